Background: an optimization exercise with open tools, aiming at small area, a short achievable clock period and few clock cycles per item. Do not read the settings as production practice. Where RTL was checked, it was by simulation tests only, not by an equivalence proof against the original. Order is by start time. A run may have started before the one above it ended, and the first run may already hold edits. The series may have gaps, and a smaller design here may also do less where the tests do not look. The RTL of run 15 was laid out without a check of its function.

<file path="design/flow/run.sh">
#!/bin/bash
# synth_recipe.tcl (not shown) runs the flow's synth.tcl, then flattens the netlist and writes it again
# the make line also repeats each setting of config.mk as NAME=value (left out here)
make -C /OpenROAD-flow-scripts/flow DESIGN_CONFIG=/design/flow/config.mk WORK_HOME=/design/flow/orfs CLKGATE_MAP_FILE= SYNTH_SCRIPT=/design/flow/synth_recipe.tcl finish
</file>
<file path="design/flow/config.mk">
export PLATFORM = sky130hd
export DESIGN_NAME = damped_level_smoother
export DESIGN_NICKNAME = damped_level_smoother
export VERILOG_FILES = /design/flow/design.v
export SDC_FILE = /design/flow/constraint.sdc
export NUM_CORES = 4
export LEC_CHECK = 0
export CAP_MARGIN = 20
export CORE_MARGIN = 2
export CORE_UTILIZATION = 40
export SLEW_MARGIN = 20
</file>
<file path="design/flow/constraint.sdc">
create_clock -name core_clock -period 9.0 [get_ports {clk}]
set_input_delay 1.8000 -clock core_clock [delete_from_list [all_inputs] [get_ports {clk}]]
set_output_delay 1.8000 -clock core_clock [all_outputs]
set_load 0.01 [all_outputs]
</file>
<file path="design/flow/design.v">
package dls_pkg;
    localparam int DLS_LEVEL_FRAC_BITS = 30;
    localparam int COEF_W    = 17;
    localparam int COEF_FRAC = 16;
    localparam int STEP_W    = 13;
    localparam int CFG_IDX_W = 2;
    localparam int CFG_DATA_W = 17;
    localparam logic [CFG_IDX_W-1:0] REG_MODE     = 2'd0;
    localparam logic [CFG_IDX_W-1:0] REG_DECAY    = 2'd1;
    localparam logic [CFG_IDX_W-1:0] REG_STEP     = 2'd2;
    localparam logic [CFG_IDX_W-1:0] REG_BLOCKING = 2'd3;
    localparam logic [1:0] MODE_LINEAR  = 2'd0;
    localparam logic [1:0] MODE_HALF_SQ = 2'd1;
    localparam logic [1:0] MODE_SQ      = 2'd2;
    localparam logic [COEF_W-1:0] DECAY_MIN   = 17'd655;
    localparam logic [COEF_W-1:0] DECAY_MAX   = 17'd65536;
    localparam logic [COEF_W-1:0] DECAY_RESET = 17'd39322;
    localparam logic [STEP_W-1:0] STEP_MIN    = 13'd66;
    localparam logic [STEP_W-1:0] STEP_MAX    = 13'd6554;
    localparam logic [STEP_W-1:0] STEP_RESET  = 13'd6554;
    typedef struct packed {
        logic [1:0]        mode;
        logic [COEF_W-1:0] decay;
        logic [STEP_W-1:0] step_time;
        logic              blocking;
    } dls_cfg_t;
endpackage
module dls_cfg
(
    input  logic                  clk,
    input  logic                  rst_n,
    input  logic                  cfg_valid,
    output logic                  cfg_ready,
    input  logic [dls_pkg::CFG_IDX_W-1:0]  cfg_index,
    input  logic [dls_pkg::CFG_DATA_W-1:0] cfg_data,
    output logic [dls_pkg::COEF_W+dls_pkg::STEP_W+2:0] cfg
);
    dls_pkg::dls_cfg_t cfg_reg;
    dls_pkg::dls_cfg_t cfg_next;
    logic [dls_pkg::COEF_W-1:0] decay_in;
    logic [dls_pkg::STEP_W-1:0] step_in;
    assign cfg_ready = 1'b1;
    always_comb
    begin
        decay_in = cfg_data[dls_pkg::COEF_W-1:0];
        step_in  = cfg_data[dls_pkg::STEP_W-1:0];
        cfg_next = cfg_reg;
        if (cfg_valid)
        begin
            unique case (cfg_index)
                dls_pkg::REG_MODE:
                begin
                    if (cfg_data[1:0] == dls_pkg::MODE_HALF_SQ || cfg_data[1:0] == dls_pkg::MODE_SQ)
                    begin
                        cfg_next.mode = cfg_data[1:0];
                    end
                    else
                    begin
                        cfg_next.mode = dls_pkg::MODE_LINEAR;
                    end
                end
                dls_pkg::REG_DECAY:
                begin
                    if (decay_in < dls_pkg::DECAY_MIN)
                    begin
                        cfg_next.decay = dls_pkg::DECAY_MIN;
                    end
                    else if (decay_in > dls_pkg::DECAY_MAX)
                    begin
                        cfg_next.decay = dls_pkg::DECAY_MAX;
                    end
                    else
                    begin
                        cfg_next.decay = decay_in;
                    end
                end
                dls_pkg::REG_STEP:
                begin
                    if (step_in < dls_pkg::STEP_MIN)
                    begin
                        cfg_next.step_time = dls_pkg::STEP_MIN;
                    end
                    else if (step_in > dls_pkg::STEP_MAX)
                    begin
                        cfg_next.step_time = dls_pkg::STEP_MAX;
                    end
                    else
                    begin
                        cfg_next.step_time = step_in;
                    end
                end
                dls_pkg::REG_BLOCKING:
                begin
                    cfg_next.blocking = cfg_data[0];
                end
                default:
                begin
                    cfg_next = cfg_reg;
                end
            endcase
        end
    end
    always_ff @(posedge clk or negedge rst_n)
    begin
        if (!rst_n)
        begin
            cfg_reg.mode      <= dls_pkg::MODE_LINEAR;
            cfg_reg.decay     <= dls_pkg::DECAY_RESET;
            cfg_reg.step_time <= dls_pkg::STEP_RESET;
            cfg_reg.blocking  <= 1'b0;
        end
        else
        begin
            cfg_reg <= cfg_next;
        end
    end
    assign cfg = cfg_reg;
endmodule
module dls_mul
#(
    parameter int OP_W = dls_pkg::DLS_LEVEL_FRAC_BITS + 1
)
(
    input  logic              clk,
    input  logic              rst_n,
    input  logic              en,
    input  logic [OP_W-1:0]   a,
    input  logic [dls_pkg::COEF_W-1:0] b,
    output logic              done,
    output logic [OP_W-1:0]   result
);
    localparam int HALF_W = (OP_W + 1) / 2;
    localparam int PROD_W = HALF_W + dls_pkg::COEF_W;
    localparam int SUM_W  = OP_W + dls_pkg::COEF_W;
    logic              step_reg;
    logic              step_next;
    logic [PROD_W-1:0] acc_reg;
    logic [HALF_W-1:0] a_part;
    logic [PROD_W-1:0] prod;
    logic [SUM_W-1:0]  sum;
    always_comb
    begin
        if (step_reg)
        begin
            a_part = HALF_W'(a >> HALF_W);
        end
        else
        begin
            a_part = a[HALF_W-1:0];
        end
        prod = PROD_W'(a_part) * PROD_W'(b);
        sum  = SUM_W'(acc_reg) + (SUM_W'(prod) << HALF_W);
    end
    assign step_next = en ? ~step_reg : 1'b0;
    always_ff @(posedge clk or negedge rst_n)
    begin
        if (!rst_n)
        begin
            step_reg <= 1'b0;
        end
        else
        begin
            step_reg <= step_next;
        end
    end
    always_ff @(posedge clk)
    begin
        if (en && !step_reg)
        begin
            acc_reg <= prod;
        end
    end
    assign done   = en & step_reg;
    assign result = sum[OP_W+dls_pkg::COEF_FRAC-1:dls_pkg::COEF_FRAC];
endmodule
module damped_level_smoother
#(
    parameter int LEVEL_FRAC_BITS = dls_pkg::DLS_LEVEL_FRAC_BITS
)
(
    input  logic                  clk,
    input  logic                  rst_n,
    input  logic                  in_valid,
    output logic                  in_stall,
    input  logic                  func,
    input  logic [7:0]            data_value,
    output logic                  out_valid,
    input  logic                  out_stall,
    output logic [7:0]            level_byte,
    output logic [16:0]           level_q16,
    output logic                  busy_res,
    input  logic                  cfg_valid,
    output logic                  cfg_ready,
    input  logic [dls_pkg::CFG_IDX_W-1:0]  cfg_index,
    input  logic [dls_pkg::CFG_DATA_W-1:0] cfg_data
);
    localparam int LVL_W = LEVEL_FRAC_BITS + 1;
    localparam logic [LVL_W-1:0] ONE_LEVEL  = LVL_W'(1) << LEVEL_FRAC_BITS;
    localparam logic [LVL_W:0]   ONE_WIDE   = (LVL_W + 1)'(1) << LEVEL_FRAC_BITS;
    localparam logic [LVL_W-1:0] SNAP_LIMIT = LVL_W'(1) << (LEVEL_FRAC_BITS - 12);
    localparam logic [2:0] S_IDLE  = 3'd0;
    localparam logic [2:0] S_MUL   = 3'd1;
    localparam logic [2:0] S_APPLY = 3'd2;
    localparam logic [2:0] S_SNAP  = 3'd3;
    localparam logic [2:0] S_FIN   = 3'd4;
    localparam logic [1:0] PASS_DECAY  = 2'd0;
    localparam logic [1:0] PASS_STEP   = 2'd1;
    localparam logic [1:0] PASS_DECAY2 = 2'd2;
    dls_pkg::dls_cfg_t cfg;
    logic [2:0]       state_reg, state_next;
    logic [1:0]       pass_reg, pass_next;
    logic [LVL_W-1:0] level_reg, level_next;
    logic [7:0]       last_target_reg, last_target_next;
    logic             busy_reg, busy_next;
    logic [LVL_W-1:0] target_reg, target_next;
    logic             up_reg, up_next;
    logic [LVL_W-1:0] d_reg, d_next;
    logic             out_valid_reg, out_valid_next;
    logic [7:0]       level_byte_reg;
    logic [16:0]      level_q16_reg;
    logic             busy_res_reg;
    logic [LVL_W-1:0]  target_in;
    logic              in_take;
    logic              out_load;
    logic              run;
    logic              last_pass;
    logic [dls_pkg::COEF_W-1:0] coef;
    logic              mul_en;
    logic              mul_done;
    logic [LVL_W-1:0]  mul_result;
    logic [LVL_W:0]    level_up;
    logic [LVL_W-1:0]  gap;
    logic [LVL_W+7:0]  level_x255;
    dls_cfg u_cfg
    (
        .clk       (clk),
        .rst_n     (rst_n),
        .cfg_valid (cfg_valid),
        .cfg_ready (cfg_ready),
        .cfg_index (cfg_index),
        .cfg_data  (cfg_data),
        .cfg       (cfg)
    );
    dls_mul #(
        .OP_W (LVL_W)
    ) u_mul
    (
        .clk    (clk),
        .rst_n  (rst_n),
        .en     (mul_en),
        .a      (d_reg),
        .b      (coef),
        .done   (mul_done),
        .result (mul_result)
    );
    always_comb
    begin
        target_in = '0;
        for (int i = 0; i < LEVEL_FRAC_BITS; i++)
        begin
            target_in[i] = data_value[7 - ((LEVEL_FRAC_BITS - 1 - i) % 8)];
        end
        if (data_value == 8'hFF)
        begin
            target_in = ONE_LEVEL;
        end
    end
    always_comb
    begin
        if (pass_reg == PASS_STEP)
        begin
            coef = dls_pkg::COEF_W'(cfg.step_time);
        end
        else
        begin
            coef = cfg.decay;
        end
    end
    assign in_stall  = (state_reg != S_IDLE);
    assign in_take   = in_valid && !in_stall;
    assign out_load  = (state_reg == S_FIN) && (!out_valid_reg || !out_stall);
    assign mul_en    = (state_reg == S_MUL);
    assign run       = !cfg.blocking || (data_value != last_target_reg);
    assign last_pass = (cfg.mode == dls_pkg::MODE_LINEAR) ? (pass_reg == PASS_STEP)
                                                 : (pass_reg == PASS_DECAY2);
    assign level_up  = {1'b0, level_reg} + {1'b0, d_reg};
    assign gap       = (target_reg >= level_reg) ? target_reg - level_reg
                                                 : level_reg - target_reg;
    assign level_x255 = {level_reg, 8'h00} - {8'h00, level_reg};
    always_comb
    begin
        state_next       = state_reg;
        pass_next        = pass_reg;
        level_next       = level_reg;
        last_target_next = last_target_reg;
        busy_next        = busy_reg;
        target_next      = target_reg;
        up_next          = up_reg;
        d_next           = d_reg;
        unique case (state_reg)
            S_IDLE:
            begin
                if (in_take)
                begin
                    last_target_next = data_value;
                    target_next      = target_in;
                    up_next          = (target_in >= level_reg);
                    pass_next        = PASS_DECAY;
                    if (target_in >= level_reg)
                    begin
                        d_next = target_in - level_reg;
                    end
                    else
                    begin
                        d_next = level_reg - target_in;
                    end
                    if (func)
                    begin
                        level_next = target_in;
                        busy_next  = 1'b0;
                        state_next = S_FIN;
                    end
                    else
                    begin
                        busy_next  = run;
                        state_next = run ? S_MUL : S_FIN;
                    end
                end
            end
            S_MUL:
            begin
                if (mul_done)
                begin
                    if (pass_reg == PASS_DECAY && cfg.mode == dls_pkg::MODE_HALF_SQ)
                    begin
                        d_next = mul_result >> 1;
                    end
                    else
                    begin
                        d_next = mul_result;
                    end
                    pass_next = pass_reg + 2'd1;
                    if (last_pass)
                    begin
                        state_next = S_APPLY;
                    end
                end
            end
            S_APPLY:
            begin
                if (up_reg)
                begin
                    if (level_up > ONE_WIDE)
                    begin
                        level_next = ONE_LEVEL;
                        busy_next  = 1'b0;
                    end
                    else
                    begin
                        level_next = level_up[LVL_W-1:0];
                    end
                end
                else
                begin
                    if (d_reg > level_reg)
                    begin
                        level_next = '0;
                        busy_next  = 1'b0;
                    end
                    else
                    begin
                        level_next = level_reg - d_reg;
                    end
                end
                state_next = S_SNAP;
            end
            S_SNAP:
            begin
                if (gap < SNAP_LIMIT)
                begin
                    level_next = target_reg;
                    busy_next  = 1'b0;
                end
                state_next = S_FIN;
            end
            S_FIN:
            begin
                if (out_load)
                begin
                    state_next = S_IDLE;
                end
            end
            default:
            begin
                state_next = S_IDLE;
            end
        endcase
    end
    always_comb
    begin
        out_valid_next = out_valid_reg;
        if (out_load)
        begin
            out_valid_next = 1'b1;
        end
        else if (out_valid_reg && !out_stall)
        begin
            out_valid_next = 1'b0;
        end
    end
    always_ff @(posedge clk or negedge rst_n)
    begin
        if (!rst_n)
        begin
            state_reg       <= S_IDLE;
            pass_reg        <= PASS_DECAY;
            level_reg       <= '0;
            last_target_reg <= '0;
            busy_reg        <= 1'b0;
            out_valid_reg   <= 1'b0;
        end
        else
        begin
            state_reg       <= state_next;
            pass_reg        <= pass_next;
            level_reg       <= level_next;
            last_target_reg <= last_target_next;
            busy_reg        <= busy_next;
            out_valid_reg   <= out_valid_next;
        end
    end
    always_ff @(posedge clk)
    begin
        target_reg <= target_next;
        up_reg     <= up_next;
        d_reg      <= d_next;
        if (out_load)
        begin
            level_byte_reg <= level_x255[LEVEL_FRAC_BITS+7:LEVEL_FRAC_BITS];
            level_q16_reg  <= level_reg[LEVEL_FRAC_BITS:LEVEL_FRAC_BITS-16];
            busy_res_reg   <= busy_reg;
        end
    end
    assign out_valid  = out_valid_reg;
    assign level_byte = level_byte_reg;
    assign level_q16  = level_q16_reg;
    assign busy_res   = busy_res_reg;
endmodule
</file>
==> metrics.yaml, run 1 <==
synth:
  yosys.area.top_type: "fa_1"
  synth_comb_area_leader: "adder cells"
  synth_xor_area_share_pct: 3.89
  synth_seq_area_share_pct: 16.3
  synthTopCellsByArea: "fa_1 (15%), ha_1 (15%), edfxtp_1 (9.0%)"
  yosys.area_share.simple_pct: 17.2
  syn_avg_cell_area_um2: 8.06
  synth_fa_ha_area_share_pct: 30.2
  synth_top_area_share_pct: 15.3
  ys_ff_latch: 164
  synthFlopType: "edfxtp_1"
  synthMuxAreaShare_pct: 3.14
  syn_inst: 3464
  ys_types: 99
  synth_edf_count: 84
  syn_nets: 4042
  synth.cell_area_mm2: 0.0279
  synth_compound_area_share_pct: 21.4
  async_flop_share_pct: 48.8
  yosys_warnings: 3
die:
  num_rows: 96
  pin_count: 62
  coreArea_mm2: 0.0688
  die_x_um: 268
  die-area_mm2: 0.0719
  start_util_pct: 40.6
  die_y_um: 268
timing:
  max_slew.worst_pin.slew_ns: 1.09
  relSlewSlack_pct: 26.3
  period_minus_slack_ns: 8.51
  finalSetupViolations: 0
  skew_ns: 0.0313
  rsz0062_at_grt: "false"
  max_freq_mhz: 117
  period_share_pct: 94.6
  finalSetupTns_ns: 0
  hold_violations: 0
  drv_slew: 0
worst_setup_path:
  rr_endpoint: "d_reg[29]"
  crit_required_ns: 9.34
  reg2reg_depth: 24
  critPathLaunchType: "flop"
  r2r-start: "u_mul.step_reg"
  cp_max_fo: 23
  path_class: "flop to flop"
  reg2reg_slack_ns: 0.49
  cp.arrival_ns: 8.85
  endpoint_kind: "flop"
grt:
  grt_pass1_wl_um: 152000
  grt_util_met3_pct: 4.42
  antenna_found_initial: 1
  grt_max_degree: 65
  grt_usage_pct: 27.7
  met1_usage_pct: 37.4
  grtUsageMet2_pct: 44.0
  top_usage_layer: "met2"
  grt_pass1_vias: 24800
  grt_overflow: 0
clock_network:
  htree_levels: 4
  numCtsBuffers: 17
  cts_tree: "built"
  cts_sinks: 164
  root_buffer: "clkbuf_16"
  cts_buffer_depth: 2
  clk_pin_slew_ns: 0.08
  insertion_delay_ns: 0.51
cells_and_area:
  drive_above_1_share_pct: 6.18
  area_growth_pct: 8.59
  n_antenna_cell: 0
  largest_register_ffs: 33
  fin_nets: 4060
routing:
  dr.pass1.iters: 6
  ant_nets: 0
  wl_um: 99100
  drtIter0Drc: 2696
  route.vias.total: 25900
  wire_per_inst_um: 22.4
  avgViaCountPerCell: 5.86
  drc: 0
hold_path:
  min_to: "busy_res_reg"
  hold_depth: 0
  min-delay-start: "busy_reg"
  hp-class: "flop to flop"
place:
  port-buffer-count: 60
  routabilityCongestion: 1.02
  hpwlAfterDp_um: 81100
flow_run:
  max-cap-violations: 0
status:
  status: "timing/DRC/antenna clean"
final cells by class:
| cell class | count | area [um^2] |
|---|---|---|
| Fill cell | 6939 | 38500 |
| Multi-Input combinational cell | 2730 | 21200 |
| Sequential cell | 164 | 4540 |
| Inverter | 429 | 1610 |
| Timing Repair Buffer | 140 | 1220 |
| Tap cell | 931 | 1160 |
| Clock buffer | 19 | 438 |
| Clock inverter | 13 | 113 |
worst max path at each step:
stage / start / endpoint / cells past startpoint
floorplan: pass_reg[1] / d_reg[24] / 34
global placement: u_mul.step_reg / d_reg[29] / 26
detailed placement: pass_reg[1] / d_reg[19] / 32
CTS: pass_reg[1] / d_reg[19] / 32
global route: pass_reg[1] / d_reg[24] / 35
finish: u_mul.step_reg / d_reg[29] / 24
metal layers:
layer / wire (um) / part of all wire (%)
met5: 0 / 0
met3: 7930 / 8.0
met2: 45000 / 45
met1: 42000 / 42
met4: 4200 / 4.2
layout by cell type, fill, tap and decap left out, types with 28 or more instances in the layout:
| cell type | count |
|---|---|
| o21a_1 | 37 |
| nor3_1 | 76 |
| a211oi_1 | 35 |
| a21o_1 | 70 |
| o21ai_0 | 171 |
| edfxtp_1 | 84 |
| nand4_1 | 36 |
| fa_1 | 213 |
| nor2_1 | 311 |
| nand2_1 | 344 |
| buf_4 | 79 |
| inv_1 | 428 |
| xor2_1 | 29 |
| o21bai_1 | 38 |
| xnor2_1 | 93 |
| nand3_1 | 58 |
| mux2i_1 | 55 |
| a21oi_1 | 323 |
| nand2b_1 | 36 |
| clkdlybuf4s50_1 | 59 |
| a31oi_1 | 31 |
| ha_1 | 332 |
| mux2_2 | 28 |
| nor2b_1 | 39 |
| dfrtp_1 | 65 |
synth_stat cells (all sizes together), types with 28 or more instances:
cell,number
nor3,78
fa,213
nor2,314
nand4,38
o21ai,192
nand2,344
mux2i,56
buf,47
edfxtp,84
inv,428
a31oi,31
xnor2,94
a211oi,40
ha,332
clkbuf,94
dfrtp,65
a21oi,326
nand3,59
o21bai,38
mux2,28
o21a,38
xor2,29
a21o,70
nor2b,39
nand2b,36
metrics by stage:
stage / setup slack (ns) / hold slack (ns) / cell area (um^2) / cells / util [%]
2_1_floorplan: 0.585 / 0.426 / 27900 / 3464 / -
3_3_place_gp: 0.437 / 0.444 / 29800 / 4394 / 43.2
3_5_place_dp: 0.319 / 0.450 / 29800 / 4394 / 43.2
4_1_cts: 0.314 / 0.466 / 30300 / 4426 / 44.0
5_1_grt: 0.0426 / 0.496 / 30300 / 4426 / 44.0
6_report: 0.488 / 0.463 / 30300 / 4426 / 44.0
worst max-delay path, cell delays in order, from the launching register on:
cell	delay, ns
dfrtp_1	0.70
buf_12	0.23
nand2b_1	0.53
nor2_1	0.16
fa_1	0.53
fa_1	0.53
fa_1	0.53
fa_1	0.57
fa_1	0.58
inv_1	0.06
fa_1	0.54
inv_1	0.04
ha_1	0.32
and3_1	0.18
a311oi_1	0.46
and4bb_2	0.36
o21bai_1	0.15
o211ai_1	0.21
xor2_1	0.09
buf_4	0.18
nor4_4	0.40
nand4_2	0.21
or3_1	0.38
a31o_1	0.23
a22oi_2	0.17
kinds of logic after synthesis:
kind of cell	after synthesis
other	1
flip-flops	164
adder cells (fa/ha/maj)	545
AND/OR/NAND/NOR	1037
XOR/XNOR	123
multiplexers	84
AO/OA/AOI/OAI	940
buffers and inverters	570
what timing repair did:
action                                  4_1_cts  5_1_grt
hold buffers                                  0        0
resized for setup                             0        6
endpoints found under the setup margin        0       12
setup buffers                                 0        0
Testbench counts, summed over its fixed seeds: cycles 122,740, items 19,200.
Power of run 1 is not shown: default switching activity piles up to over one toggle a cycle in this logic, so the estimate is an artifact.
==> run 2: changes to the inputs <==
==> design/flow/design.v (replaced) <==
package dls_pkg;
    localparam int DLS_LEVEL_FRAC_BITS = 30;
    localparam int COEF_W    = 17;
    localparam int COEF_FRAC = 16;
    localparam int STEP_W    = 13;
    localparam int CFG_IDX_W = 2;
    localparam int CFG_DATA_W = 17;
    localparam logic [CFG_IDX_W-1:0] REG_MODE     = 2'd0;
    localparam logic [CFG_IDX_W-1:0] REG_DECAY    = 2'd1;
    localparam logic [CFG_IDX_W-1:0] REG_STEP     = 2'd2;
    localparam logic [CFG_IDX_W-1:0] REG_BLOCKING = 2'd3;
    localparam logic [1:0] MODE_LINEAR  = 2'd0;
    localparam logic [1:0] MODE_HALF_SQ = 2'd1;
    localparam logic [1:0] MODE_SQ      = 2'd2;
    localparam logic [COEF_W-1:0] DECAY_MIN   = 17'd655;
    localparam logic [COEF_W-1:0] DECAY_MAX   = 17'd65536;
    localparam logic [COEF_W-1:0] DECAY_RESET = 17'd39322;
    localparam logic [STEP_W-1:0] STEP_MIN    = 13'd66;
    localparam logic [STEP_W-1:0] STEP_MAX    = 13'd6554;
    localparam logic [STEP_W-1:0] STEP_RESET  = 13'd6554;
    typedef struct packed {
        logic [1:0]        mode;
        logic [COEF_W-1:0] decay;
        logic [STEP_W-1:0] step_time;
        logic              blocking;
    } dls_cfg_t;
endpackage
module dls_cfg
(
    input  logic                  clk,
    input  logic                  rst_n,
    input  logic                  cfg_valid,
    output logic                  cfg_ready,
    input  logic [dls_pkg::CFG_IDX_W-1:0]  cfg_index,
    input  logic [dls_pkg::CFG_DATA_W-1:0] cfg_data,
    output logic [dls_pkg::COEF_W+dls_pkg::STEP_W+2:0] cfg
);
    dls_pkg::dls_cfg_t cfg_reg;
    dls_pkg::dls_cfg_t cfg_next;
    logic [dls_pkg::COEF_W-1:0] decay_in;
    logic [dls_pkg::STEP_W-1:0] step_in;
    assign cfg_ready = 1'b1;
    always_comb
    begin
        decay_in = cfg_data[dls_pkg::COEF_W-1:0];
        step_in  = cfg_data[dls_pkg::STEP_W-1:0];
        cfg_next = cfg_reg;
        if (cfg_valid)
        begin
            unique case (cfg_index)
                dls_pkg::REG_MODE:
                begin
                    if (cfg_data[1:0] == dls_pkg::MODE_HALF_SQ || cfg_data[1:0] == dls_pkg::MODE_SQ)
                    begin
                        cfg_next.mode = cfg_data[1:0];
                    end
                    else
                    begin
                        cfg_next.mode = dls_pkg::MODE_LINEAR;
                    end
                end
                dls_pkg::REG_DECAY:
                begin
                    if (decay_in < dls_pkg::DECAY_MIN)
                    begin
                        cfg_next.decay = dls_pkg::DECAY_MIN;
                    end
                    else if (decay_in > dls_pkg::DECAY_MAX)
                    begin
                        cfg_next.decay = dls_pkg::DECAY_MAX;
                    end
                    else
                    begin
                        cfg_next.decay = decay_in;
                    end
                end
                dls_pkg::REG_STEP:
                begin
                    if (step_in < dls_pkg::STEP_MIN)
                    begin
                        cfg_next.step_time = dls_pkg::STEP_MIN;
                    end
                    else if (step_in > dls_pkg::STEP_MAX)
                    begin
                        cfg_next.step_time = dls_pkg::STEP_MAX;
                    end
                    else
                    begin
                        cfg_next.step_time = step_in;
                    end
                end
                dls_pkg::REG_BLOCKING:
                begin
                    cfg_next.blocking = cfg_data[0];
                end
                default:
                begin
                    cfg_next = cfg_reg;
                end
            endcase
        end
    end
    always_ff @(posedge clk or negedge rst_n)
    begin
        if (!rst_n)
        begin
            cfg_reg.mode      <= dls_pkg::MODE_LINEAR;
            cfg_reg.decay     <= dls_pkg::DECAY_RESET;
            cfg_reg.step_time <= dls_pkg::STEP_RESET;
            cfg_reg.blocking  <= 1'b0;
        end
        else
        begin
            cfg_reg <= cfg_next;
        end
    end
    assign cfg = cfg_reg;
endmodule
module dls_mul
#(
    parameter int OP_W = 32
)
(
    input  logic [OP_W-1:0]        a,
    input  logic [16:0]            b,
    input  logic [16:0]            c,
    input  logic [OP_W-1:0]        h,
    output logic [OP_W:0]          result
);
    localparam int ROWS  = 9;
    localparam int PP_W  = OP_W + 2;
    localparam int SUM_W = OP_W + 17;
    localparam logic [SUM_W-1:0] SIGN_FIX = SUM_W'(0) - (SUM_W'((4**ROWS - 1) / 3) << (PP_W - 1));
    logic [18:0]      bx;
    logic [SUM_W-1:0] rows [ROWS];
    logic [SUM_W-1:0] negs;
    logic [SUM_W-1:0] sum;
    logic [PP_W-1:0]  a_x;
    assign bx  = {1'b0, b, 1'b0};
    assign a_x = {{2{a[OP_W-1]}}, a};
    always_comb
    begin
        negs = '0;
        for (int i = 0; i < ROWS; i++)
        begin
            logic [2:0]      t;
            logic            one;
            logic            two;
            logic            neg;
            logic [PP_W-1:0] mag;
            logic [PP_W-1:0] pp;
            t   = bx[2*i +: 3];
            one = t[0] ^ t[1];
            two = (t == 3'b011) || (t == 3'b100);
            neg = t[2] & ~(t[1] & t[0]);
            mag = (one ? a_x : '0) | (two ? (a_x << 1) : '0);
            pp  = neg ? ~mag : mag;
            rows[i] = SUM_W'({~pp[PP_W-1], pp[PP_W-2:0]}) << (2*i);
            negs[2*i] = neg;
        end
    end
    always_comb
    begin
        sum = SIGN_FIX + SUM_W'(c) + (SUM_W'(h) << 16) + negs;
        for (int i = 0; i < ROWS; i++)
        begin
            sum = sum + rows[i];
        end
    end
    assign result = sum[SUM_W-1:16];
endmodule
module damped_level_smoother
#(
    parameter int LEVEL_FRAC_BITS = dls_pkg::DLS_LEVEL_FRAC_BITS
)
(
    input  logic                  clk,
    input  logic                  rst_n,
    input  logic                  in_valid,
    output logic                  in_stall,
    input  logic                  func,
    input  logic [7:0]            data_value,
    output logic                  out_valid,
    input  logic                  out_stall,
    output logic [7:0]            level_byte,
    output logic [16:0]           level_q16,
    output logic                  busy_res,
    input  logic                  cfg_valid,
    output logic                  cfg_ready,
    input  logic [dls_pkg::CFG_IDX_W-1:0]  cfg_index,
    input  logic [dls_pkg::CFG_DATA_W-1:0] cfg_data
);
    localparam int LVL_W = LEVEL_FRAC_BITS + 1;
    localparam int SW    = LVL_W + 1;
    localparam int SNAP  = LEVEL_FRAC_BITS - 12;
    localparam logic [2:0] S_IDLE = 3'd0;
    localparam logic [2:0] S_FIX  = 3'd1;   
    localparam logic [2:0] S_M1   = 3'd2;   
    localparam logic [2:0] S_M2   = 3'd3;   
    localparam logic [2:0] S_M3   = 3'd4;   
    localparam logic [2:0] S_WB   = 3'd5;   
    dls_pkg::dls_cfg_t cfg;
    logic [2:0]       state_reg, state_next;
    logic [LVL_W-1:0] level_reg, level_next;
    logic [7:0]       last_target_reg;
    logic             up_reg;
    logic             to_target_reg;
    logic             busy_reg, busy_next;
    logic [SW-1:0]    d_reg, d_next;
    logic [16:0]      coef_reg;
    logic             out_valid_reg, out_valid_next;
    logic             out_free;
    logic             give;
    logic             in_take;
    logic             blocked;
    logic [LVL_W-1:0] target_in;
    logic [LVL_W-1:0] target;
    logic [LVL_W-1:0] level_new;
    logic [SW-1:0]    w;
    logic             near;
    logic             mul_state;
    logic             halve;
    logic             last_mul;
    logic [16:0]      rnd;
    logic [SW-1:0]    add_l;
    logic [SW:0]      mul_r;
    logic             to_target;
    logic [SW-1:0]    w_target;
    logic [SW-1:0]    w_other;
    logic             snap;
    function automatic logic [LVL_W-1:0] byte_level(input logic [7:0] b);
        logic [LVL_W-1:0] t;
        t = '0;
        for (int i = 0; i < LEVEL_FRAC_BITS; i++)
        begin
            t[i] = b[7 - ((LEVEL_FRAC_BITS - 1 - i) % 8)];
        end
        if (b == 8'hFF)
        begin
            t = LVL_W'(1) << LEVEL_FRAC_BITS;
        end
        byte_level = t;
    endfunction
    dls_cfg u_cfg
    (
        .clk       (clk),
        .rst_n     (rst_n),
        .cfg_valid (cfg_valid),
        .cfg_ready (cfg_ready),
        .cfg_index (cfg_index),
        .cfg_data  (cfg_data),
        .cfg       (cfg)
    );
    assign target_in = byte_level(data_value);
    assign target    = byte_level(last_target_reg);
    function automatic logic is_small(input logic [SW-1:0] x);
        is_small = (x[SW-1:SNAP] == '0) || ((&x[SW-1:SNAP]) && (|x[SNAP-1:0]));
    endfunction
    assign snap = is_small({1'b0, target} - d_reg);
    always_comb
    begin
        level_new = level_reg;
        if (state_reg == S_WB)
        begin
            level_new = snap ? target : d_reg[LVL_W-1:0];
        end
        else if (state_reg == S_FIX && to_target_reg)
        begin
            level_new = target;
        end
    end
    assign mul_state = (state_reg == S_M1) || (state_reg == S_M2) || (state_reg == S_M3);
    assign out_free  = !out_valid_reg || !out_stall;
    assign give      = out_free && ((state_reg == S_FIX) || (state_reg == S_WB));
    assign in_stall  = mul_state || !out_free;
    assign in_take   = in_valid && !in_stall;
    assign blocked   = cfg.blocking && (data_value == last_target_reg);
    assign to_target = (state_reg == S_WB) ? snap : ((state_reg == S_FIX) && to_target_reg);
    assign w_target  = {1'b0, target_in} - {1'b0, target};
    assign w_other   = {1'b0, target_in} - ((state_reg == S_WB) ? d_reg : {1'b0, level_reg});
    assign w         = to_target ? w_target : w_other;
    assign near      = to_target ? is_small(w_target) : is_small(w_other);
    assign halve    = (state_reg == S_M1) && (cfg.mode == dls_pkg::MODE_HALF_SQ);
    assign last_mul = (state_reg == S_M3) ||
                      (state_reg == S_M2 && cfg.mode == dls_pkg::MODE_LINEAR);
    assign rnd      = up_reg ? 17'd0 : {halve, 16'hFFFF};
    assign add_l    = last_mul ? {1'b0, level_reg} : '0;
    dls_mul #(
        .OP_W (SW)
    ) u_mul
    (
        .a      (d_reg),
        .b      (coef_reg),
        .c      (rnd),
        .h      (add_l),
        .result (mul_r)
    );
    always_comb
    begin
        state_next = state_reg;
        level_next = level_reg;
        busy_next  = busy_reg;
        d_next     = d_reg;
        unique case (state_reg)
            S_M1:
            begin
                d_next     = halve ? mul_r[SW:1] : mul_r[SW-1:0];
                state_next = S_M2;
            end
            S_M2:
            begin
                d_next     = mul_r[SW-1:0];
                state_next = last_mul ? S_WB : S_M3;
            end
            S_M3:
            begin
                d_next     = mul_r[SW-1:0];
                state_next = S_WB;
            end
            default:
            begin
                if (give)
                begin
                    level_next = level_new;
                    busy_next  = (state_reg == S_WB) && !snap;
                    state_next = S_IDLE;
                end
            end
        endcase
        if (in_take)
        begin
            d_next     = w;
            state_next = (func || blocked || near) ? S_FIX : S_M1;
        end
    end
    always_comb
    begin
        out_valid_next = (out_valid_reg && out_stall) || give;
    end
    always_ff @(posedge clk or negedge rst_n)
    begin
        if (!rst_n)
        begin
            state_reg       <= S_IDLE;
            level_reg       <= '0;
            last_target_reg <= '0;
            busy_reg        <= 1'b0;
            out_valid_reg   <= 1'b0;
        end
        else
        begin
            state_reg     <= state_next;
            level_reg     <= level_next;
            busy_reg      <= busy_next;
            out_valid_reg <= out_valid_next;
            if (in_take)
            begin
                last_target_reg <= data_value;
            end
        end
    end
    always_ff @(posedge clk)
    begin
        d_reg <= d_next;
        coef_reg <= (state_next == S_M2) ? 17'(cfg.step_time) : cfg.decay;
        if (in_take)
        begin
            up_reg        <= !w[SW-1];
            to_target_reg <= func || (!blocked && near);
        end
    end
    logic [8:0] lvl_top;
    assign lvl_top    = level_reg[LVL_W-1:LEVEL_FRAC_BITS-8];
    assign level_byte = 8'(lvl_top - 9'({level_reg[LEVEL_FRAC_BITS-9:0], 8'h00} < 38'(level_reg)));
    assign level_q16  = level_reg[LEVEL_FRAC_BITS:LEVEL_FRAC_BITS-16];
    assign busy_res   = busy_reg;
    assign out_valid  = out_valid_reg;
endmodule
==> metrics.yaml, run 2 <==
timing:
  period_minus_slack_ns: 8.19  # -0.322 ns
  hold_violations: 0  # unchanged
  relSlewSlack_pct: 11.6  # -15 points
  max_freq_mhz: 122  # +3.9%
  drv_slew: 0  # unchanged
  finalSetupTns_ns: 0  # unchanged
  rsz0062_at_grt: "false"
  hold_ws_ns: 0.455  # -0.00808 ns
  skew_ns: 0.0195  # -0.0118 ns
  fin_ws_ns: 0.810  # +0.322 ns
  finalSetupViolations: 0  # unchanged
  max_slew.worst_pin.slew_ns: 1.32  # +0.229 ns
  period_share_pct: 91.0  # -3.6 points
cells_and_area:
  final_cells: 4039  # -8.7%
  seqCellArea_mm2: 0.00331  # -27%
  final_common_cell: "inv_1"
  largest_register_ffs: 33  # unchanged
  multiInputGateArea_mm2: 0.0217  # +2.5%
  fillers: 6863  # -1.1%
  fin_nets: 3686  # -9.2%
  drive_above_1_share_pct: 6.32  # +0.14 points
  layout_common_cells: "inv_1 (356), fa_1 (265), xnor2_1 (249), ha_1 (235), a22oi_1 (227)"
  area_growth_pct: 6.87
  n_antenna_cell: 0  # unchanged
worst_setup_path:
  critPathLaunchType: "flop"
  cp_max_fo: 17  # -26%
  reg2reg_depth: 26  # +8.3%
  endpoint_kind: "flop"
  cp.arrival_ns: 8.35  # -0.50 ns
  crit_required_ns: 9.16  # -0.18 ns
  cpPeakStageDelay_ns: 0.65  # -0.05 ns
  r2r-start: "coef_reg[3]"
  cp_slowest_cell: "ha_1"
  cp_common_cell: "fa_1"
  path_class: "flop to flop"
  path_buf_inv: 5  # +1
  rr_endpoint: "d_reg[21]"
  reg2reg_slack_ns: 0.81  # +0.32 ns
  cpLargestDelayFamily: "adder cells"
clock_network:
  cts_buffer_depth: 2  # unchanged
  clk_pin_slew_ns: 0.07  # about the same
  numCtsBuffers: 17  # unchanged
  cts_tree: "built"
  postCtsHoldBufs: 0  # unchanged
  cts-resized-gates: 0  # unchanged
  insertion_delay_ns: 0.45  # -0.06 ns
  postCtsSetupBuffers: 0  # unchanged
  cts_sinks: 128  # -22%
  htree_levels: 4  # unchanged
  root_buffer: "clkbuf_16"
synth:
  synth_top_area_share_pct: 19.4  # +4.1 points
  yosys_warnings: 4  # +1
  synth_compound_area_share_pct: 22.4  # +1.0 points
  synth.cell_area_mm2: 0.0274  # -1.8%
  yosys.area_share.simple_pct: 12.5  # -4.7 points
  synth_edf_count: 34  # -60%
  synth_fa_ha_area_share_pct: 30.1  # -0.068 points
  yosysMostFrequentCell: "inv_1"
  synth_comb_area_leader: "adder cells"
  synth_xor_area_share_pct: 11.4  # +7.6 points
  synthFlopType: "dfrtp_1"
  synthTopCellsByArea: "fa_1 (19%), ha_1 (11%), xnor2_1 (8.0%)"
  synth_seq_area_share_pct: 12.1  # -4.2 points
  ys_types: 99  # unchanged
  synthMuxAreaShare_pct: 2.72  # -0.42 points
  async_flop_share_pct: 60.2  # +11 points
  yosys.area.top_type: "fa_1"
  syn_inst: 3243  # -6.4%
  syn_avg_cell_area_um2: 8.45  # +4.9%
  ys_top_cells_by_count: "inv_1 (356), fa_1 (265), xnor2_1 (249)"
  syn_nets: 3776  # -6.6%
  ys_ff_latch: 128  # -22%
routing:
  dr.pass1.iters: 6  # unchanged
  wire_per_inst_um: 24.1  # +7.7%
  ant_nets: 0  # unchanged
  avgViaCountPerCell: 6.11  # +4.3%
  drc: 0  # unchanged
  drtIter0Drc: 2382  # -12%
  route.vias.total: 24700  # -4.8%
  wl_um: 97400  # -1.7%
die:
  pin_count: 62  # unchanged
  die-area_mm2: 0.0706  # -1.8%
  coreArea_mm2: 0.0675  # -1.9%
  num_rows: 95  # -1.0%
  die_y_um: 266  # -0.90%
  start_util_pct: 40.6  # about the same
  die_x_um: 266  # -0.90%
grt:
  top_usage_layer: "met2"
  grt_pass1_vias: 24600  # -0.92%
  grtUsageMet2_pct: 43.8  # -0.22 points
  grt_util_met3_pct: 4.40  # -0.017 points
  grt_max_degree: 68  # +4.6%
  grt_usage_pct: 27.7  # -0.059 points
  met1_usage_pct: 37.7  # +0.28 points
  grt_pass1_wl_um: 151000  # -0.29%
  antenna_found_initial: 1  # unchanged
  grt_overflow: 0  # unchanged
place:
  port-buffer-count: 60  # unchanged
  dp_cells: 4007  # -8.8%
  pre_cts_ws_ns: 0.986  # +0.668 ns
  hpwlAfterDp_um: 75100  # -7.4%
  routabilityCongestion: 1.01  # -0.83%
hold_path:
  hold_depth: 2  # +2
  min_to: "u_cfg.cfg_reg[8]"
  hp-class: "flop to flop"
  min-delay-start: "u_cfg.cfg_reg[8]"
flow_run:
  max-cap-violations: 0  # unchanged
status:
  status: "timing/DRC/antenna clean"
## run 2: cell types whose count changed in the layout (fill, tap and decap cells not counted), sizes merged, moves of 46 or more
| cell | change |
|---|---|
| fa | +52 |
| xnor2 | +155 |
| ha | -97 |
| a21oi | -166 |
| xor2 | +80 |
| edfxtp | -50 |
| o21ai | -46 |
| a22oi | +222 |
| nand2 | -118 |
| inv | -68 |
| nor2 | -166 |
## run 2: routing by layer
metal	wire [um]	vias up
li1	-	11200
met1	41600	12100
met2	43900	1198
met3	7620	218
met4	4280	2
met5	14	-
## run 2: cell families after synthesis
kind of cell               after synthesis
other                                    1
and+or+nand+nor                        694
xor gates and xnor gates               358
muxes                                   71
AOI/OAI and AO/OA                      882
buffers and inverters                  609
adders and majority gates              500
DFF                                    128
## run 2: how the worst max path moves through the flow
stage               cells past startpoint   endpoint          from  slack, ns
floorplan                              30  d_reg[26]   coef_reg[1]       1.40
global placement                       24  d_reg[21]  coef_reg[11]       1.08
detailed placement                     26  d_reg[21]   coef_reg[3]       0.99
CTS                                    26  d_reg[21]   coef_reg[3]       0.95
global route                           25  d_reg[24]   coef_reg[3]       0.48
finish                                 26  d_reg[21]   coef_reg[3]       0.81
## run 2: stage by stage
stage / instance area (um^2) / utilization (%)
detailed placement: 28700 / 42.5
floorplan: 27400 / -
global placement: 28700 / 42.5
finish: 29300 / 43.4
CTS: 29300 / 43.4
global route: 29300 / 43.4
## run 2: layout make-up
| class | instances | share of cell area (%) |
|---|---|---|
| Timing Repair Buffer | 142 | 4.14 |
| Clock buffer | 18 | 1.54 |
| Multi-Input combinational cell | 2506 | 74.3 |
| Clock inverter | 14 | 0.453 |
| Inverter | 358 | 4.59 |
| Sequential cell | 128 | 11.3 |
| Tap cell | 873 | 3.73 |
## run 2: worst min-delay path, cell delays in order (launching register included)
cell     delay (ns)
dfstp_2        0.37
nand2_1        0.05
nand2_1        0.04
Testbench counts for the RTL of run 2, summed over its fixed seeds: cycles 49,107, items 19,200.
Power of run 2 is left out for the same reason.
==> run 3: changes to the inputs <==
--- a/design/flow/config.mk
+++ b/design/flow/config.mk
@@ -5,7 +5,9 @@
 export SDC_FILE = /design/flow/constraint.sdc
 export NUM_CORES = 4
 export LEC_CHECK = 0
+export ABC_CLOCK_PERIOD_IN_PS = 6000
 export CAP_MARGIN = 20
 export CORE_MARGIN = 2
 export CORE_UTILIZATION = 40
+export SETUP_SLACK_MARGIN = 2.0
 export SLEW_MARGIN = 20
==> metrics.yaml, run 3 <==
worst_setup_path:
  cp_slowest_cell: "fa_1"
  cp_common_cell: "fa_1"
  cp_max_fo: 7  # -10
  critPathLaunchType: "flop"
  path_class: "flop to flop"
  cpPeakStageDelay_ns: 0.56  # -0.09 ns
  crit_required_ns: 9.17  # about the same
  endpoint_kind: "flop"
  cp.arrival_ns: 7.10  # -1.25 ns
routing:
  wl_um: 105000  # +7.7%
  dr.pass1.iters: 6  # unchanged
  avgViaCountPerCell: 6.20  # +1.4%
  drc: 0  # unchanged
  route.vias.total: 25600  # +3.6%
  wire_per_inst_um: 25.4  # +5.4%
  ant_nets: 0  # unchanged
  drtIter0Drc: 2753  # +16%
synth:
  synth.cell_area_mm2: 0.0274  # unchanged
  ys_types: 99  # unchanged
  ys_top_cells_by_count: "inv_1 (356), fa_1 (265), xnor2_1 (249)"
  yosys.area.top_type: "fa_1"
  synth_seq_area_share_pct: 12.1  # unchanged
  syn_nets: 3776  # unchanged
  synthTopCellsByArea: "fa_1 (19%), ha_1 (11%), xnor2_1 (8.0%)"
  syn_inst: 3243  # unchanged
  yosysMostFrequentCell: "inv_1"
  synthFlopType: "dfrtp_1"
  async_flop_share_pct: 60.2  # unchanged
  ys_ff_latch: 128  # unchanged
  syn_avg_cell_area_um2: 8.45  # unchanged
  yosys_warnings: 4  # unchanged
  synth_top_area_share_pct: 19.4  # unchanged
  synth_edf_count: 34  # unchanged
clock_network:
  clk_pin_slew_ns: 0.07  # about the same
  cts_tree: "built"
  htree_levels: 4  # unchanged
  postCtsHoldBufs: 0  # unchanged
  numCtsBuffers: 17  # unchanged
  cts_sinks: 128  # unchanged
  cts_buffer_depth: 2  # unchanged
  root_buffer: "clkbuf_16"
  insertion_delay_ns: 0.46  # about the same
timing:
  max_freq_mhz: 144  # +18%
  period_minus_slack_ns: 6.93  # -1.26 ns
  drv_slew: 0  # unchanged
  rsz0062_at_grt: "true"
  period_share_pct: 77.0  # -14 points
  max_slew.worst_pin.slew_ns: 0.951  # -0.371 ns
  hold_violations: 0  # unchanged
  skew_ns: 0.0250  # +0.00553 ns
  finalSetupTns_ns: 0  # unchanged
  finalSetupViolations: 0  # unchanged
  relSlewSlack_pct: 36.2  # +25 points
die:
  die_y_um: 266  # unchanged
  pin_count: 62  # unchanged
  die_x_um: 266  # unchanged
  start_util_pct: 40.6  # unchanged
  die-area_mm2: 0.0706  # unchanged
  coreArea_mm2: 0.0675  # unchanged
  num_rows: 95  # unchanged
cells_and_area:
  post-route-util_pct: 46.0  # +2.6 points
  layout_common_cells: "inv_1 (352), fa_1 (262), xnor2_1 (242), nand2_1 (221), a22oi_1 (210)"
  drive_above_1_share_pct: 12.5  # +6.1 points
  area_growth_pct: 13.3
  final_common_cell: "inv_1"
  fin_nets: 3773  # +2.4%
  largest_register_ffs: 33  # unchanged
status:
  status: "timing/DRC/antenna clean"
grt:
  antenna_found_initial: 1  # unchanged
  grt_pass1_vias: 24900  # +1.2%
  grt_pass1_wl_um: 156000  # +3.1%
  grt_max_degree: 50  # -26%
  grt_overflow: 0  # unchanged
  grt_usage_pct: 28.9  # +1.2 points
place:
  port-buffer-count: 60  # unchanged
  hpwlAfterDp_um: 77000  # +2.6%
  routabilityCongestion: 0.999  # -1.1%
hold_path:
  hp-class: "flop to flop"
flow_run:
  max-cap-violations: 0  # unchanged
[run 3: worst max-delay path: cells and delay by family (launching register included)]
kind,cells,cell delay [ns]
simple gates,3,0.23
mux,1,0.30
xor+xnor,2,0.26
flops,1,0.35
buf+inv,8,0.84
compound gates,9,1.51
fa+ha+maj,7,3.14
[run 3: logic make-up after synthesis]
group,count (synthesis),synth area share (%)
fa+ha+maj,500,30.1
mux,71,2.72
buf+inv,609,8.75
compound gates,882,22.4
flops,128,12.1
xor+xnor,358,11.4
other cells,1,0.0137
simple gates,694,12.5
[run 3: timing repair]
item	CTS	global route
setup endpoints to repair	28	27
cloned	4	6
gates resized for setup	66	122
setup buffers	22	44
pin swaps	7	74
endpoints found under the hold margin	0	0
[run 3: path summary, 6_finish.rpt]
kind | start | endpoint | slack, ns | cells after the start
setup / recovery | coef_reg[1] | d_reg[26] | 2.07 | 30
hold / removal | u_cfg.cfg_reg[8] | u_cfg.cfg_reg[8] | 0.45 | 2
setup reg to reg | coef_reg[1] | d_reg[26] | 2.07 | 30
hold reg to reg | u_cfg.cfg_reg[8] | u_cfg.cfg_reg[8] | 0.45 | 2
max in group asynchronous | rst_n | level_reg[3] | 6.61 | 2
min in group asynchronous | rst_n | u_cfg.cfg_reg[14] | 1.29 | 1
[run 3: cell type report]
class,instances,area [um^2]
Clock inverter,12,143
Fill cell,6563,36500
Inverter,358,1350
Clock buffer,20,479
Antenna cell,1,2.50
Tap cell,873,1090
Timing Repair Buffer,219,2020
Multi-Input combinational cell,2516,22600
Sequential cell,128,3330
[run 3: metrics by stage]
stage / hold WS [ns] / instance area (um^2) / setup WS [ns] / cells
after floorplan: 0.432 / 27400 / 2.06 / 3243
after global placement: 0.443 / 28800 / 1.27 / 4018
after detailed placement: 0.445 / 28800 / 1.18 / 4018
after CTS: 0.455 / 30000 / 1.92 / 4076
after global routing: 0.464 / 31100 / 1.81 / 4126
final: 0.454 / 31100 / 2.07 / 4127
[run 3: metal layers]
metal / vias up / global-route usage, % / share of wire, %
met5: - / 0 / 0.012
met4: 2 / 14.4 / 5.2
met3: 256 / 5.86 / 8.9
met2: 1292 / 44.4 / 44
met1: 12700 / 38.7 / 42
li1: 11400 / - / -
Power of run 3 is left out for the same reason.
==> run 4: changes to the inputs <==
--- a/design/flow/design.v
+++ b/design/flow/design.v
@@ -116,47 +116,60 @@
     end
     assign cfg = cfg_reg;
 endmodule
+module dls_booth
+(
+    input  logic [16:0] b,
+    output logic [8:0]  one,
+    output logic [8:0]  two,
+    output logic [8:0]  neg
+);
+    logic [18:0] bx;
+    assign bx = {1'b0, b, 1'b0};
+    always_comb
+    begin
+        for (int i = 0; i < 9; i++)
+        begin
+            logic [2:0] t;
+            t      = bx[2*i +: 3];
+            one[i] = t[0] ^ t[1];
+            two[i] = (t == 3'b011) || (t == 3'b100);
+            neg[i] = t[2] & ~(t[1] & t[0]);
+        end
+    end
+endmodule
 module dls_mul
 #(
     parameter int OP_W = 32
 )
 (
-    input  logic [OP_W-1:0]        a,
-    input  logic [16:0]            b,
-    input  logic [16:0]            c,
-    input  logic [OP_W-1:0]        h,
-    output logic [OP_W:0]          result
+    input  logic [OP_W-1:0] a,
+    input  logic [8:0]      one,
+    input  logic [8:0]      two,
+    input  logic [8:0]      neg,
+    input  logic [16:0]     c,
+    input  logic [OP_W-1:0] h,
+    output logic [OP_W:0]   result
 );
     localparam int ROWS  = 9;
     localparam int PP_W  = OP_W + 2;
     localparam int SUM_W = OP_W + 17;
     localparam logic [SUM_W-1:0] SIGN_FIX = SUM_W'(0) - (SUM_W'((4**ROWS - 1) / 3) << (PP_W - 1));
-    logic [18:0]      bx;
     logic [SUM_W-1:0] rows [ROWS];
     logic [SUM_W-1:0] negs;
     logic [SUM_W-1:0] sum;
     logic [PP_W-1:0]  a_x;
-    assign bx  = {1'b0, b, 1'b0};
     assign a_x = {{2{a[OP_W-1]}}, a};
     always_comb
     begin
         negs = '0;
         for (int i = 0; i < ROWS; i++)
         begin
-            logic [2:0]      t;
-            logic            one;
-            logic            two;
-            logic            neg;
             logic [PP_W-1:0] mag;
             logic [PP_W-1:0] pp;
-            t   = bx[2*i +: 3];
-            one = t[0] ^ t[1];
-            two = (t == 3'b011) || (t == 3'b100);
-            neg = t[2] & ~(t[1] & t[0]);
-            mag = (one ? a_x : '0) | (two ? (a_x << 1) : '0);
-            pp  = neg ? ~mag : mag;
+            mag = (one[i] ? a_x : '0) | (two[i] ? (a_x << 1) : '0);
+            pp  = neg[i] ? ~mag : mag;
             rows[i] = SUM_W'({~pp[PP_W-1], pp[PP_W-2:0]}) << (2*i);
-            negs[2*i] = neg;
+            negs[2*i] = neg[i];
         end
     end
     always_comb
@@ -207,7 +220,6 @@
     logic             to_target_reg;
     logic             busy_reg, busy_next;
     logic [SW-1:0]    d_reg, d_next;
-    logic [16:0]      coef_reg;
     logic             out_valid_reg, out_valid_next;
     logic             out_free;
     logic             give;
@@ -225,8 +237,9 @@
     logic [SW-1:0]    add_l;
     logic [SW:0]      mul_r;
     logic             to_target;
-    logic [SW-1:0]    w_target;
-    logic [SW-1:0]    w_other;
+    logic [16:0]      coef_next;
+    logic [8:0]       b_one, b_two, b_neg;
+    logic [8:0]       one_reg, two_reg, neg_reg;
     logic             snap;
     function automatic logic [LVL_W-1:0] byte_level(input logic [7:0] b);
         logic [LVL_W-1:0] t;
@@ -259,38 +272,49 @@
     assign snap = is_small({1'b0, target} - d_reg);
     always_comb
     begin
+        to_target = ((state_reg == S_WB) && snap) ||
+                    ((state_reg == S_FIX) && to_target_reg) ||
+                    ((state_reg == S_M1) && near);
         level_new = level_reg;
-        if (state_reg == S_WB)
+        if (to_target)
         begin
-            level_new = snap ? target : d_reg[LVL_W-1:0];
+            level_new = target;
         end
-        else if (state_reg == S_FIX && to_target_reg)
+        else if (state_reg == S_WB)
         begin
-            level_new = target;
+            level_new = d_reg[LVL_W-1:0];
         end
     end
-    assign mul_state = (state_reg == S_M1) || (state_reg == S_M2) || (state_reg == S_M3);
+    assign near      = is_small(d_reg);
+    assign mul_state = (state_reg == S_M1 && !near) || (state_reg == S_M2) || (state_reg == S_M3);
     assign out_free  = !out_valid_reg || !out_stall;
-    assign give      = out_free && ((state_reg == S_FIX) || (state_reg == S_WB));
+    assign give      = out_free && ((state_reg == S_FIX) || (state_reg == S_WB) ||
+                                    (state_reg == S_M1 && near));
     assign in_stall  = mul_state || !out_free;
     assign in_take   = in_valid && !in_stall;
     assign blocked   = cfg.blocking && (data_value == last_target_reg);
-    assign to_target = (state_reg == S_WB) ? snap : ((state_reg == S_FIX) && to_target_reg);
-    assign w_target  = {1'b0, target_in} - {1'b0, target};
-    assign w_other   = {1'b0, target_in} - ((state_reg == S_WB) ? d_reg : {1'b0, level_reg});
-    assign w         = to_target ? w_target : w_other;
-    assign near      = to_target ? is_small(w_target) : is_small(w_other);
+    assign w = {1'b0, target_in} - {1'b0, level_new};
     assign halve    = (state_reg == S_M1) && (cfg.mode == dls_pkg::MODE_HALF_SQ);
     assign last_mul = (state_reg == S_M3) ||
                       (state_reg == S_M2 && cfg.mode == dls_pkg::MODE_LINEAR);
     assign rnd      = up_reg ? 17'd0 : {halve, 16'hFFFF};
     assign add_l    = last_mul ? {1'b0, level_reg} : '0;
+    assign coef_next = (state_next == S_M2) ? 17'(cfg.step_time) : cfg.decay;
+    dls_booth u_booth
+    (
+        .b   (coef_next),
+        .one (b_one),
+        .two (b_two),
+        .neg (b_neg)
+    );
     dls_mul #(
         .OP_W (SW)
     ) u_mul
     (
         .a      (d_reg),
-        .b      (coef_reg),
+        .one    (one_reg),
+        .two    (two_reg),
+        .neg    (neg_reg),
         .c      (rnd),
         .h      (add_l),
         .result (mul_r)
@@ -304,8 +328,20 @@
         unique case (state_reg)
             S_M1:
             begin
-                d_next     = halve ? mul_r[SW:1] : mul_r[SW-1:0];
-                state_next = S_M2;
+                if (near)
+                begin
+                    if (give)
+                    begin
+                        level_next = level_new;
+                        busy_next  = 1'b0;
+                        state_next = S_IDLE;
+                    end
+                end
+                else
+                begin
+                    d_next     = halve ? mul_r[SW:1] : mul_r[SW-1:0];
+                    state_next = S_M2;
+                end
             end
             S_M2:
             begin
@@ -330,7 +366,7 @@
         if (in_take)
         begin
             d_next     = w;
-            state_next = (func || blocked || near) ? S_FIX : S_M1;
+            state_next = (func || blocked) ? S_FIX : S_M1;
         end
     end
     always_comb
@@ -362,11 +398,13 @@
     always_ff @(posedge clk)
     begin
         d_reg <= d_next;
-        coef_reg <= (state_next == S_M2) ? 17'(cfg.step_time) : cfg.decay;
+        one_reg <= b_one;
+        two_reg <= b_two;
+        neg_reg <= b_neg;
         if (in_take)
         begin
             up_reg        <= !w[SW-1];
-            to_target_reg <= func || (!blocked && near);
+            to_target_reg <= func;
         end
     end
     logic [8:0] lvl_top;
--- a/design/flow/config.mk
+++ b/design/flow/config.mk
@@ -5,9 +5,7 @@
 export SDC_FILE = /design/flow/constraint.sdc
 export NUM_CORES = 4
 export LEC_CHECK = 0
-export ABC_CLOCK_PERIOD_IN_PS = 6000
 export CAP_MARGIN = 20
 export CORE_MARGIN = 2
 export CORE_UTILIZATION = 40
-export SETUP_SLACK_MARGIN = 2.0
 export SLEW_MARGIN = 20
==> metrics.yaml, run 4 <==
routing:
  wire_per_inst_um: 25.5  # +0.38%
  dr.pass1.iters: 6  # unchanged
  drc: 0  # unchanged
  avgViaCountPerCell: 6.19  # -0.13%
  ant_nets: 0  # unchanged
  drtIter0Drc: 2943  # +6.9%
  route.vias.total: 23500  # -8.1%
  wl_um: 97000  # -7.6%
grt:
  grt_pass1_wl_um: 148000  # -5.3%
  grt_usage_pct: 29.1  # +0.16 points
  grt_overflow: 0  # unchanged
  grt_max_degree: 65  # +30%
  grt_pass1_vias: 23500  # -5.4%
  antenna_found_initial: 2  # +1
place:
  pre_cts_ws_ns: 1.04  # -0.132 ns
  routabilityCongestion: 0.989  # -1.0%
  port-buffer-count: 60  # unchanged
  hpwlAfterDp_um: 73900  # -4.0%
status:
  status: "timing/DRC/antenna clean"
worst_setup_path:
  cpPeakStageDelay_ns: 1.00  # +0.44 ns
  cp_common_cell: "fa_1"
  crit_required_ns: 9.17  # about the same
  cp_max_fo: 13  # +6
  path_class: "flop to flop"
  endpoint_kind: "flop"
  cp.arrival_ns: 8.32  # +1.22 ns
  cp_slowest_cell: "edfxtp_1"
  reg2reg_depth: 22  # -27%
  path_cells: "a22oi_1, xor2_1, fa_1, inv_1, fa_1, fa_1, fa_1, inv_1, fa_1, inv_1, ha_1, and3_1, or3b_2, nand3_1, a221o_1, a41oi_1, a311oi_1, a221o_1, a21oi_1, xnor2_1, a211oi_1, a21oi_1"
  critPathLaunchType: "flop"
  path_buf_inv: 3  # -5
  rr_endpoint: "d_reg[17]"
  reg2reg_slack_ns: 0.85  # -1.22 ns
  r2r-start: "d_reg[7]"
  cpLargestDelayFamily: "adder cells"
clock_network:
  cts_tree: "built"
  numCtsBuffers: 17  # unchanged
  clk_pin_slew_ns: 0.07  # about the same
  cts_buffer_depth: 2  # unchanged
  postCtsHoldBufs: 0  # unchanged
  postCtsSetupBuffers: 0  # -100%
  cts-resized-gates: 0  # -100%
  htree_levels: 4  # unchanged
  cts_sinks: 137  # +7.0%
  insertion_delay_ns: 0.46  # about the same
  root_buffer: "clkbuf_16"
cells_and_area:
  largest_register_ffs: 33  # unchanged
  drive_above_1_share_pct: 6.35  # -6.1 points
  fin_nets: 3449  # -8.6%
  final_common_cell: "inv_1"
  layout_common_cells: "inv_1 (346), a22oi_1 (277), fa_1 (258), ha_1 (228), nand2_1 (200)"
  area_growth_pct: 7.26
  n_antenna_cell: 0  # -1
synth:
  async_flop_share_pct: 56.2  # -4.0 points
  synthFlopType: "dfrtp_1"
  ys_ff_latch: 137  # +7.0%
  ys_top_cells_by_count: "inv_1 (346), a22oi_1 (277), fa_1 (258)"
  synth_top_area_share_pct: 19.9  # +0.59 points
  yosys_warnings: 5  # +1
  yosysMostFrequentCell: "inv_1"
  synth.cell_area_mm2: 0.0259  # -5.5%
  synth_edf_count: 34  # unchanged
  yosys.area.top_type: "fa_1"
  ys_types: 87  # -12%
  synthTopCellsByArea: "fa_1 (20%), ha_1 (11%), a22oi_1 (8.0%)"
  syn_inst: 3018  # -6.9%
  syn_nets: 3537  # -6.3%
  syn_avg_cell_area_um2: 8.58  # +1.5%
  synth_seq_area_share_pct: 13.5  # +1.4 points
die:
  die_x_um: 258  # -2.7%
  pin_count: 62  # unchanged
  start_util_pct: 40.3  # -0.27 points
  die_y_um: 258  # -2.7%
  coreArea_mm2: 0.0642  # -4.9%
  num_rows: 93  # -2.1%
  die-area_mm2: 0.0668  # -5.4%
timing:
  period_minus_slack_ns: 8.15  # +1.22 ns
  relSlewSlack_pct: 23.0  # -13 points
  hold_violations: 0  # unchanged
  finalSetupViolations: 0  # unchanged
  period_share_pct: 90.6  # +14 points
  finalSetupTns_ns: 0  # unchanged
  drv_slew: 0  # unchanged
  fin_ws_ns: 0.846  # -1.22 ns
  max_freq_mhz: 123  # -15%
  skew_ns: 0.0167  # -0.00836 ns
  rsz0062_at_grt: "false"
  max_slew.worst_pin.slew_ns: 1.15  # +0.196 ns
hold_path:
  min-delay-start: "u_cfg.cfg_reg[9]"
  min_to: "u_cfg.cfg_reg[9]"
  hold_depth: 2  # unchanged
  hp-class: "flop to flop"
flow_run:
  max-cap-violations: 0  # unchanged
## run 4: worst max path at each step
| stage | startpoint | endpoint | slack, ns | cells after the start |
|---|---|---|---|---|
| 4_1_cts | d_reg[7] | d_reg[17] | 1.02 | 22 |
| 5_1_grt | last_target_reg[4] | d_reg[30] | 0.40 | 29 |
| 6_report | d_reg[7] | d_reg[17] | 0.85 | 22 |
| 3_5_place_dp | d_reg[7] | d_reg[17] | 1.04 | 22 |
| 2_1_floorplan | d_reg[0] | d_reg[26] | 2.32 | 24 |
| 3_3_place_gp | d_reg[7] | d_reg[17] | 1.05 | 22 |
## run 4: worst min-delay path: stages (launching register included)
cell	delay (ns)
dfstp_2	0.37
nand2_1	0.04
nand2_1	0.04
## run 4: area by class of cell
| cell class | instances | area [um^2] |
|---|---|---|
| Sequential cell | 137 | 3500 |
| Multi-Input combinational cell | 2287 | 20100 |
| Tap cell | 855 | 1070 |
| Fill cell | 6309 | 36500 |
| Timing Repair Buffer | 141 | 1210 |
| Clock buffer | 17 | 425 |
| Inverter | 346 | 1300 |
| Clock inverter | 15 | 200 |
## run 4: through the flow
stage	util (%)	cells	area (um^2)	hold WS [ns]
2_1_floorplan	-	3018	25900	0.433
3_3_place_gp	42.3	3766	27200	0.441
3_5_place_dp	42.3	3766	27200	0.446
4_1_cts	43.2	3798	27800	0.457
5_1_grt	43.3	3798	27800	0.471
6_report	43.3	3798	27800	0.453
## run 4: logic make-up after synthesis
family | after synthesis | share of synthesized area, %
compound gates | 776 | 20.7
simple gates | 606 | 11.2
buf+inv | 594 | 9.07
fa+ha+maj | 486 | 31.0
xor+xnor | 348 | 11.8
flops | 137 | 13.5
mux | 70 | 2.83
other cells | 1 | 0.0145
## run 4: routing by layer
layer / track usage (%) / vias to the layer above / part of all wire [%]
met5: 0 / - / 0.024
met4: 13.6 / 4 / 5.0
met3: 6.49 / 262 / 10
met2: 43.5 / 1421 / 43
met1: 39.8 / 11600 / 42
li1: - / 10200 / -
Testbench counts for the RTL of run 4, summed over its fixed seeds: cycles 49,107, items 19,200.
Power of run 4 is left out for the same reason.
==> run 5: changes to the inputs <==
--- a/design/flow/config.mk
+++ b/design/flow/config.mk
@@ -5,7 +5,9 @@
 export SDC_FILE = /design/flow/constraint.sdc
 export NUM_CORES = 4
 export LEC_CHECK = 0
+export ABC_CLOCK_PERIOD_IN_PS = 5000
 export CAP_MARGIN = 20
 export CORE_MARGIN = 2
 export CORE_UTILIZATION = 40
+export SETUP_SLACK_MARGIN = 3.0
 export SLEW_MARGIN = 20
==> metrics.yaml, run 5 <==
routing:
  dr.pass1.iters: 6  # unchanged
  route.vias.total: 24800  # +5.7%
  ant_nets: 0  # unchanged
  drc: 0  # unchanged
  avgViaCountPerCell: 6.20  # +0.23%
  wire_per_inst_um: 25.5  # about the same
  wl_um: 102000  # +5.5%
  drtIter0Drc: 2794  # -5.1%
cells_and_area:
  n_antenna_cell: 0  # unchanged
  largest_register_ffs: 33  # unchanged
  multiInputGateArea_mm2: 0.0216  # +7.8%
  area_growth_pct: 21.2
  fin_nets: 3656  # +6.0%
  fillers: 6057  # -4.0%
  final_common_cell: "inv_1"
  seqCellArea_mm2: 0.00357  # +2.1%
  layout_common_cells: "inv_1 (332), a22oi_1 (263), fa_1 (245), buf_4 (218), nand2_1 (184)"
  drive_above_1_share_pct: 20.4  # +14 points
die:
  die-area_mm2: 0.0668  # unchanged
  num_rows: 93  # unchanged
  coreArea_mm2: 0.0642  # unchanged
  start_util_pct: 40.3  # unchanged
  pin_count: 62  # unchanged
  die_y_um: 258  # unchanged
  die_x_um: 258  # unchanged
flow_run:
  max-cap-violations: 0  # unchanged
clock_network:
  cts_sinks: 137  # unchanged
  postCtsHoldBufs: 0  # unchanged
  cts_tree: "built"
  numCtsBuffers: 17  # unchanged
  clk_pin_slew_ns: 0.07  # about the same
  root_buffer: "clkbuf_16"
  htree_levels: 4  # unchanged
  cts_buffer_depth: 2  # unchanged
  insertion_delay_ns: 0.47  # about the same
place:
  hpwlAfterDp_um: 70600  # -4.5%
  routabilityCongestion: 1.03  # +3.8%
  port-buffer-count: 60  # unchanged
synth:
  async_flop_share_pct: 56.2  # unchanged
  syn_inst: 3018  # unchanged
  yosysMostFrequentCell: "inv_1"
  synth_fa_ha_area_share_pct: 31.0  # unchanged
  ys_ff_latch: 137  # unchanged
  ys_types: 87  # unchanged
  synthTopCellsByArea: "fa_1 (20%), ha_1 (11%), a22oi_1 (8.0%)"
  synth_xor_area_share_pct: 11.8  # unchanged
  synthMuxAreaShare_pct: 2.83  # unchanged
  yosys.area.top_type: "fa_1"
  synth_seq_area_share_pct: 13.5  # unchanged
  synth_top_area_share_pct: 19.9  # unchanged
  synth_comb_area_leader: "adder cells"
  syn_nets: 3537  # unchanged
  synth.cell_area_mm2: 0.0259  # unchanged
  ys_top_cells_by_count: "inv_1 (346), a22oi_1 (277), fa_1 (258)"
  synth_compound_area_share_pct: 20.7  # unchanged
  yosys.area_share.simple_pct: 11.2  # unchanged
  yosys_warnings: 5  # unchanged
  synth_edf_count: 34  # unchanged
  syn_avg_cell_area_um2: 8.58  # unchanged
  synthFlopType: "dfrtp_1"
timing:
  relSlewSlack_pct: 30.9  # +7.9 points
  finalSetupViolations: 0  # unchanged
  skew_ns: 0.0188  # +0.00208 ns
  period_share_pct: 73.7  # -17 points
  drv_slew: 0  # unchanged
  finalSetupTns_ns: 0  # unchanged
  hold_violations: 0  # unchanged
  max_freq_mhz: 151  # +23%
  period_minus_slack_ns: 6.63  # -1.52 ns
  rsz0062_at_grt: "true"
  max_slew.worst_pin.slew_ns: 1.03  # -0.121 ns
grt:
  grt_overflow: 0  # unchanged
  grt_max_degree: 78  # +20%
  grt_pass1_vias: 25200  # +7.1%
  grt_usage_pct: 30.0  # +0.92 points
  antenna_found_initial: 0  # -2
  grt_pass1_wl_um: 153000  # +4.0%
worst_setup_path:
  cp_max_fo: 6  # -7
  critPathLaunchType: "flop"
  endpoint_kind: "flop"
  cp_slowest_cell: "or2_4"
  path_class: "flop to flop"
  cpPeakStageDelay_ns: 0.37  # -0.63 ns
  cp_common_cell: "nand4_1"
  reg2reg_depth: 30  # +36%
  crit_required_ns: 9.19  # +0.02 ns
  cp.arrival_ns: 6.82  # -1.50 ns
hold_path:
  hold_depth: 2  # unchanged
  hp-class: "flop to flop"
status:
  status: "timing/DRC/antenna clean"
run 5: worst max-delay path: cells and delay by family, from the launching register on:
family	cells	cell delay [ns]
compound gates	14	2.87
simple gates	7	1.43
fa+ha+maj	3	0.80
flops	1	0.36
xor+xnor	2	0.36
buf+inv	3	0.28
mux	1	0.25
run 5: timing repair:
action,4_1_cts,5_1_grt
pin swaps,101,101
setup buffers,154,52
cloned,3,2
endpoints found under the setup margin,37,66
resized for setup,256,109
run 5: path summary, 6_finish.rpt:
check / from / end / slack, ns
max: last_target_reg[7] / d_reg[30] / 2.37
min reg2reg: u_cfg.cfg_reg[4] / u_cfg.cfg_reg[4] / 0.45
min in group asynchronous: rst_n / level_reg[3] / 1.39
max reg2reg: last_target_reg[7] / d_reg[30] / 2.37
min: u_cfg.cfg_reg[4] / u_cfg.cfg_reg[4] / 0.45
max in group asynchronous: rst_n / state_reg[0] / 7.01
run 5: kinds of logic (layout without fill, tap and decap cells):
| logic type | after synthesis | count (layout) |
|---|---|---|
| AO/OA/AOI/OAI | 776 | 778 |
| AND/OR/NAND/NOR | 606 | 607 |
| buffers and inverters | 594 | 723 |
| adder cells (fa/ha/maj) | 486 | 486 |
| XOR/XNOR | 348 | 348 |
| flip-flops | 137 | 137 |
| multiplexers | 70 | 70 |
| other | 1 | 1 |
run 5: cell type report:
class	count	area share, %
multi-input cells	2290	68.9
flip-flops and latches	137	11.4
repair buffers	345	10.3
inverters	346	4.23
well taps	855	3.41
clock buffers	19	1.45
clock inverters	13	0.331
run 5: per-layer routing:
metal	up-vias	track usage, %	share of wire [%]
li1	10700	-	-
met1	12200	39.7	40
met2	1573	46.4	44
met3	357	6.59	11
met4	0	14.3	5.6
met5	-	0	0
run 5: through the flow:
| step | instance area, um^2 | hold slack (ns) | util [%] | setup slack (ns) | instances |
|---|---|---|---|---|---|
| 2_1_floorplan | 26500 | 0.433 | - | 2.96 | 3018 |
| 4_1_cts | 30300 | 0.457 | 47.2 | 2.53 | 3951 |
| 6_report | 31400 | 0.454 | 48.9 | 2.37 | 4005 |
| 3_5_place_dp | 27400 | 0.447 | 42.7 | 1.43 | 3762 |
| 5_1_grt | 31400 | 0.468 | 48.9 | 2.13 | 4005 |
| 3_3_place_gp | 27400 | 0.440 | 42.7 | 1.48 | 3762 |
Power of run 5 is left out for the same reason.
==> run 6: changes to the inputs <==
--- a/design/flow/config.mk
+++ b/design/flow/config.mk
@@ -5,9 +5,9 @@
 export SDC_FILE = /design/flow/constraint.sdc
 export NUM_CORES = 4
 export LEC_CHECK = 0
-export ABC_CLOCK_PERIOD_IN_PS = 5000
+export ABC_CLOCK_PERIOD_IN_PS = 4000
 export CAP_MARGIN = 20
 export CORE_MARGIN = 2
 export CORE_UTILIZATION = 40
-export SETUP_SLACK_MARGIN = 3.0
+export SETUP_SLACK_MARGIN = 4.0
 export SLEW_MARGIN = 20
==> metrics.yaml, run 6 <==
status:
  status: "timing/DRC/antenna clean"
synth:
  syn_inst: 3018  # unchanged
  synth_top_area_share_pct: 19.9  # unchanged
  synthFlopType: "dfrtp_1"
  ys_ff_latch: 137  # unchanged
  syn_avg_cell_area_um2: 8.58  # unchanged
  ys_types: 87  # unchanged
  yosys.area.top_type: "fa_1"
  syn_nets: 3537  # unchanged
  synth_seq_area_share_pct: 13.5  # unchanged
  synth_edf_count: 34  # unchanged
  synthTopCellsByArea: "fa_1 (20%), ha_1 (11%), a22oi_1 (8.0%)"
  async_flop_share_pct: 56.2  # unchanged
  yosys_warnings: 5  # unchanged
  yosysMostFrequentCell: "inv_1"
  ys_top_cells_by_count: "inv_1 (346), a22oi_1 (277), fa_1 (258)"
  synth.cell_area_mm2: 0.0259  # unchanged
timing:
  period_share_pct: 75.4  # +1.7 points
  hold_violations: 0  # unchanged
  max_slew.worst_pin.slew_ns: 0.989  # -0.0376 ns
  drv_slew: 0  # unchanged
  period_minus_slack_ns: 6.78  # +0.150 ns
  finalSetupViolations: 0  # unchanged
  rsz0062_at_grt: "true"
  relSlewSlack_pct: 33.2  # +2.3 points
  finalSetupTns_ns: 0  # unchanged
  max_freq_mhz: 147  # -2.2%
  skew_ns: 0.0190  # +0.000270 ns
cells_and_area:
  area_growth_pct: 25.1
  final_common_cell: "inv_1"
  fin_nets: 3684  # +0.77%
  largest_register_ffs: 33  # unchanged
  layout_common_cells: "inv_1 (325), a22oi_1 (254), fa_1 (241), buf_4 (224), nand2_1 (178)"
  drive_above_1_share_pct: 24.4  # +4.0 points
  n_antenna_cell: 0  # unchanged
  fillers: 5877  # -3.0%
  fin_area_mm2: 0.0324  # +3.2%
die:
  die_y_um: 258  # unchanged
  die_x_um: 258  # unchanged
  die-area_mm2: 0.0668  # unchanged
  coreArea_mm2: 0.0642  # unchanged
  num_rows: 93  # unchanged
  pin_count: 62  # unchanged
  start_util_pct: 40.3  # unchanged
place:
  hpwlAfterDp_um: 74700  # +5.7%
  post_dp_cell_area_mm2: 0.0277  # +0.83%
  port-buffer-count: 60  # unchanged
  routabilityCongestion: 0.999  # -2.6%
grt:
  top_usage_layer: "met2"
  antenna_found_initial: 0  # unchanged
  grt_pass1_vias: 25100  # -0.57%
  grt_usage_pct: 31.5  # +1.5 points
  grt_overflow: 0  # unchanged
  grt_util_met3_pct: 7.15  # +0.56 points
  grt_pass1_wl_um: 159000  # +3.7%
  met1_usage_pct: 42.4  # +2.6 points
  grt_max_degree: 65  # -17%
  grtUsageMet2_pct: 46.7  # +0.23 points
routing:
  ant_nets: 0  # unchanged
  drtIter0Drc: 3223  # +15%
  wire_per_inst_um: 26.3  # +3.1%
  avgViaCountPerCell: 6.18  # -0.36%
  dr.pass1.iters: 7  # +1
  drc: 0  # unchanged
  wl_um: 106000  # +3.8%
  route.vias.total: 24900  # +0.33%
hold_path:
  hp-class: "flop to flop"
flow_run:
  max-cap-violations: 0  # unchanged
worst_setup_path:
  path_class: "flop to flop"
  cp_max_fo: 6  # unchanged
  path_buf_inv: 3  # unchanged
  cp_slowest_cell: "dfrtp_2"
  cp.arrival_ns: 6.95  # +0.13 ns
  cpLargestDelayFamily: "compound AO/OA/AOI/OAI gates"
  crit_required_ns: 9.17  # -0.02 ns
  endpoint_kind: "flop"
  critPathLaunchType: "flop"
  cpPeakStageDelay_ns: 0.40  # +0.03 ns
clock_network:
  htree_levels: 4  # unchanged
  cts_tree: "built"
  cts_sinks: 137  # unchanged
  insertion_delay_ns: 0.46  # about the same
  cts_buffer_depth: 2  # unchanged
  root_buffer: "clkbuf_16"
  numCtsBuffers: 17  # unchanged
  clk_pin_slew_ns: 0.07  # about the same
==> run 6: repair_timing <==
action | CTS | global route
cloned | 5 | 0
setup endpoints to repair | 42 | 54
pin swaps | 121 | 140
hold endpoints to repair | 0 | 0
hold buffers | 0 | 0
setup buffers | 174 | 49
gates resized for setup | 347 | 155
==> run 6: kinds of logic after synthesis <==
| group | count (synthesis) | share of synthesized area [%] |
|---|---|---|
| muxes | 70 | 2.83 |
| AOI/OAI and AO/OA | 776 | 20.7 |
| xor gates and xnor gates | 348 | 11.8 |
| buffers and inverters | 594 | 9.07 |
| other | 1 | 0.0145 |
| DFF | 137 | 13.5 |
| adders and majority gates | 486 | 31.0 |
| and+or+nand+nor | 606 | 11.2 |
==> run 6: through the flow <==
| stage | setup WS [ns] | util (%) | cells | hold WS [ns] |
|---|---|---|---|---|
| floorplan | 2.96 | - | 3018 | 0.433 |
| CTS | 2.35 | 48.6 | 3984 | 0.454 |
| detailed placement | 1.08 | 43.1 | 3773 | 0.444 |
| finish | 2.22 | 50.4 | 4033 | 0.453 |
| global placement | 1.15 | 43.0 | 3769 | 0.442 |
| global route | 2.07 | 50.4 | 4033 | 0.481 |
==> run 6: metal layers <==
layer | up-vias | part of all wire, %
met5 | - | 0
met3 | 343 | 12
met4 | 0 | 6.3
li1 | 10700 | -
met2 | 1653 | 43
met1 | 12200 | 39
==> run 6: path summary, 6_finish.rpt <==
path	startpoint	end	slack, ns	cells after the start
max	last_target_reg[0]	d_reg[30]	2.22	29
min in group asynchronous	rst_n	u_cfg.cfg_reg[3]	1.20	1
min	u_cfg.cfg_reg[9]	u_cfg.cfg_reg[9]	0.45	2
max reg2reg	last_target_reg[0]	d_reg[30]	2.22	29
max in group asynchronous	rst_n	level_reg[1]	6.48	2
min reg2reg	u_cfg.cfg_reg[9]	u_cfg.cfg_reg[9]	0.45	2
==> run 6: worst reg2reg max path, delay by kind of cell, from the launching register on <==
kind | cells | cell delay, ns
buffers and inverters | 3 | 0.43
multiplexers | 1 | 0.33
flip-flops | 1 | 0.40
XOR/XNOR | 2 | 0.46
AND/OR/NAND/NOR | 7 | 1.36
adder cells (fa/ha/maj) | 3 | 0.86
AO/OA/AOI/OAI | 13 | 2.68
==> run 6: cell type report <==
cell class              instances  area, um^2  area share, %
clock buffers                  18         429           1.32
clock inverters                14         161          0.498
inverters                     346        1330           4.11
multi-input cells            2291       22400           69.0
flip-flops and latches        137        3590           11.1
well taps                     855        1070           3.30
repair buffers                372        3450           10.7
Power of run 6 is left out for the same reason.
==> run 7: changes to the inputs <==
--- a/design/flow/config.mk
+++ b/design/flow/config.mk
@@ -5,9 +5,8 @@
 export SDC_FILE = /design/flow/constraint.sdc
 export NUM_CORES = 4
 export LEC_CHECK = 0
-export ABC_CLOCK_PERIOD_IN_PS = 4000
 export CAP_MARGIN = 20
 export CORE_MARGIN = 2
 export CORE_UTILIZATION = 40
-export SETUP_SLACK_MARGIN = 4.0
+export SETUP_SLACK_MARGIN = 3.0
 export SLEW_MARGIN = 20
==> metrics.yaml, run 7 <==
clock_network:
  numCtsBuffers: 17  # unchanged
  root_buffer: "clkbuf_16"
  cts_sinks: 137  # unchanged
  postCtsHoldBufs: 0  # unchanged
  cts_tree: "built"
  cts_buffer_depth: 2  # unchanged
  insertion_delay_ns: 0.47  # about the same
  htree_levels: 4  # unchanged
  clk_pin_slew_ns: 0.07  # about the same
synth:
  synth_edf_count: 34  # unchanged
  syn_inst: 3018  # unchanged
  ys_top_cells_by_count: "inv_1 (346), a22oi_1 (277), fa_1 (258)"
  ys_types: 87  # unchanged
  synthTopCellsByArea: "fa_1 (20%), ha_1 (11%), a22oi_1 (8.0%)"
  syn_avg_cell_area_um2: 8.58  # unchanged
  ys_ff_latch: 137  # unchanged
  yosys_warnings: 5  # unchanged
  synth_seq_area_share_pct: 13.5  # unchanged
  async_flop_share_pct: 56.2  # unchanged
  syn_nets: 3537  # unchanged
  synthFlopType: "dfrtp_1"
  synth.cell_area_mm2: 0.0259  # unchanged
  synth_top_area_share_pct: 19.9  # unchanged
  yosysMostFrequentCell: "inv_1"
  yosys.area.top_type: "fa_1"
worst_setup_path:
  path_class: "flop to flop"
  endpoint_kind: "flop"
  cpPeakStageDelay_ns: 0.37  # -0.03 ns
  critPathLaunchType: "flop"
  cp_max_fo: 6  # unchanged
  cp.arrival_ns: 6.82  # -0.13 ns
  cp_slowest_cell: "or2_4"
  reg2reg_slack_ns: 2.37  # +0.15 ns
  cp_common_cell: "nand4_1"
  crit_required_ns: 9.19  # +0.02 ns
routing:
  dr.pass1.iters: 6  # -1
  wire_per_inst_um: 25.5  # -3.0%
  ant_nets: 0  # unchanged
  wl_um: 102000  # -3.7%
  drtIter0Drc: 2794  # -13%
  route.vias.total: 24800  # -0.33%
  avgViaCountPerCell: 6.20  # +0.36%
  drc: 0  # unchanged
die:
  die_x_um: 258  # unchanged
  die_y_um: 258  # unchanged
  num_rows: 93  # unchanged
  start_util_pct: 40.3  # unchanged
  pin_count: 62  # unchanged
  die-area_mm2: 0.0668  # unchanged
  coreArea_mm2: 0.0642  # unchanged
cells_and_area:
  drive_above_1_share_pct: 20.4  # -4.0 points
  fin_area_mm2: 0.0314  # -3.1%
  seqCellArea_mm2: 0.00357  # -0.59%
  layout_common_cells: "inv_1 (332), a22oi_1 (263), fa_1 (245), buf_4 (218), nand2_1 (184)"
  largest_register_ffs: 33  # unchanged
  multiInputGateArea_mm2: 0.0216  # -3.3%
  fin_nets: 3656  # -0.76%
  fillers: 6057  # +3.1%
  final_cells: 4005  # -0.69%
  final_common_cell: "inv_1"
  area_growth_pct: 21.2
  n_antenna_cell: 0  # unchanged
place:
  dp_cells: 3762  # -0.29%
  hpwlAfterDp_um: 70600  # -5.4%
  routabilityCongestion: 1.03  # +2.7%
  post_dp_cell_area_mm2: 0.0274  # -0.82%
  pre_cts_ws_ns: 1.43  # +0.345 ns
  port-buffer-count: 60  # unchanged
grt:
  antenna_found_initial: 0  # unchanged
  grt_pass1_vias: 25200  # +0.57%
  grt_usage_pct: 30.0  # -1.5 points
  grt_max_degree: 78  # +20%
  grt_overflow: 0  # unchanged
  grt_pass1_wl_um: 153000  # -3.5%
timing:
  fin_ws_ns: 2.37  # +0.150 ns
  max_slew.worst_pin.slew_ns: 1.03  # +0.0376 ns
  hold_violations: 0  # unchanged
  drv_slew: 0  # unchanged
  period_minus_slack_ns: 6.63  # -0.150 ns
  relSlewSlack_pct: 30.9  # -2.3 points
  rsz0062_at_grt: "true"
  finalSetupTns_ns: 0  # unchanged
  period_share_pct: 73.7  # -1.7 points
  max_freq_mhz: 151  # +2.3%
  finalSetupViolations: 0  # unchanged
  skew_ns: 0.0188  # -0.000270 ns
hold_path:
  hp-class: "flop to flop"
status:
  status: "timing/DRC/antenna clean"
flow_run:
  max-cap-violations: 0  # unchanged
run 7: worst paths after layout:
path / cells past startpoint / from / end
hold / removal: 2 / u_cfg.cfg_reg[4] / u_cfg.cfg_reg[4]
setup / recovery: 30 / last_target_reg[7] / d_reg[30]
setup reg to reg: 30 / last_target_reg[7] / d_reg[30]
max in group asynchronous: 1 / rst_n / state_reg[0]
hold reg to reg: 2 / u_cfg.cfg_reg[4] / u_cfg.cfg_reg[4]
min in group asynchronous: 1 / rst_n / level_reg[3]
run 7: cell families (layout without fill, tap and decap cells):
kind of cell    count (synthesis)  in the layout  synth area share (%)
compound gates                776            778                  20.7
buf+inv                       594            723                  9.07
other cells                     1              1                0.0145
flops                         137            137                  13.5
xor+xnor                      348            348                  11.8
fa+ha+maj                     486            486                  31.0
mux                            70             70                  2.83
simple gates                  606            607                  11.2
run 7: what timing repair did:
action | 4_1_cts | 5_1_grt
setup endpoints to repair | 37 | 66
setup buffers | 154 | 52
pin swaps | 101 | 101
gates resized for setup | 256 | 109
gates cloned | 3 | 2
run 7: cell type report:
type	count	share of cell area [%]
Tap cell	855	3.41
Inverter	346	4.23
Multi-Input combinational cell	2290	68.9
Timing Repair Buffer	345	10.3
Clock buffer	19	1.45
Clock inverter	13	0.331
Sequential cell	137	11.4
run 7: routing by layer:
layer	vias to the layer above	wire (um)	track usage (%)
met5	-	0	0
met4	0	5710	14.3
met3	357	10900	6.59
met2	1573	44800	46.4
met1	12200	40900	39.7
li1	10700	-	-
run 7: metrics by stage:
step           hold WS [ns]  utilization [%]
2_1_floorplan         0.433                -
3_3_place_gp          0.440             42.7
3_5_place_dp          0.447             42.7
4_1_cts               0.457             47.2
5_1_grt               0.468             48.9
6_report              0.454             48.9
run 7: worst max-delay path: cells and delay by family (launching register included):
kind	cells	cell delay [ns]
compound gates	14	2.87
xor+xnor	2	0.36
fa+ha+maj	3	0.80
buf+inv	3	0.28
flops	1	0.36
mux	1	0.25
simple gates	7	1.43
Power of run 7 is left out for the same reason.
==> run 8: changes to the inputs <==
--- a/design/flow/config.mk
+++ b/design/flow/config.mk
@@ -5,6 +5,7 @@
 export SDC_FILE = /design/flow/constraint.sdc
 export NUM_CORES = 4
 export LEC_CHECK = 0
+export ABC_AREA = 1
 export CAP_MARGIN = 20
 export CORE_MARGIN = 2
 export CORE_UTILIZATION = 40
==> metrics.yaml, run 8 <==
status:
  status: "timing/DRC/antenna clean"
worst_setup_path:
  path_cells: "clkinvlp_4, buf_4, o22ai_1, xor2_1, fa_1, fa_1, fa_1, fa_1, fa_1, inv_1, ha_4, a21oi_4, inv_2, a21oi_2, inv_1, a21oi_2, nor2_1, a211oi_1, o21ai_1, nand2_1, nand3_1, nand3_2, nand2_1"
  crit_required_ns: 9.19  # about the same
  cpPeakStageDelay_ns: 0.57  # +0.20 ns
  cp_slowest_cell: "fa_1"
  cp.arrival_ns: 6.29  # -0.53 ns
  cp_max_fo: 12  # +6
  path_class: "flop to flop"
  critPathLaunchType: "flop"
  cp_common_cell: "fa_1"
  endpoint_kind: "flop"
routing:
  avgViaCountPerCell: 5.80  # -6.4%
  dr.pass1.iters: 6  # unchanged
  ant_nets: 0  # unchanged
  drc: 0  # unchanged
  wire_per_inst_um: 23.1  # -9.7%
  route.vias.total: 28400  # +14%
  wl_um: 113000  # +10%
  drtIter0Drc: 3214  # +15%
cells_and_area:
  multiInputGateArea_mm2: 0.0226  # +4.3%
  largest_register_ffs: 33  # unchanged
  fillers: 6492  # +7.2%
  n_antenna_cell: 0  # unchanged
  drive_above_1_share_pct: 20.8  # +0.37 points
  final_common_cell: "nand2_1"
  seqCellArea_mm2: 0.00352  # -1.5%
  area_growth_pct: 24.3
  layout_common_cells: "nand2_1 (716), inv_1 (607), xor2_1 (275), o22ai_1 (252), fa_1 (244)"
  fin_nets: 4519  # +24%
timing:
  finalSetupTns_ns: 0  # unchanged
  max_slew.worst_pin.slew_ns: 1.08  # +0.0527 ns
  hold_violations: 0  # unchanged
  max_freq_mhz: 164  # +8.8%
  rsz0062_at_grt: "true"
  skew_ns: 0.0186  # -0.000186 ns
  drv_slew: 0  # unchanged
  relSlewSlack_pct: 28.0  # -3.0 points
  period_share_pct: 67.8  # -6.0 points
  period_minus_slack_ns: 6.10  # -0.536 ns
  finalSetupViolations: 0  # unchanged
synth:
  synth_xor_area_share_pct: 9.81  # -2.0 points
  syn_inst: 3823  # +27%
  ys_ff_latch: 137  # unchanged
  synth_compound_area_share_pct: 14.8  # -5.8 points
  synth_fa_ha_area_share_pct: 29.5  # -1.5 points
  synth_top_area_share_pct: 19.0  # -0.97 points
  yosys_warnings: 5  # unchanged
  synthTopCellsByArea: "fa_1 (19%), nand2_1 (11%), ha_1 (10%)"
  synthFlopType: "dfrtp_1"
  synth.cell_area_mm2: 0.0272  # +5.1%
  yosysMostFrequentCell: "nand2_1"
  async_flop_share_pct: 56.2  # unchanged
  synth_seq_area_share_pct: 12.8  # -0.65 points
  ys_top_cells_by_count: "nand2_1 (775), inv_1 (684), o22ai_1 (284)"
  syn_avg_cell_area_um2: 7.12  # -17%
  synth_comb_area_leader: "adder cells"
  syn_nets: 4342  # +23%
  synth_edf_count: 34  # unchanged
  yosys.area_share.simple_pct: 20.1  # +8.9 points
  synthMuxAreaShare_pct: 0.248  # -2.6 points
  ys_types: 55  # -37%
  yosys.area.top_type: "fa_1"
flow_run:
  max-cap-violations: 0  # unchanged
die:
  die-area_mm2: 0.0702  # +5.0%
  coreArea_mm2: 0.0673  # +4.7%
  die_x_um: 265  # +2.5%
  num_rows: 95  # +2.2%
  start_util_pct: 40.5  # +0.14 points
  pin_count: 62  # unchanged
  die_y_um: 265  # +2.5%
place:
  routabilityCongestion: 1.00  # -2.3%
  hpwlAfterDp_um: 82000  # +16%
  port-buffer-count: 60  # unchanged
clock_network:
  htree_levels: 4  # unchanged
  insertion_delay_ns: 0.46  # about the same
  numCtsBuffers: 17  # unchanged
  root_buffer: "clkbuf_16"
  cts_sinks: 137  # unchanged
  cts_buffer_depth: 2  # unchanged
  cts_tree: "built"
  clk_pin_slew_ns: 0.06  # about the same
  postCtsHoldBufs: 0  # unchanged
grt:
  grt_usage_pct: 31.1  # +1.2 points
  grt_pass1_vias: 27000  # +6.9%
  antenna_found_initial: 1  # +1
  grt_overflow: 0  # unchanged
  grt_pass1_wl_um: 165000  # +7.6%
  grt_max_degree: 68  # -13%
hold_path:
  hp-class: "flop to flop"
-- run 8: cell type report --
class | instances | share of cell area, %
Clock buffer | 20 | 1.32
Clock inverter | 12 | 0.344
Inverter | 701 | 8.21
Multi-Input combinational cell | 2789 | 66.7
Sequential cell | 137 | 10.4
Tap cell | 873 | 3.23
Timing Repair Buffer | 344 | 9.56
Timing Repair inverter | 10 | 0.203
-- run 8: logic make-up (layout without fill, tap and decap cells) --
family	after synthesis	in the layout
AO/OA/AOI/OAI	686	686
XOR/XNOR	305	305
adder cells (fa/ha/maj)	486	486
buffers and inverters	898	1087
flip-flops	137	137
multiplexers	6	6
other	1	1
AND/OR/NAND/NOR	1304	1305
-- run 8: path summary, 6_finish.rpt --
| kind | start | to | slack, ns | depth (start not counted) |
|---|---|---|---|---|
| max | d_reg[16] | d_reg[27] | 2.90 | 23 |
| min | u_cfg.cfg_reg[29] | u_cfg.cfg_reg[29] | 0.47 | 2 |
| max reg2reg | d_reg[16] | d_reg[27] | 2.90 | 23 |
| min reg2reg | u_cfg.cfg_reg[29] | u_cfg.cfg_reg[29] | 0.47 | 2 |
| max in group asynchronous | rst_n | level_reg[4] | 6.73 | 2 |
| min in group asynchronous | rst_n | out_valid_reg | 1.31 | 1 |
-- run 8: metrics by stage --
stage / worst slack, ns / instances / area, um^2 / util (%) / hold slack, ns
2_1_floorplan: 3.06 / 3823 / 27200 / - / 0.442
3_3_place_gp: 1.69 / 4633 / 28700 / 42.6 / 0.456
3_5_place_dp: 1.60 / 4633 / 28700 / 42.6 / 0.458
4_1_cts: 2.97 / 4810 / 31600 / 47.0 / 0.469
5_1_grt: 2.70 / 4886 / 33800 / 50.3 / 0.492
6_report: 2.90 / 4886 / 33800 / 50.3 / 0.466
-- run 8: routing by layer --
metal | vias up | routed length, um | global-route usage, %
met4 | 0 | 6450 | 15.3
met1 | 13500 | 45100 | 41.7
li1 | 12700 | - | -
met5 | - | 0 | 0
met3 | 364 | 12500 | 6.82
met2 | 1737 | 48700 | 47.5
-- run 8: critical path, delay by kind of cell (launching register included) --
family	cells	cell delay, ns
adder cells (fa/ha/maj)	6	2.74
AO/OA/AOI/OAI	6	1.18
buffers and inverters	5	0.78
flip-flops	1	0.49
AND/OR/NAND/NOR	5	0.45
XOR/XNOR	1	0.20
-- run 8: repair_timing --
| item | 4_1_cts | 5_1_grt |
|---|---|---|
| pin swaps | 62 | 132 |
| gates cloned | 11 | 1 |
| gates resized for setup | 279 | 401 |
| endpoints found under the setup margin | 33 | 33 |
| setup buffers | 134 | 74 |
| endpoints found under the hold margin | 0 | 0 |
Power of run 8 is left out for the same reason.
==> run 9: changes to the inputs <==
--- a/design/flow/config.mk
+++ b/design/flow/config.mk
@@ -8,6 +8,7 @@
 export ABC_AREA = 1
 export CAP_MARGIN = 20
 export CORE_MARGIN = 2
-export CORE_UTILIZATION = 40
+export CORE_UTILIZATION = 60
+export PLACE_DENSITY = 0.75
 export SETUP_SLACK_MARGIN = 3.0
 export SLEW_MARGIN = 20
==> metrics.yaml, run 9 <==
routing:
  wire_per_inst_um: 24.6  # +6.5%
  route.vias.total: 29500  # +4.2%
  wl_um: 113000  # about the same
  ant_nets: 0  # unchanged
  wl_met2_um: 46400  # -4.6%
  avgViaCountPerCell: 6.44  # +11%
  dr_wl_met3_um: 17500  # +40%
  met1_length_um: 40300  # -11%
  drtIter0Drc: 4425  # +38%
  dr.pass1.iters: 9  # +3
  drc: 0  # unchanged
  top_layer_used: "met5"
timing:
  skew_ns: 0.0150  # -0.00357 ns
  period_minus_slack_ns: 6.16  # +0.0609 ns
  finalSetupTns_ns: 0  # unchanged
  drv_slew: 0  # unchanged
  max_freq_mhz: 162  # -0.99%
  hold_ws_ns: 0.464  # -0.00202 ns
  finalSetupViolations: 0  # unchanged
  period_share_pct: 68.4  # +0.68 points
  max_slew.worst_pin.slew_ns: 1.10  # +0.0170 ns
  relSlewSlack_pct: 26.0  # -2.0 points
  hold_violations: 0  # unchanged
  rsz0062_at_grt: "true"
worst_setup_path:
  path_buf_inv: 3  # -2
  cp_max_fo: 8  # -4
  reg2reg_depth: 20  # -13%
  endpoint_kind: "flop"
  cpLargestDelayFamily: "adder cells"
  reg2reg_slack_ns: 2.84  # -0.06 ns
  rr_endpoint: "d_reg[23]"
  path_cells: "clkinvlp_4, buf_4, o22ai_1, xor2_1, fa_1, fa_1, fa_1, fa_1, fa_1, inv_1, ha_2, nand2_1, nor2_4, nand2_2, nor2_2, o2111ai_2, nand4_1, nand3_2, nand3_2, nand2_1"
  path_class: "flop to flop"
  cp_slowest_cell: "fa_1"
  critPathLaunchType: "flop"
  cpPeakStageDelay_ns: 0.57  # about the same
  cp.arrival_ns: 6.35  # +0.06 ns
  r2r-start: "d_reg[27]"
  cp_common_cell: "fa_1"
  crit_required_ns: 9.19  # about the same
hold_path:
  hp-class: "flop to flop"
  min-delay-start: "u_cfg.cfg_reg[25]"
  hold_depth: 2  # unchanged
  min_to: "u_cfg.cfg_reg[25]"
synth:
  yosys.area.top_type: "fa_1"
  yosys_warnings: 5  # unchanged
  syn_inst: 3823  # unchanged
  synth_compound_area_share_pct: 14.8  # unchanged
  synth.cell_area_mm2: 0.0272  # unchanged
  syn_nets: 4342  # unchanged
  syn_avg_cell_area_um2: 7.12  # unchanged
  ys_ff_latch: 137  # unchanged
  synth_fa_ha_area_share_pct: 29.5  # unchanged
  synth_comb_area_leader: "adder cells"
  synth_seq_area_share_pct: 12.8  # unchanged
  synthFlopType: "dfrtp_1"
  synthTopCellsByArea: "fa_1 (19%), nand2_1 (11%), ha_1 (10%)"
  synth_edf_count: 34  # unchanged
  synthMuxAreaShare_pct: 0.248  # unchanged
  async_flop_share_pct: 56.2  # unchanged
  ys_types: 55  # unchanged
  ys_top_cells_by_count: "nand2_1 (775), inv_1 (684), o22ai_1 (284)"
  yosys.area_share.simple_pct: 20.1  # unchanged
  synth_top_area_share_pct: 19.0  # unchanged
  yosysMostFrequentCell: "nand2_1"
  synth_xor_area_share_pct: 9.81  # unchanged
clock_network:
  cts_buffer_depth: 2  # unchanged
  htree_levels: 4  # unchanged
  cts_sinks: 137  # unchanged
  cts_tree: "built"
  postCtsHoldBufs: 0  # unchanged
  numCtsBuffers: 17  # unchanged
  clk_pin_slew_ns: 0.06  # about the same
  insertion_delay_ns: 0.45  # about the same
  root_buffer: "clkbuf_16"
cells_and_area:
  fillers: 3381  # -48%
  fin_area_mm2: 0.0335  # -0.84%
  area_growth_pct: 23.2
  final_common_cell: "nand2_1"
  drive_above_1_share_pct: 21.5  # +0.70 points
  largest_register_ffs: 33  # unchanged
  layout_common_cells: "nand2_1 (708), inv_1 (593), xor2_1 (265), fa_1 (243), o22ai_1 (229)"
  fin_nets: 4491  # -0.62%
grt:
  grt_max_degree: 68  # unchanged
  antenna_found_initial: 3  # +2
  grt_pass1_vias: 27400  # +1.6%
  grt_overflow: 0  # unchanged
  grt_usage_pct: 45.5  # +14 points
  grt_pass1_wl_um: 162000  # -2.1%
flow_run:
  max-cap-violations: 0  # unchanged
die:
  die_x_um: 217  # -18%
  die-area_mm2: 0.0471  # -33%
  num_rows: 78  # -18%
  die_y_um: 217  # -18%
  pin_count: 62  # unchanged
  coreArea_mm2: 0.0451  # -33%
  start_util_pct: 60.4  # +20 points
place:
  routabilityCongestion: 1.03  # +3.2%
  hpwlAfterDp_um: 76800  # -6.3%
  post_dp_cell_area_mm2: 0.0283  # -1.3%
  port-buffer-count: 60  # unchanged
status:
  status: "timing/DRC/antenna clean"
==> run 9: timing repair <==
action / in CTS / in global routing
pin swaps: 54 / 162
resized for setup: 240 / 492
setup endpoints to repair: 33 / 33
gates cloned: 15 / 0
setup buffers: 98 / 83
==> run 9: tightest hold or removal path: cells and delay by family (launching register included) <==
kind / cells / cell delay (ns)
AND/OR/NAND/NOR: 2 / 0.10
flip-flops: 1 / 0.37
==> run 9: area by class of cell <==
class | instances | area (um^2) | area share, %
diodes | 2 | 5.00 | 0.0149
repair buffers | 313 | 3070 | 9.16
well taps | 600 | 751 | 2.24
clock buffers | 21 | 504 | 1.50
multi-input cells | 2790 | 22700 | 67.7
clock inverters | 11 | 93.8 | 0.280
flip-flops and latches | 137 | 3530 | 10.5
inverters | 701 | 2780 | 8.27
repair inverters | 12 | 91.3 | 0.272
==> run 9: worst max-delay path by stage <==
stage | cells past startpoint | startpoint | end | slack, ns
after floorplan | 24 | neg_reg[4] | d_reg[14] | 3.06
after global placement | 35 | last_target_reg[0] | d_reg[22] | 1.87
after detailed placement | 35 | last_target_reg[0] | d_reg[22] | 1.76
after CTS | 39 | last_target_reg[0] | d_reg[30] | 2.98
after global routing | 23 | d_reg[12] | d_reg[27] | 2.69
final | 20 | d_reg[27] | d_reg[23] | 2.84
==> run 9: layer usage <==
| layer | up-vias | global-route usage (%) |
|---|---|---|
| met4 | 2 | 25.0 |
| met1 | 13800 | 59.3 |
| met3 | 632 | 16.3 |
| li1 | 12700 | - |
| met2 | 2481 | 65.6 |
| met5 | - | 0 |
==> run 9: cell families after synthesis <==
logic type      Yosys count
compound gates          686
flops                   137
buf+inv                 898
other cells               1
mux                       6
fa+ha+maj               486
xor+xnor                305
simple gates           1304
==> run 9: stage by stage <==
stage,instances,utilization (%),worst slack (ns)
final,4587,74.4,2.84
after floorplan,3823,-,3.06
after CTS,4502,68.5,2.98
after detailed placement,4357,62.8,1.76
after global routing,4585,74.4,2.69
after global placement,4357,62.8,1.87
Power of run 9 is left out for the same reason.
==> run 10: changes to the inputs <==
--- a/design/flow/config.mk
+++ b/design/flow/config.mk
@@ -8,7 +8,6 @@
 export ABC_AREA = 1
 export CAP_MARGIN = 20
 export CORE_MARGIN = 2
-export CORE_UTILIZATION = 60
-export PLACE_DENSITY = 0.75
-export SETUP_SLACK_MARGIN = 3.0
+export CORE_UTILIZATION = 40
+export SETUP_SLACK_MARGIN = 2.5
 export SLEW_MARGIN = 20
==> metrics.yaml, run 10 <==
timing:
  finalSetupViolations: 0  # unchanged
  hold_violations: 0  # unchanged
  period_minus_slack_ns: 6.33  # +0.172 ns
  period_share_pct: 70.3  # +1.9 points
  finalSetupTns_ns: 0  # unchanged
  max_freq_mhz: 158  # -2.7%
  skew_ns: 0.0169  # +0.00188 ns
  drv_slew: 0  # unchanged
  max_slew.worst_pin.slew_ns: 1.12  # +0.0209 ns
  relSlewSlack_pct: 25.5  # -0.52 points
  rsz0062_at_grt: "true"
place:
  hpwlAfterDp_um: 82000  # +6.7%
  port-buffer-count: 60  # unchanged
  routabilityCongestion: 1.00  # -3.1%
grt:
  grt_usage_pct: 30.4  # -15 points
  grt_overflow: 0  # unchanged
  grt_pass1_vias: 26200  # -4.2%
  antenna_found_initial: 2  # -1
  grt_pass1_wl_um: 161000  # -0.45%
  grt_max_degree: 68  # unchanged
worst_setup_path:
  reg2reg_slack_ns: 2.67  # -0.17 ns
  endpoint_kind: "flop"
  cp.arrival_ns: 6.51  # +0.16 ns
  path_class: "flop to flop"
  crit_required_ns: 9.18  # about the same
  cp_max_fo: 10  # +2
  critPathLaunchType: "flop"
synth:
  yosys_warnings: 5  # unchanged
  synth_top_area_share_pct: 19.0  # unchanged
  synthFlopType: "dfrtp_1"
  syn_nets: 4342  # unchanged
  syn_avg_cell_area_um2: 7.12  # unchanged
  synth.cell_area_mm2: 0.0272  # unchanged
  yosysMostFrequentCell: "nand2_1"
  ys_types: 55  # unchanged
  synth_edf_count: 34  # unchanged
  ys_ff_latch: 137  # unchanged
  ys_top_cells_by_count: "nand2_1 (775), inv_1 (684), o22ai_1 (284)"
  async_flop_share_pct: 56.2  # unchanged
  syn_inst: 3823  # unchanged
  synthTopCellsByArea: "fa_1 (19%), nand2_1 (11%), ha_1 (10%)"
  synth_seq_area_share_pct: 12.8  # unchanged
  yosys.area.top_type: "fa_1"
routing:
  route.vias.total: 27500  # -7.0%
  avgViaCountPerCell: 5.72  # -11%
  dr.pass1.iters: 6  # -3
  wire_per_inst_um: 22.5  # -8.3%
  drc: 0  # unchanged
  wl_um: 108000  # -4.0%
  drtIter0Drc: 2965  # -33%
  ant_nets: 0  # unchanged
clock_network:
  root_buffer: "clkbuf_16"
  insertion_delay_ns: 0.45  # about the same
  cts_buffer_depth: 2  # unchanged
  cts_sinks: 137  # unchanged
  clk_pin_slew_ns: 0.07  # about the same
  htree_levels: 4  # unchanged
  numCtsBuffers: 17  # unchanged
  cts_tree: "built"
cells_and_area:
  area_growth_pct: 14.8
  drive_above_1_share_pct: 11.3  # -10 points
  layout_common_cells: "nand2_1 (764), inv_1 (649), o22ai_1 (284), xor2_1 (283), fa_1 (254)"
  fin_nets: 4435  # -1.2%
  seqCellArea_mm2: 0.00350  # -0.85%
  final_common_cell: "nand2_1"
  fillers: 6888  # +100%
  largest_register_ffs: 33  # unchanged
  multiInputGateArea_mm2: 0.0209  # -8.1%
status:
  status: "timing/DRC/antenna clean"
die:
  start_util_pct: 40.5  # -20 points
  die_x_um: 265  # +22%
  pin_count: 62  # unchanged
  num_rows: 95  # +22%
  die_y_um: 265  # +22%
  coreArea_mm2: 0.0673  # +49%
  die-area_mm2: 0.0702  # +49%
hold_path:
  hp-class: "flop to flop"
flow_run:
  max-cap-violations: 0  # unchanged
==> run 10: cell types whose count changed in the layout (fill, tap and decap cells not counted), sizes merged <==
| cell | previous run | this run |
|---|---|---|
| buf | 253 | 202 |
| bufinv | 0 | 1 |
| inv | 668 | 660 |
| clkinv | 13 | 14 |
| clkbuf | 22 | 20 |
| nand3 | 166 | 165 |
| clkinvlp | 43 | 47 |
==> run 10: what timing repair did <==
item,in CTS,in global routing
cloned,8,2
setup buffers,56,70
hold endpoints to repair,0,0
setup endpoints to repair,33,33
hold buffers,0,0
pin swaps,0,17
gates resized for setup,80,130
==> run 10: worst paths after layout <==
| check | to | cells past startpoint | startpoint |
|---|---|---|---|
| setup / recovery | d_reg[15] | 22 | two_reg[5] |
| hold / removal | u_cfg.cfg_reg[26] | 2 | u_cfg.cfg_reg[26] |
| setup reg to reg | d_reg[15] | 22 | two_reg[5] |
| hold reg to reg | u_cfg.cfg_reg[26] | 2 | u_cfg.cfg_reg[26] |
| max in group asynchronous | level_reg[4] | 2 | rst_n |
| min in group asynchronous | out_valid_reg | 1 | rst_n |
==> run 10: cells by family (layout without fill, tap and decap cells) <==
| logic type | Yosys count | in the layout | synth area share, % |
|---|---|---|---|
| other cells | 1 | 3 | 0.0138 |
| simple gates | 1304 | 1305 | 20.1 |
| fa+ha+maj | 486 | 486 | 29.5 |
| xor+xnor | 305 | 305 | 9.81 |
| mux | 6 | 6 | 0.248 |
| compound gates | 686 | 686 | 14.8 |
| buf+inv | 898 | 1003 | 12.7 |
| flops | 137 | 137 | 12.8 |
==> run 10: per-stage QoR <==
stage / area (um^2) / util (%) / cells / setup WS (ns) / hold slack (ns)
CTS: 30100 / 44.7 / 4729 / 2.47 / 0.469
global route: 31300 / 46.5 / 4802 / 2.41 / 0.492
global placement: 28700 / 42.6 / 4633 / 1.69 / 0.456
detailed placement: 28700 / 42.6 / 4633 / 1.60 / 0.458
finish: 31300 / 46.5 / 4804 / 2.67 / 0.467
floorplan: 27200 / - / 3823 / 3.06 / 0.442
==> run 10: area by class of cell <==
type	count	share of cell area [%]
sequential	137	11.2
tap	873	3.49
timing repair inverter	9	0.208
clock buffer	20	1.43
timing repair buffer	261	7.58
antenna	2	0.0160
inverter	701	8.88
multi-input combinational	2789	66.8
clock inverter	12	0.372
==> run 10: worst max-delay path, stage by stage (launching register included) <==
cell	delay (ns)
dfxtp_1	0.45
clkinvlp_4	0.23
buf_12	0.20
buf_4	0.16
o22ai_1	0.17
xor2_1	0.22
fa_1	0.52
fa_1	0.58
fa_1	0.44
fa_1	0.46
fa_1	0.51
inv_1	0.05
ha_2	0.44
nand2_1	0.16
nor2_1	0.22
inv_1	0.09
o21ai_0	0.40
a21oi_1	0.07
nand2_1	0.22
nor2_1	0.07
nand3b_1	0.16
nand3_1	0.15
nand2_1	0.08
==> run 10: layer usage <==
layer / track usage [%] / vias up / part of all wire, %
li1: - / 12600 / -
met5: 0 / - / 0.012
met3: 7.34 / 301 / 11
met1: 40.7 / 13000 / 41
met4: 14.2 / 2 / 5.2
met2: 46.1 / 1552 / 43
Power of run 10 is left out for the same reason.
==> run 11: changes to the inputs <==
--- a/design/flow/config.mk
+++ b/design/flow/config.mk
@@ -9,5 +9,5 @@
 export CAP_MARGIN = 20
 export CORE_MARGIN = 2
 export CORE_UTILIZATION = 40
-export SETUP_SLACK_MARGIN = 2.5
+export SETUP_SLACK_MARGIN = 2.0
 export SLEW_MARGIN = 20
==> metrics.yaml, run 11 <==
status:
  status: "timing/DRC/antenna clean"
flow_run:
  max-cap-violations: 0  # unchanged
die:
  die_x_um: 265  # unchanged
  die-area_mm2: 0.0702  # unchanged
  pin_count: 62  # unchanged
  start_util_pct: 40.5  # unchanged
  coreArea_mm2: 0.0673  # unchanged
  num_rows: 95  # unchanged
  die_y_um: 265  # unchanged
hold_path:
  min_to: "u_cfg.cfg_reg[29]"
  hold_depth: 2  # unchanged
  hp-class: "flop to flop"
  min-delay-start: "u_cfg.cfg_reg[29]"
worst_setup_path:
  reg2reg_depth: 24  # +9.1%
  cp_max_fo: 15  # +5
  r2r-start: "d_reg[28]"
  cp.arrival_ns: 7.06  # +0.55 ns
  reg2reg_slack_ns: 2.14  # -0.53 ns
  path_class: "flop to flop"
  crit_required_ns: 9.19  # about the same
  rr_endpoint: "d_reg[27]"
  endpoint_kind: "flop"
  critPathLaunchType: "flop"
clock_network:
  htree_levels: 4  # unchanged
  cts_sinks: 137  # unchanged
  postCtsHoldBufs: 0  # unchanged
  cts_tree: "built"
  clk_pin_slew_ns: 0.07  # about the same
  numCtsBuffers: 17  # unchanged
  cts_buffer_depth: 2  # unchanged
  insertion_delay_ns: 0.45  # about the same
  root_buffer: "clkbuf_16"
cells_and_area:
  layout_common_cells: "nand2_1 (774), inv_1 (663), o22ai_1 (284), xor2_1 (283), fa_1 (257)"
  largest_register_ffs: 33  # unchanged
  fin_nets: 4348  # -2.0%
  area_growth_pct: 9.56
  drive_above_1_share_pct: 6.53  # -4.7 points
  final_common_cell: "nand2_1"
timing:
  max_slew.worst_pin.slew_ns: 1.20  # +0.0870 ns
  relSlewSlack_pct: 19.5  # -5.9 points
  max_freq_mhz: 146  # -7.8%
  finalSetupViolations: 0  # unchanged
  hold_violations: 0  # unchanged
  period_minus_slack_ns: 6.86  # +0.532 ns
  drv_slew: 0  # unchanged
  finalSetupTns_ns: 0  # unchanged
  period_share_pct: 76.3  # +5.9 points
  skew_ns: 0.0156  # -0.00133 ns
  rsz0062_at_grt: "false"
synth:
  syn_nets: 4342  # unchanged
  syn_avg_cell_area_um2: 7.12  # unchanged
  synth_xor_area_share_pct: 9.81  # unchanged
  async_flop_share_pct: 56.2  # unchanged
  synth_comb_area_leader: "adder cells"
  synthFlopType: "dfrtp_1"
  yosys.area_share.simple_pct: 20.1  # unchanged
  synth_compound_area_share_pct: 14.8  # unchanged
  ys_ff_latch: 137  # unchanged
  yosys_warnings: 5  # unchanged
  ys_types: 55  # unchanged
  yosysMostFrequentCell: "nand2_1"
  synth_fa_ha_area_share_pct: 29.5  # unchanged
  synthMuxAreaShare_pct: 0.248  # unchanged
  synth_edf_count: 34  # unchanged
  synth.cell_area_mm2: 0.0272  # unchanged
  ys_top_cells_by_count: "nand2_1 (775), inv_1 (684), o22ai_1 (284)"
  syn_inst: 3823  # unchanged
  synth_top_area_share_pct: 19.0  # unchanged
  yosys.area.top_type: "fa_1"
  synthTopCellsByArea: "fa_1 (19%), nand2_1 (11%), ha_1 (10%)"
  synth_seq_area_share_pct: 12.8  # unchanged
routing:
  wire_per_inst_um: 22.4  # -0.47%
  route.vias.total: 27000  # -1.8%
  wl_um: 106000  # -2.3%
  drtIter0Drc: 2873  # -3.1%
  dr.pass1.iters: 7  # +1
  ant_nets: 0  # unchanged
  avgViaCountPerCell: 5.72  # about the same
  drc: 0  # unchanged
grt:
  antenna_found_initial: 1  # -1
  grt_pass1_vias: 25700  # -1.9%
  grt_pass1_wl_um: 157000  # -2.8%
  grt_overflow: 0  # unchanged
  grt_usage_pct: 29.3  # -1.0 points
  grt_max_degree: 68  # unchanged
place:
  port-buffer-count: 60  # unchanged
  hpwlAfterDp_um: 82000  # unchanged
  routabilityCongestion: 1.00  # unchanged
## run 11: cell counts after synthesis
Identical to the previous run, type by type.
## run 11: repair_timing
| item | 4_1_cts | 5_1_grt |
|---|---|---|
| gates resized for setup | 5 | 57 |
| cloned | 0 | 8 |
| hold endpoints to repair | 0 | 0 |
| setup buffers | 2 | 40 |
| endpoints found under the setup margin | 14 | 27 |
## run 11: logic make-up after synthesis
group | after synthesis
buffers and inverters | 898
AO/OA/AOI/OAI | 686
other | 1
AND/OR/NAND/NOR | 1304
multiplexers | 6
flip-flops | 137
adder cells (fa/ha/maj) | 486
XOR/XNOR | 305
## run 11: worst max-delay path by stage
stage	startpoint	to	cells after the start
finish	d_reg[28]	d_reg[27]	24
CTS	last_target_reg[4]	d_reg[22]	35
floorplan	neg_reg[4]	d_reg[14]	24
detailed placement	last_target_reg[0]	d_reg[22]	35
global route	last_target_reg[4]	d_reg[25]	42
global placement	last_target_reg[4]	d_reg[22]	35
## run 11: worst max-delay path, stage by stage (launching register included)
cell      delay [ns]
edfxtp_1        0.51
inv_1           0.37
buf_4           0.36
o22ai_1         0.15
xor2_1          0.20
fa_1            0.56
inv_1           0.05
fa_1            0.51
fa_1            0.59
fa_1            0.43
fa_1            0.50
inv_1           0.04
ha_1            0.40
a21oi_1         0.40
inv_1           0.14
a21oi_1         0.23
inv_1           0.08
a21oi_1         0.21
nor2_1          0.06
a211oi_1        0.23
o21ai_0         0.15
nand2_1         0.10
nand3_1         0.08
nand3_1         0.17
nand2_1         0.07
## run 11: final cells by class
cell class                 count  area [um^2]
antenna                        1         2.50
clock buffer                  20          447
clock inverter                12          116
fill                        7016        37500
inverter                     701         2720
multi-input combinational   2790        20400
sequential                   137         3490
tap                          873         1090
timing repair buffer         176         1510
timing repair inverter         6         45.0
## run 11: routing by layer
layer | GRT usage, % | part of all wire (%) | routed length [um]
met4 | 11.5 | 4.5 | 4760
met1 | 40.6 | 42 | 44200
met5 | 0 | 0 | 0
met2 | 44.9 | 43 | 45500
met3 | 5.90 | 11 | 11300
## run 11: through the flow
stage | std cells | hold WS (ns) | worst slack (ns) | area (um^2) | util [%]
after floorplan | 3823 | 0.442 | 3.06 | 27200 | -
after global placement | 4633 | 0.456 | 1.69 | 28700 | 42.6
after detailed placement | 4633 | 0.458 | 1.60 | 28700 | 42.6
after CTS | 4667 | 0.469 | 1.97 | 29300 | 43.5
after global routing | 4715 | 0.492 | 1.98 | 29800 | 44.3
final | 4716 | 0.466 | 2.14 | 29800 | 44.3
Power of run 11 is left out for the same reason.
==> run 12: changes to the inputs <==
--- a/design/flow/config.mk
+++ b/design/flow/config.mk
@@ -8,6 +8,6 @@
 export ABC_AREA = 1
 export CAP_MARGIN = 20
 export CORE_MARGIN = 2
-export CORE_UTILIZATION = 40
-export SETUP_SLACK_MARGIN = 2.0
+export CORE_UTILIZATION = 30
+export SETUP_SLACK_MARGIN = 2.5
 export SLEW_MARGIN = 20
==> metrics.yaml, run 12 <==
grt:
  grtUsageMet2_pct: 35.9  # -9.0 points
  grt_overflow: 0  # unchanged
  antenna_found_initial: 2  # +1
  met1_usage_pct: 30.7  # -10 points
  grt_pass1_vias: 26600  # +3.3%
  grt_util_met3_pct: 4.46  # -1.4 points
  grt_usage_pct: 23.1  # -6.2 points
  top_usage_layer: "met2"
  grt_max_degree: 68  # unchanged
  grt_pass1_wl_um: 164000  # +5.1%
worst_setup_path:
  endpoint_kind: "flop"
  reg2reg_depth: 25  # +4.2%
  cp_common_cell: "fa_1"
  cpPeakStageDelay_ns: 0.58  # about the same
  cp_slowest_cell: "fa_1"
  cpLargestDelayFamily: "adder cells"
  path_buf_inv: 6  # unchanged
  rr_endpoint: "d_reg[19]"
  path_class: "flop to flop"
  critPathLaunchType: "flop"
  cp_max_fo: 4  # -11
  cp.arrival_ns: 6.53  # -0.53 ns
  r2r-start: "d_reg[13]"
  reg2reg_slack_ns: 2.66  # +0.53 ns
  crit_required_ns: 9.20  # about the same
timing:
  period_minus_slack_ns: 6.34  # -0.528 ns
  max_freq_mhz: 158  # +8.3%
  skew_ns: 0.00798  # -0.00759 ns
  finalSetupTns_ns: 0  # unchanged
  hold_violations: 0  # unchanged
  fin_ws_ns: 2.66  # +0.528 ns
  rsz0062_at_grt: "true"
  drv_slew: 0  # unchanged
  period_share_pct: 70.4  # -5.9 points
  finalSetupViolations: 0  # unchanged
  hold_ws_ns: 0.472  # +0.00629 ns
  max_slew.worst_pin.slew_ns: 1.04  # -0.163 ns
  relSlewSlack_pct: 30.6  # +11 points
synth:
  synth_xor_area_share_pct: 9.81  # unchanged
  syn_avg_cell_area_um2: 7.12  # unchanged
  synth_seq_area_share_pct: 12.8  # unchanged
  async_flop_share_pct: 56.2  # unchanged
  ys_types: 55  # unchanged
  synth.cell_area_mm2: 0.0272  # unchanged
  yosys_warnings: 5  # unchanged
  synth_comb_area_leader: "adder cells"
  synthTopCellsByArea: "fa_1 (19%), nand2_1 (11%), ha_1 (10%)"
  synth_edf_count: 34  # unchanged
  synthFlopType: "dfrtp_1"
  syn_nets: 4342  # unchanged
  ys_ff_latch: 137  # unchanged
  synth_fa_ha_area_share_pct: 29.5  # unchanged
  yosys.area_share.simple_pct: 20.1  # unchanged
  ys_top_cells_by_count: "nand2_1 (775), inv_1 (684), o22ai_1 (284)"
  synth_top_area_share_pct: 19.0  # unchanged
  yosysMostFrequentCell: "nand2_1"
  syn_inst: 3823  # unchanged
  synthMuxAreaShare_pct: 0.248  # unchanged
  synth_compound_area_share_pct: 14.8  # unchanged
  yosys.area.top_type: "fa_1"
cells_and_area:
  fin_nets: 4420  # +1.7%
  drive_above_1_share_pct: 11.2  # +4.7 points
  post-route-util_pct: 35.0  # -9.3 points
  final_common_cell: "nand2_1"
  layout_common_cells: "nand2_1 (760), inv_1 (649), o22ai_1 (283), xor2_1 (281), fa_1 (254)"
  seqCellArea_mm2: 0.00351  # +0.43%
  area_growth_pct: 15.9
  largest_register_ffs: 33  # unchanged
  multiInputGateArea_mm2: 0.0209  # +2.5%
  fillers: 9676  # +38%
  n_antenna_cell: 0  # -1
place:
  port-buffer-count: 60  # unchanged
  pre_cts_ws_ns: 1.41  # -0.197 ns
  routabilityCongestion: 1.01  # +1.1%
  hpwlAfterDp_um: 84400  # +2.9%
routing:
  route.vias.total: 27500  # +2.1%
  dr.pass1.iters: 7  # unchanged
  drtIter0Drc: 3029  # +5.4%
  wire_per_inst_um: 21.5  # -3.9%
  avgViaCountPerCell: 5.41  # -5.4%
  drc: 0  # unchanged
  ant_nets: 0  # unchanged
  wl_um: 110000  # +3.7%
clock_network:
  htree_levels: 4  # unchanged
  numCtsBuffers: 17  # unchanged
  cts_sinks: 137  # unchanged
  cts_tree: "built"
  clk_pin_slew_ns: 0.06  # about the same
  postCtsHoldBufs: 0  # unchanged
  cts_buffer_depth: 2  # unchanged
  insertion_delay_ns: 0.45  # about the same
  root_buffer: "clkbuf_16"
die:
  coreArea_mm2: 0.0900  # +34%
  die_y_um: 305  # +15%
  start_util_pct: 30.2  # -10 points
  die_x_um: 305  # +15%
  num_rows: 110  # +16%
  pin_count: 62  # unchanged
  die-area_mm2: 0.0932  # +33%
status:
  status: "timing/DRC/antenna clean"
hold_path:
  hold_depth: 2  # unchanged
  min-delay-start: "u_cfg.cfg_reg[25]"
  hp-class: "flop to flop"
  min_to: "u_cfg.cfg_reg[25]"
flow_run:
  max-cap-violations: 0  # unchanged
[run 12: cell counts after synthesis]
Identical to the previous run, type by type.
[run 12: worst max path at each step]
stage	start	cells past startpoint	endpoint	slack, ns
2_1_floorplan	neg_reg[4]	24	d_reg[14]	3.06
3_3_place_gp	last_target_reg[4]	35	d_reg[22]	1.51
3_5_place_dp	last_target_reg[1]	35	d_reg[22]	1.41
4_1_cts	neg_reg[6]	23	d_reg[29]	2.50
5_1_grt	last_target_reg[0]	41	up_reg	2.38
6_report	d_reg[13]	25	d_reg[19]	2.66
[run 12: tightest hold or removal path, delay by kind of cell (launching register included)]
family           cells  cell delay, ns
DFF                  1            0.36
and+or+nand+nor      2            0.10
[run 12: final cells by class]
type | count | share of cell area, %
Multi-Input combinational cell | 2790 | 66.3
Tap cell | 1176 | 4.66
Clock inverter | 13 | 0.381
Timing Repair Buffer | 251 | 7.25
Clock buffer | 19 | 1.40
Sequential cell | 137 | 11.1
Inverter | 701 | 8.80
Timing Repair inverter | 3 | 0.0714
[run 12: stage by stage]
stage               cell area (um^2)  cells
floorplan                      27200   3823
global placement               29100   4941
finish                         31500   5090
CTS                            30600   5045
detailed placement             29100   4941
global route                   31500   5090
[run 12: layer usage]
layer  vias up  routed length [um]
met5         -                   0
met4         0                6030
met3       304               11200
met2      1524               48000
met1     13100               44500
li1      12500                   -
[run 12: what timing repair did]
item / in CTS / in global routing
gates cloned: 4 / 1
pin swaps: 1 / 26
setup buffers: 68 / 44
gates resized for setup: 86 / 137
endpoints found under the setup margin: 33 / 31
[run 12: logic make-up (layout without fill, tap and decap cells)]
kind of cell,Yosys count,after routing
other cells,1,1
simple gates,1304,1306
flops,137,137
buf+inv,898,987
xor+xnor,305,305
fa+ha+maj,486,486
mux,6,6
compound gates,686,686
Power of run 12 is left out for the same reason.
==> run 13: changes to the inputs <==
--- a/design/flow/config.mk
+++ b/design/flow/config.mk
@@ -6,8 +6,8 @@
 export NUM_CORES = 4
 export LEC_CHECK = 0
 export ABC_AREA = 1
-export CAP_MARGIN = 20
+export CAP_MARGIN = 0
 export CORE_MARGIN = 2
-export CORE_UTILIZATION = 30
+export CORE_UTILIZATION = 40
 export SETUP_SLACK_MARGIN = 2.5
-export SLEW_MARGIN = 20
+export SLEW_MARGIN = 0
==> metrics.yaml, run 13 <==
status:
  status: "timing/DRC/antenna clean"
cells_and_area:
  final_common_cell: "nand2_1"
  fillers: 6895  # -29%
  fin_nets: 4423  # +0.068%
  largest_register_ffs: 33  # unchanged
  seqCellArea_mm2: 0.00350  # -0.25%
  multiInputGateArea_mm2: 0.0209  # about the same
  area_growth_pct: 14.5
  drive_above_1_share_pct: 11.1  # -0.14 points
  fin_area_mm2: 0.0312  # -1.2%
  layout_common_cells: "nand2_1 (764), inv_1 (650), o22ai_1 (284), xor2_1 (283), fa_1 (253)"
timing:
  hold_violations: 0  # unchanged
  max_freq_mhz: 157  # -0.57%
  rsz0062_at_grt: "true"
  max_slew.worst_pin.slew_ns: 1.17  # +0.127 ns
  period_share_pct: 70.8  # +0.40 points
  skew_ns: 0.0145  # +0.00652 ns
  drv_slew: 0  # unchanged
  period_minus_slack_ns: 6.37  # +0.0362 ns
  finalSetupViolations: 0  # unchanged
  relSlewSlack_pct: 22.0  # -8.6 points
  finalSetupTns_ns: 0  # unchanged
clock_network:
  cts_tree: "built"
  cts_sinks: 137  # unchanged
  numCtsBuffers: 17  # unchanged
  clk_pin_slew_ns: 0.06  # about the same
  htree_levels: 4  # unchanged
  root_buffer: "clkbuf_16"
  insertion_delay_ns: 0.45  # about the same
  postCtsHoldBufs: 0  # unchanged
  cts_buffer_depth: 2  # unchanged
die:
  die_y_um: 265  # -13%
  die_x_um: 265  # -13%
  die-area_mm2: 0.0702  # -25%
  pin_count: 62  # unchanged
  start_util_pct: 40.5  # +10 points
  num_rows: 95  # -14%
  coreArea_mm2: 0.0673  # -25%
synth:
  async_flop_share_pct: 56.2  # unchanged
  yosysMostFrequentCell: "nand2_1"
  synth_seq_area_share_pct: 12.8  # unchanged
  syn_inst: 3823  # unchanged
  ys_ff_latch: 137  # unchanged
  yosys.area.top_type: "fa_1"
  synth_edf_count: 34  # unchanged
  ys_types: 55  # unchanged
  synth_top_area_share_pct: 19.0  # unchanged
  ys_top_cells_by_count: "nand2_1 (775), inv_1 (684), o22ai_1 (284)"
  syn_nets: 4342  # unchanged
  synthTopCellsByArea: "fa_1 (19%), nand2_1 (11%), ha_1 (10%)"
  synthFlopType: "dfrtp_1"
  syn_avg_cell_area_um2: 7.12  # unchanged
  yosys_warnings: 5  # unchanged
  synth.cell_area_mm2: 0.0272  # unchanged
worst_setup_path:
  path_class: "flop to flop"
  cpPeakStageDelay_ns: 0.56  # -0.02 ns
  cp_common_cell: "fa_1"
  cp_slowest_cell: "fa_1"
  endpoint_kind: "flop"
  cp_max_fo: 19  # +15
  path_cells: "clkinv_1, buf_4, o22ai_1, xor2_1, fa_1, inv_1, fa_1, fa_1, fa_1, fa_1, inv_1, ha_1, nand2_1, nor2_1, inv_1, o21ai_0, a21oi_1, nand2_1, nor2_1, nand3b_1, nand3_1, nand2_1"
  critPathLaunchType: "flop"
  cp.arrival_ns: 6.56  # +0.03 ns
  crit_required_ns: 9.18  # -0.02 ns
grt:
  grt_overflow: 0  # unchanged
  grt_max_degree: 68  # unchanged
  grt_pass1_vias: 26200  # -1.3%
  grt_pass1_wl_um: 162000  # -1.8%
  antenna_found_initial: 3  # +1
  grt_usage_pct: 30.5  # +7.3 points
routing:
  dr.pass1.iters: 6  # -1
  drtIter0Drc: 3152  # +4.1%
  wl_um: 109000  # -1.0%
  wire_per_inst_um: 22.7  # +5.2%
  route.vias.total: 27500  # -0.23%
  avgViaCountPerCell: 5.73  # +6.0%
  drc: 0  # unchanged
  ant_nets: 0  # unchanged
place:
  post_dp_cell_area_mm2: 0.0287  # -1.4%
  port-buffer-count: 60  # unchanged
  hpwlAfterDp_um: 82000  # -2.8%
  routabilityCongestion: 1.00  # -1.0%
flow_run:
  max-cap-violations: 0  # unchanged
hold_path:
  hp-class: "flop to flop"
-- run 13: cell count changes in the layout (fill, tap and decap cells not counted), sizes merged --
| cell | before | now |
|---|---|---|
| clkinvlp | 36 | 48 |
| clkinv | 19 | 14 |
| buf | 192 | 188 |
| clkbuf | 19 | 20 |
| diode | 0 | 1 |
| inv | 661 | 660 |
-- run 13: metal layers --
metal  track usage (%)  up-vias  share of wire, %
met2              46.0     1581                43
li1                  -    12500                 -
met5                 0        -             0.025
met1              41.1    13000                40
met4              14.8        4               5.3
met3              6.89      309                11
-- run 13: kinds of logic (layout without fill, tap and decap cells) --
family | Yosys count | in the layout | synth area share [%]
AOI/OAI and AO/OA | 686 | 686 | 14.8
xor gates and xnor gates | 305 | 305 | 9.81
adders and majority gates | 486 | 486 | 29.5
buffers and inverters | 898 | 990 | 12.7
DFF | 137 | 137 | 12.8
muxes | 6 | 6 | 0.248
other | 1 | 2 | 0.0138
and+or+nand+nor | 1304 | 1306 | 20.1
-- run 13: timing repair --
item	4_1_cts	5_1_grt
gates cloned	9	3
resized for setup	82	131
endpoints found under the setup margin	33	33
pin swaps	0	20
setup buffers	57	56
-- run 13: final timing paths --
kind | slack (ns) | cells after the start | from | to
max in group asynchronous | 6.74 | 2 | rst_n | level_reg[4]
worst min register to register | 0.47 | 2 | u_cfg.cfg_reg[26] | u_cfg.cfg_reg[26]
min in group asynchronous | 1.31 | 1 | rst_n | out_valid_reg
worst min-delay path | 0.47 | 2 | u_cfg.cfg_reg[26] | u_cfg.cfg_reg[26]
worst max register to register | 2.63 | 22 | d_reg[25] | d_reg[15]
worst max-delay path | 2.63 | 22 | d_reg[25] | d_reg[15]
-- run 13: critical path, delay by kind of cell, from the launching register on --
family	cells	cell delay, ns
AO/OA/AOI/OAI	3	0.64
XOR/XNOR	1	0.18
adder cells (fa/ha/maj)	6	3.06
buffers and inverters	5	0.61
flip-flops	1	0.50
AND/OR/NAND/NOR	7	1.07
-- run 13: per-stage QoR --
| step | hold slack, ns | setup slack (ns) | util, % | std cells |
|---|---|---|---|---|
| after global placement | 0.456 | 1.69 | 42.6 | 4633 |
| final | 0.466 | 2.63 | 46.3 | 4791 |
| after global routing | 0.492 | 2.44 | 46.3 | 4790 |
| after CTS | 0.469 | 2.47 | 44.8 | 4731 |
| after detailed placement | 0.458 | 1.60 | 42.6 | 4633 |
| after floorplan | 0.442 | 3.06 | - | 3823 |
-- run 13: layout make-up --
cell class                 count  area share (%)
tap                          873            3.50
sequential                   137            11.2
multi-input combinational   2790            67.1
timing repair buffer         247            7.23
timing repair inverter        10           0.233
clock buffer                  20            1.43
antenna                        1         0.00803
inverter                     701            8.89
clock inverter                12           0.373
Power of run 13 is left out for the same reason.
==> run 14: changes to the inputs <==
--- a/design/flow/design.v
+++ b/design/flow/design.v
@@ -237,6 +237,10 @@
     logic [SW-1:0]    add_l;
     logic [SW:0]      mul_r;
     logic             to_target;
+    logic [LVL_W-SNAP-1:0] t_hi;
+    logic [LVL_W-SNAP-1:0] r_hi;
+    logic             lo_gt;
+    logic             lo_lt;
     logic [16:0]      coef_next;
     logic [8:0]       b_one, b_two, b_neg;
     logic [8:0]       one_reg, two_reg, neg_reg;
@@ -269,7 +273,13 @@
     function automatic logic is_small(input logic [SW-1:0] x);
         is_small = (x[SW-1:SNAP] == '0) || ((&x[SW-1:SNAP]) && (|x[SNAP-1:0]));
     endfunction
-    assign snap = is_small({1'b0, target} - d_reg);
+    assign t_hi   = target[LVL_W-1:SNAP];
+    assign r_hi   = d_reg[LVL_W-1:SNAP];
+    assign lo_gt  = d_reg[SNAP-1:0] > target[SNAP-1:0];
+    assign lo_lt  = d_reg[SNAP-1:0] < target[SNAP-1:0];
+    assign snap   = (r_hi == t_hi) ||
+                    (up_reg ? ((r_hi == t_hi - 1'b1) && lo_gt)
+                            : ((r_hi == t_hi + 1'b1) && lo_lt));
     always_comb
     begin
         to_target = ((state_reg == S_WB) && snap) ||
--- a/design/flow/config.mk
+++ b/design/flow/config.mk
@@ -6,8 +6,8 @@
 export NUM_CORES = 4
 export LEC_CHECK = 0
 export ABC_AREA = 1
-export CAP_MARGIN = 0
+export CAP_MARGIN = 20
 export CORE_MARGIN = 2
 export CORE_UTILIZATION = 40
 export SETUP_SLACK_MARGIN = 2.5
-export SLEW_MARGIN = 0
+export SLEW_MARGIN = 20
==> metrics.yaml, run 14 <==
grt:
  grtUsageMet2_pct: 43.7  # -2.3 points
  met1_usage_pct: 42.4  # +1.4 points
  grt_pass1_vias: 24500  # -6.6%
  grt_overflow: 0  # unchanged
  grt_pass1_wl_um: 152000  # -5.6%
  antenna_found_initial: 0  # -3
  grt_usage_pct: 29.7  # -0.74 points
  top_usage_layer: "met2"
  grt_max_degree: 77  # +13%
  grt_util_met3_pct: 6.63  # -0.27 points
worst_setup_path:
  critPathLaunchType: "flop"
  reg2reg_slack_ns: 2.70  # +0.07 ns
  cp.arrival_ns: 6.51  # -0.05 ns
  path_buf_inv: 6  # +1
  path_class: "flop to flop"
  cp_slowest_cell: "fa_2"
  crit_required_ns: 9.21  # +0.03 ns
  reg2reg_depth: 26  # +18%
  r2r-start: "state_reg[2]"
  endpoint: "d_reg[26]"
  cpLargestDelayFamily: "adder cells"
  endpoint_kind: "flop"
  critical_path.startpoint: "state_reg[2]"
  cp_max_fo: 7  # -12
  rr_endpoint: "d_reg[26]"
  cpPeakStageDelay_ns: 0.65  # +0.09 ns
  cp.depth: 26  # +18%
clock_network:
  numCtsBuffers: 17  # unchanged
  postCtsHoldBufs: 0  # unchanged
  root_buffer: "clkbuf_16"
  cts_buffer_depth: 2  # unchanged
  htree_levels: 4  # unchanged
  cts_sinks: 137  # unchanged
  cts_tree: "built"
  insertion_delay_ns: 0.46  # about the same
  clk_pin_slew_ns: 0.07  # about the same
flow_run:
  max-cap-violations: 0  # unchanged
cells_and_area:
  fin_nets: 4137  # -6.5%
  layout_common_cells: "inv_1 (621), nand2_1 (597), o22ai_1 (284), xor2_1 (279), fa_1 (253)"
  n_antenna_cell: 0  # -1
  final_common_cell: "inv_1"
  multiInputGateArea_mm2: 0.0198  # -5.4%
  drive_above_1_share_pct: 10.6  # -0.46 points
  largest_register_ffs: 33  # unchanged
  fillers: 6609  # -4.1%
  seqCellArea_mm2: 0.00350  # +0.21%
  area_growth_pct: 12.8
synth:
  syn_nets: 4107  # -5.4%
  synth_top_area_share_pct: 19.7  # +0.70 points
  synth_seq_area_share_pct: 13.3  # +0.53 points
  ys_top_cells_by_count: "inv_1 (646), nand2_1 (610), o22ai_1 (284)"
  async_flop_share_pct: 56.2  # unchanged
  yosysMostFrequentCell: "inv_1"
  synth_edf_count: 34  # unchanged
  ys_types: 56  # +1.8%
  synth.cell_area_mm2: 0.0261  # -3.9%
  yosys_warnings: 5  # unchanged
  ys_ff_latch: 137  # unchanged
  syn_avg_cell_area_um2: 7.26  # +1.9%
  synthTopCellsByArea: "fa_1 (20%), ha_1 (10%), xor2_1 (9.3%)"
  syn_inst: 3602  # -5.8%
  yosys.area.top_type: "fa_1"
  synthFlopType: "dfrtp_1"
timing:
  period_minus_slack_ns: 6.30  # -0.0726 ns
  drv_slew: 0  # unchanged
  period_share_pct: 70.0  # -0.81 points
  finalSetupViolations: 0  # unchanged
  max_freq_mhz: 159  # +1.2%
  finalSetupTns_ns: 0  # unchanged
  hold_violations: 0  # unchanged
  rsz0062_at_grt: "false"
  relSlewSlack_pct: 26.1  # +4.1 points
  fin_ws_ns: 2.70  # +0.0726 ns
  max_slew.worst_pin.slew_ns: 1.11  # -0.0594 ns
  skew_ns: 0.0144  # -0.000102 ns
  hold_ws_ns: 0.472  # +0.00561 ns
die:
  coreArea_mm2: 0.0646  # -4.0%
  die_x_um: 260  # -2.0%
  start_util_pct: 40.5  # about the same
  pin_count: 62  # unchanged
  die_y_um: 260  # -2.0%
  num_rows: 93  # -2.1%
  die-area_mm2: 0.0674  # -3.9%
routing:
  wire_per_inst_um: 22.5  # -0.80%
  drtIter0Drc: 3187  # +1.1%
  drc: 0  # unchanged
  wl_um: 101000  # -6.8%
  avgViaCountPerCell: 5.69  # -0.77%
  route.vias.total: 25600  # -6.8%
  dr.pass1.iters: 6  # unchanged
  ant_nets: 0  # unchanged
place:
  routabilityCongestion: 0.989  # -1.3%
  hpwlAfterDp_um: 76200  # -7.1%
  pre_cts_ws_ns: 1.68  # +0.0794 ns
  port-buffer-count: 60  # unchanged
hold_path:
  hp-class: "flop to flop"
status:
  status: "timing/DRC/antenna clean"
-- run 14: logic make-up (layout without fill, tap and decap cells) --
| family | count (synthesis) | after routing | share of synthesized area (%) |
|---|---|---|---|
| xor+xnor | 295 | 295 | 9.88 |
| simple gates | 1117 | 1118 | 17.8 |
| buf+inv | 873 | 915 | 13.0 |
| flops | 137 | 137 | 13.3 |
| fa+ha+maj | 472 | 472 | 30.0 |
| compound gates | 700 | 700 | 15.7 |
| other cells | 1 | 1 | 0.0143 |
| mux | 7 | 7 | 0.301 |
-- run 14: cell type report --
cell class,instances,area share [%]
Clock buffer,20,1.66
Inverter,676,9.14
Tap cell,855,3.63
Clock inverter,12,0.505
Timing Repair Buffer,194,5.81
Timing Repair inverter,13,0.297
Sequential cell,137,11.9
Multi-Input combinational cell,2593,67.1
-- run 14: per-layer routing --
layer	wire, um	vias up
met5	38	-
met4	4060	2
met3	11200	201
met2	42700	1441
met1	43100	12200
li1	-	11700
-- run 14: worst min path at each step --
stage | startpoint | to | cells after the start
after global placement | u_cfg.cfg_reg[29] | u_cfg.cfg_reg[29] | 2
after global routing | u_cfg.cfg_reg[26] | u_cfg.cfg_reg[26] | 2
final | u_cfg.cfg_reg[25] | u_cfg.cfg_reg[25] | 2
after detailed placement | u_cfg.cfg_reg[26] | u_cfg.cfg_reg[26] | 2
after CTS | u_cfg.cfg_reg[26] | u_cfg.cfg_reg[26] | 2
after floorplan | u_cfg.cfg_reg[30] | u_cfg.cfg_reg[30] | 2
-- run 14: what timing repair did --
action / in CTS / in global routing
setup endpoints to repair: 33 / 32
cloned: 11 / 3
endpoints found under the hold margin: 0 / 0
pin swaps: 2 / 29
resized for setup: 90 / 124
setup buffers: 47 / 40
-- run 14: worst min-delay path, stage by stage (launching register included) --
cell     delay (ns)
dfstp_2        0.37
nand2_1        0.05
nand2_1        0.05
-- run 14: per-stage QoR --
step | instance area, um^2 | instances | util, %
6_report | 29500 | 4500 | 45.7
5_1_grt | 29500 | 4500 | 45.7
4_1_cts | 28700 | 4457 | 44.5
3_5_place_dp | 27400 | 4367 | 42.4
3_3_place_gp | 27400 | 4367 | 42.4
2_1_floorplan | 26100 | 3602 | -
Testbench counts for the RTL of run 14, summed over its fixed seeds: cycles 49,107, items 19,200.
Power of run 14 is left out for the same reason.
==> run 15: changes to the inputs <==
--- a/design/flow/design.v
+++ b/design/flow/design.v
@@ -216,6 +216,7 @@
     logic [2:0]       state_reg, state_next;
     logic [LVL_W-1:0] level_reg, level_next;
     logic [7:0]       last_target_reg;
+    logic             last_full_reg;      
     logic             up_reg;
     logic             to_target_reg;
     logic             busy_reg, busy_next;
@@ -245,14 +246,14 @@
     logic [8:0]       b_one, b_two, b_neg;
     logic [8:0]       one_reg, two_reg, neg_reg;
     logic             snap;
-    function automatic logic [LVL_W-1:0] byte_level(input logic [7:0] b);
+    function automatic logic [LVL_W-1:0] byte_level(input logic [7:0] b, input logic full);
         logic [LVL_W-1:0] t;
         t = '0;
         for (int i = 0; i < LEVEL_FRAC_BITS; i++)
         begin
             t[i] = b[7 - ((LEVEL_FRAC_BITS - 1 - i) % 8)];
         end
-        if (b == 8'hFF)
+        if (full)
         begin
             t = LVL_W'(1) << LEVEL_FRAC_BITS;
         end
@@ -268,8 +269,8 @@
         .cfg_data  (cfg_data),
         .cfg       (cfg)
     );
-    assign target_in = byte_level(data_value);
-    assign target    = byte_level(last_target_reg);
+    assign target_in = byte_level(data_value, data_value == 8'hFF);
+    assign target    = byte_level(last_target_reg, last_full_reg);
     function automatic logic is_small(input logic [SW-1:0] x);
         is_small = (x[SW-1:SNAP] == '0) || ((&x[SW-1:SNAP]) && (|x[SNAP-1:0]));
     endfunction
@@ -390,6 +391,7 @@
             state_reg       <= S_IDLE;
             level_reg       <= '0;
             last_target_reg <= '0;
+            last_full_reg   <= 1'b0;
             busy_reg        <= 1'b0;
             out_valid_reg   <= 1'b0;
         end
@@ -402,6 +404,7 @@
             if (in_take)
             begin
                 last_target_reg <= data_value;
+                last_full_reg   <= (data_value == 8'hFF);
             end
         end
     end
==> metrics.yaml, run 15 <==
routing:
  dr.pass1.iters: 7  # +1
  ant_nets: 0  # unchanged
  wire_per_inst_um: 23.4  # +4.0%
  drtIter0Drc: 3206  # +0.60%
  avgViaCountPerCell: 5.73  # +0.79%
  route.vias.total: 26000  # +1.5%
  drc: 0  # unchanged
  wl_um: 106000  # +4.8%
clock_network:
  htree_levels: 4  # unchanged
  cts_sinks: 138  # +0.73%
  cts_tree: "built"
  clk_pin_slew_ns: 0.07  # about the same
  insertion_delay_ns: 0.46  # about the same
  numCtsBuffers: 17  # unchanged
  cts_buffer_depth: 2  # unchanged
  root_buffer: "clkbuf_16"
synth:
  ys_ff_latch: 138  # +0.73%
  synth.cell_area_mm2: 0.0261  # about the same
  synth_seq_area_share_pct: 13.4  # +0.10 points
  syn_avg_cell_area_um2: 7.23  # -0.37%
  synth_edf_count: 34  # unchanged
  yosysMostFrequentCell: "nand2_1"
  syn_inst: 3614  # +0.33%
  synth_top_area_share_pct: 19.7  # about the same
  ys_types: 56  # unchanged
  yosys.area.top_type: "fa_1"
  yosys_warnings: 5  # unchanged
  synthFlopType: "dfrtp_1"
  syn_nets: 4118  # +0.27%
  synthTopCellsByArea: "fa_1 (20%), ha_1 (10%), xor2_1 (9.7%)"
  async_flop_share_pct: 56.5  # +0.32 points
  ys_top_cells_by_count: "nand2_1 (658), inv_1 (635), xor2_1 (288)"
grt:
  antenna_found_initial: 2  # +2
  grt_max_degree: 75  # -2.6%
  grt_pass1_vias: 25100  # +2.6%
  grt_usage_pct: 31.5  # +1.8 points
  grt_pass1_wl_um: 160000  # +5.1%
  grt_overflow: 0  # unchanged
cells_and_area:
  fin_nets: 4167  # +0.73%
  final_common_cell: "nand2_1"
  drive_above_1_share_pct: 10.1  # -0.44 points
  fin_area_mm2: 0.0295  # about the same
  layout_common_cells: "nand2_1 (647), inv_1 (613), xor2_1 (287), o22ai_1 (280), fa_1 (251)"
  fillers: 6651  # +0.64%
  largest_register_ffs: 33  # unchanged
  area_growth_pct: 12.9  # about the same
die:
  coreArea_mm2: 0.0646  # unchanged
  die_y_um: 260  # about the same
  die-area_mm2: 0.0674  # about the same
  pin_count: 62  # unchanged
  num_rows: 93  # unchanged
  start_util_pct: 40.5  # about the same
  die_x_um: 260  # about the same
timing:
  relSlewSlack_pct: 28.1  # +2.1 points
  finalSetupTns_ns: 0  # unchanged
  rsz0062_at_grt: "true"
  period_share_pct: 70.6  # +0.59 points
  finalSetupViolations: 0  # unchanged
  max_freq_mhz: 157  # -0.84%
  period_minus_slack_ns: 6.35  # +0.0531 ns
  max_slew.worst_pin.slew_ns: 1.08  # -0.0310 ns
  drv_slew: 0  # unchanged
  hold_violations: 0  # unchanged
  skew_ns: 0.0111  # -0.00331 ns
  hold_ws_ns: 0.469  # -0.00354 ns
place:
  routabilityCongestion: 0.999  # +1.0%
  hpwlAfterDp_um: 78600  # +3.2%
  post_dp_cell_area_mm2: 0.0274  # +0.13%
  port-buffer-count: 60  # unchanged
status:
  status: "timing/DRC/antenna clean"
worst_setup_path:
  endpoint_kind: "flop"
  critPathLaunchType: "flop"
  cp_max_fo: 6  # -1
  cp.arrival_ns: 6.57  # +0.06 ns
  path_class: "flop to flop"
  crit_required_ns: 9.22  # about the same
hold_path:
  hp-class: "flop to flop"
flow_run:
  max-cap-violations: 0  # unchanged
## run 15: final timing paths
| kind | start | to | slack (ns) | cells after the start |
|---|---|---|---|---|
| setup / recovery | d_reg[22] | d_reg[20] | 2.65 | 25 |
| hold / removal | u_cfg.cfg_reg[26] | u_cfg.cfg_reg[26] | 0.47 | 2 |
| setup reg to reg | d_reg[22] | d_reg[20] | 2.65 | 25 |
| hold reg to reg | u_cfg.cfg_reg[26] | u_cfg.cfg_reg[26] | 0.47 | 2 |
| max in group asynchronous | rst_n | u_cfg.cfg_reg[6] | 6.65 | 2 |
| min in group asynchronous | rst_n | level_reg[14] | 1.32 | 1 |
## run 15: metrics by stage
step                      setup WS (ns)  util (%)  cells
after detailed placement           1.84      42.4   4392
after global routing               2.47      45.7   4531
final                              2.65      45.7   4533
after CTS                          2.49      44.3   4478
after global placement             1.81      42.4   4392
after floorplan                    3.16         -   3614
## run 15: worst max-delay path, cell delays in order, from the launching register on
cell        delay (ns)
edfxtp_1          0.47
clkinvlp_4        0.34
clkbuf_16         0.27
o22ai_1           0.15
xor2_1            0.12
fa_1              0.56
inv_1             0.07
fa_1              0.51
inv_1             0.05
fa_1              0.52
inv_1             0.06
fa_1              0.51
fa_1              0.56
inv_1             0.04
ha_2              0.37
nand2_2           0.12
nor2_4            0.18
inv_2             0.09
nor4_1            0.28
nand2_1           0.15
nand2_2           0.16
nand2_1           0.09
nand3_1           0.10
nand3_1           0.09
nand3_1           0.13
nand2_1           0.08
## run 15: area by class of cell
cell class / count / area [um^2] / area share (%)
diodes: 2 / 5.00 / 0.0170
inverters: 671 / 2680 / 9.07
repair inverters: 10 / 75.1 / 0.254
multi-input cells: 2620 / 19700 / 66.9
clock buffers: 22 / 495 / 1.68
repair buffers: 205 / 1770 / 6.01
clock inverters: 10 / 125 / 0.424
well taps: 855 / 1070 / 3.63
flip-flops and latches: 138 / 3530 / 12.0
## run 15: repair_timing
action | 4_1_cts | 5_1_grt
gates resized for setup | 75 | 129
setup buffers | 44 | 52
pin swaps | 1 | 17
endpoints found under the setup margin | 32 | 32
hold buffers | 0 | 0
cloned | 10 | 1
## run 15: routing by layer
metal,global-route usage (%),part of all wire (%),vias up,routed length (um)
met4,12.8,4.7,4,4960
li1,-,-,11700,-
met5,0,0.12,-,127
met3,9.27,12,260,12600
met1,43.9,42,12400,44600
met2,45.5,41,1549,43700
## run 15: cells by family (layout without fill, tap and decap cells)
kind of cell,after synthesis,count (layout),synth area share (%)
compound gates,657,657,14.7
xor+xnor,302,302,10.1
fa+ha+maj,471,471,29.9
buf+inv,856,918,12.7
flops,138,138,13.4
mux,6,6,0.258
other cells,1,3,0.0143
simple gates,1183,1183,18.8
Power of run 15 is left out for the same reason.
==> run 16: changes to the inputs <==
--- a/design/flow/design.v
+++ b/design/flow/design.v
@@ -216,7 +216,6 @@
     logic [2:0]       state_reg, state_next;
     logic [LVL_W-1:0] level_reg, level_next;
     logic [7:0]       last_target_reg;
-    logic             last_full_reg;      
     logic             up_reg;
     logic             to_target_reg;
     logic             busy_reg, busy_next;
@@ -246,14 +245,14 @@
     logic [8:0]       b_one, b_two, b_neg;
     logic [8:0]       one_reg, two_reg, neg_reg;
     logic             snap;
-    function automatic logic [LVL_W-1:0] byte_level(input logic [7:0] b, input logic full);
+    function automatic logic [LVL_W-1:0] byte_level(input logic [7:0] b);
         logic [LVL_W-1:0] t;
         t = '0;
         for (int i = 0; i < LEVEL_FRAC_BITS; i++)
         begin
             t[i] = b[7 - ((LEVEL_FRAC_BITS - 1 - i) % 8)];
         end
-        if (full)
+        if (b == 8'hFF)
         begin
             t = LVL_W'(1) << LEVEL_FRAC_BITS;
         end
@@ -269,8 +268,8 @@
         .cfg_data  (cfg_data),
         .cfg       (cfg)
     );
-    assign target_in = byte_level(data_value, data_value == 8'hFF);
-    assign target    = byte_level(last_target_reg, last_full_reg);
+    assign target_in = byte_level(data_value);
+    assign target    = byte_level(last_target_reg);
     function automatic logic is_small(input logic [SW-1:0] x);
         is_small = (x[SW-1:SNAP] == '0) || ((&x[SW-1:SNAP]) && (|x[SNAP-1:0]));
     endfunction
@@ -391,7 +390,6 @@
             state_reg       <= S_IDLE;
             level_reg       <= '0;
             last_target_reg <= '0;
-            last_full_reg   <= 1'b0;
             busy_reg        <= 1'b0;
             out_valid_reg   <= 1'b0;
         end
@@ -404,7 +402,6 @@
             if (in_take)
             begin
                 last_target_reg <= data_value;
-                last_full_reg   <= (data_value == 8'hFF);
             end
         end
     end
--- a/design/flow/config.mk
+++ b/design/flow/config.mk
@@ -9,5 +9,5 @@
 export CAP_MARGIN = 20
 export CORE_MARGIN = 2
 export CORE_UTILIZATION = 40
-export SETUP_SLACK_MARGIN = 2.5
+export SETUP_SLACK_MARGIN = 2.0
 export SLEW_MARGIN = 20
==> metrics.yaml, run 16 <==
synth:
  synth_seq_area_share_pct: 13.3  # -0.10 points
  yosys.area.top_type: "fa_1"
  syn_inst: 3602  # -0.33%
  synth_edf_count: 34  # unchanged
  ys_ff_latch: 137  # -0.72%
  syn_avg_cell_area_um2: 7.26  # +0.38%
  ys_top_cells_by_count: "inv_1 (646), nand2_1 (610), o22ai_1 (284)"
  synthFlopType: "dfrtp_1"
  syn_nets: 4107  # -0.27%
  yosys_warnings: 5  # unchanged
  synthTopCellsByArea: "fa_1 (20%), ha_1 (10%), xor2_1 (9.3%)"
  synth.cell_area_mm2: 0.0261  # about the same
  yosysMostFrequentCell: "inv_1"
  ys_types: 56  # unchanged
  async_flop_share_pct: 56.2  # -0.32 points
  synth_top_area_share_pct: 19.7  # about the same
timing:
  max_freq_mhz: 147  # -6.9%
  max_slew.worst_pin.slew_ns: 1.07  # -0.00689 ns
  relSlewSlack_pct: 28.6  # +0.46 points
  drv_slew: 0  # unchanged
  period_minus_slack_ns: 6.82  # +0.469 ns
  hold_ws_ns: 0.472  # +0.00318 ns
  finalSetupTns_ns: 0  # unchanged
  period_share_pct: 75.8  # +5.2 points
  hold_violations: 0  # unchanged
  skew_ns: 0.0158  # +0.00473 ns
  rsz0062_at_grt: "false"
  finalSetupViolations: 0  # unchanged
routing:
  drc: 0  # unchanged
  ant_nets: 0  # unchanged
  avgViaCountPerCell: 5.64  # -1.7%
  dr.pass1.iters: 7  # unchanged
  wl_um: 99400  # -6.2%
  drtIter0Drc: 3182  # -0.75%
  route.vias.total: 25200  # -3.0%
  wire_per_inst_um: 22.2  # -4.9%
cells_and_area:
  area_growth_pct: 10.1
  layout_common_cells: "inv_1 (628), nand2_1 (608), o22ai_1 (284), xor2_1 (279), fa_1 (257)"
  fin_nets: 4108  # -1.4%
  drive_above_1_share_pct: 7.30  # -2.8 points
  fillers: 6649  # -0.030%
  final_common_cell: "inv_1"
  fin_area_mm2: 0.0288  # -2.4%
  largest_register_ffs: 33  # unchanged
die:
  pin_count: 62  # unchanged
  num_rows: 93  # unchanged
  die_x_um: 260  # about the same
  die_y_um: 260  # about the same
  die-area_mm2: 0.0674  # about the same
  start_util_pct: 40.5  # about the same
  coreArea_mm2: 0.0646  # unchanged
hold_path:
  min_to: "u_cfg.cfg_reg[25]"
  hold_depth: 2  # unchanged
  min-delay-start: "u_cfg.cfg_reg[25]"
  hp-class: "flop to flop"
grt:
  grt_pass1_wl_um: 148000  # -7.4%
  antenna_found_initial: 0  # -2
  grt_overflow: 0  # unchanged
  grt_max_degree: 77  # +2.7%
  grt_pass1_vias: 23900  # -4.8%
  grt_usage_pct: 28.8  # -2.7 points
clock_network:
  cts_tree: "built"
  numCtsBuffers: 17  # unchanged
  clk_pin_slew_ns: 0.07  # about the same
  cts_sinks: 137  # -0.72%
  insertion_delay_ns: 0.46  # about the same
  htree_levels: 4  # unchanged
  cts_buffer_depth: 2  # unchanged
  root_buffer: "clkbuf_16"
worst_setup_path:
  r2r-start: "d_reg[30]"
  cp_max_fo: 20  # +14
  path_buf_inv: 5  # -2
  cpLargestDelayFamily: "adder cells"
  critPathLaunchType: "flop"
  rr_endpoint: "d_reg[22]"
  cp.arrival_ns: 7.01  # +0.44 ns
  path_class: "flop to flop"
  cpPeakStageDelay_ns: 0.66  # +0.10 ns
  cp_slowest_cell: "inv_1"
  reg2reg_slack_ns: 2.18  # -0.47 ns
  path_cells: "inv_1, o22ai_1, xor2_1, fa_1, fa_1, fa_1, inv_1, fa_1, fa_1, inv_1, ha_1, nand2_1, nor2_1, inv_1, nor2_1, inv_1, nor2_1, nand4_1, nand3_1, nor2_1, nor3_1, o21ai_0"
  crit_required_ns: 9.19  # -0.03 ns
  endpoint_kind: "flop"
  reg2reg_depth: 22  # -12%
flow_run:
  max-cap-violations: 0  # unchanged
status:
  status: "timing/DRC/antenna clean"
place:
  port-buffer-count: 60  # unchanged
  routabilityCongestion: 0.989  # -0.99%
  hpwlAfterDp_um: 76200  # -3.1%
  post_dp_cell_area_mm2: 0.0274  # -0.13%
## run 16: logic make-up after synthesis
group	Yosys count	synth area share [%]
simple gates	1117	17.8
buf+inv	873	13.0
mux	7	0.301
other cells	1	0.0143
xor+xnor	295	9.88
flops	137	13.3
fa+ha+maj	472	30.0
compound gates	700	15.7
## run 16: what timing repair did
item | CTS | global route
gates cloned | 1 | 8
setup buffers | 0 | 62
pin swaps | 0 | 2
resized for setup | 18 | 55
endpoints found under the setup margin | 22 | 30
hold buffers | 0 | 0
## run 16: through the flow
step	util (%)	setup WS, ns	instances
floorplan	-	3.15	3602
global placement	42.4	1.75	4367
detailed placement	42.4	1.68	4367
CTS	43.4	1.95	4400
global route	44.6	1.99	4471
finish	44.6	2.18	4473
## run 16: final cells by class
type	count	area (um^2)	share of cell area (%)
timing repair inverter	8	55.1	0.191
timing repair buffer	170	1500	5.22
antenna	2	5.00	0.0174
sequential	137	3490	12.1
tap	855	1070	3.72
multi-input combinational	2593	19400	67.3
inverter	676	2660	9.23
clock buffer	20	489	1.70
clock inverter	12	149	0.517
## run 16: how the worst max path moves through the flow
stage / depth (start not counted) / slack (ns) / end / start
floorplan: 26 / 3.15 / d_reg[9] / d_reg[19]
global placement: 26 / 1.75 / d_reg[10] / state_reg[2]
detailed placement: 26 / 1.68 / d_reg[10] / state_reg[2]
CTS: 26 / 1.95 / d_reg[10] / state_reg[2]
global route: 27 / 1.99 / d_reg[10] / state_reg[2]
finish: 22 / 2.18 / d_reg[22] / d_reg[30]
## run 16: worst min-delay path: stages (launching register included)
cell and delay, ns:
dfstp_2 0.37, nand2_1 0.05, nand2_1 0.05
## run 16: routing by layer
layer | vias up | global-route usage [%] | part of all wire, %
met4 | 0 | 9.29 | 3.5
met1 | 12000 | 41.5 | 43
met3 | 180 | 6.64 | 11
met5 | - | 0 | 0
met2 | 1385 | 42.4 | 42
li1 | 11600 | - | -
Testbench counts for the RTL of run 16, summed over its fixed seeds: cycles 49,107, items 19,200.
Power of run 16 is left out for the same reason.
==> run 17: changes to the inputs <==
--- a/design/flow/config.mk
+++ b/design/flow/config.mk
@@ -9,5 +9,5 @@
 export CAP_MARGIN = 20
 export CORE_MARGIN = 2
 export CORE_UTILIZATION = 40
-export SETUP_SLACK_MARGIN = 2.0
+export SETUP_SLACK_MARGIN = 3.0
 export SLEW_MARGIN = 20
==> metrics.yaml, run 17 <==
cells_and_area:
  final_cells: 4616  # +3.2%
  n_antenna_cell: 0  # -2
  area_growth_pct: 22.7
  fin_nets: 4253  # +3.5%
  multiInputGateArea_mm2: 0.0212  # +9.6%
  fillers: 6321  # -4.9%
  largest_register_ffs: 33  # unchanged
  drive_above_1_share_pct: 20.4  # +13 points
  seqCellArea_mm2: 0.00351  # +0.57%
  layout_common_cells: "inv_1 (574), nand2_1 (556), xor2_1 (273), o22ai_1 (264), fa_1 (243)"
  final_common_cell: "inv_1"
synth:
  async_flop_share_pct: 56.2  # unchanged
  syn_avg_cell_area_um2: 7.26  # unchanged
  synthFlopType: "dfrtp_1"
  synthTopCellsByArea: "fa_1 (20%), ha_1 (10%), xor2_1 (9.3%)"
  ys_types: 56  # unchanged
  ys_ff_latch: 137  # unchanged
  synth_seq_area_share_pct: 13.3  # unchanged
  ys_top_cells_by_count: "inv_1 (646), nand2_1 (610), o22ai_1 (284)"
  syn_nets: 4107  # unchanged
  yosys.area.top_type: "fa_1"
  synth_top_area_share_pct: 19.7  # unchanged
  synth_edf_count: 34  # unchanged
  synth.cell_area_mm2: 0.0261  # unchanged
  syn_inst: 3602  # unchanged
  yosysMostFrequentCell: "inv_1"
  yosys_warnings: 5  # unchanged
place:
  port-buffer-count: 60  # unchanged
  dp_cells: 4367  # unchanged
  hpwlAfterDp_um: 76200  # unchanged
  routabilityCongestion: 0.989  # unchanged
timing:
  max_slew.worst_pin.slew_ns: 1.08  # +0.0129 ns
  max_freq_mhz: 165  # +12%
  skew_ns: 0.0145  # -0.00128 ns
  hold_violations: 0  # unchanged
  finalSetupViolations: 0  # unchanged
  rsz0062_at_grt: "true"
  period_minus_slack_ns: 6.07  # -0.749 ns
  relSlewSlack_pct: 27.7  # -0.86 points
  drv_slew: 0  # unchanged
  hold_ws_ns: 0.472  # +0.000182 ns
  finalSetupTns_ns: 0  # unchanged
  period_share_pct: 67.5  # -8.3 points
routing:
  drtIter0Drc: 3705  # +16%
  wire_per_inst_um: 23.0  # +3.5%
  drc: 0  # unchanged
  route.vias.total: 26500  # +5.0%
  avgViaCountPerCell: 5.74  # +1.8%
  dr.pass1.iters: 8  # +1
  wl_um: 106000  # +6.8%
  ant_nets: 0  # unchanged
die:
  pin_count: 62  # unchanged
  coreArea_mm2: 0.0646  # unchanged
  start_util_pct: 40.5  # unchanged
  num_rows: 93  # unchanged
  die-area_mm2: 0.0674  # unchanged
  die_x_um: 260  # unchanged
  die_y_um: 260  # unchanged
hold_path:
  hp-class: "flop to flop"
clock_network:
  cts_buffer_depth: 2  # unchanged
  postCtsHoldBufs: 0  # unchanged
  numCtsBuffers: 17  # unchanged
  htree_levels: 4  # unchanged
  root_buffer: "clkbuf_16"
  cts_tree: "built"
  clk_pin_slew_ns: 0.07  # about the same
  cts_sinks: 137  # unchanged
  insertion_delay_ns: 0.47  # about the same
worst_setup_path:
  endpoint_kind: "flop"
  critPathLaunchType: "flop"
  cp_max_fo: 6  # -70%
  crit_required_ns: 9.21  # +0.02 ns
  cp_slowest_cell: "fa_1"
  reg2reg_slack_ns: 2.93  # +0.75 ns
  cpPeakStageDelay_ns: 0.53  # -0.13 ns
  cp.arrival_ns: 6.28  # -0.73 ns
  path_class: "flop to flop"
grt:
  antenna_found_initial: 0  # unchanged
  grt_overflow: 0  # unchanged
  grt_pass1_wl_um: 157000  # +5.7%
  grt_usage_pct: 30.6  # +1.8 points
  grt_pass1_vias: 25100  # +4.8%
  grt_max_degree: 77  # unchanged
status:
  status: "timing/DRC/antenna clean"
flow_run:
  max-cap-violations: 0  # unchanged
[run 17: cell types whose count changed in the layout (fill, tap and decap cells not counted), sizes merged]
cell | before | now
buf | 111 | 247
diode | 2 | 0
clkinv | 8 | 26
inv | 655 | 641
clkinvlp | 31 | 34
nand2 | 622 | 623
clkbuf | 20 | 21
[run 17: final cells by class]
cell class / count / area share (%)
multi-input cells: 2594 / 66.2
flip-flops and latches: 137 / 10.9
repair buffers: 307 / 8.80
inverters: 676 / 8.47
well taps: 855 / 3.33
clock buffers: 20 / 1.52
clock inverters: 12 / 0.464
repair inverters: 15 / 0.312
[run 17: cell families after synthesis]
| family | after synthesis | share of synthesized area, % |
|---|---|---|
| simple gates | 1117 | 17.8 |
| buf+inv | 873 | 13.0 |
| compound gates | 700 | 15.7 |
| fa+ha+maj | 472 | 30.0 |
| xor+xnor | 295 | 9.88 |
| flops | 137 | 13.3 |
| mux | 7 | 0.301 |
| other cells | 1 | 0.0143 |
[run 17: worst paths after layout]
kind,startpoint,endpoint,cells past startpoint
max,state_reg[2],d_reg[24],30
min,u_cfg.cfg_reg[25],u_cfg.cfg_reg[25],2
max in group asynchronous,rst_n,u_cfg.cfg_reg[7],2
min reg2reg,u_cfg.cfg_reg[25],u_cfg.cfg_reg[25],2
max reg2reg,state_reg[2],d_reg[24],30
min in group asynchronous,rst_n,level_reg[14],1
[run 17: routing by layer]
layer	share of wire, %	vias to the layer above	GRT usage, %
met4	4.3	0	11.4
met1	42	12700	43.8
met3	12	257	7.03
li1	-	11900	-
met5	0	-	0
met2	42	1553	44.7
[run 17: per-stage QoR]
step	cell area, um^2	setup slack, ns	util, %
final	32100	2.93	49.7
after detailed placement	27400	1.68	42.4
after global placement	27400	1.75	42.4
after floorplan	26100	3.15	-
after CTS	30200	3.00	46.8
after global routing	32100	2.76	49.7
[run 17: timing repair]
action / 4_1_cts / 5_1_grt
endpoints found under the setup margin: 33 / 33
cloned: 13 / 5
gates resized for setup: 307 / 323
pin swaps: 115 / 147
setup buffers: 121 / 78
[run 17: critical path: cells and delay by family (launching register included)]
kind | cells | cell delay (ns)
buffers and inverters | 9 | 0.88
DFF | 1 | 0.40
AOI/OAI and AO/OA | 1 | 0.38
adders and majority gates | 6 | 2.65
and+or+nand+nor | 14 | 1.48
Power of run 17 is left out for the same reason.

==> re-timing with driven ports <==
The flow's constraints put no driver on any port. The routed layouts listed below were extracted and timed again, unchanged, in two steps.
Step 1: set_driving_cell puts a clkbuf_16 on clk and a buf_2 on each other input, an assumption about the parent block.
Step 2, shift: input delay + t, output delay - t, t = (earliest + latest rising clock arrival at the registers) / 2. This alone moves slack from input paths to output paths.
Slacks: ideal ports / drivers / drivers and shift; pairs: ideal ports / drivers.
run | t, ns | slack for setup (ns) | worst hold slack (ns)
run 1 | 0.553 | 0.488 / 0.488 / 0.488 | 0.463 / 0.463 / 0.463
run 2 | 0.498 | 0.810 / 0.810 / 0.810 | 0.455 / 0.455 / 0.455
run 3 | 0.508 | 2.068 / 2.068 / 1.768 | 0.454 / 0.454 / 0.454
run 4 | 0.506 | 0.846 / 0.846 / 0.846 | 0.453 / 0.453 / 0.453
run 5 | 0.516 | 2.366 / 2.366 / 2.366 | 0.454 / 0.454 / 0.454
run 6 | 0.508 | 2.216 / 2.216 / 2.216 | 0.453 / 0.453 / 0.453
run 7 | 0.516 | 2.366 / 2.366 / 2.366 | 0.454 / 0.454 / 0.454
run 8 | 0.508 | 2.902 / 2.902 / 2.902 | 0.466 / 0.466 / 0.466
run 9 | 0.498 | 2.841 / 2.841 / 2.841 | 0.464 / 0.464 / 0.464
run 10 | 0.494 | 2.669 / 2.669 / 2.669 | 0.467 / 0.467 / 0.467
run 11 | 0.498 | 2.136 / 2.136 / 2.136 | 0.466 / 0.466 / 0.466
run 12 | 0.506 | 2.665 / 2.665 / 2.665 | 0.472 / 0.472 / 0.472
run 13 | 0.502 | 2.629 / 2.629 / 2.629 | 0.466 / 0.466 / 0.466
run 14 | 0.504 | 2.701 / 2.701 / 2.701 | 0.472 / 0.472 / 0.472
run 15 | 0.518 | 2.648 / 2.648 / 2.648 | 0.469 / 0.469 / 0.469
run 16 | 0.504 | 2.179 / 2.179 / 2.179 | 0.472 / 0.472 / 0.472
run 17 | 0.506 | 2.928 / 2.928 / 2.928 | 0.472 / 0.472 / 0.472
After both steps every run listed still meets setup and hold. The setup slack of run 3, which loses most, moves by 0.000 ns with the drivers and by -0.300 ns with both steps.
